This is an optimization exercise on Yosys and OpenROAD, whose aim is small area, a short achievable clock period and few clock cycles, not a production implementation.
At most, simulation tests tie the RTL to the original design; equivalence was not proved.
The runs stand in the order in which they began. Some may have run side by side, so a run need not build on the results above it, and the first need not be the original design.
The series may have gaps, and a smaller design here may also do less where the tests do not look.
The RTL of runs 1 to 6 was laid out without a check of its function.

**flow/design.v**
```verilog
module rab_inv_range_ctrl #(
   parameter int unsigned AW               = 32,
   parameter int unsigned N_SLICES         = 16,
   parameter int unsigned L2_N_SETS        = 32,
   parameter int unsigned L2_N_SET_ENTRIES = 32,
   parameter int unsigned PG_BITS          = 12
) (
   input  logic                                              Clk_CI,
   input  logic                                              Rst_RI,
   input  logic [AW-1:0]                                     AwAddr_DI,
   input  logic                                              AwValid_SI,
   output logic                                              AwReady_SO,
   input  logic [AW-1:0]                                     WData_DI,
   input  logic                                              WValid_SI,
   output logic                                              WReady_SO,
   output logic [1:0]                                        BResp_DO,
   output logic                                              BValid_SO,
   input  logic                                              BReady_SI,
   input  logic [N_SLICES*AW-1:0]                            L1First_DI,
   input  logic [N_SLICES*AW-1:0]                            L1Last_DI,
   output logic [N_SLICES-1:0]                               L1Inv_SO,
   output logic [$clog2(L2_N_SETS*L2_N_SET_ENTRIES)-1:0]     L2Addr_DO,
   output logic                                              L2Rd_SO,
   input  logic [AW-PG_BITS-1:0]                             L2RdVpn_DI,
   input  logic                                              L2RdValid_DI,
   output logic                                              L2ClrValid_SO,
   output logic                                              Busy_SO
);
   localparam int unsigned N_ENTRIES = L2_N_SETS * L2_N_SET_ENTRIES;
   localparam int unsigned IW        = $clog2(N_ENTRIES);
   localparam int unsigned VW        = AW - PG_BITS;
   localparam logic [IW-1:0] SWEEP_FIRST = '0;
   localparam logic [IW-1:0] SWEEP_LAST  = IW'(1) << (IW-1);
   function automatic logic [IW-1:0] nxt(input logic [IW-1:0] s);
      nxt = {s[IW-2:0], s[IW-1] ^ s[6] ^ (s[IW-2:0] == '0)};
   endfunction
   function automatic logic [IW-1:0] prv(input logic [IW-1:0] s);
      prv = {s[0] ^ s[7] ^ (s[IW-1:1] == '0), s[IW-1:1]};
   endfunction
   logic            aw_held_q, w_held_q;    
   logic            a10_q, a18_q;           
   logic [AW-1:0]   wdata_q;                
   logic [AW-1:0]   lo_q;
   logic            busy_q;                 
   logic [N_SLICES:0] l1_q;                 
   logic            ov_q;                   
   logic            l2_q;                   
   logic            resp_q;                 
   logic            err_q;                  
   logic [IW-1:0]   ra_q;                   
   logic            rdp_q;                  
   logic            hq_q;                   
   logic            dn_q;                   
   logic            idle, exec, aw_rdy, w_rdy, b_fire;
   logic            rd, hit, start_l1, le, ge;
   logic [AW-1:0]   x1, x2;
   logic            unused_addr;
   assign unused_addr = ^AwAddr_DI[AW-1:8];
   assign idle   = !busy_q;
   assign exec   = idle && aw_held_q && w_held_q;
   assign aw_rdy = !Rst_RI && idle && !aw_held_q;
   assign w_rdy  = !Rst_RI && idle && !w_held_q;
   assign b_fire = resp_q && BReady_SI;
   always_comb begin
      x1 = idle ? lo_q : '0;
      x2 = '0;
      if (l2_q) begin
         x1 = x1 | {L2RdVpn_DI, {PG_BITS{1'b0}}};
         x2 = x2 | {L2RdVpn_DI, {PG_BITS{1'b1}}};
      end
      for (int unsigned i = 0; i < N_SLICES; i++) begin
         x1 = x1 | (L1First_DI[i*AW +: AW] & {AW{l1_q[i]}});
         x2 = x2 | (L1Last_DI[i*AW +: AW]  & {AW{l1_q[i]}});
      end
   end
   assign le = (x1 <= wdata_q);
   assign ge = (x2 >= lo_q);
   assign start_l1 = exec && a18_q && le;         
   assign rd       = l2_q && !hq_q && !dn_q;
   assign hit      = rdp_q && L2RdValid_DI && le && ge;
   assign AwReady_SO    = aw_rdy;
   assign WReady_SO     = w_rdy;
   assign BValid_SO     = resp_q;
   assign BResp_DO      = {err_q, 1'b0};
   assign Busy_SO       = busy_q;
   assign L1Inv_SO      = l1_q[N_SLICES:1] & {N_SLICES{ov_q}};
   assign L2Rd_SO       = rd;
   assign L2ClrValid_SO = hq_q;
   assign L2Addr_DO     = !hq_q ? ra_q : rdp_q ? prv(prv(ra_q)) : prv(ra_q);
   always_ff @(posedge Clk_CI or posedge Rst_RI) begin
      if (Rst_RI) begin
         aw_held_q <= 1'b0;
         w_held_q  <= 1'b0;
         lo_q      <= '0;
         busy_q    <= 1'b0;
         l1_q      <= '0;
         l2_q      <= 1'b0;
         resp_q    <= 1'b0;
         err_q     <= 1'b0;
         ra_q      <= SWEEP_FIRST;
         rdp_q     <= 1'b0;
         hq_q      <= 1'b0;
         dn_q      <= 1'b0;
      end else begin
         if (exec) begin
            aw_held_q <= 1'b0;
            w_held_q  <= 1'b0;
            busy_q    <= 1'b1;
            err_q     <= a18_q && !le;
            resp_q    <= !start_l1;
            if (a10_q) lo_q <= wdata_q;
         end else begin
            if (AwValid_SI && aw_rdy) aw_held_q <= 1'b1;
            if (WValid_SI && w_rdy)   w_held_q  <= 1'b1;
            if (b_fire) begin
               busy_q <= 1'b0;
               resp_q <= 1'b0;
            end
            if (l2_q && dn_q && !hit) resp_q <= 1'b1;
         end
         l1_q  <= {l1_q[N_SLICES-1:0], start_l1};
         rdp_q <= rd;
         hq_q  <= hit;
         if (rd) ra_q <= nxt(ra_q);
         if (l1_q[N_SLICES-1])           l2_q <= 1'b1;
         else if (l2_q && dn_q && !hit)  l2_q <= 1'b0;
         dn_q  <= l2_q && (dn_q || (rd && ra_q == SWEEP_LAST));
      end
   end
   always_ff @(posedge Clk_CI) begin
      ov_q <= le && ge;
      if (AwValid_SI && aw_rdy) begin
         a10_q <= (AwAddr_DI[7:0] == 8'h10);
         a18_q <= (AwAddr_DI[7:0] == 8'h18);
      end
      if (WValid_SI && w_rdy) wdata_q <= WData_DI;
   end
endmodule
```
**flow/flow/run.sh**
```bash
#!/bin/bash
# Standard layout, with the port buffers made from the smallest buffer cell.
set -euo pipefail
export BUFFER_PORTS_ARGS="-buffer_cell sky130_fd_sc_hd__buf_1"
bash standard.sh > standard.log 2>&1
```
**flow/standard.sh**
```bash
#!/bin/bash
# synth_recipe.tcl (not shown) runs the flow's synth.tcl, then flattens the netlist and writes it again
# the make line also repeats each setting of config.mk as NAME=value (left out here)
make -C /OpenROAD-flow-scripts/flow DESIGN_CONFIG=/design/flow/config.mk WORK_HOME=/design/flow/orfs CLKGATE_MAP_FILE= SYNTH_SCRIPT=/design/flow/synth_recipe.tcl "${@:-finish}"
```
**flow/config.mk**
```make
export PLATFORM = sky130hd
export DESIGN_NAME = rab_inv_range_ctrl
export DESIGN_NICKNAME = rab_inv_range_ctrl
export VERILOG_FILES = /design/flow/design.v
export SDC_FILE = /design/flow/constraint.sdc
export NUM_CORES = 4
export LEC_CHECK = 0
export CAP_MARGIN = 20
export CORE_AREA = 5 5 395 395
export DIE_AREA = 0 0 400 400
export SLEW_MARGIN = 20
```
**flow/constraint.sdc**
```tcl
create_clock -name core_clock -period 7.0 [get_ports {Clk_CI}]
set_input_delay 1.4000 -clock core_clock [delete_from_list [all_inputs] [get_ports {Clk_CI}]]
set_output_delay 1.4000 -clock core_clock [all_outputs]
set_load 0.01 [all_outputs]
```
==> impl_results.md, run 1 <==
* Post-synthesis compound-gate area fraction at 46.3%
* Vias per Instance at 4.35
* Yosys warns at 1
* WL final at 182000 µm
* Share of post-route cells with drive strength above 1 at 4.82%
* Hold-critical path depth at 2
* Hold Fails Final Rpt at 0
* R2R Setup Slk at 1040 ps
* Layout fillers at 17.8k
* Register area at 2810 µm²
* CTS Buf Count at 9
* Syn Nets at 2478
* Die Wd at 400 µm
* Largest area contributor in the netlist: dfrtp_1
* Top-area cell type share of the netlist area at 15.4%
* Async SR Flop Fraction at 66.0%
* Slew @ Worst Pin at 1120 ps
* Max-Slew Margin vs Limit at 25.5%
* GRT Residual Overflow at 0
* CTS tree: built
* Final period util at 85.1%
* Area delta synth->final at 65.6%
* Setup TNS at 0 ps
* Largest family of logic cells by synthesized area: compound AO/OA/AOI/OAI gates
* Unrepaired setup endpoints after global routing: no
* CTS hold repair buffers at 0
* Cell Area, Synth at 11100 µm²
* Vias in the first global route at 18.0k
* Port Buffers at 1122
* GRT Overall Usage at 21.4%
* Status: finished clean
* WL per Instance at 40.9 µm
* Seq/Total Area, Yosys at 24.7%
* Adder-cell share of the synthesized area at 7.23%
* Synthesized flop and latch total at 103
* Mux cell area share after synthesis at 1.92%
* Number of synthesized flops with an enable pin at 34
* Req. time, crit path at 7270 ps
* Worst hold-check path type: reg2reg
* Worst-path clk slew at 90 ps
* Syn avg cell area at 8.52 µm²
* Crit path kind: reg2reg
* Crit Path Max Fanout at 31
* Drt pass-1 iters at 8
* Area of the multi-input gates at 7570 µm²
* Post-synth top flop: dfrtp_1
* CTS max path bufs at 2
* CTS Root Buffer Type: clkbuf_16
* Most frequent cells in the layout: buf_1 (1122), a221oi_1 (172), a22o_1 (141)
* I/O pin count at 1148
* CTS resizes at 0
* CTS sink count at 103
* Setup bufs post-CTS at 0
* Initial antenna violation count at 217
* Clk_skew at 15.3 ps
* XOR/XNOR Fraction of Synth Area at 0.316%
* Critical Path Start Type: flop
* Register-to-Register Path Depth at 12
* Die Ht at 400 µm
* Placer congestion estimate at 0.983
* Largest net degree at the start of global routing at 64
* Top cells by area, synth: dfrtp_1 (15%), a221oi_1 (14%), a22o_1 (11%), edfxtp_1 (9.2%), a22oi_1 (8.3%)
* Synth unique cells at 55
* Tmin final at 5960 ps
* DR vias at 19.4k
* Commonest non-fill, non-tap cell in the layout: buf_1
* Arrival @ worst endpoint at 6230 ps
* Mapped Cells at 1300
* Final Setup Violations at 0
* Dpl hpwl at 160000 µm
* Crit. End Element: flop
* Max_cap viols at 0
* H-tree Lvls at 3
* Nets at 3539
* Core area at 152000 µm²
* DRC at 0
* Row cnt at 143
* Simple-gate share of the synthesized area at 12.5%
* DRT iter0 DRCs at 2632
* Starting density of the core at 7.31%
* Slew Viols, Final at 0
* First-pass GRT wire length at 215000 µm
* Max Clk Rate at 168 MHz
* Worst-Skew Late Latency at 390 ps
* Die Footprint at 160000 µm²
* Post-route antenna net violation count at 0
[registers in the layout, summed over array words and instances, names as in the netlist]
signal and cells:
a10_q 1, a18_q 1, aw_held_q 1, busy_q 1
dn_q 1, err_q 1, hq_q 1, l1_q 17
l2_q 1, lo_q 32, ov_q 1, ra_q 10
rdp_q 1, resp_q 1, w_held_q 1, wdata_q 32
[final timing paths]
kind | to | from
worst min-delay path | err_q$_DFFE_PP0P_ | err_q$_DFFE_PP0P_
worst max register to register | resp_q$_DFFE_PP0P_ | l1_q[1]$_DFF_PP0_
worst max-delay path | resp_q$_DFFE_PP0P_ | l1_q[1]$_DFF_PP0_
max in group asynchronous | l1_q[0]$_DFF_PP0_ | Rst_RI
worst min register to register | err_q$_DFFE_PP0P_ | err_q$_DFFE_PP0P_
min in group asynchronous | rdp_q$_DFF_PP0_ | Rst_RI
[layer usage]
layer / GRT usage (%) / vias to the layer above / wire length (µm)
met5: 0 / - / 926
met4: 7.91 / 150 / 8070
met3: 9.30 / 518 / 22600
met2: 35.2 / 1681 / 83800
met1: 24.5 / 9357 / 66800
li1: - / 7691 / -
[synthesized netlist by cell type, types with 2 or more instances]
cell type / number
a22o_1: 141
xor2_1: 2
o21ai_0: 61
a222oi_1: 44
mux2i_1: 10
dfrtp_1: 68
and2_1: 18
a22oi_1: 122
clkbuf_1: 91
a221o_1: 19
o31ai_1: 2
and4_1: 5
buf_2: 4
buf_1: 37
o21a_1: 2
mux2_2: 10
and3_1: 27
o211ai_1: 3
buf_4: 2
nand2_1: 96
inv_1: 66
clkinv_1: 2
a21oi_1: 28
nand2b_1: 3
a2111oi_0: 4
a211oi_1: 5
a211o_1: 11
nor2_1: 24
ha_1: 64
nand4_1: 60
edfxtp_1: 34
nand3_1: 25
a221oi_1: 172
nor3_1: 5
xnor2_1: 2
nor4_1: 3
a21o_1: 10
[critical path: stages (launching register included)]
cell       delay (ps)
dfrtp_4           760
buf_4             390
a22oi_1           230
nand4_1           680
a2111oi_0        1100
nand4_1           200
ha_1              330
and4_1            210
a221oi_1          660
o211ai_1          330
o21a_2            350
o311ai_1          380
a31oi_1           130
[final cells by class]
type                       instances  area share [%]
tap                             2030            13.8
sequential                       103            15.3
antenna                           63           0.859
timing repair buffer            1184            25.6
clock inverter                     7           0.491
multi-input combinational        995            41.3
inverter                          68            1.40
clock buffer                       9            1.23
[metrics by stage]
step	area [µm²]	setup slack [ps]	utilization (%)	instances	hold slack (ps)
6_report	18300	1040	12.1	4459	486
5_1_grt	18300	1010	12.1	4425	504
4_1_cts	18200	1020	12.0	4396	484
3_5_place_dp	17900	766	11.8	4380	459
3_3_place_gp	17900	762	11.8	4379	461
2_1_floorplan	11100	3010	-	1300	352
[cell families (layout without fill, tap and decap cells)]
logic type,Yosys count,count (layout)
other,1,64
XOR/XNOR,4,4
adder cells (fa/ha/maj),64,64
multiplexers,20,20
AND/OR/NAND/NOR,272,272
buffers and inverters,202,1268
flip-flops,103,103
AO/OA/AOI/OAI,634,634
Power of run 1 is not shown: the default activity estimate is doubtful for this run.
==> run 2: changes to the inputs <==
--- a/flow/config.mk
+++ b/flow/config.mk
@@ -6,6 +6,6 @@
 export NUM_CORES = 4
 export LEC_CHECK = 0
 export CAP_MARGIN = 20
-export CORE_AREA = 5 5 395 395
-export DIE_AREA = 0 0 400 400
+export CORE_AREA = 5 5 215 215
+export DIE_AREA = 0 0 220 220
 export SLEW_MARGIN = 20
==> run 2 against run 1 <==
Effect of this change:
- the flow now stops in I/O pin placement (3_2_place_iop)
- synthesized cell count stayed put
- area after synthesis is the same
==> impl_results.md, run 2 <==
* Status: aborted with a tool error (was finished clean)
* Halt Stage: I/O pin placement (3_2_place_iop)
* Stop err: [ERROR PPL-0024] Number of IO pins (1148) exceeds maximum number of available positions (790). Increase the die perimeter from 880.00um to 1561.28um.
* Die Wd at 220 µm (was 400 µm)
* Post-synthesis compound-gate area fraction at 46.3% (unchanged)
* Largest family of logic cells by synthesized area: compound AO/OA/AOI/OAI gates (unchanged)
* Adder-cell share of the synthesized area at 7.23% (unchanged)
* Mapped Cells at 1300 (unchanged)
* Mux cell area share after synthesis at 1.92% (unchanged)
* Post-synth top cells: a221oi_1 (172), a22o_1 (141), a22oi_1 (122) (unchanged)
* Simple-gate share of the synthesized area at 12.5% (unchanged)
* Syn Nets at 2478 (unchanged)
* Async SR Flop Fraction at 66.0% (unchanged)
* Post-synth top flop: dfrtp_1 (unchanged)
* Top-count cell post-synth: a221oi_1 (unchanged)
* Top-area cell type share of the netlist area at 15.4% (unchanged)
* Synth unique cells at 55 (unchanged)
* Yosys warns at 1 (unchanged)
* Seq/Total Area, Yosys at 24.7% (unchanged)
* Synthesized flop and latch total at 103 (unchanged)
* XOR/XNOR Fraction of Synth Area at 0.316% (unchanged)
* Number of synthesized flops with an enable pin at 34 (unchanged)
* Syn avg cell area at 8.52 µm² (unchanged)
* Row cnt at 77 (was 143)
* Starting density of the core at 25.2% (was 7.31%)
* Top cells by area, synth: dfrtp_1 (15%), a221oi_1 (14%), a22o_1 (11%), edfxtp_1 (9.2%), a22oi_1 (8.3%) (unchanged)
* Die Ht at 220 µm (was 400 µm)
* Cell Area, Synth at 11100 µm² (unchanged)
* Largest area contributor in the netlist: dfrtp_1 (unchanged)
## run 2: logic make-up after synthesis
family                     after synthesis
muxes                                   20
DFF                                    103
adders and majority gates               64
AOI/OAI and AO/OA                      634
other                                    1
xor gates and xnor gates                 4
and+or+nand+nor                        272
buffers and inverters                  202
==> run 3: changes to the inputs <==
--- a/flow/config.mk
+++ b/flow/config.mk
@@ -5,7 +5,9 @@
 export SDC_FILE = /design/flow/constraint.sdc
 export NUM_CORES = 4
 export LEC_CHECK = 0
+export ABC_CLOCK_PERIOD_IN_PS = 4000
 export CAP_MARGIN = 20
-export CORE_AREA = 5 5 215 215
-export DIE_AREA = 0 0 220 220
+export CORE_AREA = 5 5 395 395
+export DIE_AREA = 0 0 400 400
+export SETUP_SLACK_MARGIN = 3
 export SLEW_MARGIN = 20
==> run 3 against run 2 <==
Effect of this change:
- the run now finishes clean
- synthesized cell count unchanged
- area after synthesis unchanged
==> impl_results.md, run 3 <==
* Status: finished clean (was aborted with a tool error)
* Largest family of logic cells by synthesized area: compound AO/OA/AOI/OAI gates (unchanged)
* Largest area contributor in the netlist: dfrtp_1 (unchanged)
* Post-synthesis compound-gate area fraction at 46.3% (unchanged)
* Crit. End Element: flop
* Slew @ Worst Pin at 1110 ps
* Die Footprint at 160000 µm²
* CTS hold repair buffers at 0
* CTS sink count at 103
* Seq/Total Area, Yosys at 24.7% (unchanged)
* Crit path kind: in2reg
* I/O pin count at 1148
* Yosys warns at 1 (unchanged)
* WL final at 185000 µm
* Setup TNS at 0 ps
* Worst hold-check path type: reg2reg
* Crit Path Max Fanout at 3
* CTS tree: built
* Post-synth top cells: a221oi_1 (172), a22o_1 (141), a22oi_1 (122) (unchanged)
* Cell Area, Synth at 11100 µm² (unchanged)
* Most frequent cells in the layout: buf_1 (1121), a221oi_1 (165), a22o_1 (141)
* Post-synth top flop: dfrtp_1 (unchanged)
* Core area at 152000 µm²
* Dpl hpwl at 160000 µm
* Die Ht at 400 µm (was 220 µm)
* Syn avg cell area at 8.52 µm² (unchanged)
* Mapped Cells at 1300 (unchanged)
* H-tree Lvls at 3
* Largest net degree at the start of global routing at 64
* Number of synthesized flops with an enable pin at 34 (unchanged)
* GRT Residual Overflow at 0
* Row cnt at 143 (was 77)
* Syn Nets at 2478 (unchanged)
* Synthesized flop and latch total at 103 (unchanged)
* Starting density of the core at 7.31% (was 25.2%)
* Post-route antenna net violation count at 0
* Max-Slew Margin vs Limit at 25.9%
* Initial antenna violation count at 213
* Arrival @ worst endpoint at 5130 ps
* Unrepaired setup endpoints after global routing: yes
* Worst-Skew Late Latency at 400 ps
* Simple-gate share of the synthesized area at 12.5% (unchanged)
* CTS max path bufs at 2
* Nets at 3556
* Req. time, crit path at 7270 ps
* Tmin final at 4860 ps
* Mux cell area share after synthesis at 1.92% (unchanged)
* Critical-path cell list: buf_1 > a222oi_1 > nand3_1 > a2111oi_1 > ha_1 > nand2b_1 > a2111o_1 > a211oi_1 > o21ai_0 > a211oi_2 > buf_4 > buf_6 > nor3_2
* GRT Overall Usage at 21.7%
* Top-area cell type share of the netlist area at 15.4% (unchanged)
* XOR/XNOR Fraction of Synth Area at 0.316% (unchanged)
* Share of post-route cells with drive strength above 1 at 6.92%
* Biggest regs: lo_q: 32 flops, wdata_q: 32 flops, l1_q: 17 flops
* Final Setup Violations at 0
* Top-count cell post-synth: a221oi_1 (unchanged)
* Layout fillers at 17.8k
* Port Buffers at 1122
* Commonest non-fill, non-tap cell in the layout: buf_1
* Clk_skew at 17.9 ps
* Final period util at 69.4%
* Vias in the first global route at 18.1k
* Top cells by area, synth: dfrtp_1 (15%), a221oi_1 (14%), a22o_1 (11%), edfxtp_1 (9.2%), a22oi_1 (8.3%) (unchanged)
* Die Wd at 400 µm (was 220 µm)
* Area delta synth->final at 69.3%
* DRC at 0
* DRT iter0 DRCs at 2587
* Critical Path Start Type: primary input
* Adder-cell share of the synthesized area at 7.23% (unchanged)
* Async SR Flop Fraction at 66.0% (unchanged)
* Max Clk Rate at 206 MHz
* Vias per Instance at 4.35
* Placer congestion estimate at 0.983
* CP max-delay cell: a2111oi_1
* CTS Root Buffer Type: clkbuf_16
* Max_cap viols at 0
* Slew Viols, Final at 0
* Worst-path clk slew at 80 ps
* Hold Fails Final Rpt at 0
* DR vias at 19.4k
* First-pass GRT wire length at 218000 µm
* CTS Buf Count at 9
* WL per Instance at 41.4 µm
* Drt pass-1 iters at 6
* CP max stage delay at 790 ps
* Synth unique cells at 55 (unchanged)
## run 3: cell counts after synthesis
No cell type changed its count.
## run 3: cell families after synthesis
| group | Yosys count |
|---|---|
| flops | 103 |
| compound gates | 634 |
| other cells | 1 |
| mux | 20 |
| simple gates | 272 |
| xor+xnor | 4 |
| fa+ha+maj | 64 |
| buf+inv | 202 |
## run 3: what timing repair did
action | CTS | global route
resized for setup | 20 | 29
pin swaps | 11 | 17
endpoints found under the setup margin | 6 | 8
endpoints found under the hold margin | 0 | 0
setup buffers | 11 | 6
cloned | 0 | 0
## run 3: layout make-up
type	count	area [µm²]	area share (%)
Clock buffer	9	225	1.20
Multi-Input combinational cell	995	7780	41.5
Tap cell	2030	2540	13.5
Antenna cell	54	135	0.720
Timing Repair Buffer	1201	4920	26.2
Inverter	68	258	1.37
Clock inverter	7	90.1	0.480
Sequential cell	103	2810	15.0
## run 3: worst paths after layout
check,end,from,cells past startpoint,slack (ps)
min in group asynchronous,lo_q[31]$_DFFE_PP0P_,Rst_RI,2,1200
max in group asynchronous,l1_q[0]$_DFF_PP0_,Rst_RI,3,4700
worst max register to register,resp_q$_DFFE_PP0P_,l1_q[9]$_DFF_PP0_,14,2180
worst min-delay path,lo_q[22]$_DFFE_PP0P_,lo_q[22]$_DFFE_PP0P_,2,490
worst max-delay path,hq_q$_DFF_PP0_,L1Last_DI[0],13,2140
worst min register to register,lo_q[22]$_DFFE_PP0P_,lo_q[22]$_DFFE_PP0P_,2,490
## run 3: metrics by stage
stage	util, %	hold slack (ps)	instances	worst slack, ps	area [µm²]
after detailed placement	11.8	459	4380	766	17900
final	12.4	485	4467	2140	18800
after global routing	12.3	504	4445	2030	18700
after global placement	11.8	461	4379	762	17900
after floorplan	-	352	1300	3010	11100
after CTS	12.2	484	4407	1970	18400
## run 3: metal layers
| layer | share of wire (%) | track usage (%) |
|---|---|---|
| met5 | 0.47 | 0 |
| met4 | 5.0 | 8.65 |
| met3 | 12 | 9.37 |
| met2 | 46 | 35.4 |
| met1 | 37 | 24.9 |
## run 3: critical path: cells and delay by family
kind	cells	cell delay, ps
AND/OR/NAND/NOR	3	560
buffers and inverters	3	360
adder cells (fa/ha/maj)	1	360
AO/OA/AOI/OAI	6	2460
Power of run 3 is not shown: the default activity estimate is doubtful for this run.
==> run 4: changes to the inputs <==
--- a/flow/design.v
+++ b/flow/design.v
@@ -28,7 +28,6 @@
 );
    localparam int unsigned N_ENTRIES = L2_N_SETS * L2_N_SET_ENTRIES;
    localparam int unsigned IW        = $clog2(N_ENTRIES);
-   localparam int unsigned VW        = AW - PG_BITS;
    localparam logic [IW-1:0] SWEEP_FIRST = '0;
    localparam logic [IW-1:0] SWEEP_LAST  = IW'(1) << (IW-1);
    function automatic logic [IW-1:0] nxt(input logic [IW-1:0] s);
@@ -37,24 +36,28 @@
    function automatic logic [IW-1:0] prv(input logic [IW-1:0] s);
       prv = {s[0] ^ s[7] ^ (s[IW-1:1] == '0), s[IW-1:1]};
    endfunction
-   logic            aw_held_q, w_held_q;    
-   logic            a10_q, a18_q;           
-   logic [AW-1:0]   wdata_q;                
-   logic [AW-1:0]   lo_q;
-   logic            busy_q;                 
-   logic [N_SLICES:0] l1_q;                 
-   logic            ov_q;                   
-   logic            l2_q;                   
-   logic            resp_q;                 
-   logic            err_q;                  
-   logic [IW-1:0]   ra_q;                   
-   logic            rdp_q;                  
-   logic            hq_q;                   
-   logic            dn_q;                   
-   logic            idle, exec, aw_rdy, w_rdy, b_fire;
-   logic            rd, hit, start_l1, le, ge;
-   logic [AW-1:0]   x1, x2;
-   logic            unused_addr;
+   logic              aw_held_q, w_held_q;    
+   logic              a10_q, a18_q;           
+   logic [AW-1:0]     wdata_q;                
+   logic [AW-1:0]     lo_q;
+   logic [AW-1:0]     x1_q, x2_q;             
+   logic              busy_q;                 
+   logic [N_SLICES+1:0] l1_q;                 
+   logic              ov_q;                   
+   logic              l2_q;                   
+   logic              resp_q;                 
+   logic              err_q;                  
+   logic [IW-1:0]     ra_q;                   
+   logic              rdp_q;                  
+   logic              p2_q;                   
+   logic              vv_q;                   
+   logic              hq_q;                   
+   logic              dn_q;                   
+   logic              idle, exec, aw_rdy, w_rdy, b_fire;
+   logic              rd, hit, start_l1, le, ge, l2_end;
+   logic [AW-1:0]     x1, x2;
+   logic [IW-1:0]     ca;
+   logic              unused_addr;
    assign unused_addr = ^AwAddr_DI[AW-1:8];
    assign idle   = !busy_q;
    assign exec   = idle && aw_held_q && w_held_q;
@@ -64,7 +67,7 @@
    always_comb begin
       x1 = idle ? lo_q : '0;
       x2 = '0;
-      if (l2_q) begin
+      if (rdp_q) begin
          x1 = x1 | {L2RdVpn_DI, {PG_BITS{1'b0}}};
          x2 = x2 | {L2RdVpn_DI, {PG_BITS{1'b1}}};
       end
@@ -73,20 +76,26 @@
          x2 = x2 | (L1Last_DI[i*AW +: AW]  & {AW{l1_q[i]}});
       end
    end
-   assign le = (x1 <= wdata_q);
-   assign ge = (x2 >= lo_q);
+   assign le = (x1_q <= wdata_q);
+   assign ge = (x2_q >= lo_q);
    assign start_l1 = exec && a18_q && le;         
    assign rd       = l2_q && !hq_q && !dn_q;
-   assign hit      = rdp_q && L2RdValid_DI && le && ge;
+   assign hit      = p2_q && vv_q && le && ge;
+   assign l2_end   = l2_q && dn_q && !rdp_q && !hit;
+   always_comb begin
+      ca = prv(ra_q);
+      if (rdp_q) ca = prv(ca);
+      if (p2_q)  ca = prv(ca);
+   end
    assign AwReady_SO    = aw_rdy;
    assign WReady_SO     = w_rdy;
    assign BValid_SO     = resp_q;
    assign BResp_DO      = {err_q, 1'b0};
    assign Busy_SO       = busy_q;
-   assign L1Inv_SO      = l1_q[N_SLICES:1] & {N_SLICES{ov_q}};
+   assign L1Inv_SO      = l1_q[N_SLICES+1:2] & {N_SLICES{ov_q}};
    assign L2Rd_SO       = rd;
    assign L2ClrValid_SO = hq_q;
-   assign L2Addr_DO     = !hq_q ? ra_q : rdp_q ? prv(prv(ra_q)) : prv(ra_q);
+   assign L2Addr_DO     = hq_q ? ca : ra_q;
    always_ff @(posedge Clk_CI or posedge Rst_RI) begin
       if (Rst_RI) begin
          aw_held_q <= 1'b0;
@@ -99,6 +108,7 @@
          err_q     <= 1'b0;
          ra_q      <= SWEEP_FIRST;
          rdp_q     <= 1'b0;
+         p2_q      <= 1'b0;
          hq_q      <= 1'b0;
          dn_q      <= 1'b0;
       end else begin
@@ -116,18 +126,22 @@
                busy_q <= 1'b0;
                resp_q <= 1'b0;
             end
-            if (l2_q && dn_q && !hit) resp_q <= 1'b1;
+            if (l2_end) resp_q <= 1'b1;
          end
-         l1_q  <= {l1_q[N_SLICES-1:0], start_l1};
+         l1_q  <= {l1_q[N_SLICES:0], start_l1};
          rdp_q <= rd;
+         p2_q  <= rdp_q;
          hq_q  <= hit;
          if (rd) ra_q <= nxt(ra_q);
-         if (l1_q[N_SLICES-1])           l2_q <= 1'b1;
-         else if (l2_q && dn_q && !hit)  l2_q <= 1'b0;
+         if (l1_q[N_SLICES-2]) l2_q <= 1'b1;
+         else if (l2_end)      l2_q <= 1'b0;
          dn_q  <= l2_q && (dn_q || (rd && ra_q == SWEEP_LAST));
       end
    end
    always_ff @(posedge Clk_CI) begin
+      x1_q <= x1;
+      x2_q <= x2;
+      vv_q <= L2RdValid_DI;
       ov_q <= le && ge;
       if (AwValid_SI && aw_rdy) begin
          a10_q <= (AwAddr_DI[7:0] == 8'h10);
--- a/flow/config.mk
+++ b/flow/config.mk
@@ -5,9 +5,9 @@
 export SDC_FILE = /design/flow/constraint.sdc
 export NUM_CORES = 4
 export LEC_CHECK = 0
-export ABC_CLOCK_PERIOD_IN_PS = 4000
+export ABC_CLOCK_PERIOD_IN_PS = 3000
 export CAP_MARGIN = 20
 export CORE_AREA = 5 5 395 395
 export DIE_AREA = 0 0 400 400
-export SETUP_SLACK_MARGIN = 3
+export SETUP_SLACK_MARGIN = 4
 export SLEW_MARGIN = 20
==> run 4 against run 3 <==
Effect of this change:
- synthesized cell count up 9.5%
- worst hold slack got worse by 110 ps
- sequential share of layout area rose by 4.8 points
- first-iteration DRC count grew 30%
- cell area up 12%
- sequential cell count up 67
- clock skew up 3.4 ps
- die area unchanged
- final cell count is 3.6% higher
==> impl_results.md, run 4 <==
* Cell Area, Synth at 12700 µm² (was 11100 µm²)
* CP delay by family, top: simple AND/OR/NAND/NOR gates (was compound AO/OA/AOI/OAI gates)
* Commonest non-fill, non-tap cell in the layout: buf_1 (unchanged)
* HP Start: l1_q[16]$_DFF_PP0_ (was lo_q[22]$_DFFE_PP0P_)
* Drt pass-1 iters at 9 (was 6)
* Number of synthesized flops with an enable pin at 34 (unchanged)
* Syn Nets at 2602 (was 2478)
* Top cells by area, synth: dfrtp_1 (14%), a221oi_1 (12%), dfxtp_1 (10%), a22oi_1 (9.5%), a22o_1 (8.2%) (was dfrtp_1 (15%), a221oi_1 (14%), a22o_1 (11%), edfxtp_1 (9.2%), a22oi_1 (8.3%))
* Register-to-Register Path Depth at 5 (was 14)
* Area delta synth->final at 65.8% (was 69.3%)
* Row cnt at 143 (unchanged)
* Slew @ Worst Pin at 1100 ps (was 1110 ps)
* Worst-Skew Late Latency at 510 ps (was 400 ps)
* Die Wd at 400 µm (unchanged)
* Post-route antenna net violation count at 0 (unchanged)
* Nets at 3702 (was 3556)
* Slew Viols, Final at 0 (unchanged)
* Tmin final at 4390 ps (was 4860 ps)
* CP max stage delay at 540 ps (was 790 ps)
* Mapped Cells at 1424 (was 1300)
* Arrival @ worst endpoint at 2990 ps (was 5130 ps)
* Synthesized flop and latch total at 170 (was 103)
* DR vias at 20.3k (was 19.4k)
* Worst r2r src: l1_q[15]$_DFF_PP0_ (was l1_q[9]$_DFF_PP0_)
* Reg-to-Reg End: x2_q[31]$_DFF_P_ (was resp_q$_DFFE_PP0P_)
* Hold Fails Final Rpt at 0 (unchanged)
* Layout fillers at 17.7k (was 17.8k)
* Core area at 152000 µm² (unchanged)
* Seq/Total Area, Yosys at 32.2% (was 24.7%)
* Pre-CTS WS at 2840 ps (was 766 ps)
* Final Setup Violations at 0 (unchanged)
* Post-synth top flop: dfrtp_1 (unchanged)
* Hold-critical path depth at 0 (was 2)
* Top-area cell type share of the netlist area at 13.8% (was 15.4%)
* Final period util at 62.6% (was 69.4%)
* Area of placed instances at 19300 µm² (was 17900 µm²)
* Hold slack at 380 ps (was 485 ps)
* Crit Path Max Fanout at 4 (was 3)
* WL per Instance at 35.7 µm (was 41.4 µm)
* Clk_skew at 21.3 ps (was 17.9 ps)
* Crit path kind: reg2out (was in2reg)
* Vias per Instance at 4.38 (was 4.35)
* Syn avg cell area at 8.92 µm² (was 8.52 µm²)
* Initial antenna violation count at 130 (was 213)
* Worst hold-check path type: reg2reg (unchanged)
* Final WS setup at 2610 ps (was 2140 ps)
* CTS tree: built (unchanged)
* Placer congestion estimate at 0.942 (was 0.983)
* Synth unique cells at 65 (was 55)
* Die Ht at 400 µm (unchanged)
* I/O pin count at 1148 (unchanged)
* CTS hold repair buffers at 0 (unchanged)
* Max_cap viols at 0 (unchanged)
* Starting density of the core at 8.39% (was 7.31%)
* H-tree Lvls at 4 (was 3)
* Status: finished clean (unchanged)
* WHS Endpoint: l1_q[17]$_DFF_PP0_ (was lo_q[22]$_DFFE_PP0P_)
* GRT Residual Overflow at 0 (unchanged)
* Top-count cell post-synth: a221oi_1 (unchanged)
* Dpl hpwl at 132000 µm (was 160000 µm)
* Unrepaired setup endpoints after global routing: yes (unchanged)
* Yosys warns at 1 (unchanged)
* Crit. End Element: output pin (was flop)
* Critical Path Start Type: flop (was primary input)
* Largest net degree at the start of global routing at 47 (was 64)
* DRT iter0 DRCs at 3376 (was 2587)
* GRT Overall Usage at 19.2% (was 21.7%)
* R2R Setup Slk at 3950 ps (was 2180 ps)
* Most frequent cells in the layout: buf_1 (1108), a221oi_1 (172), a22oi_1 (160) (was buf_1 (1121), a221oi_1 (165), a22o_1 (141))
* Max-Slew Margin vs Limit at 27.0% (was 25.9%)
* Buf+Inv Stages, Crit Path at 1 (was 3)
* Max Clk Rate at 228 MHz (was 206 MHz)
* Worst-path clk slew at 90 ps (was 80 ps)
* Port Buffers at 1122 (unchanged)
* CTS Root Buffer Type: clkbuf_16 (unchanged)
* WL final at 165000 µm (was 185000 µm)
* First-pass GRT wire length at 197000 µm (was 218000 µm)
* CP max-delay cell: or4b_4 (was a2111oi_1)
* Die Footprint at 160000 µm² (unchanged)
* CTS sink count at 170 (was 103)
* CTS Buf Count at 17 (was 9)
* DRC at 0 (unchanged)
* Share of post-route cells with drive strength above 1 at 8.47% (was 6.92%)
* Req. time, crit path at 5600 ps (was 7270 ps)
* CTS max path bufs at 2 (unchanged)
* Async SR Flop Fraction at 41.2% (was 66.0%)
* Post-route cell area at 21100 µm² (was 18800 µm²)
* Setup TNS at 0 ps (unchanged)
* Post-synth top cells: a221oi_1 (175), a22oi_1 (160), a22o_1 (119) (was a221oi_1 (172), a22o_1 (141), a22oi_1 (122))
* Vias in the first global route at 18.7k (was 18.1k)
* Critical-path cell list: or4_4 > or4b_4 > o32ai_4 > o2bb2ai_2 > and4_1 > o22ai_1 > a31oi_1 > buf_2 (was buf_1 > a222oi_1 > nand3_1 > a2111oi_1 > ha_1 > nand2b_1 > a2111o_1 > a211oi_1 > o21ai_0 > a211oi_2 > buf_4 > buf_6 > nor3_2)
* Largest area contributor in the netlist: dfrtp_1 (unchanged)
-- run 4: cell types whose count changed in the layout (fill, tap and decap cells not counted), moves of 8 or more --
cell | previous run | this run
dfxtp_1 | 1 | 66
diode_2 | 54 | 63
a22oi_1 | 120 | 160
a221o_1 | 19 | 2
and3_1 | 18 | 26
buf_2 | 0 | 9
a22o_1 | 141 | 119
nand2_1 | 95 | 115
buf_1 | 1121 | 1108
and4_1 | 4 | 12
clkbuf_16 | 9 | 18
-- run 4: how the worst max path moves through the flow --
stage          depth (start not counted)                start            to  slack [ps]
6_report                               8  ra_q[6]$_DFFE_PP0P_  L2Addr_DO[9]        2610
5_1_grt                                8  ra_q[5]$_DFFE_PP0P_  L2Addr_DO[9]        2490
4_1_cts                                8  ra_q[6]$_DFFE_PP0P_  L2Addr_DO[9]        2570
3_5_place_dp                           8  ra_q[6]$_DFFE_PP0P_  L2Addr_DO[9]        2840
3_3_place_gp                           8  ra_q[6]$_DFFE_PP0P_  L2Addr_DO[9]        2850
2_1_floorplan                          8  ra_q[6]$_DFFE_PP0P_  L2Addr_DO[9]        3190
-- run 4: logic make-up (layout without fill, tap and decap cells) --
family / Yosys count / after routing / share of synthesized area, %
simple gates: 297 / 297 / 12.2
fa+ha+maj: 64 / 64 / 6.30
compound gates: 657 / 657 / 41.0
xor+xnor: 5 / 5 / 0.345
other cells: 1 / 64 / 0.0295
buf+inv: 216 / 1329 / 6.77
flops: 170 / 170 / 32.2
mux: 14 / 14 / 1.19
-- run 4: layer usage --
layer  part of all wire, %  vias up  track usage [%]
li1                      -     8180                -
met1                    37     9867             22.4
met2                    47     1772             30.7
met3                    10      412             6.20
met4                   5.7       48             11.2
met5                  0.26        -             1.66
-- run 4: layout make-up --
| cell class | count | area [µm²] | share of cell area, % |
|---|---|---|---|
| Timing Repair Buffer | 1225 | 5390 | 25.6 |
| Clock inverter | 15 | 168 | 0.796 |
| Clock buffer | 17 | 425 | 2.02 |
| Inverter | 72 | 278 | 1.32 |
| Antenna cell | 63 | 158 | 0.748 |
| Multi-Input combinational cell | 1038 | 7940 | 37.7 |
| Sequential cell | 170 | 4170 | 19.8 |
| Tap cell | 2030 | 2540 | 12.1 |
-- run 4: worst reg2reg max path, cell delays in order, from the launching register on --
cell      delay (ps)
dfrtp_4          530
buf_4            230
buf_4            240
a222oi_1         770
nand4_1          620
a221o_1          510
-- run 4: what timing repair did --
item / CTS / global route
pin swaps: 4 / 6
setup buffers: 46 / 4
gates resized for setup: 74 / 15
endpoints found under the setup margin: 36 / 18
hold endpoints to repair: 0 / 0
gates cloned: 3 / 1
-- run 4: per-stage QoR --
stage,std cells,utilization (%)
after CTS,4559,13.7
after global placement,4478,12.8
after global routing,4615,13.9
after floorplan,1424,-
after detailed placement,4478,12.8
final,4630,13.9
Power of run 4 is not shown: the default activity estimate is doubtful for this run.
==> run 5: changes to the inputs <==
--- a/flow/design.v
+++ b/flow/design.v
@@ -40,8 +40,11 @@
    logic              a10_q, a18_q;           
    logic [AW-1:0]     wdata_q;                
    logic [AW-1:0]     lo_q;
-   logic [AW-1:0]     x1_q, x2_q;             
+   localparam int unsigned NG = AW / 8;       
+   logic [NG-1:0]     lt1_q, eq1_q;           
+   logic [NG-1:0]     gt2_q, eq2_q;           
    logic              busy_q;                 
+   logic              chk_q;                  
    logic [N_SLICES+1:0] l1_q;                 
    logic              ov_q;                   
    logic              l2_q;                   
@@ -76,9 +79,15 @@
          x2 = x2 | (L1Last_DI[i*AW +: AW]  & {AW{l1_q[i]}});
       end
    end
-   assign le = (x1_q <= wdata_q);
-   assign ge = (x2_q >= lo_q);
-   assign start_l1 = exec && a18_q && le;         
+   always_comb begin
+      le = 1'b1;
+      ge = 1'b1;
+      for (int unsigned g = 0; g < NG; g++) begin
+         le = lt1_q[g] || (eq1_q[g] && le);
+         ge = gt2_q[g] || (eq2_q[g] && ge);
+      end
+   end
+   assign start_l1 = chk_q && le;                 
    assign rd       = l2_q && !hq_q && !dn_q;
    assign hit      = p2_q && vv_q && le && ge;
    assign l2_end   = l2_q && dn_q && !rdp_q && !hit;
@@ -102,6 +111,7 @@
          w_held_q  <= 1'b0;
          lo_q      <= '0;
          busy_q    <= 1'b0;
+         chk_q     <= 1'b0;
          l1_q      <= '0;
          l2_q      <= 1'b0;
          resp_q    <= 1'b0;
@@ -116,8 +126,9 @@
             aw_held_q <= 1'b0;
             w_held_q  <= 1'b0;
             busy_q    <= 1'b1;
-            err_q     <= a18_q && !le;
-            resp_q    <= !start_l1;
+            err_q     <= 1'b0;
+            chk_q     <= a18_q;
+            resp_q    <= !a18_q;
             if (a10_q) lo_q <= wdata_q;
          end else begin
             if (AwValid_SI && aw_rdy) aw_held_q <= 1'b1;
@@ -125,6 +136,11 @@
             if (b_fire) begin
                busy_q <= 1'b0;
                resp_q <= 1'b0;
+            end
+            if (chk_q) begin
+               chk_q  <= 1'b0;
+               err_q  <= !le;
+               resp_q <= !le;
             end
             if (l2_end) resp_q <= 1'b1;
          end
@@ -139,8 +155,12 @@
       end
    end
    always_ff @(posedge Clk_CI) begin
-      x1_q <= x1;
-      x2_q <= x2;
+      for (int unsigned g = 0; g < NG; g++) begin
+         lt1_q[g] <= x1[g*8 +: 8] <  wdata_q[g*8 +: 8];
+         eq1_q[g] <= x1[g*8 +: 8] == wdata_q[g*8 +: 8];
+         gt2_q[g] <= x2[g*8 +: 8] >  lo_q[g*8 +: 8];
+         eq2_q[g] <= x2[g*8 +: 8] == lo_q[g*8 +: 8];
+      end
       vv_q <= L2RdValid_DI;
       ov_q <= le && ge;
       if (AwValid_SI && aw_rdy) begin
==> run 5 against run 4 <==
Effect of this change:
- clock skew up 3.2 ps
- register-to-register slack worse by 860 ps
- cell area up 6.6%
- sequential cell count decreased by 47
- final cell count up 0.65%
- synthesized cell count down 3.5%
- largest cell class unchanged
==> impl_results.md, run 5 <==
* Syn Nets at 2552 (was 2602)
* CP Launch Point: ra_q[4]$_DFFE_PP0P_ (was ra_q[6]$_DFFE_PP0P_)
* Row cnt at 143 (unchanged)
* Adder-cell share of the synthesized area at 6.77% (was 6.30%)
* Worst hold-check path type: reg2reg (unchanged)
* Port Buffers at 1122 (unchanged)
* Vias in the first global route at 19.4k (was 18.7k)
* Area of the multi-input gates at 8790 µm² (was 7940 µm²)
* CP max stage delay at 560 ps (was 540 ps)
* Post-route antenna net violation count at 0 (unchanged)
* Synthesized flop and latch total at 123 (was 170)
* Crit path capture: L2Addr_DO[9] (unchanged)
* Vias per Instance at 4.47 (was 4.38)
* H-tree Lvls at 4 (unchanged)
* Biggest regs: lo_q: 32 flops, wdata_q: 32 flops, l1_q: 18 flops
* Core area at 152000 µm² (unchanged)
* Area delta synth->final at 89.9% (was 65.8%)
* GRT Overall Usage at 22.8% (was 19.2%)
* CTS max path bufs at 2 (unchanged)
* Worst-path clk slew at 70 ps (was 90 ps)
* Syn avg cell area at 8.61 µm² (was 8.92 µm²)
* Crit path kind: reg2out (unchanged)
* Post-synth top flop: dfrtp_1 (unchanged)
* Post-synthesis compound-gate area fraction at 44.4% (was 41.0%)
* CTS Buf Count at 17 (unchanged)
* Req. time, crit path at 5600 ps (about the same)
* First-pass GRT wire length at 228000 µm (was 197000 µm)
* Max_cap viols at 0 (unchanged)
* Yosys warns at 1 (unchanged)
* Top-area cell type share of the netlist area at 15.0% (was 13.8%)
* Worst-Skew Late Latency at 520 ps (was 510 ps)
* Most frequent cells in the layout: buf_1 (1094), a22oi_1 (152), a22o_1 (110), buf_4 (110), a221oi_1 (99) (was buf_1 (1108), a221oi_1 (172), a22oi_1 (160))
* Nets at 3748 (was 3702)
* CP max-delay cell: or4_4 (was or4b_4)
* Worst r2r src: l1_q[3]$_DFF_PP0_ (was l1_q[15]$_DFF_PP0_)
* Simple-gate share of the synthesized area at 13.0% (was 12.2%)
* Largest area contributor in the netlist: dfrtp_1 (unchanged)
* Final Setup Violations at 0 (unchanged)
* Post-synth top cells: a22oi_1 (175), a221oi_1 (139), a22o_1 (114) (was a221oi_1 (175), a22oi_1 (160), a22o_1 (119))
* Register-to-Register Path Depth at 13 (was 5)
* HP Start: l1_q[16]$_DFF_PP0_ (unchanged)
* Dpl hpwl at 152000 µm (was 132000 µm)
* R2R Setup Slk at 3090 ps (was 3950 ps)
* Layout fillers at 17.5k (was 17.7k)
* XOR/XNOR Fraction of Synth Area at 0.518% (was 0.345%)
* Largest family of logic cells by synthesized area: compound AO/OA/AOI/OAI gates (unchanged)
* Die Footprint at 160000 µm² (unchanged)
* Critical-path cell list: or4_4 > nand2b_4 > buf_12 > or3_1 > a311o_1 > o21ai_1 > nand2b_1 > a31o_1 > buf_6 (was or4_4 > or4b_4 > o32ai_4 > o2bb2ai_2 > and4_1 > o22ai_1 > a31oi_1 > buf_2)
* Area of placed instances at 18600 µm² (was 19300 µm²)
* Initial antenna violation count at 112 (was 130)
* Starting density of the core at 7.80% (was 8.39%)
* Die Wd at 400 µm (unchanged)
* Cell Area, Synth at 11800 µm² (was 12700 µm²)
* Unrepaired setup endpoints after global routing: yes (unchanged)
* DRC at 0 (unchanged)
* DRT iter0 DRCs at 3140 (was 3376)
* CTS tree: built (unchanged)
* Post-route cell area at 22500 µm² (was 21100 µm²)
* Drt pass-1 iters at 9 (unchanged)
* Buf+Inv Stages, Crit Path at 2 (was 1)
* Die Ht at 400 µm (unchanged)
* Max Clk Rate at 223 MHz (was 228 MHz)
* CTS sink count at 123 (was 170)
* Hold Fails Final Rpt at 0 (unchanged)
* WL per Instance at 41.7 µm (was 35.7 µm)
* Async SR Flop Fraction at 57.7% (was 41.2%)
* CTS Root Buffer Type: clkbuf_16 (unchanged)
* I/O pin count at 1148 (unchanged)
* Commonest non-fill, non-tap cell in the layout: buf_1 (unchanged)
* Top-count cell post-synth: a22oi_1 (was a221oi_1)
* Seq/Total Area, Yosys at 26.7% (was 32.2%)
* Final period util at 64.0% (was 62.6%)
* Number of synthesized flops with an enable pin at 34 (unchanged)
* Placer congestion estimate at 0.963 (was 0.942)
* Register area at 3240 µm² (was 4170 µm²)
* Mux cell area share after synthesis at 1.39% (was 1.19%)
* Arrival @ worst endpoint at 3080 ps (was 2990 ps)
* CP delay by family, top: simple AND/OR/NAND/NOR gates (unchanged)
* Largest net degree at the start of global routing at 61 (was 47)
* Slew @ Worst Pin at 1160 ps (was 1100 ps)
* WL final at 194000 µm (was 165000 µm)
* Tmin final at 4480 ps (was 4390 ps)
* Status: finished clean (unchanged)
* Setup TNS at 0 ps (unchanged)
* Crit. End Element: output pin (unchanged)
* CP Depth at 9 (was 8)
* Critical Path Start Type: flop (unchanged)
* Reg-to-Reg End: gt2_q[3]$_DFF_P_ (was x2_q[31]$_DFF_P_)
* Slew Viols, Final at 0 (unchanged)
* Max-Slew Margin vs Limit at 22.7% (was 27.0%)
* CTS hold repair buffers at 0 (unchanged)
* Synth unique cells at 58 (was 65)
* Clk_skew at 24.5 ps (was 21.3 ps)
* Top cells by area, synth: dfrtp_1 (15%), a22oi_1 (11%), a221oi_1 (10%), edfxtp_1 (8.6%), a22o_1 (8.4%) (was dfrtp_1 (14%), a221oi_1 (12%), dfxtp_1 (10%), a22oi_1 (9.5%), a22o_1 (8.2%))
* Share of post-route cells with drive strength above 1 at 17.0% (was 8.47%)
* Mapped Cells at 1374 (was 1424)
* Crit Path Max Fanout at 4 (unchanged)
* DR vias at 20.8k (was 20.3k)
* GRT Residual Overflow at 0 (unchanged)
-- run 5: changes by cell type after synthesis, moves of 16 or more --
cell,before,now
dfxtp_1,66,18
nand2_1,116,77
a221oi_1,175,139
nor2_1,17,40
a21oi_1,30,10
a221o_1,2,18
nand4_1,60,76
-- run 5: stage by stage --
stage / instances / hold WS (ps) / util [%] / setup WS [ps]
CTS: 4583 / 371 / 14.3 / 2470
detailed placement: 4435 / 355 / 12.3 / 2120
floorplan: 1374 / 347 / - / 3430
finish: 4660 / 371 / 14.8 / 2520
global placement: 4434 / 358 / 12.3 / 2090
global route: 4638 / 375 / 14.8 / 2450
-- run 5: layer usage --
| metal | track usage (%) | vias up | share of wire [%] |
|---|---|---|---|
| li1 | - | 8211 | - |
| met1 | 26.1 | 10300 | 37 |
| met2 | 36.3 | 1838 | 46 |
| met3 | 8.89 | 431 | 11 |
| met4 | 12.2 | 60 | 5.8 |
| met5 | 2.31 | - | 0.29 |
-- run 5: cell families after synthesis --
| family | Yosys count |
|---|---|
| AO/OA/AOI/OAI | 655 |
| XOR/XNOR | 7 |
| adder cells (fa/ha/maj) | 64 |
| buffers and inverters | 217 |
| flip-flops | 123 |
| multiplexers | 15 |
| other | 1 |
| AND/OR/NAND/NOR | 292 |
-- run 5: final cells by class --
cell class | instances | share of cell area [%]
well taps | 2030 | 11.3
multi-input cells | 1034 | 39.1
diodes | 47 | 0.524
repair buffers | 1319 | 30.7
inverters | 75 | 1.27
flip-flops and latches | 123 | 14.4
clock buffers | 22 | 2.31
clock inverters | 10 | 0.345
-- run 5: repair_timing --
action,in CTS,in global routing
gates resized for setup,250,114
pin swaps,77,59
setup buffers,109,29
setup endpoints to repair,49,44
gates cloned,7,1
-- run 5: worst min path at each step --
| stage | end | slack [ps] | cells past startpoint |
|---|---|---|---|
| detailed placement | l1_q[17]$_DFF_PP0_ | 360 | 0 |
| global route | l1_q[17]$_DFF_PP0_ | 380 | 0 |
| floorplan | l1_q[17]$_DFF_PP0_ | 350 | 0 |
| global placement | l1_q[17]$_DFF_PP0_ | 360 | 0 |
| finish | l1_q[17]$_DFF_PP0_ | 370 | 0 |
| CTS | l1_q[17]$_DFF_PP0_ | 370 | 0 |
Power of run 5 is not shown: the default activity estimate is doubtful for this run.
==> run 6: changes to the inputs <==
--- a/flow/design.v
+++ b/flow/design.v
@@ -33,9 +33,6 @@
    function automatic logic [IW-1:0] nxt(input logic [IW-1:0] s);
       nxt = {s[IW-2:0], s[IW-1] ^ s[6] ^ (s[IW-2:0] == '0)};
    endfunction
-   function automatic logic [IW-1:0] prv(input logic [IW-1:0] s);
-      prv = {s[0] ^ s[7] ^ (s[IW-1:1] == '0), s[IW-1:1]};
-   endfunction
    logic              aw_held_q, w_held_q;    
    logic              a10_q, a18_q;           
    logic [AW-1:0]     wdata_q;                
@@ -50,7 +47,7 @@
    logic              l2_q;                   
    logic              resp_q;                 
    logic              err_q;                  
-   logic [IW-1:0]     ra_q;                   
+   logic [IW+2:0]     ra_q;                   
    logic              rdp_q;                  
    logic              p2_q;                   
    logic              vv_q;                   
@@ -92,9 +89,11 @@
    assign hit      = p2_q && vv_q && le && ge;
    assign l2_end   = l2_q && dn_q && !rdp_q && !hit;
    always_comb begin
-      ca = prv(ra_q);
-      if (rdp_q) ca = prv(ca);
-      if (p2_q)  ca = prv(ca);
+      unique case ({rdp_q, p2_q})
+         2'b00:   ca = ra_q[IW:1];
+         2'b11:   ca = ra_q[IW+2:3];
+         default: ca = ra_q[IW+1:2];
+      endcase
    end
    assign AwReady_SO    = aw_rdy;
    assign WReady_SO     = w_rdy;
@@ -104,7 +103,7 @@
    assign L1Inv_SO      = l1_q[N_SLICES+1:2] & {N_SLICES{ov_q}};
    assign L2Rd_SO       = rd;
    assign L2ClrValid_SO = hq_q;
-   assign L2Addr_DO     = hq_q ? ca : ra_q;
+   assign L2Addr_DO     = hq_q ? ca : ra_q[IW-1:0];
    always_ff @(posedge Clk_CI or posedge Rst_RI) begin
       if (Rst_RI) begin
          aw_held_q <= 1'b0;
@@ -116,7 +115,7 @@
          l2_q      <= 1'b0;
          resp_q    <= 1'b0;
          err_q     <= 1'b0;
-         ra_q      <= SWEEP_FIRST;
+         ra_q      <= {3'b000, SWEEP_FIRST};
          rdp_q     <= 1'b0;
          p2_q      <= 1'b0;
          hq_q      <= 1'b0;
@@ -148,10 +147,10 @@
          rdp_q <= rd;
          p2_q  <= rdp_q;
          hq_q  <= hit;
-         if (rd) ra_q <= nxt(ra_q);
+         if (rd) ra_q <= {ra_q[IW+1:IW-1], nxt(ra_q[IW-1:0])};
          if (l1_q[N_SLICES-2]) l2_q <= 1'b1;
          else if (l2_end)      l2_q <= 1'b0;
-         dn_q  <= l2_q && (dn_q || (rd && ra_q == SWEEP_LAST));
+         dn_q  <= l2_q && (dn_q || (rd && ra_q[IW-1:0] == SWEEP_LAST));
       end
    end
    always_ff @(posedge Clk_CI) begin
==> run 6 against run 5 <==
Effect of this change:
- area after synthesis rose by 1.3%
- synthesized cell count down 1.9%
- non-clock buffer count decreased by 20
- global-route usage is 2.7 points higher
- largest cell class unchanged
==> impl_results.md, run 6 <==
* Most used cell along the critical path: nand4_1
* Tmin final at 3810 ps (was 4480 ps)
* Critical-path cell list: buf_1 > a222oi_1 > nand4_1 > a221o_1 > ha_1 > and2_4 > nand4_1 > o21ai_1 > o21ai_2 (was or4_4 > nand2b_4 > buf_12 > or3_1 > a311o_1 > o21ai_1 > nand2b_1 > a31o_1 > buf_6)
* Post-route antenna net violation count at 0 (unchanged)
* Post-synth top flop: dfrtp_1 (unchanged)
* Slew Viols, Final at 0 (unchanged)
* Yosys warns at 1 (unchanged)
* Worst-path clk slew at 70 ps (about the same)
* CP max-delay cell: a222oi_1 (was or4_4)
* Async SR Flop Fraction at 58.7% (was 57.7%)
* Top-count cell post-synth: a22oi_1 (unchanged)
* Vias in the first global route at 19.6k (was 19.4k)
* Post-synthesis compound-gate area fraction at 43.5% (was 44.4%)
* M1 GR Usage at 27.9% (was 26.1%)
* Status: finished clean (unchanged)
* Synth unique cells at 48 (was 58)
* Slew @ Worst Pin at 1020 ps (was 1160 ps)
* H-tree Lvls at 4 (unchanged)
* Hold Fails Final Rpt at 0 (unchanged)
* GR Util met2 at 41.5% (was 36.3%)
* Worst hold-check path type: reg2reg (unchanged)
* Row cnt at 143 (unchanged)
* First-pass GRT wire length at 251000 µm (was 228000 µm)
* Mux cell area share after synthesis at 2.54% (was 1.39%)
* Largest area contributor in the netlist: dfrtp_1 (unchanged)
* Worst-Skew Late Latency at 500 ps (was 520 ps)
* Top cells by area, synth: dfrtp_1 (15%), a22oi_1 (13%), a221oi_1 (9.5%), edfxtp_1 (8.5%), a22o_1 (7.9%) (was dfrtp_1 (15%), a22oi_1 (11%), a221oi_1 (10%), edfxtp_1 (8.6%), a22o_1 (8.4%))
* Final period util at 54.5% (was 64.0%)
* CTS max path bufs at 2 (unchanged)
* CTS tree: built (unchanged)
* Core area at 152000 µm² (unchanged)
* I/O pin count at 1148 (unchanged)
* Area delta synth->final at 86.5% (was 89.9%)
* Register-to-Register Path Depth at 9 (was 13)
* Syn avg cell area at 8.88 µm² (was 8.61 µm²)
* Largest family of logic cells by synthesized area: compound AO/OA/AOI/OAI gates (unchanged)
* Clk_skew at 24.9 ps (was 24.5 ps)
* Biggest regs: lo_q: 32 flops, wdata_q: 32 flops, l1_q: 18 flops (unchanged)
* CP delay by family, top: compound AO/OA/AOI/OAI gates (was simple AND/OR/NAND/NOR gates)
* GRT Residual Overflow at 0 (unchanged)
* DRT iter0 DRCs at 2336 (was 3140)
* Initial antenna violation count at 258 (was 112)
* Seq/Total Area, Yosys at 27.0% (was 26.7%)
* Syn Nets at 2528 (was 2552)
* DRC at 0 (unchanged)
* Buf+Inv Stages, Crit Path at 1 (was 2)
* Layout fillers at 17.5k (about the same)
* Adder-cell share of the synthesized area at 6.90% (was 6.77%)
* GRT busiest layer: met2 (unchanged)
* Crit Path Max Fanout at 3 (was 4)
* Max_cap viols at 0 (unchanged)
* CTS Buf Count at 17 (unchanged)
* Starting density of the core at 7.90% (was 7.80%)
* Commonest non-fill, non-tap cell in the layout: buf_1 (unchanged)
* Final Setup Violations at 0 (unchanged)
* Nets at 3707 (was 3748)
* CTS Root Buffer Type: clkbuf_16 (unchanged)
* Arrival @ worst endpoint at 4200 ps (was 3080 ps)
* Share of post-route cells with drive strength above 1 at 16.6% (was 17.0%)
* CTS sink count at 126 (was 123)
* Largest net degree at the start of global routing at 61 (unchanged)
* Cell Area, Synth at 12000 µm² (was 11800 µm²)
* Most frequent cells in the layout: buf_1 (1098), a22oi_1 (182), a22o_1 (103) (was buf_1 (1094), a22oi_1 (152), a22o_1 (110), buf_4 (110), a221oi_1 (99))
* Mapped Cells at 1348 (was 1374)
* Simple-gate share of the synthesized area at 12.0% (was 13.0%)
* Drt pass-1 iters at 9 (unchanged)
* Setup TNS at 0 ps (unchanged)
* Max Clk Rate at 262 MHz (was 223 MHz)
* Port Buffers at 1122 (unchanged)
* Req. time, crit path at 7380 ps (was 5600 ps)
* Dpl hpwl at 172000 µm (was 152000 µm)
* Die Ht at 400 µm (unchanged)
* Die Wd at 400 µm (unchanged)
* Top-area cell type share of the netlist area at 15.5% (was 15.0%)
* Placer congestion estimate at 1.01 (was 0.963)
* Met3 Track Usage GR at 10.9% (was 8.89%)
* Synthesized flop and latch total at 126 (was 123)
* CP max stage delay at 880 ps (was 560 ps)
* CP Depth at 9 (unchanged)
* Crit path kind: in2reg (was reg2out)
* Hold-critical path depth at 0 (unchanged)
* Crit. End Element: flop (was output pin)
* Die Footprint at 160000 µm² (unchanged)
* GRT Overall Usage at 25.5% (was 22.8%)
* Number of synthesized flops with an enable pin at 34 (unchanged)
* Unrepaired setup endpoints after global routing: yes (unchanged)
* WL per Instance at 46.7 µm (was 41.7 µm)
* Vias per Instance at 4.45 (was 4.47)
* Post-synth top cells: a22oi_1 (200), a221oi_1 (130), a22o_1 (108) (was a22oi_1 (175), a221oi_1 (139), a22o_1 (114))
* WL final at 218000 µm (was 194000 µm)
* Max-Slew Margin vs Limit at 32.0% (was 22.7%)
* DR vias at 20.8k (about the same)
* Critical Path Start Type: primary input (was flop)
* XOR/XNOR Fraction of Synth Area at 0.146% (was 0.518%)
run 6: timing repair:
action / CTS / global route
pin swaps: 59 / 68
setup buffers: 98 / 27
cloned: 7 / 4
hold buffers: 0 / 0
endpoints found under the setup margin: 44 / 39
gates resized for setup: 240 / 92
run 6: cells by family (layout without fill, tap and decap cells):
logic type                 Yosys count  after routing
other                                1             94
DFF                                126            126
AOI/OAI and AO/OA                  645            645
adders and majority gates           66             66
buffers and inverters              206           1398
xor gates and xnor gates             2              2
and+or+nand+nor                    275            275
muxes                               27             27
run 6: through the flow:
stage	hold WS (ps)	utilization, %	setup WS (ps)	cells	instance area, µm²
after floorplan	347	-	3810	1348	12100
after global placement	354	12.2	2430	4402	18500
after global routing	395	14.7	3180	4620	22200
after CTS	369	14.1	3050	4539	21300
final	365	14.7	3190	4663	22300
after detailed placement	358	12.2	2450	4402	18500
run 6: layout make-up:
cell class              count  area, µm²  area share, %
diodes                     93        233           1.04
well taps                2030       2540           11.4
clock buffers              18        429           1.92
multi-input cells        1016       8760           39.2
flip-flops and latches    126       3300           14.8
repair buffers           1299       6670           29.9
inverters                  67        262           1.17
clock inverters            14        134          0.600
run 6: metal layers:
layer  part of all wire, %  vias up
met5                  0.38        -
met3                    11      629
met1                    36    10100
met4                   6.5      124
met2                    46     1752
li1                      -     8154
run 6: final timing paths:
check	from	to	slack, ps
max	L1Last_DI[52]	gt2_q[2]$_DFF_P_	3190
min	l1_q[16]$_DFF_PP0_	l1_q[17]$_DFF_PP0_	360
max reg2reg	l1_q[1]$_DFF_PP0_	gt2_q[2]$_DFF_P_	3320
min reg2reg	l1_q[16]$_DFF_PP0_	l1_q[17]$_DFF_PP0_	360
max in group asynchronous	Rst_RI	l1_q[9]$_DFF_PP0_	4580
min in group asynchronous	Rst_RI	l1_q[17]$_DFF_PP0_	1040
Power of run 6 is not shown: the default activity estimate is doubtful for this run.
==> run 7: changes to the inputs <==
--- a/flow/design.v
+++ b/flow/design.v
@@ -37,11 +37,8 @@
    logic              a10_q, a18_q;           
    logic [AW-1:0]     wdata_q;                
    logic [AW-1:0]     lo_q;
-   localparam int unsigned NG = AW / 8;       
-   logic [NG-1:0]     lt1_q, eq1_q;           
-   logic [NG-1:0]     gt2_q, eq2_q;           
+   logic [AW-1:0]     x1_q, x2_q;             
    logic              busy_q;                 
-   logic              chk_q;                  
    logic [N_SLICES+1:0] l1_q;                 
    logic              ov_q;                   
    logic              l2_q;                   
@@ -76,15 +73,9 @@
          x2 = x2 | (L1Last_DI[i*AW +: AW]  & {AW{l1_q[i]}});
       end
    end
-   always_comb begin
-      le = 1'b1;
-      ge = 1'b1;
-      for (int unsigned g = 0; g < NG; g++) begin
-         le = lt1_q[g] || (eq1_q[g] && le);
-         ge = gt2_q[g] || (eq2_q[g] && ge);
-      end
-   end
-   assign start_l1 = chk_q && le;                 
+   assign le = (x1_q <= wdata_q);
+   assign ge = (x2_q >= lo_q);
+   assign start_l1 = exec && a18_q && le;         
    assign rd       = l2_q && !hq_q && !dn_q;
    assign hit      = p2_q && vv_q && le && ge;
    assign l2_end   = l2_q && dn_q && !rdp_q && !hit;
@@ -110,7 +101,6 @@
          w_held_q  <= 1'b0;
          lo_q      <= '0;
          busy_q    <= 1'b0;
-         chk_q     <= 1'b0;
          l1_q      <= '0;
          l2_q      <= 1'b0;
          resp_q    <= 1'b0;
@@ -125,9 +115,8 @@
             aw_held_q <= 1'b0;
             w_held_q  <= 1'b0;
             busy_q    <= 1'b1;
-            err_q     <= 1'b0;
-            chk_q     <= a18_q;
-            resp_q    <= !a18_q;
+            err_q     <= a18_q && !le;
+            resp_q    <= !start_l1;
             if (a10_q) lo_q <= wdata_q;
          end else begin
             if (AwValid_SI && aw_rdy) aw_held_q <= 1'b1;
@@ -135,11 +124,6 @@
             if (b_fire) begin
                busy_q <= 1'b0;
                resp_q <= 1'b0;
-            end
-            if (chk_q) begin
-               chk_q  <= 1'b0;
-               err_q  <= !le;
-               resp_q <= !le;
             end
             if (l2_end) resp_q <= 1'b1;
          end
@@ -154,12 +138,8 @@
       end
    end
    always_ff @(posedge Clk_CI) begin
-      for (int unsigned g = 0; g < NG; g++) begin
-         lt1_q[g] <= x1[g*8 +: 8] <  wdata_q[g*8 +: 8];
-         eq1_q[g] <= x1[g*8 +: 8] == wdata_q[g*8 +: 8];
-         gt2_q[g] <= x2[g*8 +: 8] >  lo_q[g*8 +: 8];
-         eq2_q[g] <= x2[g*8 +: 8] == lo_q[g*8 +: 8];
-      end
+      x1_q <= x1;
+      x2_q <= x2;
       vv_q <= L2RdValid_DI;
       ov_q <= le && ge;
       if (AwValid_SI && aw_rdy) begin
==> run 7 against run 6 <==
Effect of this change:
- die area unchanged
- register-to-register slack better by 660 ps
- sequential share of layout area rose by 5.3 points
- global-route usage shrank 1.4 points
- still clean
- setup slack gained 370 ps
- sequential cell count is 47 higher
- critical path type is now reg2out
- via count down 0.19%
- utilization decreased by 0.78 points
- critical path depth decreased by 2
- worst hold slack improved by 39 ps
==> impl_results.md, run 7 <==
* Die Footprint at 160000 µm² (unchanged)
* Most frequent cells in the layout: buf_1 (1107), a221oi_1 (170), a22oi_1 (161) (was buf_1 (1098), a22oi_1 (182), a22o_1 (103))
* Crit path kind: reg2out (was in2reg)
* DRT iter0 DRCs at 3083 (was 2336)
* GRT Overall Usage at 24.1% (was 25.5%)
* Top-count cell post-synth: a221oi_1 (was a22oi_1)
* Starting density of the core at 8.33% (was 7.90%)
* Core area at 152000 µm² (unchanged)
* I/O pin count at 1148 (unchanged)
* Worst-path clk slew at 90 ps (was 70 ps)
* Critical Path Start Type: flop (was primary input)
* CTS Root Buffer Type: clkbuf_16 (unchanged)
* Port Buffers at 1122 (unchanged)
* Total placed cells including tap cells at 4466 (was 4402)
* WL final at 204000 µm (was 218000 µm)
* Nets at 3681 (was 3707)
* Die Wd at 400 µm (unchanged)
* Non-Filler Instances at 4616 (was 4663)
* Commonest non-fill, non-tap cell in the layout: buf_1 (unchanged)
* Slew Viols, Final at 0 (unchanged)
* Req. time, crit path at 5600 ps (was 7380 ps)
* CTS max path bufs at 2 (unchanged)
* Top-area cell type share of the netlist area at 14.5% (was 15.5%)
* GRT Residual Overflow at 0 (unchanged)
* Arrival @ worst endpoint at 2040 ps (was 4200 ps)
* Largest area contributor in the netlist: dfrtp_1 (unchanged)
* Synth unique cells at 53 (was 48)
* Syn avg cell area at 9.03 µm² (was 8.88 µm²)
* Cell Area, Synth at 12600 µm² (was 12000 µm²)
* Seq/Total Area, Yosys at 33.0% (was 27.0%)
* Row cnt at 143 (unchanged)
* Yosys warns at 1 (unchanged)
* Crit Path Max Fanout at 8 (was 3)
* Max Clk Rate at 290 MHz (was 262 MHz)
* Status: finished clean (unchanged)
* Syn Nets at 2578 (was 2528)
* Share of post-route cells with drive strength above 1 at 8.91% (was 16.6%)
* Max-Slew Margin vs Limit at 11.7% (was 32.0%)
* Clk_skew at 26.5 ps (was 24.9 ps)
* Async SR Flop Fraction at 42.2% (was 58.7%)
* DRC at 0 (unchanged)
* Dpl hpwl at 169000 µm (was 172000 µm)
* WL per Instance at 44.1 µm (was 46.7 µm)
* Post-route antenna net violation count at 0 (unchanged)
* Crit. End Element: output pin (was flop)
* DR vias at 20.7k (was 20.8k)
* Post-synth top cells: a221oi_1 (176), a22oi_1 (163), a22o_1 (123) (was a22oi_1 (200), a221oi_1 (130), a22o_1 (108))
* First-pass GRT wire length at 239000 µm (was 251000 µm)
* Area delta synth->final at 67.4% (was 86.5%)
* Tmin final at 3440 ps (was 3810 ps)
* Largest net degree at the start of global routing at 64 (was 61)
* Worst hold-check path type: reg2reg (unchanged)
* Setup TNS at 0 ps (unchanged)
* Initial antenna violation count at 222 (was 258)
* Layout fillers at 17.6k (was 17.5k)
* Worst-Skew Late Latency at 540 ps (was 500 ps)
* Hold Fails Final Rpt at 0 (unchanged)
* CTS Buf Count at 17 (unchanged)
* H-tree Lvls at 4 (unchanged)
* Mapped Cells at 1398 (was 1348)
* Top cells by area, synth: dfrtp_1 (14%), a221oi_1 (12%), dfxtp_1 (10%), a22oi_1 (9.7%), a22o_1 (8.5%) (was dfrtp_1 (15%), a22oi_1 (13%), a221oi_1 (9.5%), edfxtp_1 (8.5%), a22o_1 (7.9%))
* Number of synthesized flops with an enable pin at 34 (unchanged)
* Synthesized flop and latch total at 173 (was 126)
* Final period util at 49.2% (was 54.5%)
* Placer congestion estimate at 1.00 (was 1.01)
* Post-synth top flop: dfrtp_1 (unchanged)
* Drt pass-1 iters at 11 (was 9)
* Slew @ Worst Pin at 1320 ps (was 1020 ps)
* Vias in the first global route at 19.2k (was 19.6k)
* Max_cap viols at 0 (unchanged)
* CTS sink count at 173 (was 126)
* Die Ht at 400 µm (unchanged)
* CTS tree: built (unchanged)
* CTS hold repair buffers at 0 (unchanged)
* Unrepaired setup endpoints after global routing: yes (unchanged)
* Vias per Instance at 4.49 (was 4.45)
* Final Setup Violations at 0 (unchanged)
## run 7: changes by cell type in the layout (fill, tap and decap cells not counted), moves of 24 or more
cell      previous run  this run
a221oi_1            84       170
dfxtp_1             18        65
a221oi_2            41         6
buf_6               42        13
nand2_1             83       110
o21ai_1             13        39
buf_4               96        72
## run 7: logic make-up (layout without fill, tap and decap cells)
group	after synthesis	after routing	synth area share [%]
buffers and inverters	208	1324	6.24
XOR/XNOR	2	2	0.139
adder cells (fa/ha/maj)	66	66	6.54
AND/OR/NAND/NOR	283	283	11.6
other	1	73	0.0297
multiplexers	24	24	2.14
AO/OA/AOI/OAI	641	641	40.3
flip-flops	173	173	33.0
## run 7: layer usage
metal  global-route usage, %  up-vias  wire length [µm]
met3                    6.77      516             17300
met1                    29.9    10300             82800
li1                        -     8116                 -
met4                    11.2       62              9540
met5                       0        -               364
met2                    38.5     1749             93700
## run 7: worst paths after layout
path,startpoint,end,slack [ps],depth (start not counted)
worst max-delay path,rdp_q$_DFF_PP0_,L2Addr_DO[1],3560,7
max in group asynchronous,Rst_RI,rdp_q$_DFF_PP0_,4510,5
worst min register to register,l1_q[16]$_DFF_PP0_,l1_q[17]$_DFF_PP0_,400,0
worst min-delay path,l1_q[16]$_DFF_PP0_,l1_q[17]$_DFF_PP0_,400,0
min in group asynchronous,Rst_RI,w_held_q$_DFFE_PP0P_,1140,4
worst max register to register,l1_q[9]$_DFF_PP0_,x1_q[21]$_DFF_P_,3980,7
## run 7: area by class of cell
cell class	count	area [µm²]	share of cell area (%)
antenna	72	180	0.852
clock buffer	17	425	2.01
clock inverter	15	190	0.899
inverter	70	269	1.27
multi-input combinational	1017	7880	37.3
sequential	173	4240	20.1
tap	2030	2540	12.0
timing repair buffer	1222	5420	25.6
## run 7: stage by stage
stage          util (%)  cell area (µm²)  hold slack [ps]  setup WS, ps
2_1_floorplan         -            12600              347          4010
3_3_place_gp       12.8            19300              358          3180
3_5_place_dp       12.8            19400              363          3160
4_1_cts            13.7            20700              384          3520
5_1_grt            13.9            21100              404          3480
6_report           14.0            21200              404          3560
## run 7: critical path: stages (launching register included)
cell     delay (ps)
dfrtp_4         520
inv_4            80
ha_4            240
buf_6           150
nand2_2          40
o21ai_1          60
mux2_4          290
buf_6           130
## run 7: repair_timing
item | in CTS | in global routing
hold endpoints to repair | 0 | 0
gates resized for setup | 55 | 65
setup buffers | 32 | 8
pin swaps | 2 | 11
endpoints found under the setup margin | 38 | 17
cloned | 5 | 1
Testbench counts for the RTL of run 7, summed over its fixed seeds: cycles 102,010.
Power of run 7 is not shown: the default activity estimate is doubtful for this run.
==> run 8: changes to the inputs <==
--- a/flow/design.v
+++ b/flow/design.v
@@ -34,6 +34,7 @@
       nxt = {s[IW-2:0], s[IW-1] ^ s[6] ^ (s[IW-2:0] == '0)};
    endfunction
    logic              aw_held_q, w_held_q;    
+   logic              aw_rdy_q, w_rdy_q;      
    logic              a10_q, a18_q;           
    logic [AW-1:0]     wdata_q;                
    logic [AW-1:0]     lo_q;
@@ -45,24 +46,26 @@
    logic              resp_q;                 
    logic              err_q;                  
    logic [IW+2:0]     ra_q;                   
+   logic              rd_q;                   
    logic              rdp_q;                  
    logic              p2_q;                   
    logic              vv_q;                   
    logic              hq_q;                   
    logic              dn_q;                   
-   logic              idle, exec, aw_rdy, w_rdy, b_fire;
-   logic              rd, hit, start_l1, le, ge, l2_end;
+   logic [IW-1:0]     addr_q;                 
+   logic              exec, aw_fire, w_fire, b_fire;
+   logic              hit, start_l1, le, ge, l2_end;
+   logic              aw_held_d, w_held_d, busy_d, l2_d, dn_d, rd_d;
+   logic [IW+2:0]     ra_d;
    logic [AW-1:0]     x1, x2;
-   logic [IW-1:0]     ca;
    logic              unused_addr;
    assign unused_addr = ^AwAddr_DI[AW-1:8];
-   assign idle   = !busy_q;
-   assign exec   = idle && aw_held_q && w_held_q;
-   assign aw_rdy = !Rst_RI && idle && !aw_held_q;
-   assign w_rdy  = !Rst_RI && idle && !w_held_q;
-   assign b_fire = resp_q && BReady_SI;
+   assign exec    = !busy_q && aw_held_q && w_held_q;
+   assign aw_fire = AwValid_SI && aw_rdy_q;
+   assign w_fire  = WValid_SI && w_rdy_q;
+   assign b_fire  = resp_q && BReady_SI;
    always_comb begin
-      x1 = idle ? lo_q : '0;
+      x1 = busy_q ? '0 : lo_q;
       x2 = '0;
       if (rdp_q) begin
          x1 = x1 | {L2RdVpn_DI, {PG_BITS{1'b0}}};
@@ -76,29 +79,32 @@
    assign le = (x1_q <= wdata_q);
    assign ge = (x2_q >= lo_q);
    assign start_l1 = exec && a18_q && le;         
-   assign rd       = l2_q && !hq_q && !dn_q;
    assign hit      = p2_q && vv_q && le && ge;
    assign l2_end   = l2_q && dn_q && !rdp_q && !hit;
    always_comb begin
-      unique case ({rdp_q, p2_q})
-         2'b00:   ca = ra_q[IW:1];
-         2'b11:   ca = ra_q[IW+2:3];
-         default: ca = ra_q[IW+1:2];
-      endcase
+      aw_held_d = exec ? 1'b0 : (aw_held_q || aw_fire);
+      w_held_d  = exec ? 1'b0 : (w_held_q || w_fire);
+      busy_d    = exec || (busy_q && !b_fire);
+      l2_d      = l1_q[N_SLICES-2] || (l2_q && !l2_end);
+      dn_d      = l2_q && (dn_q || (rd_q && ra_q[IW-1:0] == SWEEP_LAST));
+      rd_d      = l2_d && !hit && !dn_d;
+      ra_d      = rd_q ? {ra_q[IW+1:IW-1], nxt(ra_q[IW-1:0])} : ra_q;
    end
-   assign AwReady_SO    = aw_rdy;
-   assign WReady_SO     = w_rdy;
+   assign AwReady_SO    = aw_rdy_q;
+   assign WReady_SO     = w_rdy_q;
    assign BValid_SO     = resp_q;
    assign BResp_DO      = {err_q, 1'b0};
    assign Busy_SO       = busy_q;
    assign L1Inv_SO      = l1_q[N_SLICES+1:2] & {N_SLICES{ov_q}};
-   assign L2Rd_SO       = rd;
+   assign L2Rd_SO       = rd_q;
    assign L2ClrValid_SO = hq_q;
-   assign L2Addr_DO     = hq_q ? ca : ra_q[IW-1:0];
+   assign L2Addr_DO     = addr_q;
    always_ff @(posedge Clk_CI or posedge Rst_RI) begin
       if (Rst_RI) begin
          aw_held_q <= 1'b0;
          w_held_q  <= 1'b0;
+         aw_rdy_q  <= 1'b0;
+         w_rdy_q   <= 1'b0;
          lo_q      <= '0;
          busy_q    <= 1'b0;
          l1_q      <= '0;
@@ -106,35 +112,33 @@
          resp_q    <= 1'b0;
          err_q     <= 1'b0;
          ra_q      <= {3'b000, SWEEP_FIRST};
+         rd_q      <= 1'b0;
          rdp_q     <= 1'b0;
          p2_q      <= 1'b0;
          hq_q      <= 1'b0;
          dn_q      <= 1'b0;
       end else begin
+         aw_held_q <= aw_held_d;
+         w_held_q  <= w_held_d;
+         aw_rdy_q  <= !busy_d && !aw_held_d;
+         w_rdy_q   <= !busy_d && !w_held_d;
+         busy_q    <= busy_d;
          if (exec) begin
-            aw_held_q <= 1'b0;
-            w_held_q  <= 1'b0;
-            busy_q    <= 1'b1;
-            err_q     <= a18_q && !le;
-            resp_q    <= !start_l1;
+            err_q  <= a18_q && !le;
+            resp_q <= !start_l1;
             if (a10_q) lo_q <= wdata_q;
          end else begin
-            if (AwValid_SI && aw_rdy) aw_held_q <= 1'b1;
-            if (WValid_SI && w_rdy)   w_held_q  <= 1'b1;
-            if (b_fire) begin
-               busy_q <= 1'b0;
-               resp_q <= 1'b0;
-            end
+            if (b_fire) resp_q <= 1'b0;
             if (l2_end) resp_q <= 1'b1;
          end
          l1_q  <= {l1_q[N_SLICES:0], start_l1};
-         rdp_q <= rd;
+         l2_q  <= l2_d;
+         dn_q  <= dn_d;
+         rd_q  <= rd_d;
+         rdp_q <= rd_q;
          p2_q  <= rdp_q;
          hq_q  <= hit;
-         if (rd) ra_q <= {ra_q[IW+1:IW-1], nxt(ra_q[IW-1:0])};
-         if (l1_q[N_SLICES-2]) l2_q <= 1'b1;
-         else if (l2_end)      l2_q <= 1'b0;
-         dn_q  <= l2_q && (dn_q || (rd && ra_q[IW-1:0] == SWEEP_LAST));
+         ra_q  <= ra_d;
       end
    end
    always_ff @(posedge Clk_CI) begin
@@ -142,10 +146,14 @@
       x2_q <= x2;
       vv_q <= L2RdValid_DI;
       ov_q <= le && ge;
-      if (AwValid_SI && aw_rdy) begin
+      if (aw_fire) begin
          a10_q <= (AwAddr_DI[7:0] == 8'h10);
          a18_q <= (AwAddr_DI[7:0] == 8'h18);
       end
-      if (WValid_SI && w_rdy) wdata_q <= WData_DI;
+      if (w_fire) wdata_q <= WData_DI;
+      if (!hit)                addr_q <= ra_d[IW-1:0];
+      else if (rd_q && rdp_q)  addr_q <= ra_d[IW+2:3];
+      else if (rd_q || rdp_q)  addr_q <= ra_d[IW+1:2];
+      else                     addr_q <= ra_d[IW:1];
    end
 endmodule
--- a/flow/config.mk
+++ b/flow/config.mk
@@ -5,9 +5,9 @@
 export SDC_FILE = /design/flow/constraint.sdc
 export NUM_CORES = 4
 export LEC_CHECK = 0
-export ABC_CLOCK_PERIOD_IN_PS = 3000
+export ABC_CLOCK_PERIOD_IN_PS = 2500
 export CAP_MARGIN = 20
 export CORE_AREA = 5 5 395 395
 export DIE_AREA = 0 0 400 400
-export SETUP_SLACK_MARGIN = 4
+export SETUP_SLACK_MARGIN = 4.5
 export SLEW_MARGIN = 20
==> run 8 against run 7 <==
Effect of this change:
- area after synthesis is 1.5% higher
- worst hold slack worse by 19 ps
- via count is 1.5% lower
- synthesized cell count is 1.0% lower
- critical endpoint is now addr_q[1]$_DFF_P_
==> impl_results.md, run 8 <==
* Status: finished clean (unchanged)
* Crit. End Element: flop (was output pin)
* CTS max path bufs at 2 (unchanged)
* Unrepaired setup endpoints after global routing: yes (unchanged)
* Die Footprint at 160000 µm² (unchanged)
* Die Ht at 400 µm (unchanged)
* GRT Residual Overflow at 0 (unchanged)
* Async SR Flop Fraction at 40.5% (was 42.2%)
* Number of synthesized flops with an enable pin at 34 (unchanged)
* CTS Buf Count at 17 (unchanged)
* GRT Overall Usage at 22.1% (was 24.1%)
* Layout fillers at 17.4k (was 17.6k)
* Synth unique cells at 56 (was 53)
* Post-synth top cells: a221oi_1 (180), a22oi_1 (147), a22o_1 (124) (was a221oi_1 (176), a22oi_1 (163), a22o_1 (123))
* Nets at 3749 (was 3681)
* Post-route antenna net violation count at 0 (unchanged)
* Hold Fails Final Rpt at 0 (unchanged)
* Largest net degree at the start of global routing at 64 (unchanged)
* Top cells by area, synth: dfrtp_1 (15%), a221oi_1 (12%), dfxtp_1 (12%), a22oi_1 (8.6%), a22o_1 (8.5%) (was dfrtp_1 (14%), a221oi_1 (12%), dfxtp_1 (10%), a22oi_1 (9.7%), a22o_1 (8.5%))
* Clk_skew at 30.9 ps (was 26.5 ps)
* Placer congestion estimate at 0.925 (was 1.00)
* Drt pass-1 iters at 10 (was 11)
* Post-synth top flop: dfxtp_1 (was dfrtp_1)
* Crit Path Max Fanout at 6 (was 8)
* Top-count cell post-synth: a221oi_1 (unchanged)
* Crit path kind: reg2reg (was reg2out)
* Seq/Total Area, Yosys at 34.5% (was 33.0%)
* Pre-CTS WS at 3270 ps (was 3160 ps)
* First-pass GRT wire length at 223000 µm (was 239000 µm)
* Share of post-route cells with drive strength above 1 at 16.5% (was 8.91%)
* Yosys warns at 1 (unchanged)
* Req. time, crit path at 7380 ps (was 5600 ps)
* DR vias at 20.4k (was 20.7k)
* Mapped Cells at 1384 (was 1398)
* Final WS setup at 3990 ps (was 3560 ps)
* Setup TNS at 0 ps (unchanged)
* Worst hold-check path type: reg2reg (unchanged)
* Final Setup Violations at 0 (unchanged)
* Hold-critical path depth at 0 (unchanged)
* Most frequent cells in the layout: buf_1 (1099), a22oi_1 (143), a221oi_1 (123) (was buf_1 (1107), a221oi_1 (170), a22oi_1 (161))
* I/O pin count at 1148 (unchanged)
* Port Buffers at 1122 (unchanged)
* Arrival @ worst endpoint at 3400 ps (was 2040 ps)
* Vias in the first global route at 19.2k (about the same)
* Slew @ Worst Pin at 1010 ps (was 1320 ps)
* Dpl hpwl at 148000 µm (was 169000 µm)
* Starting density of the core at 8.46% (was 8.33%)
* Tmin final at 3010 ps (was 3440 ps)
* Worst-path clk slew at 90 ps (about the same)
* Worst-Skew Late Latency at 520 ps (was 540 ps)
* Final period util at 43.0% (was 49.2%)
* Largest area contributor in the netlist: dfrtp_1 (unchanged)
* WL per Instance at 40.7 µm (was 44.1 µm)
* CTS tree: built (unchanged)
* CTS hold repair buffers at 0 (unchanged)
* Core area at 152000 µm² (unchanged)
* Top-area cell type share of the netlist area at 14.6% (was 14.5%)
* Max_cap viols at 0 (unchanged)
* Vias per Instance at 4.37 (was 4.49)
* Register-to-Register Path Depth at 10 (was 7)
* Row cnt at 143 (unchanged)
* Register area at 4500 µm² (was 4240 µm²)
* DRT iter0 DRCs at 2709 (was 3083)
* Die Wd at 400 µm (unchanged)
* CTS sink count at 185 (was 173)
* Commonest non-fill, non-tap cell in the layout: buf_1 (unchanged)
* Area delta synth->final at 81.1% (was 67.4%)
* CTS Root Buffer Type: clkbuf_16 (unchanged)
* Cell Area, Synth at 12800 µm² (was 12600 µm²)
* Critical Path Start Type: flop (unchanged)
* DRC at 0 (unchanged)
* Initial antenna violation count at 167 (was 222)
* Synthesized flop and latch total at 185 (was 173)
* Syn Nets at 2562 (was 2578)
* Max Clk Rate at 332 MHz (was 290 MHz)
* Slew Viols, Final at 0 (unchanged)
* H-tree Lvls at 4 (unchanged)
* Area of the multi-input gates at 8440 µm² (was 7880 µm²)
* Max-Slew Margin vs Limit at 33.0% (was 11.7%)
* WL final at 190000 µm (was 204000 µm)
* Syn avg cell area at 9.26 µm² (was 9.03 µm²)
## run 8: repair_timing
action / 4_1_cts / 5_1_grt
setup buffers: 88 / 34
resized for setup: 236 / 84
cloned: 8 / 4
pin swaps: 59 / 48
setup endpoints to repair: 110 / 67
## run 8: cell families (layout without fill, tap and decap cells)
group,Yosys count,after routing,share of synthesized area [%]
flip-flops,185,185,34.5
AO/OA/AOI/OAI,626,626,39.1
multiplexers,33,33,3.10
buffers and inverters,205,1405,6.15
other,1,52,0.0293
adder cells (fa/ha/maj),64,64,6.25
AND/OR/NAND/NOR,268,268,10.8
XOR/XNOR,2,2,0.137
## run 8: area by class of cell
class	instances	area share (%)
diodes	51	0.550
clock buffers	17	1.83
clock inverters	15	0.846
inverters	71	1.22
multi-input cells	994	36.4
flip-flops and latches	185	19.4
well taps	2030	10.9
repair buffers	1302	28.9
## run 8: final timing paths
check / start / to / slack [ps]
min in group asynchronous: Rst_RI / aw_rdy_q$_DFF_PP0_ / 1060
worst max-delay path: lo_q[11]$_DFFE_PP0P_ / addr_q[1]$_DFF_P_ / 3990
worst min register to register: l1_q[16]$_DFF_PP0_ / l1_q[17]$_DFF_PP0_ / 380
worst min-delay path: l1_q[16]$_DFF_PP0_ / l1_q[17]$_DFF_PP0_ / 380
worst max register to register: lo_q[11]$_DFFE_PP0P_ / addr_q[1]$_DFF_P_ / 3990
max in group asynchronous: Rst_RI / l1_q[13]$_DFF_PP0_ / 4890
## run 8: stage by stage
step / cells / utilization, % / instance area (µm²) / hold slack (ps)
2_1_floorplan: 1384 / - / 12900 / 347
3_3_place_gp: 4448 / 12.9 / 19500 / 352
3_5_place_dp: 4448 / 12.9 / 19500 / 358
4_1_cts: 4576 / 14.7 / 22300 / 386
5_1_grt: 4649 / 15.3 / 23200 / 401
6_report: 4665 / 15.3 / 23200 / 384
## run 8: worst max-delay path, cell delays in order (launching register included)
cell	delay, ps
dfrtp_2	430
inv_2	60
ha_4	270
nand4_1	180
or4_1	510
o32a_1	390
a21oi_2	230
o311ai_4	150
nor2_4	180
buf_12	150
mux2_2	330
## run 8: layer usage
| layer | track usage [%] | wire length (µm) | vias to the layer above |
|---|---|---|---|
| met3 | 8.16 | 19700 | 450 |
| met2 | 36.1 | 89000 | 1694 |
| li1 | - | - | 8212 |
| met1 | 26.5 | 73100 | 9963 |
| met4 | 8.47 | 7140 | 88 |
| met5 | 0.554 | 690 | - |
Testbench counts for the RTL of run 8, summed over its fixed seeds: cycles 102,010.
Power of run 8 is not shown: the default activity estimate is doubtful for this run.
==> run 9: changes to the inputs <==
--- a/flow/config.mk
+++ b/flow/config.mk
@@ -5,9 +5,9 @@
 export SDC_FILE = /design/flow/constraint.sdc
 export NUM_CORES = 4
 export LEC_CHECK = 0
-export ABC_CLOCK_PERIOD_IN_PS = 2500
+export ABC_CLOCK_PERIOD_IN_PS = 3000
 export CAP_MARGIN = 20
 export CORE_AREA = 5 5 395 395
 export DIE_AREA = 0 0 400 400
-export SETUP_SLACK_MARGIN = 4.5
+export SETUP_SLACK_MARGIN = 4
 export SLEW_MARGIN = 20
==> run 9 against run 8 <==
Effect of this change:
- die area did not move
- fmax fell by 2.8%
- register-to-register slack got worse by 50 ps
- critical endpoint is now x1_q[12]$_DFF_P_
==> impl_results.md, run 9 <==
* Worst hold-check path type: reg2reg (unchanged)
* H-tree Lvls at 4 (unchanged)
* Clk_skew at 38.6 ps (was 30.9 ps)
* CTS max path bufs at 2 (unchanged)
* Number of synthesized flops with an enable pin at 34 (unchanged)
* Total placed cells including tap cells at 4450 (was 4448)
* Largest area contributor in the netlist: dfrtp_1 (unchanged)
* Critical-path cell list: buf_1 > a22o_1 > a221oi_1 > and3_1 > nand4_1 (was inv_2 > ha_4 > nand4_1 > or4_1 > o32a_1 > a21oi_2 > o311ai_4 > nor2_4 > buf_12 > mux2_2)
* Commonest non-fill, non-tap cell in the layout: buf_1 (unchanged)
* Nets at 3676 (was 3749)
* Top-area cell type share of the netlist area at 14.6% (unchanged)
* CP Depth at 5 (was 10)
* Post-synth top flop: dfxtp_1 (unchanged)
* Worst-path clk slew at 90 ps (about the same)
* Synthesized flop and latch total at 185 (unchanged)
* Max-Slew Margin vs Limit at 3.10% (was 33.0%)
* Hold Fails Final Rpt at 0 (unchanged)
* DRC at 0 (unchanged)
* Drt pass-1 iters at 9 (was 10)
* Final period util at 44.3% (was 43.0%)
* Unrepaired setup endpoints after global routing: yes (unchanged)
* CP max-delay cell: a221oi_1 (was or4_1)
* Initial antenna violation count at 167 (unchanged)
* Slew @ Worst Pin at 1450 ps (was 1010 ps)
* CP Launch Point: L1First_DI[236] (was lo_q[11]$_DFFE_PP0P_)
* First-pass GRT wire length at 222000 µm (was 223000 µm)
* DR vias at 20.0k (was 20.4k)
* Async SR Flop Fraction at 40.5% (unchanged)
* WL per Instance at 41.3 µm (was 40.7 µm)
* Mapped Cells at 1384 (unchanged)
* GRT Overall Usage at 22.2% (was 22.1%)
* Post-synth top cells: a221oi_1 (180), a22oi_1 (147), a22o_1 (124) (unchanged)
* Final core occ at 14.1% (was 15.3%)
* CP delay by family, top: compound AO/OA/AOI/OAI gates (was simple AND/OR/NAND/NOR gates)
* WL final at 190000 µm (about the same)
* Top cells by area, synth: dfrtp_1 (15%), a221oi_1 (12%), dfxtp_1 (12%), a22oi_1 (8.6%), a22o_1 (8.5%) (unchanged)
* Syn Nets at 2562 (unchanged)
* Starting density of the core at 8.46% (unchanged)
* Worst r2r src: l1_q[10]$_DFF_PP0_ (was lo_q[11]$_DFFE_PP0P_)
* Die Ht at 400 µm (unchanged)
* Buf+Inv Stages, Crit Path at 1 (was 2)
* DRT iter0 DRCs at 3031 (was 2709)
* CTS Root Buffer Type: clkbuf_16 (unchanged)
* Dpl hpwl at 152000 µm (was 148000 µm)
* Final Setup Violations at 0 (unchanged)
* Worst-Skew Late Latency at 530 ps (was 520 ps)
* Syn avg cell area at 9.26 µm² (unchanged)
* HP Start: l1_q[16]$_DFF_PP0_ (unchanged)
* Req. time, crit path at 7370 ps (was 7380 ps)
* Max Clk Rate at 323 MHz (was 332 MHz)
* Vias in the first global route at 18.6k (was 19.2k)
* Slew Viols, Final at 0 (unchanged)
* Crit path kind: in2reg (was reg2reg)
* Tmin final at 3100 ps (was 3010 ps)
* Synth unique cells at 56 (unchanged)
* Area delta synth->final at 67.0% (was 81.1%)
* I/O pin count at 1148 (unchanged)
* Hold-critical path depth at 0 (unchanged)
* Top-count cell post-synth: a221oi_1 (unchanged)
* Die Wd at 400 µm (unchanged)
* Die Footprint at 160000 µm² (unchanged)
* CTS Buf Count at 17 (unchanged)
* Register-to-Register Path Depth at 6 (was 10)
* Seq/Total Area, Yosys at 34.5% (unchanged)
* Arrival @ worst endpoint at 3470 ps (was 3400 ps)
* Max_cap viols at 0 (unchanged)
* Setup TNS at 0 ps (unchanged)
* Vias per Instance at 4.35 (was 4.37)
* CTS sink count at 185 (unchanged)
* CP max stage delay at 1180 ps (was 510 ps)
* Share of post-route cells with drive strength above 1 at 9.04% (was 16.5%)
* Most frequent cells in the layout: buf_1 (1120), a221oi_1 (172), a22oi_1 (147) (was buf_1 (1099), a22oi_1 (143), a221oi_1 (123))
* Placer congestion estimate at 0.971 (was 0.925)
* Status: finished clean (unchanged)
* CTS tree: built (unchanged)
* Core area at 152000 µm² (unchanged)
* Crit Path Max Fanout at 1 (was 6)
* Crit. End Element: flop (unchanged)
* Row cnt at 143 (unchanged)
* Post-route antenna net violation count at 0 (unchanged)
* Largest net degree at the start of global routing at 64 (unchanged)
* Port Buffers at 1122 (unchanged)
* GRT Residual Overflow at 0 (unchanged)
* Non-Filler Instances at 4598 (was 4665)
* Cell Area, Synth at 12800 µm² (unchanged)
* Critical Path Start Type: primary input (was flop)
* Yosys warns at 1 (unchanged)
[run 9: changes by cell type in the layout (fill, tap and decap cells not counted), sizes merged]
cell	delta
clkinv	+2
buf	-71
diode	+6
clkbuf	-2
clkinvlp	-2
[run 9: path summary, 6_finish.rpt]
check	end	slack, ps
worst max-delay path	x1_q[12]$_DFF_P_	3900
worst min-delay path	l1_q[17]$_DFF_PP0_	380
worst max register to register	x1_q[12]$_DFF_P_	3940
worst min register to register	l1_q[17]$_DFF_PP0_	380
max in group asynchronous	l1_q[1]$_DFF_PP0_	4590
min in group asynchronous	w_rdy_q$_DFF_PP0_	1050
[run 9: layer usage]
layer  part of all wire, %  track usage (%)
met4                   4.1             9.03
met2                    47             36.2
met1                    39             26.3
met3                    10             8.04
met5                  0.29                0
[run 9: through the flow]
stage / area (µm²) / worst slack (ps) / hold WS [ps]
detailed placement: 19500 / 2890 / 356
global placement: 19500 / 2980 / 352
floorplan: 12800 / 4140 / 347
finish: 21400 / 3900 / 378
global route: 21300 / 3890 / 390
CTS: 21000 / 3870 / 376
[run 9: cell families after synthesis]
family / count (synthesis) / synth area share [%]
flops: 185 / 34.5
simple gates: 268 / 10.8
fa+ha+maj: 64 / 6.25
xor+xnor: 2 / 0.137
mux: 33 / 3.10
buf+inv: 205 / 6.15
other cells: 1 / 0.0293
compound gates: 626 / 39.1
[run 9: cell type report]
cell class                      instances  area (µm²)
Tap cell                             2030        2540
Inverter                               71         278
Fill cell                           17600      130000
Clock buffer                           17         425
Timing Repair Buffer                 1229        5530
Clock inverter                         15         181
Multi-Input combinational cell        994        7800
Antenna cell                           57         143
Sequential cell                       185        4490
[run 9: what timing repair did]
action / 4_1_cts / 5_1_grt
endpoints found under the setup margin: 47 / 16
pin swaps: 13 / 9
hold buffers: 0 / 0
resized for setup: 46 / 20
setup buffers: 44 / 6
cloned: 6 / 3
Power of run 9 is not shown: the default activity estimate is doubtful for this run.
==> run 10: changes to the inputs <==
--- a/flow/config.mk
+++ b/flow/config.mk
@@ -5,7 +5,7 @@
 export SDC_FILE = /design/flow/constraint.sdc
 export NUM_CORES = 4
 export LEC_CHECK = 0
-export ABC_CLOCK_PERIOD_IN_PS = 3000
+export ABC_CLOCK_PERIOD_IN_PS = 2000
 export CAP_MARGIN = 20
 export CORE_AREA = 5 5 395 395
 export DIE_AREA = 0 0 400 400
==> run 10 against run 9 <==
Effect of this change:
- critical path depth unchanged
- clock skew is the same
- synthesized cell count unchanged
- global-route usage unchanged
- count of clock-buffer cells in the layout did not move
- die area stayed put
- sequential share of layout area did not move
- highest routed layer unchanged
==> impl_results.md, run 10 <==
* Row cnt at 143 (unchanged)
* Max_cap viols at 0 (unchanged)
* Starting density of the core at 8.46% (unchanged)
* CTS Root Buffer Type: clkbuf_16 (unchanged)
* WL final at 190000 µm (unchanged)
* Post-synth top cells: a221oi_1 (180), a22oi_1 (147), a22o_1 (124) (unchanged)
* Worst-path clk slew at 90 ps (about the same)
* Arrival @ worst endpoint at 3470 ps (about the same)
* Req. time, crit path at 7370 ps (about the same)
* Seq/Total Area, Yosys at 34.5% (unchanged)
* I/O pin count at 1148 (unchanged)
* Crit. End Element: flop (unchanged)
* CTS Buf Count at 17 (unchanged)
* Worst-Skew Late Latency at 530 ps (about the same)
* Area of the multi-input gates at 7800 µm² (unchanged)
* GRT Overall Usage at 22.2% (unchanged)
* Vias in the first global route at 18.6k (unchanged)
* Unrepaired setup endpoints after global routing: yes (unchanged)
* Simple-gate share of the synthesized area at 10.8% (unchanged)
* Post-synth top flop: dfxtp_1 (unchanged)
* Register area at 4490 µm² (unchanged)
* Critical Path Start Type: primary input (unchanged)
* H-tree Lvls at 4 (unchanged)
* Post-route cell area at 21400 µm² (unchanged)
* Post-route antenna net violation count at 0 (unchanged)
* Area of placed instances at 19500 µm² (unchanged)
* Most frequent cells in the layout: buf_1 (1120), a221oi_1 (172), a22oi_1 (147) (unchanged)
* CTS max path bufs at 2 (unchanged)
* Largest area contributor in the netlist: dfrtp_1 (unchanged)
* Async SR Flop Fraction at 40.5% (unchanged)
* DRT iter0 DRCs at 3031 (unchanged)
* CTS tree: built (unchanged)
* CTS sink count at 185 (unchanged)
* Largest family of logic cells by synthesized area: compound AO/OA/AOI/OAI gates (unchanged)
* Worst hold-check path type: reg2reg (unchanged)
* Placer congestion estimate at 0.971 (unchanged)
* Tmin final at 3100 ps (unchanged)
* DR vias at 20.0k (unchanged)
* Die Wd at 400 µm (unchanged)
* Die Footprint at 160000 µm² (unchanged)
* GRT Residual Overflow at 0 (unchanged)
* Vias per Instance at 4.35 (unchanged)
* Area delta synth->final at 67.0% (unchanged)
* XOR/XNOR Fraction of Synth Area at 0.137% (unchanged)
* Drt pass-1 iters at 9 (unchanged)
* Share of post-route cells with drive strength above 1 at 9.04% (unchanged)
* Top cells by area, synth: dfrtp_1 (15%), a221oi_1 (12%), dfxtp_1 (12%), a22oi_1 (8.6%), a22o_1 (8.5%) (unchanged)
* Clk_skew at 38.6 ps (unchanged)
* Slew @ Worst Pin at 1450 ps (unchanged)
* DRC at 0 (unchanged)
* Synth unique cells at 56 (unchanged)
* WL per Instance at 41.3 µm (unchanged)
* Crit path kind: in2reg (unchanged)
* Layout fillers at 17.6k (unchanged)
* Mapped Cells at 1384 (unchanged)
* Die Ht at 400 µm (unchanged)
* Final Setup Violations at 0 (unchanged)
* Initial antenna violation count at 167 (unchanged)
* Status: finished clean (unchanged)
* Slew Viols, Final at 0 (unchanged)
* Syn Nets at 2562 (unchanged)
* Yosys warns at 1 (unchanged)
* Crit Path Max Fanout at 1 (unchanged)
* Hold Fails Final Rpt at 0 (unchanged)
* Port Buffers at 1122 (unchanged)
* Syn avg cell area at 9.26 µm² (unchanged)
* Top-count cell post-synth: a221oi_1 (unchanged)
* Post-synthesis compound-gate area fraction at 39.1% (unchanged)
* Max Clk Rate at 323 MHz (unchanged)
* Setup TNS at 0 ps (unchanged)
* First-pass GRT wire length at 222000 µm (unchanged)
* Adder-cell share of the synthesized area at 6.25% (unchanged)
* Final period util at 44.3% (unchanged)
* Commonest non-fill, non-tap cell in the layout: buf_1 (unchanged)
* Number of synthesized flops with an enable pin at 34 (unchanged)
* Max-Slew Margin vs Limit at 3.10% (unchanged)
* Dpl hpwl at 152000 µm (unchanged)
* Synthesized flop and latch total at 185 (unchanged)
* Top-area cell type share of the netlist area at 14.6% (unchanged)
* Cell Area, Synth at 12800 µm² (unchanged)
* Nets at 3676 (unchanged)
* Mux cell area share after synthesis at 3.10% (unchanged)
* Core area at 152000 µm² (unchanged)
* Largest net degree at the start of global routing at 64 (unchanged)
-- run 10: per-stage QoR --
stage / utilization [%] / instances / hold slack (ps) / worst slack, ps
CTS: 13.9 / 4532 / 376 / 3870
floorplan: - / 1384 / 347 / 4140
finish: 14.1 / 4598 / 378 / 3900
global placement: 12.9 / 4447 / 352 / 2980
global route: 14.1 / 4570 / 390 / 3890
detailed placement: 12.9 / 4450 / 356 / 2890
-- run 10: final cells by class --
class                           instances  share of cell area (%)
Antenna cell                           57                   0.667
Clock buffer                           17                    1.99
Clock inverter                         15                   0.848
Inverter                               71                    1.30
Multi-Input combinational cell        994                    36.5
Sequential cell                       185                    21.0
Tap cell                             2030                    11.9
Timing Repair Buffer                 1229                    25.9
-- run 10: final timing paths --
| check | start | end | slack (ps) | cells after the start |
|---|---|---|---|---|
| min in group asynchronous | Rst_RI | w_rdy_q$_DFF_PP0_ | 1050 | 3 |
| worst max-delay path | L1First_DI[236] | x1_q[12]$_DFF_P_ | 3900 | 5 |
| worst min register to register | l1_q[16]$_DFF_PP0_ | l1_q[17]$_DFF_PP0_ | 380 | 0 |
| worst max register to register | l1_q[10]$_DFF_PP0_ | x1_q[12]$_DFF_P_ | 3940 | 6 |
| worst min-delay path | l1_q[16]$_DFF_PP0_ | l1_q[17]$_DFF_PP0_ | 380 | 0 |
| max in group asynchronous | Rst_RI | l1_q[1]$_DFF_PP0_ | 4590 | 4 |
-- run 10: layer usage --
layer	GRT usage [%]	vias up	part of all wire, %
li1	-	8052	-
met1	26.3	9789	39
met2	36.2	1664	47
met3	8.04	409	10
met4	9.03	84	4.1
met5	0	-	0.29
-- run 10: cell families (layout without fill, tap and decap cells) --
family,after synthesis,after routing
AND/OR/NAND/NOR,268,268
adder cells (fa/ha/maj),64,64
XOR/XNOR,2,2
flip-flops,185,185
AO/OA/AOI/OAI,626,626
buffers and inverters,205,1332
other,1,58
multiplexers,33,33
-- run 10: what timing repair did --
action	4_1_cts	5_1_grt
setup buffers	44	6
pin swaps	13	9
resized for setup	46	20
hold buffers	0	0
cloned	6	3
endpoints found under the setup margin	47	16
-- run 10: worst max-delay path, cell delays in order --
cell and delay [ps]:
buf_1 70, a22o_1 410, a221oi_1 1180, and3_1 310, nand4_1 90
Power of run 10 is not shown: the default activity estimate is doubtful for this run.
==> run 11: changes to the inputs <==
--- a/flow/config.mk
+++ b/flow/config.mk
@@ -5,9 +5,8 @@
 export SDC_FILE = /design/flow/constraint.sdc
 export NUM_CORES = 4
 export LEC_CHECK = 0
-export ABC_CLOCK_PERIOD_IN_PS = 2000
 export CAP_MARGIN = 20
 export CORE_AREA = 5 5 395 395
 export DIE_AREA = 0 0 400 400
-export SETUP_SLACK_MARGIN = 4
+export SETUP_SLACK_MARGIN = 3.5
 export SLEW_MARGIN = 20
==> run 11 against run 10 <==
Effect of this change:
- global-route usage fell by 1.3 points
- die area is the same
- synthesized cell count unchanged
- highest routed layer unchanged
- cell area fell by 4.7%
- still clean on timing, DRC and antenna
==> impl_results.md, run 11 <==
* Status: finished clean (unchanged)
* GRT Residual Overflow at 0 (unchanged)
* Setup TNS at 0 ps (unchanged)
* Layout fillers at 17.7k (was 17.6k)
* Area of placed instances at 19500 µm² (about the same)
* Vias per Instance at 4.28 (was 4.35)
* Max_cap viols at 0 (unchanged)
* Tmin final at 3360 ps (was 3100 ps)
* Final period util at 48.0% (was 44.3%)
* CTS Root Buffer Type: clkbuf_16 (unchanged)
* Share of post-route cells with drive strength above 1 at 6.29% (was 9.04%)
* Hold Fails Final Rpt at 0 (unchanged)
* Core area at 152000 µm² (unchanged)
* Top-area cell type share of the netlist area at 14.6% (unchanged)
* Post-route antenna net violation count at 0 (unchanged)
* Yosys warns at 1 (unchanged)
* Unrepaired setup endpoints after global routing: no (was yes)
* CTS max path bufs at 2 (unchanged)
* Number of synthesized flops with an enable pin at 34 (unchanged)
* Die Ht at 400 µm (unchanged)
* Largest area contributor in the netlist: dfrtp_1 (unchanged)
* CTS tree: built (unchanged)
* Worst hold-check path type: reg2reg (unchanged)
* CTS Buf Count at 17 (unchanged)
* DR vias at 19.5k (was 20.0k)
* Starting density of the core at 8.46% (unchanged)
* Syn avg cell area at 9.26 µm² (unchanged)
* Slew @ Worst Pin at 1040 ps (was 1450 ps)
* Cell Area, Synth at 12800 µm² (unchanged)
* Row cnt at 143 (unchanged)
* Placer congestion estimate at 0.964 (was 0.971)
* Final core occ at 13.4% (was 14.1%)
* First-pass GRT wire length at 210000 µm (was 222000 µm)
* Die Wd at 400 µm (unchanged)
* WL final at 177000 µm (was 190000 µm)
* Non-Filler Instances at 4551 (was 4598)
* GRT Overall Usage at 20.9% (was 22.2%)
* DRT iter0 DRCs at 2757 (was 3031)
* Async SR Flop Fraction at 40.5% (unchanged)
* Nets at 3629 (was 3676)
* Worst-path clk slew at 80 ps (was 90 ps)
* Synth unique cells at 56 (unchanged)
* Max-Slew Margin vs Limit at 30.7% (was 3.10%)
* Drt pass-1 iters at 8 (was 9)
* CTS sink count at 185 (unchanged)
* Post-synth top cells: a221oi_1 (180), a22oi_1 (147), a22o_1 (124) (unchanged)
* DRC at 0 (unchanged)
* CTS hold repair buffers at 0 (unchanged)
* Post-route cell area at 20400 µm² (was 21400 µm²)
* Req. time, crit path at 5600 ps (was 7370 ps)
* Crit. End Element: output pin (was flop)
* Critical Path Start Type: flop (was primary input)
* Crit path kind: reg2out (was in2reg)
* WL per Instance at 39.0 µm (was 41.3 µm)
* Total placed cells including tap cells at 4449 (was 4450)
* Seq/Total Area, Yosys at 34.5% (unchanged)
* H-tree Lvls at 4 (unchanged)
* Mapped Cells at 1384 (unchanged)
* Syn Nets at 2562 (unchanged)
* Largest net degree at the start of global routing at 64 (unchanged)
* Dpl hpwl at 152000 µm (about the same)
* Arrival @ worst endpoint at 1960 ps (was 3470 ps)
* Clk_skew at 32.0 ps (was 38.6 ps)
* I/O pin count at 1148 (unchanged)
* Area delta synth->final at 59.0% (was 67.0%)
* Vias in the first global route at 18.6k (about the same)
* Top-count cell post-synth: a221oi_1 (unchanged)
* Synthesized flop and latch total at 185 (unchanged)
* Port Buffers at 1122 (unchanged)
* Crit Path Max Fanout at 21 (was 1)
* Max Clk Rate at 297 MHz (was 323 MHz)
* Initial antenna violation count at 194 (was 167)
* Worst-Skew Late Latency at 520 ps (was 530 ps)
* Die Footprint at 160000 µm² (unchanged)
* Post-synth top flop: dfxtp_1 (unchanged)
* Final Setup Violations at 0 (unchanged)
* Commonest non-fill, non-tap cell in the layout: buf_1 (unchanged)
* Top cells by area, synth: dfrtp_1 (15%), a221oi_1 (12%), dfxtp_1 (12%), a22oi_1 (8.6%), a22o_1 (8.5%) (unchanged)
* Slew Viols, Final at 0 (unchanged)
* Most frequent cells in the layout: buf_1 (1122), a221oi_1 (179), a22oi_1 (147) (was buf_1 (1120), a221oi_1 (172), a22oi_1 (147))
-- run 11: timing repair --
action | 4_1_cts | 5_1_grt
gates resized for setup | 4 | 1
pin swaps | 2 | 1
setup buffers | 7 | 4
endpoints found under the setup margin | 18 | 9
-- run 11: final timing paths --
kind / end / depth (start not counted) / from / slack (ps)
min: l1_q[17]$_DFF_PP0_ / 0 / l1_q[16]$_DFF_PP0_ / 380
max reg2reg: addr_q[3]$_DFF_P_ / 9 / lo_q[0]$_DFFE_PP0P_ / 3670
min in group asynchronous: l1_q[16]$_DFF_PP0_ / 2 / Rst_RI / 920
max: L1Inv_SO[11] / 3 / l1_q[13]$_DFF_PP0_ / 3640
min reg2reg: l1_q[17]$_DFF_PP0_ / 0 / l1_q[16]$_DFF_PP0_ / 380
max in group asynchronous: l1_q[11]$_DFF_PP0_ / 3 / Rst_RI / 4740
-- run 11: layout make-up --
type	count	area, µm²	area share, %
diodes	57	143	0.700
clock buffers	17	425	2.09
clock inverters	15	184	0.903
inverters	71	270	1.33
multi-input cells	994	7630	37.4
flip-flops and latches	185	4480	22.0
well taps	2030	2540	12.5
repair buffers	1182	4700	23.1
-- run 11: critical path, cell delays in order, from the launching register on --
cell     delay [ps]
dfrtp_4         620
buf_4           460
and2_1          190
buf_1           150
-- run 11: per-stage QoR --
stage / setup WS, ps / hold slack (ps)
final: 3640 / 375
after floorplan: 3690 / 347
after detailed placement: 2980 / 355
after global routing: 3560 / 378
after CTS: 3500 / 377
after global placement: 3000 / 352
-- run 11: routing by layer --
metal	global-route usage, %	vias to the layer above	wire length [µm]
met1	25.0	9440	69500
met2	33.9	1570	83000
li1	-	7956	-
met4	8.11	100	6520
met5	0	-	623
met3	7.68	394	17800
-- run 11: kinds of logic after synthesis --
kind of cell	after synthesis	share of synthesized area, %
xor gates and xnor gates	2	0.137
AOI/OAI and AO/OA	626	39.1
other	1	0.0293
muxes	33	3.10
buffers and inverters	205	6.15
DFF	185	34.5
and+or+nand+nor	268	10.8
adders and majority gates	64	6.25
Power of run 11 is not shown: the default activity estimate is doubtful for this run.
==> run 12: changes to the inputs <==
==> flow/flow/run.sh (replaced) <==
#!/bin/bash
# Standard layout, with the port buffers made from the smallest buffer cell and the pins
# packed one track apart, so that a smaller die holds all of them.
set -euo pipefail
export BUFFER_PORTS_ARGS="-buffer_cell sky130_fd_sc_hd__buf_1"
export PLACE_PINS_ARGS="-min_distance 1 -min_distance_in_tracks"
bash standard.sh > standard.log 2>&1
==> flow/config.mk (replaced) <==
export PLATFORM = sky130hd
export DESIGN_NAME = rab_inv_range_ctrl
export DESIGN_NICKNAME = rab_inv_range_ctrl
export VERILOG_FILES = /design/flow/design.v
export SDC_FILE = /design/flow/constraint.sdc
export NUM_CORES = 4
export LEC_CHECK = 0
export ABC_CLOCK_PERIOD_IN_PS = 3000
export CAP_MARGIN = 20
export CORE_AREA = 5 5 225 225
export DIE_AREA = 0 0 230 230
export SETUP_SLACK_MARGIN = 4
export SLEW_MARGIN = 20
==> run 12 against run 11 <==
Effect of this change:
- non-clock buffer count fell by 24
- largest cell class unchanged
- still clean
- setup slack gained 370 ps
- die area decreased by 67%
- wire length down 30%
- register-to-register slack gained 340 ps
==> impl_results.md, run 12 <==
* Max-Slew Margin vs Limit at 10.3% (was 30.7%)
* CP max stage delay at 1050 ps (was 620 ps)
* Setup TNS at 0 ps (unchanged)
* CTS tree: built (unchanged)
* GRT Overall Usage at 43.8% (was 20.9%)
* Worst-Skew Late Latency at 440 ps (was 520 ps)
* Vias in the first global route at 20.1k (was 18.6k)
* Port Buffers at 1122 (unchanged)
* Mux cell area share after synthesis at 3.10% (unchanged)
* Syn Nets at 2562 (unchanged)
* H-tree Lvls at 4 (unchanged)
* DRT iter0 DRCs at 3206 (was 2757)
* Slew Viols, Final at 0 (unchanged)
* Mapped Cells at 1384 (unchanged)
* Starting density of the core at 26.8% (was 8.46%)
* GRT Residual Overflow at 0 (unchanged)
* Final Setup Violations at 0 (unchanged)
* Core area at 47800 µm² (was 152000 µm²)
* CTS hold repair buffers at 0 (unchanged)
* Share of post-route cells with drive strength above 1 at 5.61% (was 6.29%)
* Adder-cell share of the synthesized area at 6.25% (unchanged)
* Area delta synth->final at 46.4% (was 59.0%)
* Post-synthesis compound-gate area fraction at 39.1% (unchanged)
* Post-synth top flop: dfxtp_1 (unchanged)
* Hold Fails Final Rpt at 0 (unchanged)
* WL per Instance at 38.9 µm (was 39.0 µm)
* I/O pin count at 1148 (unchanged)
* Simple-gate share of the synthesized area at 10.8% (unchanged)
* Dpl hpwl at 96600 µm (was 152000 µm)
* Post-route antenna net violation count at 0 (unchanged)
* DR vias at 20.2k (was 19.5k)
* Die Ht at 230 µm (was 400 µm)
* Unrepaired setup endpoints after global routing: no (unchanged)
* Critical Path Start Type: flop (unchanged)
* Slew @ Worst Pin at 1350 ps (was 1040 ps)
* DRC at 0 (unchanged)
* Initial antenna violation count at 145 (was 194)
* WL final at 124000 µm (was 177000 µm)
* Synthesized flop and latch total at 185 (unchanged)
* Register area at 4480 µm² (about the same)
* Top-area cell type share of the netlist area at 14.6% (unchanged)
* Largest net degree at the start of global routing at 64 (unchanged)
* Post-synth top cells: a221oi_1 (180), a22oi_1 (147), a22o_1 (124) (unchanged)
* Number of synthesized flops with an enable pin at 34 (unchanged)
* Tmin final at 2990 ps (was 3360 ps)
* Critical-path cell list: buf_4 > nand2_1 > o21ai_0 > a221oi_1 > and3_1 > nand3_1 (was buf_4 > and2_1 > buf_1)
* CTS Root Buffer Type: clkbuf_16 (unchanged)
* Crit Path Max Fanout at 38 (was 21)
* Top cells by area, synth: dfrtp_1 (15%), a221oi_1 (12%), dfxtp_1 (12%), a22oi_1 (8.6%), a22o_1 (8.5%) (unchanged)
* Syn avg cell area at 9.26 µm² (unchanged)
* Yosys warns at 1 (unchanged)
* Commonest non-fill, non-tap cell in the layout: buf_1 (unchanged)
* Status: finished clean (unchanged)
* R2R Setup Slk at 4010 ps (was 3670 ps)
* Placer congestion estimate at 1.14 (was 0.964)
* Req. time, crit path at 7240 ps (was 5600 ps)
* Area of the multi-input gates at 7700 µm² (was 7630 µm²)
* Layout fillers at 5206 (was 17.7k)
* XOR/XNOR Fraction of Synth Area at 0.137% (unchanged)
* Top-count cell post-synth: a221oi_1 (unchanged)
* Clk_skew at 12.6 ps (was 32.0 ps)
* Largest area contributor in the netlist: dfrtp_1 (unchanged)
* Crit. End Element: flop (was output pin)
* Synth unique cells at 56 (unchanged)
* Die Wd at 230 µm (was 400 µm)
* CTS Buf Count at 17 (unchanged)
* Drt pass-1 iters at 13 (was 8)
* Async SR Flop Fraction at 40.5% (unchanged)
* Max_cap viols at 0 (unchanged)
* Arrival @ worst endpoint at 3230 ps (was 1960 ps)
* Row cnt at 80 (was 143)
* CTS max path bufs at 2 (unchanged)
* Hold slack at 373 ps (was 375 ps)
* Crit path kind: reg2reg (was reg2out)
* Cell Area, Synth at 12800 µm² (unchanged)
* Vias per Instance at 6.35 (was 4.28)
* First-pass GRT wire length at 162000 µm (was 210000 µm)
* Worst-path clk slew at 80 ps (about the same)
* Worst hold-check path type: reg2reg (unchanged)
* CP max-delay cell: a221oi_1 (was dfrtp_4)
* Largest family of logic cells by synthesized area: compound AO/OA/AOI/OAI gates (unchanged)
* CTS sink count at 185 (unchanged)
* Final period util at 42.7% (was 48.0%)
* Die Footprint at 52900 µm² (was 160000 µm²)
* Max Clk Rate at 334 MHz (was 297 MHz)
* Nets at 3605 (was 3629)
* Seq/Total Area, Yosys at 34.5% (unchanged)
* Most frequent cells in the layout: buf_1 (1122), a221oi_1 (180), a22oi_1 (147) (was buf_1 (1122), a221oi_1 (179), a22oi_1 (147))
[run 12: cell counts after synthesis]
No cell type changed its count.
[run 12: logic make-up (layout without fill, tap and decap cells)]
logic type               after synthesis  in the layout
AO/OA/AOI/OAI                        626            626
XOR/XNOR                               2              2
adder cells (fa/ha/maj)               64             64
buffers and inverters                205           1261
flip-flops                           185            185
multiplexers                          33             33
other                                  1            129
AND/OR/NAND/NOR                      268            268
[run 12: worst paths after layout]
check,from,to,depth (start not counted)
worst min-delay path,l1_q[16]$_DFF_PP0_,l1_q[17]$_DFF_PP0_,0
worst max-delay path,l1_q[13]$_DFF_PP0_,x1_q[3]$_DFF_P_,6
max in group asynchronous,Rst_RI,l1_q[3]$_DFF_PP0_,3
min in group asynchronous,Rst_RI,lo_q[20]$_DFFE_PP0P_,2
worst max register to register,l1_q[13]$_DFF_PP0_,x1_q[3]$_DFF_P_,6
worst min register to register,l1_q[16]$_DFF_PP0_,l1_q[17]$_DFF_PP0_,0
[run 12: critical path, delay by kind of cell (launching register included)]
kind | cells | cell delay (ps)
buffers and inverters | 1 | 380
AOI/OAI and AO/OA | 2 | 1140
and+or+nand+nor | 3 | 590
DFF | 1 | 640
[run 12: layout make-up]
type | count | share of cell area (%)
well taps | 615 | 4.10
repair buffers | 1158 | 24.7
clock buffers | 17 | 2.27
flip-flops and latches | 185 | 23.9
diodes | 128 | 1.71
inverters | 71 | 1.44
multi-input cells | 994 | 41.1
clock inverters | 15 | 0.807
[run 12: metal layers]
layer / vias up / global-route usage (%) / share of wire, %
li1: 7988 / - / -
met1: 9525 / 48.0 / 34
met2: 1978 / 63.2 / 41
met3: 682 / 18.5 / 13
met4: 34 / 40.8 / 12
met5: - / 4.60 / 0.17
[run 12: stage by stage]
stage | setup slack, ps | util (%) | instance area, µm² | std cells
global route | 3990 | 39.1 | 18700 | 3164
finish | 4010 | 39.2 | 18800 | 3183
CTS | 4000 | 38.2 | 18300 | 3050
global placement | 3870 | 36.6 | 17500 | 3007
detailed placement | 3780 | 36.6 | 17500 | 3007
floorplan | 4140 | - | 12800 | 1384
[run 12: repair_timing]
| item | in CTS | in global routing |
|---|---|---|
| setup buffers | 11 | 4 |
| cloned | 0 | 1 |
| pin swaps | 1 | 11 |
| gates resized for setup | 5 | 12 |
| endpoints found under the setup margin | 20 | 11 |
Power of run 12 is not shown: the default activity estimate is doubtful for this run.
==> run 13: changes to the inputs <==
==> flow/config.mk (replaced) <==
export PLATFORM = sky130hd
export DESIGN_NAME = rab_inv_range_ctrl
export DESIGN_NICKNAME = rab_inv_range_ctrl
export VERILOG_FILES = /design/flow/design.v
export SDC_FILE = /design/flow/constraint.sdc
export NUM_CORES = 4
export LEC_CHECK = 0
export CAP_MARGIN = 20
export CORE_AREA = 5 5 255 255
export DIE_AREA = 0 0 260 260
export SETUP_SLACK_MARGIN = 4
export SLEW_MARGIN = 20
==> run 13 against run 12 <==
Effect of this change:
- utilization fell by 8.2 points
- area after synthesis did not move
- clock skew rose by 2.7 ps
- critical endpoint is now addr_q[9]$_DFF_P_
- register-to-register slack barely moved
- die area rose by 28%
- sequential cell count did not move
- worst hold slack got worse by 1.9 ps
- first-iteration DRC count fell by 5.4%
- setup slack improved by 1.9 ps
- sequential share of layout area fell by 0.50 points
==> impl_results.md, run 13 <==
* Top-count cell post-synth: a221oi_1 (unchanged)
* Tmin final at 2990 ps (about the same)
* Vias per Instance at 5.78 (was 6.35)
* Final Setup Violations at 0 (unchanged)
* Syn avg cell area at 9.26 µm² (unchanged)
* Synth unique cells at 56 (unchanged)
* Post-route antenna net violation count at 0 (unchanged)
* Status: finished clean (unchanged)
* Initial antenna violation count at 98 (was 145)
* Row cnt at 91 (was 80)
* Syn Nets at 2562 (unchanged)
* Crit path capture: addr_q[9]$_DFF_P_ (was x1_q[3]$_DFF_P_)
* Critical Path Start Type: flop (unchanged)
* Largest net degree at the start of global routing at 65 (was 64)
* Area delta synth->final at 49.6% (was 46.4%)
* Worst hold-check path type: reg2reg (unchanged)
* Synthesized flop and latch total at 185 (unchanged)
* Largest family of logic cells by synthesized area: compound AO/OA/AOI/OAI gates (unchanged)
* Cell Area, Synth at 12800 µm² (unchanged)
* Slew Viols, Final at 0 (unchanged)
* Largest area contributor in the netlist: dfrtp_1 (unchanged)
* CP max stage delay at 470 ps (was 1050 ps)
* Commonest non-fill, non-tap cell in the layout: buf_1 (unchanged)
* Slew @ Worst Pin at 991 ps (was 1350 ps)
* CTS max path bufs at 2 (unchanged)
* Req. time, crit path at 7390 ps (was 7240 ps)
* Post-synthesis compound-gate area fraction at 39.1% (unchanged)
* Worst r2r src: lo_q[14]$_DFFE_PP0P_ (was l1_q[13]$_DFF_PP0_)
* Simple-gate share of the synthesized area at 10.8% (unchanged)
* Max-Slew Margin vs Limit at 34.0% (was 10.3%)
* Max Clk Rate at 335 MHz (was 334 MHz)
* CTS hold repair buffers at 0 (unchanged)
* Max_cap viols at 0 (unchanged)
* CTS tree: built (unchanged)
* WL final at 121000 µm (was 124000 µm)
* Post-route cell area at 19200 µm² (was 18800 µm²)
* Post-synth top cells: a221oi_1 (180), a22oi_1 (147), a22o_1 (124) (unchanged)
* Drt pass-1 iters at 30 (was 13)
* Port Buffers at 1122 (unchanged)
* Share of post-route cells with drive strength above 1 at 6.37% (was 5.61%)
* Number of synthesized flops with an enable pin at 34 (unchanged)
* CTS sink count at 185 (unchanged)
* Register-to-Register Path Depth at 10 (was 6)
* H-tree Lvls at 4 (unchanged)
* GRT Overall Usage at 32.7% (was 43.8%)
* Starting density of the core at 20.7% (was 26.8%)
* Clk_skew at 15.3 ps (was 12.6 ps)
* WL per Instance at 35.9 µm (was 38.9 µm)
* DR vias at 19.4k (was 20.2k)
* CP max-delay cell: or4_1 (was a221oi_1)
* Yosys warns at 1 (unchanged)
* Top-area cell type share of the netlist area at 14.6% (unchanged)
* Critical-path cell list: inv_1 > ha_1 > nand4_1 > or4_1 > o32a_1 > a21oi_4 > o311ai_4 > nor2_4 > buf_4 > mux2_2 (was buf_4 > nand2_1 > o21ai_0 > a221oi_1 > and3_1 > nand3_1)
* GRT Residual Overflow at 0 (unchanged)
* Mapped Cells at 1384 (unchanged)
* Setup TNS at 0 ps (unchanged)
* Worst-Skew Late Latency at 500 ps (was 440 ps)
* Reg-to-Reg End: addr_q[9]$_DFF_P_ (was x1_q[3]$_DFF_P_)
* Die Ht at 260 µm (was 230 µm)
* CP Launch Point: lo_q[14]$_DFFE_PP0P_ (was l1_q[13]$_DFF_PP0_)
* DRT iter0 DRCs at 3034 (was 3206)
* Crit. End Element: flop (unchanged)
* Die Footprint at 67600 µm² (was 52900 µm²)
* DRC at 0 (unchanged)
* Final period util at 42.7% (about the same)
* Worst-path clk slew at 70 ps (was 80 ps)
* Unrepaired setup endpoints after global routing: yes (was no)
* XOR/XNOR Fraction of Synth Area at 0.137% (unchanged)
* CTS Root Buffer Type: clkbuf_16 (unchanged)
* Post-synth top flop: dfxtp_1 (unchanged)
* Arrival @ worst endpoint at 3370 ps (was 3230 ps)
* Async SR Flop Fraction at 40.5% (unchanged)
* Adder-cell share of the synthesized area at 6.25% (unchanged)
* Crit Path Max Fanout at 4 (was 38)
* Final core occ at 31.0% (was 39.2%)
* Nets at 3628 (was 3605)
* Die Wd at 260 µm (was 230 µm)
* Top cells by area, synth: dfrtp_1 (15%), a221oi_1 (12%), dfxtp_1 (12%), a22oi_1 (8.6%), a22o_1 (8.5%) (unchanged)
* Crit path kind: reg2reg (unchanged)
* Placer congestion estimate at 1.03 (was 1.14)
* Mux cell area share after synthesis at 3.10% (unchanged)
* Vias in the first global route at 18.5k (was 20.1k)
* Seq/Total Area, Yosys at 34.5% (unchanged)
* Most frequent cells in the layout: buf_1 (1122), a221oi_1 (179), a22oi_1 (147) (was buf_1 (1122), a221oi_1 (180), a22oi_1 (147))
* First-pass GRT wire length at 152000 µm (was 162000 µm)
* Core area at 61800 µm² (was 47800 µm²)
* I/O pin count at 1148 (unchanged)
* Hold Fails Final Rpt at 0 (unchanged)
* Dpl hpwl at 93000 µm (was 96600 µm)
* Area of placed instances at 17800 µm² (was 17500 µm²)
* CTS Buf Count at 17 (unchanged)
* R2R Setup Slk at 4010 ps (about the same)
==> run 13: repair_timing <==
action / in CTS / in global routing
endpoints found under the setup margin: 33 / 16
pin swaps: 6 / 5
gates cloned: 0 / 3
setup buffers: 23 / 7
gates resized for setup: 12 / 8
==> run 13: cell families (layout without fill, tap and decap cells) <==
kind of cell	Yosys count	in the layout
AO/OA/AOI/OAI	626	626
AND/OR/NAND/NOR	268	268
buffers and inverters	205	1284
flip-flops	185	185
adder cells (fa/ha/maj)	64	64
multiplexers	33	33
XOR/XNOR	2	2
other	1	60
==> run 13: critical path: cells and delay by family (launching register included) <==
family                   cells  cell delay, ps
flip-flops                   1             350
AO/OA/AOI/OAI                3             800
buffers and inverters        2             240
multiplexers                 1             330
adder cells (fa/ha/maj)      1             330
AND/OR/NAND/NOR              3             820
==> run 13: layout make-up <==
cell class,instances,area (µm²)
antenna,59,148
clock buffer,19,475
clock inverter,13,171
fill,6796,42700
inverter,71,270
multi-input combinational,994,7680
sequential,185,4480
tap,837,1050
timing repair buffer,1181,4890
==> run 13: worst min-delay path by stage <==
stage / from / endpoint / slack (ps) / cells past startpoint
finish: l1_q[16]$_DFF_PP0_ / l1_q[17]$_DFF_PP0_ / 370 / 0
global route: l1_q[16]$_DFF_PP0_ / l1_q[17]$_DFF_PP0_ / 380 / 0
CTS: l1_q[16]$_DFF_PP0_ / l1_q[17]$_DFF_PP0_ / 370 / 0
detailed placement: l1_q[16]$_DFF_PP0_ / l1_q[17]$_DFF_PP0_ / 350 / 0
global placement: l1_q[16]$_DFF_PP0_ / l1_q[17]$_DFF_PP0_ / 350 / 0
floorplan: l1_q[16]$_DFF_PP0_ / l1_q[17]$_DFF_PP0_ / 350 / 0
==> run 13: through the flow <==
| stage | setup WS, ps | hold WS, ps | instances |
|---|---|---|---|
| global route | 3970 | 377 | 3343 |
| CTS | 3730 | 371 | 3290 |
| floorplan | 4140 | 347 | 1384 |
| global placement | 3440 | 353 | 3235 |
| detailed placement | 3310 | 354 | 3235 |
| finish | 4010 | 371 | 3359 |
==> run 13: metal layers <==
metal,track usage [%],share of wire [%]
met5,0,0.33
met4,18.4,6.7
met3,15.2,15
met2,47.7,41
met1,39.8,37
Power of run 13 is not shown: the default activity estimate is doubtful for this run.
==> run 14: changes to the inputs <==
--- a/flow/config.mk
+++ b/flow/config.mk
@@ -6,7 +6,8 @@
 export NUM_CORES = 4
 export LEC_CHECK = 0
 export CAP_MARGIN = 20
-export CORE_AREA = 5 5 255 255
-export DIE_AREA = 0 0 260 260
+export CORE_AREA = 5 5 225 225
+export CTS_CLUSTER_SIZE = 30
+export DIE_AREA = 0 0 230 230
 export SETUP_SLACK_MARGIN = 4
 export SLEW_MARGIN = 20
==> run 14 against run 13 <==
Effect of this change:
- still clean
- final cell count decreased by 5.2%
- global-route usage increased by 11 points
- fmax about the same
- count of clock-buffer cells in the layout decreased by 2
- area after synthesis unchanged
- non-clock buffer count decreased by 23
- sequential share of layout area increased by 0.50 points
- highest routed layer unchanged
==> impl_results.md, run 14 <==
* Cell Area, Synth at 12800 µm² (unchanged)
* Share of post-route cells with drive strength above 1 at 5.61% (was 6.37%)
* M1 WL at 41500 µm (was 44500 µm)
* Post-synth top cells: a221oi_1 (180), a22oi_1 (147), a22o_1 (124) (unchanged)
* Largest net degree at the start of global routing at 64 (was 65)
* Crit Path Max Fanout at 38 (was 4)
* Layout fillers at 5206 (was 6796)
* Critical Path Start Type: flop (unchanged)
* Worst-Skew Late Latency at 440 ps (was 500 ps)
* Row cnt at 80 (was 91)
* Post-synth top flop: dfxtp_1 (unchanged)
* CTS sink count at 185 (unchanged)
* Max-Slew Margin vs Limit at 10.3% (was 34.0%)
* Number of synthesized flops with an enable pin at 34 (unchanged)
* Drt pass-1 iters at 13 (was 30)
* Top Metal Used: met5 (unchanged)
* Routed met2 length at 51300 µm (was 49600 µm)
* I/O pin count at 1148 (unchanged)
* Arrival @ worst endpoint at 3230 ps (was 3370 ps)
* Area of placed instances at 17500 µm² (was 17800 µm²)
* Top-area cell type share of the netlist area at 14.6% (unchanged)
* Area delta synth->final at 46.4% (was 49.6%)
* WL met3 at 16400 µm (was 18100 µm)
* Final period util at 42.7% (about the same)
* Async SR Flop Fraction at 40.5% (unchanged)
* Post-route antenna net violation count at 0 (unchanged)
* Post-route cell area at 18800 µm² (was 19200 µm²)
* Vias per Instance at 6.35 (was 5.78)
* Yosys warns at 1 (unchanged)
* CTS tree: built (unchanged)
* Slew @ Worst Pin at 1350 ps (was 991 ps)
* Syn avg cell area at 9.26 µm² (unchanged)
* GRT Residual Overflow at 0 (unchanged)
* Synthesized flop and latch total at 185 (unchanged)
* Vias in the first global route at 20.1k (was 18.5k)
* DRC at 0 (unchanged)
* Die Wd at 230 µm (was 260 µm)
* Hold-critical path depth at 0 (unchanged)
* Nets at 3605 (was 3628)
* Max Clk Rate at 334 MHz (was 335 MHz)
* Largest area contributor in the netlist: dfrtp_1 (unchanged)
* Core area at 47800 µm² (was 61800 µm²)
* WL per Instance at 38.9 µm (was 35.9 µm)
* Hold Fails Final Rpt at 0 (unchanged)
* Initial antenna violation count at 145 (was 98)
* Starting density of the core at 26.8% (was 20.7%)
* Mapped Cells at 1384 (unchanged)
* Die Ht at 230 µm (was 260 µm)
* CTS Buf Count at 17 (unchanged)
* Setup TNS at 0 ps (unchanged)
* Top-count cell post-synth: a221oi_1 (unchanged)
* Clk_skew at 12.6 ps (was 15.3 ps)
* GRT Overall Usage at 43.8% (was 32.7%)
* Placer congestion estimate at 1.14 (was 1.03)
* Final Setup Violations at 0 (unchanged)
* Register-to-Register Path Depth at 6 (was 10)
* Tmin final at 2990 ps (about the same)
* Status: finished clean (unchanged)
* Slew Viols, Final at 0 (unchanged)
* Worst hold-check path type: reg2reg (unchanged)
* CTS max path bufs at 2 (unchanged)
* H-tree Lvls at 4 (unchanged)
* Worst-path clk slew at 80 ps (was 70 ps)
* Register area at 4480 µm² (about the same)
* Die Footprint at 52900 µm² (was 67600 µm²)
* CTS hold repair buffers at 0 (unchanged)
* CTS Root Buffer Type: clkbuf_16 (unchanged)
* Dpl hpwl at 96600 µm (was 93000 µm)
* Top cells by area, synth: dfrtp_1 (15%), a221oi_1 (12%), dfxtp_1 (12%), a22oi_1 (8.6%), a22o_1 (8.5%) (unchanged)
* Crit. End Element: flop (unchanged)
* Commonest non-fill, non-tap cell in the layout: buf_1 (unchanged)
* Port Buffers at 1122 (unchanged)
* Syn Nets at 2562 (unchanged)
* Req. time, crit path at 7240 ps (was 7390 ps)
* DRT iter0 DRCs at 3206 (was 3034)
* WL final at 124000 µm (was 121000 µm)
* First-pass GRT wire length at 162000 µm (was 152000 µm)
* Seq/Total Area, Yosys at 34.5% (unchanged)
* Crit path kind: reg2reg (unchanged)
* Synth unique cells at 56 (unchanged)
* Most frequent cells in the layout: buf_1 (1122), a221oi_1 (180), a22oi_1 (147) (was buf_1 (1122), a221oi_1 (179), a22oi_1 (147))
* Max_cap viols at 0 (unchanged)
* DR vias at 20.2k (was 19.4k)
* Area of the multi-input gates at 7700 µm² (was 7680 µm²)
* Unrepaired setup endpoints after global routing: no (was yes)
run 14: final timing paths:
kind                               startpoint              endpoint  slack [ps]
max in group asynchronous              Rst_RI     l1_q[3]$_DFF_PP0_        4770
min reg2reg                l1_q[16]$_DFF_PP0_    l1_q[17]$_DFF_PP0_         370
min                        l1_q[16]$_DFF_PP0_    l1_q[17]$_DFF_PP0_         370
min in group asynchronous              Rst_RI  lo_q[20]$_DFFE_PP0P_         950
max                        l1_q[13]$_DFF_PP0_       x1_q[3]$_DFF_P_        4010
max reg2reg                l1_q[13]$_DFF_PP0_       x1_q[3]$_DFF_P_        4010
run 14: kinds of logic (layout without fill, tap and decap cells):
logic type	count (synthesis)	after routing	share of synthesized area, %
buf+inv	205	1261	6.15
simple gates	268	268	10.8
flops	185	185	34.5
compound gates	626	626	39.1
mux	33	33	3.10
other cells	1	129	0.0293
fa+ha+maj	64	64	6.25
xor+xnor	2	2	0.137
run 14: layer usage:
metal | up-vias | track usage, %
met1 | 9525 | 48.0
met4 | 34 | 40.8
met3 | 682 | 18.5
met2 | 1978 | 63.2
li1 | 7988 | -
met5 | - | 4.60
run 14: per-stage QoR:
step / util (%) / worst slack (ps) / std cells / hold slack [ps]
6_report: 39.2 / 4010 / 3183 / 373
5_1_grt: 39.1 / 3990 / 3164 / 384
4_1_cts: 38.2 / 4000 / 3050 / 376
3_5_place_dp: 36.6 / 3780 / 3007 / 364
3_3_place_gp: 36.6 / 3870 / 3007 / 355
2_1_floorplan: - / 4140 / 1384 / 347
run 14: what timing repair did:
action                     in CTS  in global routing
setup endpoints to repair      20                 11
pin swaps                       1                 11
gates resized for setup         5                 12
gates cloned                    0                  1
setup buffers                  11                  4
run 14: worst max-delay path: stages (launching register included):
cell	delay [ps]
dfrtp_4	640
buf_4	380
nand2_1	110
o21ai_0	90
a221oi_1	1050
and3_1	280
nand3_1	200
run 14: cell type report:
type	count	share of cell area (%)
diodes	128	1.71
clock buffers	17	2.27
clock inverters	15	0.807
inverters	71	1.44
multi-input cells	994	41.1
flip-flops and latches	185	23.9
well taps	615	4.10
repair buffers	1158	24.7
Power of run 14 is not shown: the default activity estimate is doubtful for this run.
==> run 15: changes to the inputs <==
--- a/flow/config.mk
+++ b/flow/config.mk
@@ -9,5 +9,5 @@
 export CORE_AREA = 5 5 225 225
 export CTS_CLUSTER_SIZE = 30
 export DIE_AREA = 0 0 230 230
-export SETUP_SLACK_MARGIN = 4
+export SETUP_SLACK_MARGIN = 4.25
 export SLEW_MARGIN = 20
==> run 15 against run 14 <==
Effect of this change:
- die area did not move
- utilization rose by 1.5 points
- highest routed layer unchanged
- critical endpoint is now x2_q[0]$_DFF_P_
- register-to-register slack improved by 160 ps
- non-clock buffer count rose by 60
- cell area rose by 3.7%
- sequential share of layout area fell by 0.82 points
- via count rose by 1.8%
- largest cell class unchanged
- still clean on timing, DRC and antenna
- area after synthesis did not move
- final cell count rose by 2.1%
- setup slack improved by 92 ps
==> impl_results.md, run 15 <==
* Layout fillers at 5202 (was 5206)
* Worst-path clk slew at 80 ps (about the same)
* Top-area cell type share of the netlist area at 14.6% (unchanged)
* Worst-Skew Late Latency at 450 ps (was 440 ps)
* Final period util at 41.4% (was 42.7%)
* WL per Instance at 39.4 µm (was 38.9 µm)
* Nets at 3665 (was 3605)
* Share of post-route cells with drive strength above 1 at 8.40% (was 5.61%)
* CTS tree: built (unchanged)
* Non-Filler Instances at 3250 (was 3183)
* Worst r2r src: l1_q[4]$_DFF_PP0_ (was l1_q[13]$_DFF_PP0_)
* Post-synth top cells: a221oi_1 (180), a22oi_1 (147), a22o_1 (124) (unchanged)
* Arrival @ worst endpoint at 3240 ps (was 3230 ps)
* I/O pin count at 1148 (unchanged)
* HP Start: l1_q[16]$_DFF_PP0_ (unchanged)
* Max-Slew Margin vs Limit at 29.3% (was 10.3%)
* Die Wd at 230 µm (unchanged)
* Row cnt at 80 (unchanged)
* Final WS setup at 4100 ps (was 4010 ps)
* Total placed cells including tap cells at 3009 (was 3007)
* Cell Area, Synth at 12800 µm² (unchanged)
* H-tree Lvls at 4 (unchanged)
* Dpl hpwl at 98100 µm (was 96600 µm)
* Synthesized flop and latch total at 185 (unchanged)
* Post-route antenna net violation count at 0 (unchanged)
* Drt pass-1 iters at 8 (was 13)
* Crit Path Max Fanout at 1 (was 38)
* CTS max path bufs at 2 (unchanged)
* Syn Nets at 2562 (unchanged)
* Crit path kind: in2reg (was reg2reg)
* Starting density of the core at 26.8% (unchanged)
* Slew Viols, Final at 0 (unchanged)
* Number of synthesized flops with an enable pin at 34 (unchanged)
* Clk_skew at 15.2 ps (was 12.6 ps)
* Mapped Cells at 1384 (unchanged)
* Initial antenna violation count at 154 (was 145)
* Vias in the first global route at 20.2k (was 20.1k)
* Syn avg cell area at 9.26 µm² (unchanged)
* Reg-to-Reg End: x2_q[0]$_DFF_P_ (was x1_q[3]$_DFF_P_)
* Critical-path cell list: buf_1 > a22o_1 > a221oi_1 > nand4_1 > a211o_1 (was buf_4 > nand2_1 > o21ai_0 > a221oi_1 > and3_1 > nand3_1)
* Most frequent cells in the layout: buf_1 (1121), a221oi_1 (178), a22oi_1 (147) (was buf_1 (1122), a221oi_1 (180), a22oi_1 (147))
* Placer congestion estimate at 1.12 (was 1.14)
* Hold-critical path depth at 0 (unchanged)
* Top-count cell post-synth: a221oi_1 (unchanged)
* CTS sink count at 185 (unchanged)
* Synth unique cells at 56 (unchanged)
* GRT Residual Overflow at 0 (unchanged)
* Hold Fails Final Rpt at 0 (unchanged)
* WHS Endpoint: l1_q[17]$_DFF_PP0_ (unchanged)
* Pre-CTS WS at 3820 ps (was 3780 ps)
* Top cells by area, synth: dfrtp_1 (15%), a221oi_1 (12%), dfxtp_1 (12%), a22oi_1 (8.6%), a22o_1 (8.5%) (unchanged)
* R2R Setup Slk at 4170 ps (was 4010 ps)
* Async SR Flop Fraction at 40.5% (unchanged)
* Critical Path Start Type: primary input (was flop)
* DR vias at 20.6k (was 20.2k)
* Tmin final at 2900 ps (was 2990 ps)
* Area delta synth->final at 51.8% (was 46.4%)
* CTS Buf Count at 17 (unchanged)
* Req. time, crit path at 7350 ps (was 7240 ps)
* Status: finished clean (unchanged)
* Core area at 47800 µm² (unchanged)
* Buf+Inv Stages, Crit Path at 1 (unchanged)
* CP Depth at 5 (was 6)
* Port Buffers at 1122 (unchanged)
* Seq/Total Area, Yosys at 34.5% (unchanged)
* Register-to-Register Path Depth at 5 (was 6)
* Setup TNS at 0 ps (unchanged)
* DRT iter0 DRCs at 3221 (was 3206)
* Max Clk Rate at 345 MHz (was 334 MHz)
* Largest net degree at the start of global routing at 64 (unchanged)
* Die Ht at 230 µm (unchanged)
* DRC at 0 (unchanged)
* CTS Root Buffer Type: clkbuf_16 (unchanged)
* Slew @ Worst Pin at 1060 ps (was 1350 ps)
* Commonest non-fill, non-tap cell in the layout: buf_1 (unchanged)
* Largest area contributor in the netlist: dfrtp_1 (unchanged)
* Vias per Instance at 6.33 (was 6.35)
* Die Footprint at 52900 µm² (unchanged)
* First-pass GRT wire length at 165000 µm (was 162000 µm)
* CP max-delay cell: a221oi_1 (unchanged)
* Max_cap viols at 0 (unchanged)
* Final Setup Violations at 0 (unchanged)
* Worst hold-check path type: reg2reg (unchanged)
* GRT Overall Usage at 45.1% (was 43.8%)
* Yosys warns at 1 (unchanged)
* WL final at 128000 µm (was 124000 µm)
* Crit. End Element: flop (unchanged)
* Post-synth top flop: dfxtp_1 (unchanged)
* CP delay by family, top: compound AO/OA/AOI/OAI gates (unchanged)
* CP max stage delay at 570 ps (was 1050 ps)
* Unrepaired setup endpoints after global routing: yes (was no)
run 15: cell counts after synthesis:
Identical to the previous run, type by type.
run 15: layout make-up:
cell class	instances	area, µm²	share of cell area [%]
clock buffer	19	475	2.44
clock inverter	13	139	0.714
antenna	135	338	1.74
inverter	71	270	1.39
tap	615	769	3.96
timing repair buffer	1218	5170	26.6
sequential	185	4490	23.1
multi-input combinational	994	7800	40.1
run 15: worst max path at each step:
stage	startpoint	endpoint	slack, ps
floorplan	l1_q[4]$_DFF_PP0_	L1Inv_SO[2]	4280
global placement	L1Last_DI[104]	x2_q[8]$_DFF_P_	3870
detailed placement	L1Last_DI[128]	x2_q[0]$_DFF_P_	3820
CTS	l1_q[8]$_DFF_PP0_	L1Inv_SO[6]	4130
global route	lo_q[9]$_DFFE_PP0P_	addr_q[0]$_DFF_P_	4140
finish	L1Last_DI[128]	x2_q[0]$_DFF_P_	4100
run 15: cells by family (layout without fill, tap and decap cells):
kind of cell	after synthesis	count (layout)	synth area share, %
buf+inv	205	1321	6.15
simple gates	268	268	10.8
fa+ha+maj	64	64	6.25
flops	185	185	34.5
other cells	1	136	0.0293
xor+xnor	2	2	0.137
compound gates	626	626	39.1
mux	33	33	3.10
run 15: per-layer routing:
layer	wire, µm	vias to the layer above	GRT usage [%]
met5	295	-	1.01
met3	15700	696	18.4
met2	53900	2040	65.4
li1	-	8109	-
met1	42900	9690	48.1
met4	15100	40	45.9
run 15: timing repair:
action | 4_1_cts | 5_1_grt
hold buffers | 0 | 0
cloned | 0 | 1
setup buffers | 55 | 18
pin swaps | 9 | 9
resized for setup | 31 | 9
endpoints found under the setup margin | 35 | 15
run 15: through the flow:
step	utilization, %	hold slack [ps]	area, µm²
6_report	40.7	378	19500
5_1_grt	40.5	399	19400
4_1_cts	39.4	379	18900
3_5_place_dp	36.6	360	17500
3_3_place_gp	36.6	355	17500
2_1_floorplan	-	347	12800
Power of run 15 is not shown: the default activity estimate is doubtful for this run.

-- what the ideal ports hide --
How much do the figures lean on ideal ports? The routed layouts below were timed once more, with nothing changed but the port constraints.
Step 1: set_driving_cell puts a clkbuf_16 on Clk_CI and a buf_2 on each other input, an assumption about the parent block.
Step 2, shift: input delay + t, output delay - t, t = (earliest + latest rising clock arrival at the registers) / 2. This alone moves slack from input paths to output paths.
a / b / c = no drivers / after step 1 / after step 2; a / b = the first two.
| run | t, ns | setup WS [ns] | clock arrival spread, ns | cell pins on the clock port's net |
|---|---|---|---|---|
| run 1 | 0.433 | 1.041 / 1.041 / 0.784 | 0.019 / 0.019 | 1 |
| run 3 | 0.436 | 2.140 / 2.089 / 1.653 | 0.023 / 0.023 | 1 |
| run 4 | 0.566 | 2.615 / 2.548 / 3.114 | 0.026 / 0.026 | 1 |
| run 5 | 0.575 | 2.519 / 2.453 / 2.317 | 0.025 / 0.025 | 1 |
| run 6 | 0.544 | 3.186 / 3.086 / 2.541 | 0.025 / 0.025 | 1 |
| run 7 | 0.600 | 3.557 / 3.478 / 3.554 | 0.028 / 0.028 | 1 |
| run 8 | 0.567 | 3.989 / 3.989 / 3.540 | 0.031 / 0.031 | 1 |
| run 9 | 0.575 | 3.901 / 3.944 / 3.369 | 0.040 / 0.039 | 1 |
| run 10 | 0.575 | 3.901 / 3.944 / 3.369 | 0.040 / 0.039 | 1 |
| run 11 | 0.570 | 3.638 / 3.576 / 3.407 | 0.032 / 0.032 | 1 |
| run 12 | 0.474 | 4.010 / 3.968 / 3.624 | 0.013 / 0.013 | 1 |
| run 13 | 0.556 | 4.012 / 3.958 / 3.857 | 0.016 / 0.015 | 1 |
| run 14 | 0.474 | 4.010 / 3.968 / 3.624 | 0.013 / 0.013 | 1 |
| run 15 | 0.494 | 4.102 / 4.114 / 3.620 | 0.015 / 0.016 | 1 |
After both steps setup and hold are still met in every run listed. For run 6, which loses most, drivers alone change the setup slack by -0.100 ns; drivers and shift together by -0.645 ns.
